This design comes from an exercise in tuning for small area on the open sky130 flow, not from production work.
At most, simulation tests tie the RTL to the original design; equivalence was not proved.
Order is by start time. A run may have started before the one above it ended, and the first run may already hold edits.
Some runs may be left out. An edit can pass the tests and still lose a function that they never use.
The RTL of runs 2 to 6, 10, 12, 14, 16, 17 and 20 was laid out without a check of its function.
Power and IR drop assume default switching activity. No driver is modelled on the clock port, so clocking that relies on it looks cheaper here than on a real chip.

==> design.v <==
module tile_pixel_encoder #(
    parameter int TILE_W = 20,
    parameter int TILE_H = 20,
    parameter int DEPTH  = TILE_W * TILE_H,
    parameter int ADDR_W = 9,
    parameter int IDX_W  = 4
) (
    input  logic              Clk,
    input  logic              Reset,
    input  logic              start,
    input  logic              pix_valid,
    input  logic [23:0]       pix_color,
    output logic              pix_ready,
    input  logic [ADDR_W-1:0] read_address,
    output logic [IDX_W-1:0]  output_index,
    output logic              busy,
    output logic              done,
    output logic              err,
    output logic [ADDR_W-1:0] err_addr
);
    typedef enum logic [1:0] {ST_IDLE, ST_LOAD, ST_DONE} state_t;
    localparam int                NUM_PAL = 9;
    localparam logic [ADDR_W-1:0] LAST    = ADDR_W'(DEPTH - 1);
    localparam logic [24*NUM_PAL-1:0] PAL = {
        24'hE33F00, 24'h756C5F, 24'hAB3A00, 24'hE6570C, 24'hFFC89C,
        24'hFFFFEF, 24'h0A0000, 24'h888173, 24'h800080
    };
    state_t            r_state;
    logic [ADDR_W-1:0] r_addr;
    logic [IDX_W-1:0]  r_out;
    logic [IDX_W-1:0]  r_mem [0:DEPTH-1];
    logic              w_xfer;
    logic [IDX_W-1:0]  w_idx;
    assign w_xfer       = (r_state == ST_LOAD) && pix_valid;
    assign pix_ready    = (r_state == ST_LOAD);
    assign busy         = (r_state == ST_LOAD);
    assign done         = (r_state == ST_DONE);
    assign output_index = r_out;
    logic              w_miss;
    logic              r_err;
    logic [ADDR_W-1:0] r_err_addr;
    always_comb begin
        w_idx  = '0;
        w_miss = 1'b1;
        for (int i = NUM_PAL - 1; i >= 0; i--) begin
            if (pix_color == PAL[24*i +: 24]) begin
                w_idx  = IDX_W'(i);
                w_miss = 1'b0;
            end
        end
    end
    always_ff @(posedge Clk) begin
        if (Reset) begin
            r_err      <= 1'b0;
            r_err_addr <= '0;
        end else if ((r_state != ST_LOAD) && start) begin
            r_err      <= 1'b0;
            r_err_addr <= '0;
        end else if (w_xfer && w_miss && !r_err) begin
            r_err      <= 1'b1;
            r_err_addr <= r_addr;
        end
    end
    assign err      = r_err;
    assign err_addr = r_err_addr;
    always_ff @(posedge Clk) begin
        if (Reset) begin
            r_state <= ST_IDLE;
            r_addr  <= '0;
        end else begin
            case (r_state)
                ST_IDLE, ST_DONE: begin
                    if (start) begin
                        r_state <= ST_LOAD;
                        r_addr  <= '0;
                    end
                end
                ST_LOAD: begin
                    if (w_xfer) begin
                        if (r_addr == LAST) begin
                            r_state <= ST_DONE;
                            r_addr  <= '0;
                        end else begin
                            r_addr <= r_addr + ADDR_W'(1);
                        end
                    end
                end
                default: begin
                    r_state <= ST_IDLE;
                    r_addr  <= '0;
                end
            endcase
        end
    end
    always_ff @(posedge Clk) begin
        if (!Reset && w_xfer) begin
            r_mem[r_addr] <= w_idx;
        end
    end
    always_ff @(posedge Clk) begin
        if (Reset) begin
            r_out <= '0;
        end else if (read_address <= LAST) begin
            r_out <= r_mem[read_address];
        end else begin
            r_out <= '0;
        end
    end
endmodule
==> run.sh <==
#!/bin/bash
# synth_recipe.tcl (not shown) runs the flow's synth.tcl, then flattens the netlist and writes it again
# the make line also repeats each setting of config.mk as NAME=value (left out here)
make -C /OpenROAD-flow-scripts/flow DESIGN_CONFIG=/design/flow/config.mk WORK_HOME=/design/flow/orfs CLKGATE_MAP_FILE= SYNTH_SCRIPT=/design/flow/synth_recipe.tcl finish
==> config.mk <==
export PLATFORM = sky130hd
export DESIGN_NAME = tile_pixel_encoder
export DESIGN_NICKNAME = tile_pixel_encoder
export VERILOG_FILES = /design/flow/design.v
export SDC_FILE = /design/flow/constraint.sdc
export NUM_CORES = 4
export LEC_CHECK = 0
export CAP_MARGIN = 20
export CORE_MARGIN = 2
export CORE_UTILIZATION = 50
export SLEW_MARGIN = 20
==> constraint.sdc <==
create_clock -name core_clock -period 5.0 [get_ports {Clk}]
set_input_delay 1.0000 -clock core_clock [delete_from_list [all_inputs] [get_ports {Clk}]]
set_output_delay 1.0000 -clock core_clock [all_outputs]
set_load 0.01 [all_outputs]
==> metrics.cfg, run 1 <==
[drt]
wl_mm = 171
wire_per_inst_um = 32.6
drt_first_iter_violations = 4437
wl_met3_mm = 15.8
top_layer = met5
vias = 33543
vias_per_cell = 6.40
drc = 0
wl_met1_mm = 68.9
dr_wl_met2_mm = 81.4
firstDrtPassIters = 7
ant_nets = 0

[setup_path]
startpoint = read_address[1]
critPathArrivalTime_ps = 4300
required_ps = 5670
path_class = in -> reg
rr_startpoint = r_state[0]
end_kind = flop
path_max_fanout = 48
cp-start-kind = input pin

[yosys]
synth_compound_area_share_pct = 2.75
ys_warn_count = 1
ys_seq_area_share_pct = 75.2
yosysTopAreaCell = edfxtp_1
synth_edf_count = 1600
synth_area_sq_um = 64600
synth.avg_cell_area_sq_um = 19.5
ys_ff_latch = 1625
syn-instance-count = 3309
ys_async_sr_fraction_pct = 0
synth_xor_area_share_pct = 0.0814
synth-simple-area-share_pct = 4.30
synthMuxAreaShare_pct = 15.7
synth.distinct_cells = 65
yosys_most_used_dff = edfxtp_1
synth_top_area_share_pct = 74.4
synth_comb_area_leader = multiplexers
synth_area_leaders = edfxtp_1, mux4_2, nor2_1
synth-adder-area-share_pct = 0.0775

[cts]
htree_levels = 4
cts_buffers = 167
clock_latency_ps = 800
cts_hold_buffers = 0
cts.clk_slew.worst_paths_ps = 60
clock_sinks = 1625
cts_tree = done
cts_resized = 0
clock-root-buffer = clkbuf_16
cts_max_path_buffers = 3
post_cts_buffers = 0

[sta]
final.setup.tns_ps = 0
worst_slew_pin_slew_ps = 1020
slew_viol_final = 0
max_freq_mhz = 275
period_minus_slack_ps = 3630
hold_violations = 0
min_period_over_period_pct = 72.7
rsz0062_at_grt = no
maxSlewHeadroom_pct = 31.6
worst_slack_ps = 1370
worst_clock_skew_ps = 30.9
fin_hold_ws_ps = 480
setup_violations = 0

[finish]
multi_input_area_sq_um = 14900
drive_gt1_share_pct = 22.2
regArea_sq_um = 48500
fillers = 9443
synthToLayoutAreaGrowth_pct = 13.0
nNetsFinal = 3488
design_area_sq_um = 72900
layout_common_cells = edfxtp_1, nor2_1, mux4_2, clkbuf_16, mux2i_1
final_common_cell = edfxtp_1

[global_routing]
antenna_found_initial = 4
grt_use_total_pct = 26.2
grt.overflow.total = 0
grt_pass1_vias = 34521
grt_max_degree = 116
grt_first_pass_wirelength_mm = 246

[outcome]
status = complete, no violations

[place]
place.gp.congestion = 0.922
place_ws_ps = 612
io_buffers = 53
hpwlAfterDp_mm = 106
dpl-instance-area_sq_um = 67600

[pwr]
p_per_area_nw_per_um2 = 381
ir_drop_mv = 0.353
fin_total_pwr_mw = 27.8
power.leakage_nw = 19.7

[hold_path]
hp-class = reg -> reg
hold_start = r_err

[die]
die_y_um = 363
core_area_sq_um = 128000
fp.dieW_um = 363
initial_utilization_pct = 50.5
dieArea_sq_um = 132000
fp-row-count = 131
io_pins = 54

[flow_run]
maxCapViolations = 0

## worst paths after layout
check | endpoint | slack, ps | depth (start not counted)
worst max-delay path | r_out[2] | 1370 | 10
worst min-delay path | r_err | 480 | 2
worst max register to register | r_mem[382][0] | 1650 | 8
worst min register to register | r_err | 480 | 2
## power by group
part	switching, mW	total [mW]	internal (mW)	leakage (nW)
Clock	5.11	12.1	7.01	2.58
Combinational	0.551	0.902	0.350	4.97
Sequential	0.00676	14.7	14.7	12.2
Total	5.67	27.8	22.1	19.7
## metal layers
layer	GRT usage (%)	up-vias
met5	0	-
met4	7.92	2
met3	6.08	281
met2	41.6	1712
met1	36.6	17788
li1	-	13760
## cell type report
class	count	area share (%)
clock buffer	214	6.16
tap	1662	2.85
antenna	1	0.00343
sequential	1625	66.6
timing repair buffer	188	2.82
multi-input combinational	1449	20.4
inverter	16	0.0944
clock inverter	88	1.10
## logic make-up (layout without fill, tap and decap cells)
| logic type | Yosys count | in the layout |
|---|---|---|
| XOR/XNOR | 6 | 6 |
| buffers and inverters | 235 | 506 |
| adder cells (fa/ha/maj) | 4 | 4 |
| AND/OR/NAND/NOR | 652 | 652 |
| AO/OA/AOI/OAI | 253 | 253 |
| multiplexers | 534 | 534 |
| other | 0 | 1 |
| flip-flops | 1625 | 1625 |
## critical path: stages
cell and delay, ps:
buf_8 470, buf_12 290, buf_4 280, mux4_2 350
a221oi_1 720, buf_4 270, o22ai_1 120, nor3_1 280
o31ai_1 120, o31a_1 310
## cell usage after synthesis, types with 25 or more instances
master / instances
mux4_2: 379
buf_2: 45
a221oi_1: 32
buf_4: 26
nand2_1: 58
o21ai_0: 30
a21oi_1: 51
nand3_1: 28
a22oi_1: 49
nor2_1: 456
edfxtp_1: 1600
mux2i_1: 142
clkbuf_1: 110
dfxtp_1: 25
## stage by stage
step | std cells | util, %
floorplan | 3309 | -
global placement | 4939 | 52.9
detailed placement | 4940 | 52.9
CTS | 5242 | 57.0
global route | 5242 | 57.0
finish | 5243 | 57.0
## sequential cells by signal (all words and copies together) (netlist names)
name / count
r_addr: 9
r_err: 1
r_err_addr: 9
r_mem: 1600
r_out: 4
r_state: 2
==> run 2: changes to the inputs <==
--- a/design.v
+++ b/design.v
@@ -20,15 +20,64 @@
 );
     typedef enum logic [1:0] {ST_IDLE, ST_LOAD, ST_DONE} state_t;
     localparam int                NUM_PAL = 9;
+    localparam int                NWORDS  = DEPTH / 4;
     localparam logic [ADDR_W-1:0] LAST    = ADDR_W'(DEPTH - 1);
     localparam logic [24*NUM_PAL-1:0] PAL = {
         24'hE33F00, 24'h756C5F, 24'hAB3A00, 24'hE6570C, 24'hFFC89C,
         24'hFFFFEF, 24'h0A0000, 24'h888173, 24'h800080
     };
+    function automatic logic [12:0] enc(input logic [3:0] d0, input logic [3:0] d1,
+                                        input logic [3:0] d2, input logic [3:0] d3);
+        logic [3:0] m;
+        logic [2:0] f [0:3];
+        logic [11:0] pk;
+        int n;
+        m = {d3[3], d2[3], d1[3], d0[3]};
+        pk = '0;
+        n = 0;
+        f[0] = d0[2:0]; f[1] = d1[2:0]; f[2] = d2[2:0]; f[3] = d3[2:0];
+        for (int i = 0; i < 4; i++) begin
+            if (!m[i]) begin
+                pk[3*n +: 3] = f[i];
+                n = n + 1;
+            end
+        end
+        case (m)
+            4'b0000: enc = {1'b0, d3[2:0], d2[2:0], d1[2:0], d0[2:0]};
+            4'b0001: enc = {4'b1000, pk[8:0]};
+            4'b0010: enc = {4'b1001, pk[8:0]};
+            4'b0100: enc = {4'b1010, pk[8:0]};
+            4'b1000: enc = {4'b1011, pk[8:0]};
+            default: enc = {3'b110, m, pk[5:0]};
+        endcase
+    endfunction
+    function automatic logic [3:0] dec(input logic [12:0] w, input logic [1:0] p);
+        logic [1:0] q;
+        logic [3:0] m;
+        logic [1:0] s;
+        dec = '0;
+        if (!w[12]) begin
+            dec = {1'b0, w[3*p +: 3]};
+        end else if (!w[11]) begin
+            q = w[10:9];
+            if (p == q)     dec = 4'd8;
+            else if (p < q) dec = {1'b0, w[3*p +: 3]};
+            else            dec = {1'b0, w[3*(p-2'd1) +: 3]};
+        end else begin
+            m = w[9:6];
+            s = 2'd0;
+            for (int i = 0; i < 3; i++)
+                if (i < p && !m[i]) s = s + 2'd1;
+            if (m[p])       dec = 4'd8;
+            else if (s[0])  dec = {1'b0, w[5:3]};
+            else            dec = {1'b0, w[2:0]};
+        end
+    endfunction
     state_t            r_state;
     logic [ADDR_W-1:0] r_addr;
     logic [IDX_W-1:0]  r_out;
-    logic [IDX_W-1:0]  r_mem [0:DEPTH-1];
+    logic [12:0]       r_mem [0:NWORDS-1];
+    logic [IDX_W-1:0]  r_stage [0:2];
     logic              w_xfer;
     logic [IDX_W-1:0]  w_idx;
     assign w_xfer       = (r_state == ST_LOAD) && pix_valid;
@@ -94,16 +143,23 @@
     end
     always_ff @(posedge Clk) begin
         if (!Reset && w_xfer) begin
-            r_mem[r_addr] <= w_idx;
+            if (r_addr[1:0] == 2'd3)
+                r_mem[r_addr[ADDR_W-1:2]] <= enc(r_stage[0], r_stage[1], r_stage[2], w_idx);
+            else
+                r_stage[r_addr[1:0]] <= w_idx;
         end
     end
+    logic w_hit;
+    assign w_hit = (read_address[ADDR_W-1:2] == r_addr[ADDR_W-1:2]) && (read_address[1:0] < r_addr[1:0]);
     always_ff @(posedge Clk) begin
         if (Reset) begin
             r_out <= '0;
-        end else if (read_address <= LAST) begin
-            r_out <= r_mem[read_address];
+        end else if (read_address > LAST) begin
+            r_out <= '0;
+        end else if (w_hit) begin
+            r_out <= r_stage[read_address[1:0]];
         end else begin
-            r_out <= '0;
+            r_out <= dec(r_mem[read_address[ADDR_W-1:2]], read_address[1:0]);
         end
     end
 endmodule
==> metrics.cfg, run 2 <==
[setup_path]
path_class = reg -> reg
end_kind = flop
reg2reg_slack_ps = 410
rr_startpoint = r_stage[0][3]
startpoint = r_stage[0][3]
path_max_fanout = 100
required_ps = 5380
rr_endpoint = r_mem[22][1]
cp-start-kind = flop
r2r_cells = 15
critPathArrivalTime_ps = 4970

[pwr]
netSwitchingFraction_pct = 20.7
clock_power_share_pct = 42.3
pwr-share-comb_pct = 4.7
p_sw_mw = 4.78
sequentialPowerShare_pct = 53.0
ir_drop_mv = 0.241
fin_total_pwr_mw = 23.0
power.leakage_nw = 19.4
p_per_area_nw_per_um2 = 368
power.internal_mw = 18.3

[drt]
drt_first_iter_violations = 3432
ant_nets = 0
drc = 0
firstDrtPassIters = 5
wire_per_inst_um = 32.4
wl_mm = 148
vias = 29219
vias_per_cell = 6.38

[global_routing]
grt_first_pass_wirelength_mm = 212
grt_max_degree = 101
antenna_found_initial = 8
grt.overflow.total = 0
grt_pass1_vias = 29054
grt_use_total_pct = 26.9

[cts]
cts_buffers = 140
cts_max_path_buffers = 3
htree_levels = 4
cts.clk_slew.worst_paths_ps = 60
cts_tree = done
clock-root-buffer = clkbuf_16
cts_hold_buffers = 0
clock_sinks = 1341
clock_latency_ps = 740

[outcome]
status = complete, no violations

[hold_path]
hold_start = r_err
hp-class = reg -> reg
worstHoldPathCells = 2
holdPathEnd = r_err

[yosys]
synth.distinct_cells = 80
synth_edf_count = 1316
ys_warn_count = 2
ys_seq_area_share_pct = 74.0
ys_async_sr_fraction_pct = 0
synth_top_area_share_pct = 73.1
yosysTopAreaCell = edfxtp_1
syn-instance-count = 2750
synth.avg_cell_area_sq_um = 19.7
synth.most_common_cell = edfxtp_1
synthTopCellsByCount = edfxtp_1, mux4_2, nor2_1
synth_area_leaders = edfxtp_1, mux4_2, mux2i_1
synth_area_sq_um = 54100
yosys_most_used_dff = edfxtp_1
ys_ff_latch = 1341

[finish]
final_common_cell = edfxtp_1
largest_register_ffs = 1300
layout_common_cells = edfxtp_1, mux4_2, buf_4, nor2_1, clkbuf_16
fillers = 7892
synthToLayoutAreaGrowth_pct = 15.6
nNetsFinal = 3143
drive_gt1_share_pct = 26.0
instances_no_fill = 4579

[die]
io_pins = 54
fp.dieW_um = 333
core_area_sq_um = 107000
die_y_um = 333
dieArea_sq_um = 111000
fp-row-count = 120
initial_utilization_pct = 50.5

[sta]
final.setup.tns_ps = 0
hold_violations = 0
maxSlewHeadroom_pct = 27.0
worst_slew_pin_slew_ps = 1090
worst_clock_skew_ps = 24.9
slew_viol_final = 0
min_period_over_period_pct = 91.8
setup_violations = 0
max_freq_mhz = 218
period_minus_slack_ps = 4590
rsz0062_at_grt = no

[place]
place_inst = 4339
place.gp.congestion = 0.901
io_buffers = 53
hpwlAfterDp_mm = 94.0

[flow_run]
maxCapViolations = 0

## run 2: cell type report
type / instances / area (sq um) / area share, %
tap: 1403 / 1760 / 2.81
sequential: 1341 / 40000 / 64.0
clock inverter: 59 / 500 / 0.801
inverter: 27 / 105 / 0.168
multi-input combinational: 1240 / 13200 / 21.1
antenna: 1 / 2.50 / 0.00400
timing repair buffer: 330 / 3180 / 5.08
clock buffer: 178 / 3730 / 5.97
## run 2: power groups by stage
stage | clock [mW] | combinational, mW | sequential, mW
6_report | 9.74 | 1.08 | 12.2
2_1_floorplan | 0 | 0.631 | 12.4
3_3_place_gp | 0 | 1.07 | 12.4
4_1_cts | 9.90 | 1.08 | 12.2
3_5_place_dp | 0 | 1.07 | 12.4
5_1_grt | 10.3 | 1.13 | 12.2
## run 2: through the flow
step / instance area [sq um] / util, % / hold WS (ps) / setup WS, ps
after floorplan: 54200 / - / 460 / -232
after detailed placement: 58200 / 54.3 / 470 / 105
final: 62500 / 58.3 / 480 / 411
after global placement: 58200 / 54.3 / 464 / -10.3
after global routing: 62500 / 58.3 / 488 / 144
after CTS: 62500 / 58.3 / 479 / 248
## run 2: what timing repair did
item                                    4_1_cts  5_1_grt
endpoints found under the setup margin        0      335
resized for setup                             0        2
setup buffers                                 0        2
## run 2: logic make-up (layout without fill, tap and decap cells)
family | after synthesis | count (layout) | synth area share, %
compound gates | 276 | 276 | 3.52
xor+xnor | 17 | 17 | 0.301
fa+ha+maj | 26 | 26 | 0.615
buf+inv | 172 | 594 | 1.88
flops | 1341 | 1341 | 74.0
mux | 432 | 432 | 15.3
other cells | 1 | 5 | 0.00693
simple gates | 485 | 485 | 4.35
## run 2: how the worst max path moves through the flow
| stage | cells after the start | end | slack [ps] |
|---|---|---|---|
| 4_1_cts | 15 | r_mem[72][4] | 250 |
| 6_report | 15 | r_mem[22][1] | 410 |
| 5_1_grt | 17 | r_mem[52][2] | 140 |
| 3_5_place_dp | 11 | r_mem[3][3] | 100 |
| 3_3_place_gp | 11 | r_mem[72][4] | -10 |
| 2_1_floorplan | 7 | r_mem[0][9] | -230 |
## run 2: metal layers
| metal | up-vias | routed length [um] | global-route usage [%] |
|---|---|---|---|
| met1 | 15561 | 61800 | 39.2 |
| li1 | 12022 | - | - |
| met5 | - | 53 | 0 |
| met3 | 210 | 12500 | 5.28 |
| met4 | 10 | 3750 | 7.81 |
| met2 | 1416 | 70100 | 41.8 |
## run 2: critical path, cell delays in order, from the launching register on
cell      delay, ps
edfxtp_1        560
inv_1           290
fa_1            490
ha_1            260
ha_1            190
ha_1            380
nor3b_1          80
ha_1            300
nand2_1         120
nor3_2          350
a21oi_1         150
a31oi_1         140
o21ai_0          90
a21oi_1         380
o21ai_4          90
buf_12          240
==> run 3: changes to the inputs <==
--- a/design.v
+++ b/design.v
@@ -21,6 +21,9 @@
     typedef enum logic [1:0] {ST_IDLE, ST_LOAD, ST_DONE} state_t;
     localparam int                NUM_PAL = 9;
     localparam int                NWORDS  = DEPTH / 4;
+    localparam int                NGRP3   = 32;   
+    localparam int                NGRP2   = 2;    
+    localparam int                NGRP    = NGRP3 + NGRP2;
     localparam logic [ADDR_W-1:0] LAST    = ADDR_W'(DEPTH - 1);
     localparam logic [24*NUM_PAL-1:0] PAL = {
         24'hE33F00, 24'h756C5F, 24'hAB3A00, 24'hE6570C, 24'hFFC89C,
@@ -149,6 +152,25 @@
                 r_stage[r_addr[1:0]] <= w_idx;
         end
     end
+    logic [NWORDS-1:0] w_rsel;
+    logic [13*NGRP-1:0] w_grp_n;
+    logic [12:0]       w_rword;
+    tpe_rd_decode u_rdec (.a(read_address[ADDR_W-1:2]), .sel(w_rsel));
+    for (genvar g = 0; g < NGRP3; g++) begin : g_grp3
+        tpe_aoi3 u_aoi (
+            .a(r_mem[3*g]), .b(r_mem[3*g+1]), .c(r_mem[3*g+2]),
+            .sa(w_rsel[3*g]), .sb(w_rsel[3*g+1]), .sc(w_rsel[3*g+2]),
+            .y_n(w_grp_n[13*g +: 13])
+        );
+    end
+    for (genvar g = 0; g < NGRP2; g++) begin : g_grp2
+        tpe_aoi2 u_aoi (
+            .a(r_mem[3*NGRP3+2*g]), .b(r_mem[3*NGRP3+2*g+1]),
+            .sa(w_rsel[3*NGRP3+2*g]), .sb(w_rsel[3*NGRP3+2*g+1]),
+            .y_n(w_grp_n[13*(NGRP3+g) +: 13])
+        );
+    end
+    tpe_nand_tree #(.N(NGRP)) u_tree (.x_n(w_grp_n), .y(w_rword));
     logic w_hit;
     assign w_hit = (read_address[ADDR_W-1:2] == r_addr[ADDR_W-1:2]) && (read_address[1:0] < r_addr[1:0]);
     always_ff @(posedge Clk) begin
@@ -159,7 +181,47 @@
         end else if (w_hit) begin
             r_out <= r_stage[read_address[1:0]];
         end else begin
-            r_out <= dec(r_mem[read_address[ADDR_W-1:2]], read_address[1:0]);
-        end
-    end
-endmodule
+            r_out <= dec(w_rword, read_address[1:0]);
+        end
+    end
+endmodule
+module tpe_rd_decode (
+    input  logic [6:0]  a,
+    output logic [99:0] sel
+);
+    always_comb
+        for (int i = 0; i < 100; i++)
+            sel[i] = (a == 7'(i));
+endmodule
+module tpe_aoi3 (
+    input  logic [12:0] a,
+    input  logic [12:0] b,
+    input  logic [12:0] c,
+    input  logic        sa,
+    input  logic        sb,
+    input  logic        sc,
+    output logic [12:0] y_n
+);
+    assign y_n = ~(({13{sa}} & a) | ({13{sb}} & b) | ({13{sc}} & c));
+endmodule
+module tpe_aoi2 (
+    input  logic [12:0] a,
+    input  logic [12:0] b,
+    input  logic        sa,
+    input  logic        sb,
+    output logic [12:0] y_n
+);
+    assign y_n = ~(({13{sa}} & a) | ({13{sb}} & b));
+endmodule
+module tpe_nand_tree #(
+    parameter int N = 34
+) (
+    input  logic [13*N-1:0] x_n,
+    output logic [12:0] y
+);
+    always_comb begin
+        y = '0;
+        for (int i = 0; i < N; i++)
+            y = y | ~x_n[13*i +: 13];
+    end
+endmodule
--- a/config.mk
+++ b/config.mk
@@ -9,3 +9,5 @@
 export CORE_MARGIN = 2
 export CORE_UTILIZATION = 50
 export SLEW_MARGIN = 20
+export SYNTH_HIERARCHICAL = 1
+export SYNTH_MINIMUM_KEEP_SIZE = 0
==> metrics.cfg, run 3 <==
[outcome]
status = complete, no violations

[pwr]
power.leakage_nw = 19.6
ir_drop_mv = 0.322
p_per_area_nw_per_um2 = 374

[global_routing]
grt_first_pass_wirelength_mm = 201
grt.overflow.total = 0
grt_use_total_pct = 26.7
antenna_found_initial = 4
grt_max_degree = 101
grt_pass1_vias = 29917

[finish]
fillers = 7285
drive_gt1_share_pct = 20.8
nNetsFinal = 3320
synthToLayoutAreaGrowth_pct = 18.9
instances_no_fill = 4661
layout_common_cells = edfxtp_1, buf_4, a222oi_1, nor2_1, clkbuf_16
largest_register_ffs = 1300
final_common_cell = edfxtp_1

[sta]
worst_slack_ps = 207
worst_clock_skew_ps = 28.0
maxSlewHeadroom_pct = 26.6
min_period_over_period_pct = 95.9
worst_slew_pin_slew_ps = 1100
rsz0062_at_grt = no
max_freq_mhz = 209
setup_violations = 0
period_minus_slack_ps = 4790
hold_violations = 0
slew_viol_final = 0

[yosys]
synth_comb_area_leader = compound AO/OA/AOI/OAI gates
synth-adder-area-share_pct = 0.636
synth_area_leaders = edfxtp_1, a222oi_1, nor2_1
synthMuxAreaShare_pct = 0.844
synth_top_area_share_pct = 78.4
yosys_most_used_dff = edfxtp_1
ys_seq_area_share_pct = 79.4
ys_warn_count = 11
synth_xor_area_share_pct = 0.305
syn-instance-count = 2743
synthTopCellsByCount = edfxtp_1, a222oi_1, nor2_1
synth_compound_area_share_pct = 10.0
ys_ff_latch = 1341
synth.most_common_cell = edfxtp_1
synth.avg_cell_area_sq_um = 18.4
synth.distinct_cells = 81
synth-simple-area-share_pct = 6.36
synth_area_sq_um = 50400
ys_async_sr_fraction_pct = 0
yosysTopAreaCell = edfxtp_1
synth_edf_count = 1316

[cts]
cts.clk_slew.worst_paths_ps = 60
cts_hold_buffers = 0
clock_sinks = 1341
cts_tree = done
clock_latency_ps = 740
clock-root-buffer = clkbuf_16
htree_levels = 4
cts_max_path_buffers = 3
cts_buffers = 136

[drt]
wire_per_inst_um = 30.0
drc = 0
ant_nets = 0
drt_first_iter_violations = 5635
firstDrtPassIters = 12
wl_mm = 140
vias = 30645
vias_per_cell = 6.57

[setup_path]
path_class = in -> reg
critPathArrivalTime_ps = 5450
cp-start-kind = input pin
path_max_fanout = 13
required_ps = 5660
end_kind = flop

[place]
hpwlAfterDp_mm = 90.6
place_inst = 4413
place.gp.congestion = 0.920
place_ws_ps = -550
io_buffers = 53

[hold_path]
hp-class = reg -> reg

[die]
fp.dieW_um = 321
io_pins = 54
initial_utilization_pct = 50.4
die_y_um = 321
fp-row-count = 116
core_area_sq_um = 100000
dieArea_sq_um = 103000

[flow_run]
maxCapViolations = 0

run 3: cell types whose count changed in the layout (fill, tap and decap cells not counted), moves of 62 or more:
cell,delta
a222oi_1,+416
mux4_2,-307
buf_4,+190
nand4_1,+97
mux2i_1,-87
nor2_1,+62
run 3: worst max-delay path, cell delays in order:
cell and delay, ps:
clkdlybuf4s50_1 460, buf_4 200, buf_4 150, nand4bb_1 120, buf_4 180, buf_4 130, nor2_1 160, a222oi_1 710
nand4_1 300, nor4_1 330, buf_4 190, nand3_1 230, mux4_2 510, nor2_1 170, nand2_1 150, o32a_1 180
a311oi_1 250
run 3: cell type report:
cell class / instances / area, sq um / share of cell area [%]
inverters: 21 / 82.6 / 0.138
multi-input cells: 1238 / 9370 / 15.6
flip-flops and latches: 1341 / 40000 / 66.8
diodes: 1 / 2.50 / 0.00418
clock buffers: 174 / 3650 / 6.09
repair buffers: 520 / 4610 / 7.69
well taps: 1298 / 1620 / 2.71
clock inverters: 68 / 579 / 0.967
run 3: stage by stage:
step	hold WS (ps)	utilization (%)	total power, mW	area (sq um)	TNS [ps]
4_1_cts	470	59.8	22.6	59800	0
3_3_place_gp	456	55.6	13.0	55600	-1500
6_report	472	59.9	22.4	59900	0
2_1_floorplan	479	-	12.7	50500	-263
5_1_grt	483	59.9	23.1	59900	0
3_5_place_dp	450	55.6	13.0	55600	-1970
run 3: what timing repair did:
item,4_1_cts,5_1_grt
setup buffers,0,4
gates resized for setup,0,6
setup endpoints to repair,0,437
run 3: where the power goes:
| group | internal, mW | switching [mW] |
|---|---|---|
| clock | 5.58 | 4.09 |
| combinational | 0.250 | 0.338 |
| sequential | 12.2 | 0.00697 |
run 3: routing by layer:
layer	part of all wire, %	vias to the layer above	global-route usage, %
li1	-	13009	-
met1	40	15689	37.2
met2	47	1718	42.4
met3	10	223	5.50
met4	3.1	6	8.66
met5	0.024	-	0
run 3: final timing paths:
check | slack (ps) | end | start | cells past startpoint
worst min-delay path | 470 | r_err_addr[6] | r_err_addr[6] | 2
worst max-delay path | 210 | r_out[1] | read_address[3] | 17
worst min register to register | 470 | r_err_addr[6] | r_err_addr[6] | 2
worst max register to register | 220 | r_mem[54][1] | r_stage[2][3] | 13
run 3: cells by family after synthesis:
logic type / Yosys count
AND/OR/NAND/NOR: 624
adder cells (fa/ha/maj): 25
multiplexers: 30
buffers and inverters: 168
flip-flops: 1341
XOR/XNOR: 16
AO/OA/AOI/OAI: 538
other: 1
run 3: modules after synthesis (local to each module, per instance), a selection:
module              flops+latches  area, sq um
tile_pixel_encoder           1341        43400
tpe_rd_decode                   0          728
tpe_aoi3                        0          158
tpe_aoi2                        0          120
==> run 4: changes to the inputs <==
--- a/design.v
+++ b/design.v
@@ -31,50 +31,57 @@
     };
     function automatic logic [12:0] enc(input logic [3:0] d0, input logic [3:0] d1,
                                         input logic [3:0] d2, input logic [3:0] d3);
-        logic [3:0] m;
-        logic [2:0] f [0:3];
-        logic [11:0] pk;
-        int n;
-        m = {d3[3], d2[3], d1[3], d0[3]};
-        pk = '0;
-        n = 0;
-        f[0] = d0[2:0]; f[1] = d1[2:0]; f[2] = d2[2:0]; f[3] = d3[2:0];
-        for (int i = 0; i < 4; i++) begin
-            if (!m[i]) begin
-                pk[3*n +: 3] = f[i];
-                n = n + 1;
-            end
-        end
-        case (m)
+        case ({d3[3], d2[3], d1[3], d0[3]})
             4'b0000: enc = {1'b0, d3[2:0], d2[2:0], d1[2:0], d0[2:0]};
-            4'b0001: enc = {4'b1000, pk[8:0]};
-            4'b0010: enc = {4'b1001, pk[8:0]};
-            4'b0100: enc = {4'b1010, pk[8:0]};
-            4'b1000: enc = {4'b1011, pk[8:0]};
-            default: enc = {3'b110, m, pk[5:0]};
+            4'b0001: enc = {4'b1000, d3[2:0], d2[2:0], d1[2:0]};
+            4'b0010: enc = {4'b1001, d3[2:0], d2[2:0], d0[2:0]};
+            4'b0100: enc = {4'b1010, d3[2:0], d1[2:0], d0[2:0]};
+            4'b1000: enc = {4'b1011, d2[2:0], d1[2:0], d0[2:0]};
+            4'b0011: enc = {7'b1100011, d3[2:0], d2[2:0]};
+            4'b0101: enc = {7'b1100101, d3[2:0], d1[2:0]};
+            4'b1001: enc = {7'b1101001, d2[2:0], d1[2:0]};
+            4'b0110: enc = {7'b1100110, d3[2:0], d0[2:0]};
+            4'b1010: enc = {7'b1101010, d2[2:0], d0[2:0]};
+            4'b1100: enc = {7'b1101100, d1[2:0], d0[2:0]};
+            4'b0111: enc = {7'b1100111, 3'b000, d3[2:0]};
+            4'b1011: enc = {7'b1101011, 3'b000, d2[2:0]};
+            4'b1101: enc = {7'b1101101, 3'b000, d1[2:0]};
+            4'b1110: enc = {7'b1101110, 3'b000, d0[2:0]};
+            default: enc = {7'b1101111, 6'b000000};
         endcase
     endfunction
     function automatic logic [3:0] dec(input logic [12:0] w, input logic [1:0] p);
-        logic [1:0] q;
-        logic [3:0] m;
-        logic [1:0] s;
-        dec = '0;
+        logic [2:0] s0, s1, s2, s3;
+        logic       e;    
+        logic [2:0] v;    
+        s0 = w[2:0]; s1 = w[5:3]; s2 = w[8:6]; s3 = w[11:9];
+        e = 1'b0;
+        v = s0;
         if (!w[12]) begin
-            dec = {1'b0, w[3*p +: 3]};
+            case (p)
+                2'd0: v = s0;
+                2'd1: v = s1;
+                2'd2: v = s2;
+                default: v = s3;
+            endcase
         end else if (!w[11]) begin
-            q = w[10:9];
-            if (p == q)     dec = 4'd8;
-            else if (p < q) dec = {1'b0, w[3*p +: 3]};
-            else            dec = {1'b0, w[3*(p-2'd1) +: 3]};
+            e = (w[10:9] == p);
+            case (p)
+                2'd0: v = s0;
+                2'd1: v = w[10:9] == 2'd0 ? s0 : s1;
+                2'd2: v = (w[10:9] == 2'd0 || w[10:9] == 2'd1) ? s1 : s2;
+                default: v = s2;
+            endcase
         end else begin
-            m = w[9:6];
-            s = 2'd0;
-            for (int i = 0; i < 3; i++)
-                if (i < p && !m[i]) s = s + 2'd1;
-            if (m[p])       dec = 4'd8;
-            else if (s[0])  dec = {1'b0, w[5:3]};
-            else            dec = {1'b0, w[2:0]};
-        end
+            e = w[6 + p];
+            case (p)
+                2'd0: v = s0;
+                2'd1: v = !w[6] ? s1 : s0;
+                2'd2: v = (!w[6] || !w[7]) ? s1 : s0;
+                default: v = (!w[6] || !w[7] || !w[8]) ? s1 : s0;
+            endcase
+        end
+        dec = e ? 4'd8 : {1'b0, v};
     endfunction
     state_t            r_state;
     logic [ADDR_W-1:0] r_addr;
--- a/config.mk
+++ b/config.mk
@@ -8,6 +8,9 @@
 export CAP_MARGIN = 20
 export CORE_MARGIN = 2
 export CORE_UTILIZATION = 50
+export CTS_BUF_LIST = sky130_fd_sc_hd__clkbuf_16
+export CTS_CLUSTER_DIAMETER = 60
+export CTS_CLUSTER_SIZE = 24
 export SLEW_MARGIN = 20
 export SYNTH_HIERARCHICAL = 1
 export SYNTH_MINIMUM_KEEP_SIZE = 0
==> metrics.cfg, run 4 <==
[cts]
cts_buffers = 96
clock_latency_ps = 710
clock_sinks = 1341
htree_levels = 3
cts.clk_slew.worst_paths_ps = 90
cts_tree = done
cts_max_path_buffers = 3
clock-root-buffer = clkbuf_16
cts_hold_buffers = 0

[sta]
period_minus_slack_ps = 4760
rsz0062_at_grt = no
worst_clock_skew_ps = 32.0
slew_viol_final = 0
max_freq_mhz = 210
hold_violations = 0
min_period_over_period_pct = 95.1
fin_hold_ws_ps = 466
setup_violations = 0
maxSlewHeadroom_pct = 32.9
worst_slew_pin_slew_ps = 1000

[pwr]
power.leakage_nw = 20.0
ir_drop_mv = 0.346
p_per_area_nw_per_um2 = 359

[yosys]
synth_area_sq_um = 49800
yosys_most_used_dff = edfxtp_1
synth_top_area_share_pct = 79.4
ys_seq_area_share_pct = 80.4
ys_warn_count = 9
ys_ff_latch = 1341
synth_area_leaders = edfxtp_1, a222oi_1, nor2_1
synthTopCellsByCount = edfxtp_1, a222oi_1, nor2_1
syn-instance-count = 2679
synth.distinct_cells = 71
synth_edf_count = 1316
ys_async_sr_fraction_pct = 0
synth.most_common_cell = edfxtp_1
synth.avg_cell_area_sq_um = 18.6
yosysTopAreaCell = edfxtp_1

[setup_path]
path_max_fanout = 12
critPathArrivalTime_ps = 5370
cp-start-kind = input pin
path_class = in -> reg
required_ps = 5610
end_kind = flop

[finish]
nNetsFinal = 3280
largest_register_ffs = 1300
fin_util_pct = 60.1
design_area_sq_um = 59200
final_common_cell = edfxtp_1
drive_gt1_share_pct = 23.2
instances_no_fill = 4608
fillers = 7066
synthToLayoutAreaGrowth_pct = 18.9
layout_common_cells = edfxtp_1, buf_4, a222oi_1, nor2_1, nand4_1

[die]
core_area_sq_um = 98600
initial_utilization_pct = 50.5
io_pins = 54
fp.dieW_um = 320
dieArea_sq_um = 102000
die_y_um = 320
fp-row-count = 115

[place]
place.gp.congestion = 0.898
hpwlAfterDp_mm = 89.4
place_inst = 4427
dpl-instance-area_sq_um = 55700
io_buffers = 53

[global_routing]
antenna_found_initial = 1
grt_max_degree = 101
grt_pass1_vias = 29191
grt_first_pass_wirelength_mm = 196
grt.overflow.total = 0
grt_use_total_pct = 26.1

[flow_run]
maxCapViolations = 0

[drt]
ant_nets = 0
vias_per_cell = 6.45
wire_per_inst_um = 29.1
wl_mm = 134
drt_first_iter_violations = 5261
firstDrtPassIters = 8
drc = 0
vias = 29700

[hold_path]
hp-class = reg -> reg

[outcome]
status = complete, no violations

==> run 4: cell families (layout without fill, tap and decap cells) <==
| logic type | after synthesis | in the layout | share of synthesized area [%] |
|---|---|---|---|
| flops | 1341 | 1341 | 80.4 |
| mux | 33 | 33 | 0.864 |
| compound gates | 504 | 504 | 9.64 |
| xor+xnor | 18 | 18 | 0.317 |
| simple gates | 611 | 611 | 6.19 |
| other cells | 1 | 5 | 0.00753 |
| buf+inv | 165 | 803 | 2.47 |
| fa+ha+maj | 6 | 6 | 0.146 |
==> run 4: per-stage QoR <==
stage	setup WS [ps]	TNS, ps	power, mW
4_1_cts	73.7	0	21.4
3_5_place_dp	-624	-2370	13.0
3_3_place_gp	-633	-2380	13.0
2_1_floorplan	253	0	12.7
6_report	244	0	21.3
5_1_grt	90.3	0	21.9
==> run 4: metal layers <==
| metal | part of all wire (%) | GRT usage, % | wire [um] |
|---|---|---|---|
| met5 | 0 | 0 | 0 |
| met1 | 41 | 36.3 | 54700 |
| met3 | 8.3 | 4.81 | 11100 |
| met4 | 3.1 | 8.14 | 4120 |
| met2 | 48 | 42.1 | 64200 |
==> run 4: path summary, 6_finish.rpt <==
path	from	endpoint	slack, ps	cells after the start
setup / recovery	read_address[4]	r_out[2]	240	20
hold / removal	r_err_addr[4]	r_err_addr[4]	470	2
setup reg to reg	r_mem[57][10]	r_out[1]	1570	12
hold reg to reg	r_err_addr[4]	r_err_addr[4]	470	2
==> run 4: Yosys stat by module (local to each module, per instance), a selection <==
module | copies in the design | area, sq um
tile_pixel_encoder | 1 | 42800
tpe_aoi2 | 2 | 120
tpe_aoi3 | 32 | 158
tpe_rd_decode | 1 | 728
==> run 4: critical path, cell delays in order <==
cell	delay (ps)
clkdlybuf4s50_1	460
buf_4	150
buf_4	170
or4_1	370
buf_4	190
nor2_1	40
buf_4	180
a222oi_1	390
buf_4	170
nand4_1	230
nor4_1	370
buf_4	180
nand3_1	150
mux4_2	500
nand2_1	80
a21boi_0	110
buf_4	160
nor3_1	150
o21ai_0	120
a21boi_0	170
==> run 4: where the power goes <==
part	leakage, nW	switching [mW]	internal [mW]
logic	5.51	0.332	0.254
registers	12.8	0.0119	12.2
clock network	1.71	4.32	4.17
total	20.0	4.66	16.6
==> run 4: final cells by class <==
class                      instances  area [sq um]  area share (%)
tap                             1287          1610            2.72
clock inverter                    83          1100            1.85
clock buffer                      97          2430            4.10
multi-input combinational       1176          8730            14.7
antenna                            1          2.50         0.00423
timing repair buffer             608          5250            8.87
sequential                      1341         40000            67.6
inverter                          15          56.3          0.0951
==> run 4: timing repair <==
action	CTS	global route
gates resized for setup	0	2
endpoints found under the setup margin	0	4
setup buffers	0	0
==> run 5: changes to the inputs <==
--- a/design.v
+++ b/design.v
@@ -85,7 +85,7 @@
     endfunction
     state_t            r_state;
     logic [ADDR_W-1:0] r_addr;
-    logic [IDX_W-1:0]  r_out;
+    logic [IDX_W-1:0]  r_out;    
     logic [12:0]       r_mem [0:NWORDS-1];
     logic [IDX_W-1:0]  r_stage [0:2];
     logic              w_xfer;
@@ -178,19 +178,26 @@
         );
     end
     tpe_nand_tree #(.N(NGRP)) u_tree (.x_n(w_grp_n), .y(w_rword));
-    logic w_hit;
-    assign w_hit = (read_address[ADDR_W-1:2] == r_addr[ADDR_W-1:2]) && (read_address[1:0] < r_addr[1:0]);
-    always_ff @(posedge Clk) begin
-        if (Reset) begin
-            r_out <= '0;
-        end else if (read_address > LAST) begin
-            r_out <= '0;
-        end else if (w_hit) begin
-            r_out <= r_stage[read_address[1:0]];
-        end else begin
-            r_out <= dec(w_rword, read_address[1:0]);
-        end
-    end
+    logic        w_hit;
+    logic [3:0]  w_sidx;
+    logic [12:0] w_sword;
+    assign w_hit  = (read_address[ADDR_W-1:2] == r_addr[ADDR_W-1:2]) && (read_address[1:0] < r_addr[1:0]);
+    assign w_sidx = r_stage[read_address[1:0]];
+    always_comb begin
+        if (w_sidx[3]) w_sword = {2'b10, read_address[1:0], 9'b0};
+        else           w_sword = 13'({w_sidx[2:0]} << (3 * read_address[1:0]));
+    end
+    logic [12:0] r_rword;
+    logic [1:0]  r_rpos;
+    always_ff @(posedge Clk) begin
+        if (Reset)      r_rword <= '0;
+        else if (w_hit) r_rword <= w_sword;
+        else            r_rword <= w_rword;
+    end
+    always_ff @(posedge Clk) begin
+        r_rpos <= read_address[1:0];
+    end
+    assign r_out = dec(r_rword, r_rpos);
 endmodule
 module tpe_rd_decode (
     input  logic [6:0]  a,
==> metrics.cfg, run 5 <==
[outcome]
status = complete, no violations

[pwr]
clock_power_share_pct = 38.6
p_sw_mw = 4.65
power.internal_mw = 16.2
fin_total_pwr_mw = 20.9
sequentialPowerShare_pct = 59.1
power.leakage_nw = 18.8
p_per_area_nw_per_um2 = 366
pwr-share-comb_pct = 2.2
ir_drop_mv = 0.288
netSwitchingFraction_pct = 22.3

[setup_path]
critPathArrivalTime_ps = 3370
startpoint = r_rpos[0]
end_kind = primary output
path_max_fanout = 16
required_ps = 4000
path_class = reg -> out
rr_startpoint = r_state[1]
cp-start-kind = flop

[global_routing]
grt_pass1_vias = 28396
grt_use_total_pct = 26.8
grt_first_pass_wirelength_mm = 200
grt.overflow.total = 0
antenna_found_initial = 2
grt_max_degree = 101

[yosys]
synth.most_common_cell = edfxtp_1
synth.avg_cell_area_sq_um = 18.4
synth_edf_count = 1316
ys_seq_area_share_pct = 80.1
yosys_most_used_dff = edfxtp_1
synth.distinct_cells = 75
ys_warn_count = 9
synth_top_area_share_pct = 78.7
ys_ff_latch = 1352
yosysTopAreaCell = edfxtp_1
syn-instance-count = 2733
synth_area_leaders = edfxtp_1, a222oi_1, nor2_1
synth_area_sq_um = 50200
ys_async_sr_fraction_pct = 0
synthTopCellsByCount = edfxtp_1, a222oi_1, nor2_1

[cts]
cts_resized = 0
htree_levels = 3
cts_tree = done
clock-root-buffer = clkbuf_16
cts.clk_slew.worst_paths_ps = 80
clock_sinks = 1352
clock_latency_ps = 710
post_cts_buffers = 0
cts_buffers = 91
cts_max_path_buffers = 3
cts_hold_buffers = 0

[hold_path]
hold_start = r_err_addr[5]
hp-class = reg -> reg

[sta]
rsz0062_at_grt = no
slew_viol_final = 0
fin_hold_ws_ps = 468
period_minus_slack_ps = 4370
setup_violations = 0
min_period_over_period_pct = 87.3
maxSlewHeadroom_pct = 25.4
worst_clock_skew_ps = 31.2
worst_slew_pin_slew_ps = 1110
worst_slack_ps = 633
max_freq_mhz = 229
hold_violations = 0

[drt]
ant_nets = 0
vias_per_cell = 6.73
drt_first_iter_violations = 5911
wl_mm = 140
wire_per_inst_um = 31.9
firstDrtPassIters = 10
drc = 0
vias = 29572

[finish]
drive_gt1_share_pct = 16.6
nNetsFinal = 3065
layout_common_cells = edfxtp_1, a222oi_1, buf_4, nor2_1, nand4_1
design_area_sq_um = 57000
synthToLayoutAreaGrowth_pct = 13.5
final_common_cell = edfxtp_1
fin_util_pct = 57.1
fillers = 7607
largest_register_ffs = 1300

[die]
core_area_sq_um = 99900
dieArea_sq_um = 103000
die_y_um = 321
io_pins = 54
initial_utilization_pct = 50.3
fp.dieW_um = 321
fp-row-count = 116

[place]
io_buffers = 53
place_ws_ps = -64.4
dpl-instance-area_sq_um = 53700
hpwlAfterDp_mm = 89.5
place.gp.congestion = 0.891

[flow_run]
maxCapViolations = 0

run 5: changes by cell type in the layout (fill, tap and decap cells not counted), moves of 7 or more:
cell / before / now
a21oi_1: 11 / 20
nor2_1: 248 / 238
dfxtp_1: 25 / 36
or2_2: 0 / 7
inv_8: 16 / 7
nand3_1: 45 / 35
nand2_1: 71 / 92
buf_12: 44 / 13
buf_4: 511 / 285
run 5: per-stage QoR:
stage                     TNS (ps)  instances
final                            0       4396
after global routing             0       4395
after CTS                        0       4395
after detailed placement     -64.4       4228
after global placement       -91.6       4227
after floorplan                  0       2736
run 5: cells by family after synthesis:
group | synth area share, %
flops | 80.1
mux | 0.665
xor+xnor | 0.314
buf+inv | 2.48
compound gates | 9.78
fa+ha+maj | 0.125
simple gates | 6.50
other cells | 0.00747
run 5: path summary, 6_finish.rpt:
kind	endpoint	slack [ps]	cells past startpoint
setup / recovery	output_index[0]	630	7
hold / removal	r_err_addr[5]	470	2
setup reg to reg	r_mem[32][11]	2010	7
hold reg to reg	r_err_addr[5]	470	2
run 5: layout make-up:
cell class | count | area (sq um) | share of cell area, %
inverter | 12 | 45.0 | 0.0790
clock inverter | 76 | 976 | 1.71
clock buffer | 91 | 2280 | 3.99
tap | 1298 | 1620 | 2.85
sequential | 1352 | 40200 | 70.6
antenna | 1 | 2.50 | 0.00439
multi-input combinational | 1214 | 8910 | 15.6
timing repair buffer | 352 | 2940 | 5.16
run 5: power by group through the flow:
stage / combinational (mW) / clock, mW / sequential (mW)
after floorplan: 0.226 / 0 / 12.6
after global placement: 0.452 / 0 / 12.6
after detailed placement: 0.461 / 0 / 12.6
after CTS: 0.462 / 8.17 / 12.3
after global routing: 0.490 / 8.55 / 12.3
final: 0.469 / 8.05 / 12.3
run 5: worst max-delay path, stage by stage, from the launching register on:
cell and delay, ps:
dfxtp_1 760, mux4_2 580, nand2_1 80, o31ai_1 120, nor2_1 150, o311ai_0 130, o21ai_0 260, clkdlybuf4s50_1 590
run 5: per-layer routing:
| metal | vias up | GRT usage, % | part of all wire, % |
|---|---|---|---|
| met5 | - | 0 | 0.019 |
| met4 | 4 | 9.12 | 3.5 |
| met3 | 240 | 4.98 | 10 |
| met2 | 1711 | 42.5 | 47 |
| met1 | 15204 | 37.7 | 39 |
| li1 | 12413 | - | - |
run 5: modules after synthesis (local to each module, per instance), excerpt:
| module | cell area, sq um | flip-flops and latches | cells inside | copies in the design |
|---|---|---|---|---|
| tpe_aoi3 | 158 | 0 | 16 | 32 |
| tpe_aoi2 | 120 | 0 | 15 | 2 |
| tpe_rd_decode | 728 | 0 | 143 | 1 |
| tile_pixel_encoder | 43200 | 1352 | 1879 | 1 |
==> run 6: changes to the inputs <==
==> flow/run.sh (new file) <==
#!/bin/bash
# Standard layout, with plain buffers on the ports and no dummy clock loads.
set -euo pipefail
export BUFFER_PORTS_ARGS="-buffer_cell sky130_fd_sc_hd__buf_2"
export CTS_ARGS="-sink_clustering_enable -repair_clock_nets -dont_use_dummy_load -sink_clustering_size 24 -sink_clustering_max_diameter 60 -buf_list sky130_fd_sc_hd__clkbuf_16"
bash standard.sh > standard.log 2>&1
==> standard.sh (new file) <==
#!/bin/bash
# synth_recipe.tcl (not shown) runs the flow's synth.tcl, then flattens the netlist and writes it again
# the make line also repeats each setting of config.mk as NAME=value (left out here)
make -C /OpenROAD-flow-scripts/flow DESIGN_CONFIG=/design/flow/config.mk WORK_HOME=/design/flow/orfs CLKGATE_MAP_FILE= SYNTH_SCRIPT=/design/flow/synth_recipe.tcl "${@:-finish}"
removed: run.sh
==> metrics.cfg, run 6 <==
[place]
io_buffers = 53
dpl-instance-area_sq_um = 52800
place_inst = 4148
place.gp.congestion = 0.892
hpwlAfterDp_mm = 90.6

[setup_path]
worst-path-buf-inv = 2
critPathArrivalTime_ps = 4610
critical_path.cell_chain = buf_2 -> nand4bb_1 -> nor2_2 -> a222oi_1 -> nand4_1 -> nor4_1 -> buf_4 -> nand3_1 -> nand2_1 -> a21oi_1
slowest_delay_ps = 760
required_ps = 5520
path_class = in -> reg
critPathTopFamily = simple AND/OR/NAND/NOR gates
path_max_fanout = 17
cp-start-kind = input pin
critPathSlowestCell = nand4bb_1
end_kind = flop

[cts]
clock_sinks = 1352
cts_max_path_buffers = 3
cts_buffers = 92
cts.clk_slew.worst_paths_ps = 70
clock-root-buffer = clkbuf_16
htree_levels = 3
cts_resized = 0
clock_latency_ps = 690
cts_tree = done
cts_hold_buffers = 0
post_cts_buffers = 0

[yosys]
syn-instance-count = 2733
synthTopCellsByCount = edfxtp_1, a222oi_1, nor2_1
synth.most_common_cell = edfxtp_1
synth-adder-area-share_pct = 0.125
synth_comb_area_leader = compound AO/OA/AOI/OAI gates
ys_async_sr_fraction_pct = 0
yosys_most_used_dff = edfxtp_1
synth_compound_area_share_pct = 9.78
synth-simple-area-share_pct = 6.50
synth_top_area_share_pct = 78.7
ys_seq_area_share_pct = 80.1
yosysTopAreaCell = edfxtp_1
ys_ff_latch = 1352
synth_xor_area_share_pct = 0.314
synth_area_sq_um = 50200
synth.distinct_cells = 75
synth.avg_cell_area_sq_um = 18.4
synthMuxAreaShare_pct = 0.665
synth_edf_count = 1316
synth_area_leaders = edfxtp_1, a222oi_1, nor2_1
ys_warn_count = 9

[finish]
largest_register_ffs = 1300
synthToLayoutAreaGrowth_pct = 9.93
final_common_cell = edfxtp_1
fin_util_pct = 55.3
design_area_sq_um = 55200
layout_common_cells = edfxtp_1, a222oi_1, nor2_1, buf_4, nand4_1
instances_no_fill = 4248
drive_gt1_share_pct = 14.5
nNetsFinal = 2989

[die]
core_area_sq_um = 99900
io_pins = 54
die_y_um = 321
fp-row-count = 116
initial_utilization_pct = 50.3
fp.dieW_um = 321
dieArea_sq_um = 103000

[drt]
wl_met3_mm = 14.8
drc = 0
firstDrtPassIters = 10
vias = 29179
vias_per_cell = 6.87
wire_per_inst_um = 33.2
top_layer = met5
dr_wl_met2_mm = 67.5
ant_nets = 0
wl_mm = 141
drt_first_iter_violations = 5573
wl_met1_mm = 53.9

[outcome]
status = complete, no violations

[sta]
period_minus_slack_ps = 4090
worst_slew_pin_slew_ps = 1160
rsz0062_at_grt = no
hold_violations = 0
final.setup.tns_ps = 0
worst_clock_skew_ps = 69.2
maxSlewHeadroom_pct = 22.2
min_period_over_period_pct = 81.8
slew_viol_final = 0
max_freq_mhz = 245
setup_violations = 0

[pwr]
sequentialPowerShare_pct = 63.5
p_sw_mw = 3.78
ir_drop_mv = 0.241
netSwitchingFraction_pct = 19.4
p_per_area_nw_per_um2 = 353
pwr-share-comb_pct = 2.3
power.leakage_nw = 18.0
power.internal_mw = 15.7
clock_power_share_pct = 34.3

[global_routing]
grt.overflow.total = 0
grt_use_total_pct = 27.0
grt_max_degree = 101
grt_pass1_vias = 28167
grt_first_pass_wirelength_mm = 200
antenna_found_initial = 10

[flow_run]
maxCapViolations = 0

[hold_path]
hp-class = reg -> reg

run 6: cell counts after synthesis:
Identical to the previous run, type by type.
run 6: per-stage QoR:
step | total power [mW] | hold WS (ps) | setup slack (ps)
2_1_floorplan | 12.8 | 479 | 182
3_3_place_gp | 13.0 | 453 | 392
3_5_place_dp | 13.0 | 455 | 410
4_1_cts | 19.6 | 467 | 1090
5_1_grt | 20.0 | 483 | 960
6_report | 19.5 | 468 | 910
run 6: power groups by stage:
stage | combinational, mW | clock (mW) | sequential, mW
6_report | 0.439 | 6.67 | 12.4
5_1_grt | 0.464 | 7.17 | 12.4
4_1_cts | 0.432 | 6.77 | 12.4
3_5_place_dp | 0.432 | 0 | 12.6
3_3_place_gp | 0.424 | 0 | 12.6
2_1_floorplan | 0.226 | 0 | 12.6
run 6: worst register-to-register path: stages (launching register included):
cell and delay, ps:
dfxtp_1 460, ha_1 250, nor3b_1 410, nor2b_1 350, nand3_1 570, buf_4 460, nor2_1 170, buf_4 290
run 6: per-module statistics from Yosys, one instance, submodules excluded, excerpt:
module	cell area, sq um	cells	copies in the design
tile_pixel_encoder	43200	1879	1
tpe_aoi2	120	15	2
tpe_aoi3	158	16	32
tpe_rd_decode	728	143	1
run 6: cells by family (layout without fill, tap and decap cells):
group           Yosys count  in the layout
xor+xnor                 18             18
fa+ha+maj                 5              5
flops                  1352           1352
mux                      27             27
other cells               1              9
buf+inv                 170            379
simple gates            638            638
compound gates          522            522
run 6: area by class of cell:
type / instances / area, sq um
tap: 1298 / 1620
inverter: 12 / 45.0
fill: 7697 / 44700
multi-input combinational: 1214 / 8920
clock buffer: 92 / 2300
antenna: 5 / 12.5
sequential: 1352 / 40200
timing repair buffer: 275 / 2060
run 6: layer usage:
layer,vias to the layer above,track usage (%)
met5,-,0
met4,12,9.57
met3,248,5.62
met2,1741,43.4
met1,15001,36.8
li1,12177,-
run 6: final timing paths:
path / from / end / slack, ps / cells past startpoint
max: read_address[5] / r_rword[3] / 910 / 10
max reg2reg: r_addr[0] / r_mem[53][2] / 1740 / 7
min reg2reg: r_err_addr[0] / r_err_addr[0] / 470 / 2
min: r_err_addr[0] / r_err_addr[0] / 470 / 2
==> run 7: changes to the inputs <==
--- a/design.v
+++ b/design.v
@@ -87,7 +87,9 @@
     logic [ADDR_W-1:0] r_addr;
     logic [IDX_W-1:0]  r_out;    
     logic [12:0]       r_mem [0:NWORDS-1];
-    logic [IDX_W-1:0]  r_stage [0:2];
+    logic [IDX_W-1:0]  r_stage [0:3];
+    logic              r_wpend;    
+    logic [6:0]        w_pword;    
     logic              w_xfer;
     logic [IDX_W-1:0]  w_idx;
     assign w_xfer       = (r_state == ST_LOAD) && pix_valid;
@@ -152,12 +154,16 @@
         end
     end
     always_ff @(posedge Clk) begin
-        if (!Reset && w_xfer) begin
-            if (r_addr[1:0] == 2'd3)
-                r_mem[r_addr[ADDR_W-1:2]] <= enc(r_stage[0], r_stage[1], r_stage[2], w_idx);
-            else
-                r_stage[r_addr[1:0]] <= w_idx;
-        end
+        if (!Reset && w_xfer)
+            r_stage[r_addr[1:0]] <= w_idx;
+    end
+    always_ff @(posedge Clk) begin
+        r_wpend <= !Reset && w_xfer && (r_addr[1:0] == 2'd3);
+    end
+    assign w_pword = (r_addr[ADDR_W-1:2] == 7'd0) ? 7'(NWORDS - 1) : r_addr[ADDR_W-1:2] - 7'd1;
+    always_ff @(posedge Clk) begin
+        if (r_wpend)
+            r_mem[w_pword] <= enc(r_stage[0], r_stage[1], r_stage[2], r_stage[3]);
     end
     logic [NWORDS-1:0] w_rsel;
     logic [13*NGRP-1:0] w_grp_n;
@@ -181,7 +187,8 @@
     logic        w_hit;
     logic [3:0]  w_sidx;
     logic [12:0] w_sword;
-    assign w_hit  = (read_address[ADDR_W-1:2] == r_addr[ADDR_W-1:2]) && (read_address[1:0] < r_addr[1:0]);
+    assign w_hit  = ((read_address[ADDR_W-1:2] == r_addr[ADDR_W-1:2]) && (read_address[1:0] < r_addr[1:0])) ||
+                    (r_wpend && (read_address[ADDR_W-1:2] == w_pword));
     assign w_sidx = r_stage[read_address[1:0]];
     always_comb begin
         if (w_sidx[3]) w_sword = {2'b10, read_address[1:0], 9'b0};
==> metrics.cfg, run 7 <==
[yosys]
synth_area_sq_um = 50500
yosysTopAreaCell = edfxtp_1
syn-instance-count = 2758
ys_async_sr_fraction_pct = 0
ys_ff_latch = 1353
synth.most_common_cell = edfxtp_1
ys_warn_count = 9
synthTopCellsByCount = edfxtp_1, a222oi_1, nor2_1
synth_edf_count = 1316
synth_top_area_share_pct = 78.3
ys_seq_area_share_pct = 79.8
synth_area_leaders = edfxtp_1, a222oi_1, nor2_1
synth.distinct_cells = 73
synth.avg_cell_area_sq_um = 18.3
yosys_most_used_dff = edfxtp_1

[place]
hpwlAfterDp_mm = 93.2
place_inst = 4160
io_buffers = 53
place.gp.congestion = 0.924
dpl-instance-area_sq_um = 52900

[die]
dieArea_sq_um = 103000
die_y_um = 322
fp.dieW_um = 322
initial_utilization_pct = 50.5
io_pins = 54
core_area_sq_um = 100000
fp-row-count = 116

[outcome]
status = complete, no violations

[sta]
setup_violations = 0
worst_slew_pin_slew_ps = 1140
max_freq_mhz = 230
slew_viol_final = 0
worst_clock_skew_ps = 96.9
min_period_over_period_pct = 87.0
maxSlewHeadroom_pct = 23.7
hold_violations = 0
period_minus_slack_ps = 4350
rsz0062_at_grt = no
fin_hold_ws_ps = 500

[finish]
multi_input_area_sq_um = 9040
fillers = 7590
design_area_sq_um = 55100
synthToLayoutAreaGrowth_pct = 9.21
instances_no_fill = 4254
nNetsFinal = 2999
layout_common_cells = edfxtp_1, a222oi_1, nor2_1, buf_4, nand4_1
largest_register_ffs = 1300
final_common_cell = edfxtp_1
drive_gt1_share_pct = 13.5
regArea_sq_um = 40300

[pwr]
p_per_area_nw_per_um2 = 350
ir_drop_mv = 0.341
fin_total_pwr_mw = 19.3
power.leakage_nw = 17.6

[setup_path]
rr_startpoint = r_addr[2]
critPathArrivalTime_ps = 4700
slowest_delay_ps = 830
path_max_fanout = 14
critPathTopFamily = simple AND/OR/NAND/NOR gates
worst-path-buf-inv = 2
startpoint = r_addr[2]
end_kind = flop
required_ps = 5350
cp-start-kind = flop
critPathSlowestCell = dfxtp_1
crit_cells = 8
path_class = reg -> reg
r2r_cells = 8
critical_path.cell_chain = inv_1 -> ha_1 -> nor2b_1 -> and2_1 -> nor3_1 -> nand3_1 -> nor2_1 -> buf_4

[cts]
htree_levels = 3
cts_tree = done
cts_hold_buffers = 0
post_cts_buffers = 0
cts.clk_slew.worst_paths_ps = 80
cts_max_path_buffers = 3
cts_buffers = 88
clock_sinks = 1353
clock_latency_ps = 690
cts_resized = 0
clock-root-buffer = clkbuf_16

[drt]
wl_mm = 141
wire_per_inst_um = 33.1
drt_first_iter_violations = 6000
vias_per_cell = 6.95
firstDrtPassIters = 10
drc = 0
ant_nets = 0
vias = 29564

[global_routing]
grt_max_degree = 101
antenna_found_initial = 6
grt_first_pass_wirelength_mm = 199
grt_use_total_pct = 26.8
grt_pass1_vias = 27706
grt.overflow.total = 0

[flow_run]
maxCapViolations = 0

[hold_path]
hold_start = r_err_addr[0]
hp-class = reg -> reg
worstHoldPathCells = 2

[run 7: kinds of logic (layout without fill, tap and decap cells)]
| family | count (synthesis) | after routing | synth area share [%] |
|---|---|---|---|
| adder cells (fa/ha/maj) | 8 | 8 | 0.198 |
| buffers and inverters | 176 | 370 | 2.52 |
| other | 0 | 4 | 0 |
| XOR/XNOR | 29 | 29 | 0.531 |
| multiplexers | 38 | 38 | 0.915 |
| AO/OA/AOI/OAI | 530 | 530 | 9.85 |
| flip-flops | 1353 | 1353 | 79.8 |
| AND/OR/NAND/NOR | 624 | 624 | 6.21 |
[run 7: final timing paths]
path	slack [ps]	to
max	650	r_mem[77][11]
min	500	r_err_addr[0]
max reg2reg	650	r_mem[77][11]
min reg2reg	500	r_err_addr[0]
[run 7: per-module statistics from Yosys, one instance, submodules excluded, a selection]
module / flip-flops and latches / cell area (sq um)
tpe_rd_decode: 0 / 728
tpe_aoi3: 0 / 158
tile_pixel_encoder: 1353 / 43500
tpe_aoi2: 0 / 120
[run 7: worst reg2reg max path, cell delays in order, from the launching register on]
cell	delay (ps)
dfxtp_1	830
inv_1	330
ha_1	290
nor2b_1	150
and2_1	350
nor3_1	310
nand3_1	700
nor2_1	810
buf_4	290
[run 7: per-stage QoR]
step	setup slack (ps)	setup TNS [ps]	utilization [%]
3_3_place_gp	156	0	52.8
6_report	651	0	55.1
4_1_cts	858	0	55.1
2_1_floorplan	-155	-15510	-
5_1_grt	726	0	55.1
3_5_place_dp	154	0	52.9
[run 7: layer usage]
layer  GRT usage (%)  routed length, um  vias up
met5               0                 45        -
met3            4.62              15000      257
met4            9.01               5590        8
met2            41.3              64500     1882
met1            39.0              55500    15193
li1                -                  -    12224
[run 7: where the power goes]
| part | switching [mW] | internal (mW) | total [mW] |
|---|---|---|---|
| clock | 3.39 | 3.11 | 6.50 |
| sequential | 0.0450 | 12.3 | 12.3 |
| combinational | 0.301 | 0.140 | 0.441 |
| total | 3.73 | 15.5 | 19.3 |
[run 7: layout make-up]
type                    count  share of cell area, %
clock buffers              88                   4.00
inverters                  18                  0.129
multi-input cells        1229                   16.4
flip-flops and latches   1353                   73.1
well taps                1298                   2.95
repair buffers            264                   3.45
diodes                      4                 0.0182
==> run 8: changes to the inputs <==
--- a/config.mk
+++ b/config.mk
@@ -11,6 +11,7 @@
 export CTS_BUF_LIST = sky130_fd_sc_hd__clkbuf_16
 export CTS_CLUSTER_DIAMETER = 60
 export CTS_CLUSTER_SIZE = 24
+export GPL_TIMING_DRIVEN = 0
 export SLEW_MARGIN = 20
 export SYNTH_HIERARCHICAL = 1
 export SYNTH_MINIMUM_KEEP_SIZE = 0
==> metrics.cfg, run 8 <==
[outcome]
status = complete, no violations

[flow_run]
maxCapViolations = 0

[global_routing]
grt_first_pass_wirelength_mm = 187
grt.overflow.total = 0
grt_use_total_pct = 25.0
grt_pass1_vias = 28022
antenna_found_initial = 5
grt_max_degree = 101

[die]
io_pins = 54
fp-row-count = 116
die_y_um = 322
fp.dieW_um = 322
dieArea_sq_um = 103000
core_area_sq_um = 100000
initial_utilization_pct = 50.5

[yosys]
synth.avg_cell_area_sq_um = 18.3
ys_warn_count = 9
synth_edf_count = 1316
synth_area_sq_um = 50500
synthTopCellsByCount = edfxtp_1, a222oi_1, nor2_1
ys_seq_area_share_pct = 79.8
synth_top_area_share_pct = 78.3
syn-instance-count = 2758
ys_ff_latch = 1353
synth_area_leaders = edfxtp_1, a222oi_1, nor2_1
yosys_most_used_dff = edfxtp_1
synth.most_common_cell = edfxtp_1
ys_async_sr_fraction_pct = 0
yosysTopAreaCell = edfxtp_1
synth.distinct_cells = 73

[drt]
drt_first_iter_violations = 4853
vias = 28720
wl_met3_mm = 11.3
vias_per_cell = 6.74
wl_met1_mm = 52.4
wl_mm = 131
firstDrtPassIters = 7
dr_wl_met2_mm = 62.1
ant_nets = 0
top_layer = met5
wire_per_inst_um = 30.8
drc = 0

[sta]
worst_slack_ps = 392
setup_violations = 0
worst_clock_skew_ps = 59.1
slew_viol_final = 0
period_minus_slack_ps = 4610
hold_violations = 0
final.setup.tns_ps = 0
max_freq_mhz = 217
min_period_over_period_pct = 92.2
maxSlewHeadroom_pct = 16.8
rsz0062_at_grt = no
worst_slew_pin_slew_ps = 1240

[setup_path]
reg2reg_slack_ps = 440
worst-path-buf-inv = 3
slowest_delay_ps = 1120
critPathTopFamily = simple AND/OR/NAND/NOR gates
critPathArrivalTime_ps = 5120
path_max_fanout = 12
path_class = in -> reg
end_kind = flop
critPathSlowestCell = nor4_1
critical_path.cell_chain = buf_2 -> buf_2 -> nand4bb_1 -> nor2_1 -> buf_6 -> a222oi_1 -> nand4_1 -> nor4_1 -> nand3_1 -> nand3_1 -> a21oi_1
required_ps = 5510
cp-start-kind = input pin

[hold_path]
hp-class = in -> reg

[finish]
design_area_sq_um = 55700
regArea_sq_um = 40300
fillers = 7607
nNetsFinal = 3005
synthToLayoutAreaGrowth_pct = 10.3
largest_register_ffs = 1300
drive_gt1_share_pct = 15.6
layout_common_cells = edfxtp_1, a222oi_1, nor2_1, nand4_1, nor2_2
final_common_cell = edfxtp_1
multi_input_area_sq_um = 9280

[cts]
post_cts_buffers = 0
cts_buffers = 92
cts_hold_buffers = 0
cts_tree = done
cts_resized = 0
clock-root-buffer = clkbuf_16
clock_latency_ps = 690
cts.clk_slew.worst_paths_ps = 70
clock_sinks = 1353
cts_max_path_buffers = 3
htree_levels = 3

[pwr]
ir_drop_mv = 0.312
fin_total_pwr_mw = 19.4
p_per_area_nw_per_um2 = 349
power.leakage_nw = 17.6

[place]
hpwlAfterDp_mm = 89.3
io_buffers = 53
place.gp.congestion = 0.924
dpl-instance-area_sq_um = 53200
place_ws_ps = -347

-- run 8: area by class of cell --
| type | count | share of cell area, % |
|---|---|---|
| Multi-Input combinational cell | 1229 | 16.7 |
| Clock buffer | 92 | 4.14 |
| Timing Repair Buffer | 108 | 1.64 |
| Buffer | 158 | 2.18 |
| Antenna cell | 2 | 0.00899 |
| Inverter | 18 | 0.135 |
| Sequential cell | 1353 | 72.3 |
| Tap cell | 1298 | 2.92 |
-- run 8: path summary, 6_finish.rpt --
path | from | to | cells after the start
setup / recovery | read_address[4] | r_rword[9] | 11
hold / removal | read_address[0] | r_rpos[0] | 1
setup reg to reg | r_addr[2] | r_mem[32][1] | 10
hold reg to reg | r_err_addr[7] | r_err_addr[7] | 2
-- run 8: per-module statistics from Yosys, one instance, submodules excluded, a selection --
module,copies in the design,flops+latches,area [sq um],cells inside
tile_pixel_encoder,1,1353,43500,1904
tpe_rd_decode,1,0,728,143
tpe_aoi3,32,0,158,16
tpe_aoi2,2,0,120,15
-- run 8: through the flow --
| step | hold slack (ps) | utilization, % | cells |
|---|---|---|---|
| 2_1_floorplan | 504 | - | 2758 |
| 3_3_place_gp | 487 | 52.4 | 4109 |
| 3_5_place_dp | 491 | 53.2 | 4163 |
| 4_1_cts | 423 | 55.5 | 4255 |
| 5_1_grt | 440 | 55.7 | 4256 |
| 6_report | 469 | 55.7 | 4258 |
-- run 8: cell families (layout without fill, tap and decap cells) --
kind of cell / after synthesis / after routing / share of synthesized area (%)
DFF: 1353 / 1353 / 79.8
AOI/OAI and AO/OA: 530 / 530 / 9.85
xor gates and xnor gates: 29 / 29 / 0.531
muxes: 38 / 38 / 0.915
adders and majority gates: 8 / 8 / 0.198
and+or+nand+nor: 624 / 624 / 6.21
other: 0 / 2 / 0
buffers and inverters: 176 / 376 / 2.52
-- run 8: power by group --
part           switching (mW)  internal [mW]
Sequential             0.0191           12.3
Combinational           0.310          0.139
Clock                    3.42           3.24
-- run 8: worst reg2reg max path, stage by stage (launching register included) --
cell and delay (ps):
dfxtp_1 420, clkbuf_1 450, inv_1 270, ha_1 260, nor2b_1 140, and2_1 230
clkbuf_1 250, nor3_1 340, nand3_1 420, clkbuf_2 540, nor2_2 870
-- run 8: routing by layer --
layer | up-vias | track usage [%]
li1 | 12264 | -
met5 | - | 0
met2 | 1438 | 39.9
met1 | 14747 | 34.7
met3 | 265 | 4.60
met4 | 6 | 9.13
==> run 9: changes to the inputs <==
==> flow/run.sh (replaced) <==
#!/bin/bash
# Standard layout, with plain buffers on the ports and no dummy clock loads.
set -euo pipefail
export BUFFER_PORTS_ARGS="-buffer_cell sky130_fd_sc_hd__buf_2"
export CTS_ARGS="-sink_clustering_enable -repair_clock_nets -dont_use_dummy_load -sink_clustering_size 32 -sink_clustering_max_diameter 90 -buf_list sky130_fd_sc_hd__clkbuf_16"
bash standard.sh > standard.log 2>&1
--- a/config.mk
+++ b/config.mk
@@ -7,11 +7,10 @@
 export LEC_CHECK = 0
 export CAP_MARGIN = 20
 export CORE_MARGIN = 2
-export CORE_UTILIZATION = 50
+export CORE_UTILIZATION = 70
 export CTS_BUF_LIST = sky130_fd_sc_hd__clkbuf_16
-export CTS_CLUSTER_DIAMETER = 60
-export CTS_CLUSTER_SIZE = 24
-export GPL_TIMING_DRIVEN = 0
+export CTS_CLUSTER_DIAMETER = 90
+export CTS_CLUSTER_SIZE = 32
 export SLEW_MARGIN = 20
 export SYNTH_HIERARCHICAL = 1
 export SYNTH_MINIMUM_KEEP_SIZE = 0
==> metrics.cfg, run 9 <==
[finish]
synthToLayoutAreaGrowth_pct = 6.30
layout_common_cells = edfxtp_1, a222oi_1, nor2_1, buf_4, nand4_1
largest_register_ffs = 1300
multi_input_area_sq_um = 9030
final_common_cell = edfxtp_1
fillers = 4093
regArea_sq_um = 40300
design_area_sq_um = 53600
n_antenna_cell = 0
drive_gt1_share_pct = 12.1
nNetsFinal = 2952

[outcome]
status = complete, no violations

[cts]
clock_sinks = 1353
cts_buffers = 49
clock-root-buffer = clkbuf_16
cts_resized = 0
cts_hold_buffers = 0
htree_levels = 2
cts_max_path_buffers = 3
clock_latency_ps = 670
cts_tree = done
post_cts_buffers = 0
cts.clk_slew.worst_paths_ps = 110

[pwr]
ir_drop_mv = 0.325
fin_total_pwr_mw = 17.6
p_per_area_nw_per_um2 = 328
power.leakage_nw = 17.1

[place]
dpl-instance-area_sq_um = 52300
hpwlAfterDp_mm = 90.0
place_ws_ps = 293
place.gp.congestion = 1.00
io_buffers = 53

[die]
initial_utilization_pct = 70.6
die_y_um = 272
core_area_sq_um = 71500
fp.dieW_um = 272
io_pins = 54
dieArea_sq_um = 74300
fp-row-count = 98

[yosys]
synthTopCellsByCount = edfxtp_1, a222oi_1, nor2_1
ys_async_sr_fraction_pct = 0
synth_area_sq_um = 50500
synth.avg_cell_area_sq_um = 18.3
ys_seq_area_share_pct = 79.8
synth_top_area_share_pct = 78.3
ys_warn_count = 9
syn-instance-count = 2758
synth_area_leaders = edfxtp_1, a222oi_1, nor2_1
ys_ff_latch = 1353
synth.distinct_cells = 73
synth.most_common_cell = edfxtp_1
yosysTopAreaCell = edfxtp_1
synth_edf_count = 1316
yosys_most_used_dff = edfxtp_1

[setup_path]
required_ps = 5540
end_kind = flop
reg2reg_slack_ps = 830
cp-start-kind = input pin
path_max_fanout = 21
path_class = in -> reg
critPathArrivalTime_ps = 4980

[global_routing]
grt_pass1_vias = 28160
grt_first_pass_wirelength_mm = 197
grt.overflow.total = 0
grt_use_total_pct = 37.3
antenna_found_initial = 2
grt_max_degree = 101

[sta]
setup_violations = 0
hold_violations = 0
maxSlewHeadroom_pct = 20.3
rsz0062_at_grt = no
max_freq_mhz = 225
period_minus_slack_ps = 4440
final.setup.tns_ps = 0
worst_slew_pin_slew_ps = 1190
worst_slack_ps = 559
min_period_over_period_pct = 88.8
worst_clock_skew_ps = 65.4
slew_viol_final = 0

[drt]
vias_per_cell = 7.76
drc = 0
wire_per_inst_um = 36.0
firstDrtPassIters = 13
drt_first_iter_violations = 6664
wl_mm = 139
vias = 29929
ant_nets = 0

[flow_run]
maxCapViolations = 0

[hold_path]
hp-class = reg -> reg

-- run 9: critical path, stage by stage --
cell and delay (ps):
buf_2 320, nand4bb_1 470, buf_4 290, nor2_1 270, a222oi_1 670, nand4_1 480, nor4_1 1060, nand3_1 200
nand3_1 120, a21oi_1 80
-- run 9: worst paths after layout --
path                   end  depth (start not counted)             from
max            r_rword[11]                         10  read_address[4]
min          r_err_addr[7]                          2    r_err_addr[7]
max reg2reg   r_mem[52][1]                          8        r_addr[2]
min reg2reg  r_err_addr[7]                          2    r_err_addr[7]
-- run 9: modules after synthesis, one instance, submodules excluded, excerpt --
module / copies in the design / area (sq um) / cells inside
tile_pixel_encoder: 1 / 43500 / 1904
tpe_rd_decode: 1 / 728 / 143
tpe_aoi3: 32 / 158 / 16
tpe_aoi2: 2 / 120 / 15
-- run 9: per-layer routing --
layer	global-route usage, %	vias to the layer above	part of all wire [%]
met4	17.9	4	5.8
met2	57.7	2421	47
met5	0	-	0.022
met1	51.7	15004	34
met3	7.91	392	13
li1	-	12108	-
-- run 9: logic make-up after synthesis --
logic type / Yosys count / synth area share [%]
simple gates: 624 / 6.21
compound gates: 530 / 9.85
mux: 38 / 0.915
xor+xnor: 29 / 0.531
buf+inv: 176 / 2.52
flops: 1353 / 79.8
fa+ha+maj: 8 / 0.198
-- run 9: final cells by class --
cell class,count,share of cell area [%]
flip-flops and latches,1353,75.1
well taps,950,2.22
clock buffers,49,2.29
repair buffers,256,3.47
inverters,18,0.135
multi-input cells,1229,16.8
-- run 9: per-stage QoR --
step                      util (%)  std cells  hold WS, ps
final                         75.0       3855          505
after global routing          75.0       3855          550
after CTS                     74.9       3851          505
after floorplan                  -       2758          504
after detailed placement      73.2       3802          481
after global placement        73.1       3799          476
-- run 9: power breakdown --
part / internal (mW) / total [mW] / leakage, nW / switching, mW
sequential: 12.3 / 12.3 / 12.6 / 0.0449
combinational: 0.140 / 0.434 / 3.86 / 0.294
clock: 1.77 / 4.82 / 0.604 / 3.05
total: 14.2 / 17.6 / 17.1 / 3.39
==> run 10: changes to the inputs <==
--- a/design.v
+++ b/design.v
@@ -85,11 +85,12 @@
     endfunction
     state_t            r_state;
     logic [ADDR_W-1:0] r_addr;
-    logic [IDX_W-1:0]  r_out;    
-    logic [12:0]       r_mem [0:NWORDS-1];
-    logic [IDX_W-1:0]  r_stage [0:3];
-    logic              r_wpend;    
-    logic [6:0]        w_pword;    
+    logic [IDX_W-1:0]  r_out;       
+    logic [12:0]       r_ring [0:NWORDS-1];    
+    logic [2:0]        r_ph;        
+    logic [IDX_W-1:0]  r_stage [0:2];
+    logic [12:0]       r_pend [0:1];    
+    logic [1:0]        r_pvalid;
     logic              w_xfer;
     logic [IDX_W-1:0]  w_idx;
     assign w_xfer       = (r_state == ST_LOAD) && pix_valid;
@@ -153,32 +154,76 @@
             endcase
         end
     end
-    always_ff @(posedge Clk) begin
-        if (!Reset && w_xfer)
+    logic       w_last;        
+    logic [6:0] w_m1, w_m2;    
+    logic [6:0] w_pw [0:1];    
+    logic [1:0] w_due;         
+    logic [12:0] w_wdata;
+    logic [6:0]  w_wword;
+    assign w_last = w_xfer && (r_addr[1:0] == 2'd3);
+    assign w_m1   = (r_addr[ADDR_W-1:2] == 7'd0) ? 7'd99 : r_addr[ADDR_W-1:2] - 7'd1;
+    assign w_m2   = (r_addr[ADDR_W-1:2] == 7'd0) ? 7'd98 :
+                    (r_addr[ADDR_W-1:2] == 7'd1) ? 7'd99 : r_addr[ADDR_W-1:2] - 7'd2;
+    assign w_pw[0] = w_m1[0] ? w_m2 : w_m1;
+    assign w_pw[1] = w_m1[0] ? w_m1 : w_m2;
+    function automatic logic due(input logic [6:0] w, input logic [2:0] ph);
+        if (w[6:3] == 4'd12) due = (2'(ph[1:0] + w[1:0] + 2'd1) == 2'd0);
+        else                 due = (3'(ph + w[2:0] + 3'd1) == 3'd0);
+    endfunction
+    assign w_due[0] = r_pvalid[0] && due(w_pw[0], r_ph);
+    assign w_due[1] = r_pvalid[1] && due(w_pw[1], r_ph);
+    assign w_wdata  = w_due[1] ? r_pend[1] : r_pend[0];
+    assign w_wword  = w_due[1] ? w_pw[1] : w_pw[0];
+    always_ff @(posedge Clk) begin
+        if (!Reset && w_xfer && !w_last)
             r_stage[r_addr[1:0]] <= w_idx;
     end
-    always_ff @(posedge Clk) begin
-        r_wpend <= !Reset && w_xfer && (r_addr[1:0] == 2'd3);
-    end
-    assign w_pword = (r_addr[ADDR_W-1:2] == 7'd0) ? 7'(NWORDS - 1) : r_addr[ADDR_W-1:2] - 7'd1;
-    always_ff @(posedge Clk) begin
-        if (r_wpend)
-            r_mem[w_pword] <= enc(r_stage[0], r_stage[1], r_stage[2], r_stage[3]);
+    for (genvar b = 0; b < 2; b++) begin : g_pend
+        always_ff @(posedge Clk) begin
+            if (!Reset && w_last && (r_addr[2] == 1'(b)))
+                r_pend[b] <= enc(r_stage[0], r_stage[1], r_stage[2], w_idx);
+        end
+        always_ff @(posedge Clk) begin
+            if (Reset)                                 r_pvalid[b] <= 1'b0;
+            else if (w_last && (r_addr[2] == 1'(b)))   r_pvalid[b] <= 1'b1;
+            else if (w_due[b])                         r_pvalid[b] <= 1'b0;
+        end
+    end
+    always_ff @(posedge Clk) begin
+        if (Reset) r_ph <= 3'd0;
+        else       r_ph <= r_ph + 3'd1;
+    end
+    for (genvar r = 0; r < 13; r++) begin : g_ring
+        localparam int L = (r < 12) ? 8 : 4;
+        always_ff @(posedge Clk) begin
+            if ((w_due != 2'b00) && (w_wword[6:3] == 4'(r)))
+                r_ring[8*r] <= w_wdata;
+            else
+                r_ring[8*r] <= r_ring[8*r+L-1];
+            for (int k = 1; k < L; k++)
+                r_ring[8*r+k] <= r_ring[8*r+k-1];
+        end
     end
     logic [NWORDS-1:0] w_rsel;
     logic [13*NGRP-1:0] w_grp_n;
     logic [12:0]       w_rword;
-    tpe_rd_decode u_rdec (.a(read_address[ADDR_W-1:2]), .sel(w_rsel));
+    logic [2:0] w_rslot;
+    always_comb begin
+        w_rslot = read_address[4:2] + r_ph;
+        if (read_address[ADDR_W-1:5] == 4'd12)
+            w_rslot[2] = read_address[4];
+    end
+    tpe_rd_decode u_rdec (.a({read_address[ADDR_W-1:5], w_rslot}), .sel(w_rsel));
     for (genvar g = 0; g < NGRP3; g++) begin : g_grp3
         tpe_aoi3 u_aoi (
-            .a(r_mem[3*g]), .b(r_mem[3*g+1]), .c(r_mem[3*g+2]),
+            .a(r_ring[3*g]), .b(r_ring[3*g+1]), .c(r_ring[3*g+2]),
             .sa(w_rsel[3*g]), .sb(w_rsel[3*g+1]), .sc(w_rsel[3*g+2]),
             .y_n(w_grp_n[13*g +: 13])
         );
     end
     for (genvar g = 0; g < NGRP2; g++) begin : g_grp2
         tpe_aoi2 u_aoi (
-            .a(r_mem[3*NGRP3+2*g]), .b(r_mem[3*NGRP3+2*g+1]),
+            .a(r_ring[3*NGRP3+2*g]), .b(r_ring[3*NGRP3+2*g+1]),
             .sa(w_rsel[3*NGRP3+2*g]), .sb(w_rsel[3*NGRP3+2*g+1]),
             .y_n(w_grp_n[13*(NGRP3+g) +: 13])
         );
@@ -187,8 +232,10 @@
     logic        w_hit;
     logic [3:0]  w_sidx;
     logic [12:0] w_sword;
-    assign w_hit  = ((read_address[ADDR_W-1:2] == r_addr[ADDR_W-1:2]) && (read_address[1:0] < r_addr[1:0])) ||
-                    (r_wpend && (read_address[ADDR_W-1:2] == w_pword));
+    assign w_hit  = (read_address[ADDR_W-1:2] == r_addr[ADDR_W-1:2]) && (read_address[1:0] < r_addr[1:0]);
+    logic [1:0]  w_phit;
+    assign w_phit[0] = r_pvalid[0] && (read_address[ADDR_W-1:2] == w_pw[0]);
+    assign w_phit[1] = r_pvalid[1] && (read_address[ADDR_W-1:2] == w_pw[1]);
     assign w_sidx = r_stage[read_address[1:0]];
     always_comb begin
         if (w_sidx[3]) w_sword = {2'b10, read_address[1:0], 9'b0};
@@ -199,6 +246,8 @@
     always_ff @(posedge Clk) begin
         if (Reset)      r_rword <= '0;
         else if (w_hit) r_rword <= w_sword;
+        else if (w_phit[0]) r_rword <= r_pend[0];
+        else if (w_phit[1]) r_rword <= r_pend[1];
         else            r_rword <= w_rword;
     end
     always_ff @(posedge Clk) begin
==> flow/run.sh (replaced) <==
#!/bin/bash
# Standard layout, with plain buffers on the ports and no dummy clock loads.
set -euo pipefail
export BUFFER_PORTS_ARGS="-buffer_cell sky130_fd_sc_hd__buf_2"
export CTS_ARGS="-sink_clustering_enable -repair_clock_nets -dont_use_dummy_load -sink_clustering_size 28 -sink_clustering_max_diameter 80 -buf_list sky130_fd_sc_hd__clkbuf_16"
bash standard.sh > standard.log 2>&1
--- a/config.mk
+++ b/config.mk
@@ -9,8 +9,8 @@
 export CORE_MARGIN = 2
 export CORE_UTILIZATION = 70
 export CTS_BUF_LIST = sky130_fd_sc_hd__clkbuf_16
-export CTS_CLUSTER_DIAMETER = 90
-export CTS_CLUSTER_SIZE = 32
+export CTS_CLUSTER_DIAMETER = 80
+export CTS_CLUSTER_SIZE = 28
 export SLEW_MARGIN = 20
 export SYNTH_HIERARCHICAL = 1
 export SYNTH_MINIMUM_KEEP_SIZE = 0
==> metrics.cfg, run 10 <==
[sta]
period_minus_slack_ps = 4790
slew_viol_final = 0
fin_hold_ws_ps = 279
worst_clock_skew_ps = 97.4
worst_slack_ps = 212
hold_violations = 0
maxSlewHeadroom_pct = 15.8
min_period_over_period_pct = 95.8
max_freq_mhz = 209
rsz0062_at_grt = no
setup_violations = 0
worst_slew_pin_slew_ps = 1260

[cts]
htree_levels = 2
cts.clk_slew.worst_paths_ps = 110
clock_latency_ps = 670
cts_resized = 0
clock_sinks = 1383
clock-root-buffer = clkbuf_16
cts_hold_buffers = 0
cts_buffers = 57
post_cts_buffers = 0
cts_max_path_buffers = 3
cts_tree = done

[drt]
wl_mm = 121
vias_per_cell = 7.17
vias = 28302
drc = 0
ant_nets = 1
firstDrtPassIters = 13
drt_first_iter_violations = 5488
wire_per_inst_um = 30.7

[pwr]
fin_total_pwr_mw = 16.6
ir_drop_mv = 0.471
clock_power_share_pct = 31.2
p_sw_mw = 3.39
pwr-share-comb_pct = 2.1
sequentialPowerShare_pct = 66.7
netSwitchingFraction_pct = 20.4
power.internal_mw = 13.2
power.leakage_nw = 16.6
p_per_area_nw_per_um2 = 376

[die]
fp-row-count = 89
io_pins = 54
die_y_um = 247
dieArea_sq_um = 61000
fp.dieW_um = 247
initial_utilization_pct = 70.4
core_area_sq_um = 58700

[setup_path]
rr_startpoint = r_ph[0]
cp-start-kind = input pin
rr_endpoint = r_rword[10]
reg2reg_slack_ps = 400
r2r_cells = 17
required_ps = 5500
path_max_fanout = 16
end_kind = flop
critPathArrivalTime_ps = 5290
path_class = in -> reg

[outcome]
status = complete, but fails checks
violations = antenna rules

[global_routing]
grt_max_degree = 29
antenna_found_initial = 6
grt_use_total_pct = 38.7
grt.overflow.total = 0
grt_first_pass_wirelength_mm = 175
grt_pass1_vias = 27008

[yosys]
ys_warn_count = 15
synth.most_common_cell = dfxtp_1
synth_top_area_share_pct = 65.0
yosys_most_used_dff = dfxtp_1
synthTopCellsByCount = dfxtp_1, a222oi_1, nor2_1
yosysTopAreaCell = dfxtp_1
ys_ff_latch = 1383
ys_async_sr_fraction_pct = 0
synth.distinct_cells = 96
synth_area_sq_um = 41300
syn-instance-count = 3050
ys_seq_area_share_pct = 68.0
synth_edf_count = 42
synth_area_leaders = dfxtp_1, a222oi_1, edfxtp_1
synth.avg_cell_area_sq_um = 13.6

[hold_path]
holdPathEnd = r_ring[44][11]
hold_start = r_ring[43][11]
hp-class = reg -> reg
worstHoldPathCells = 0

[finish]
fillers = 3700
design_area_sq_um = 44100
nNetsFinal = 3221
layout_common_cells = dfxtp_1, a222oi_1, buf_4, nor2_1, nand4_1
synthToLayoutAreaGrowth_pct = 6.78
drive_gt1_share_pct = 14.4
final_common_cell = dfxtp_1
largest_register_ffs = 1300

[place]
place.gp.congestion = 1.00
io_buffers = 53
place_ws_ps = -458
hpwlAfterDp_mm = 86.1
dpl-instance-area_sq_um = 42600

[flow_run]
maxCapViolations = 0

## run 10: cell count changes in the layout (fill, tap and decap cells not counted), moves of 20 or more
| cell | change |
|---|---|
| o21ai_0 | +20 |
| dfxtp_1 | +1304 |
| edfxtp_1 | -1274 |
| nor2_1 | -102 |
| mux2_1 | +38 |
| buf_4 | -27 |
| o22a_1 | +52 |
| mux2_2 | +74 |
## run 10: area by class of cell
| cell class | instances | area (sq um) | share of cell area [%] |
|---|---|---|---|
| Antenna cell | 9 | 22.5 | 0.0510 |
| Clock buffer | 57 | 1430 | 3.23 |
| Inverter | 30 | 113 | 0.255 |
| Multi-Input combinational cell | 1464 | 11800 | 26.8 |
| Sequential cell | 1383 | 28100 | 63.7 |
| Tap cell | 773 | 967 | 2.19 |
| Timing Repair Buffer | 229 | 1660 | 3.76 |
## run 10: kinds of logic (layout without fill, tap and decap cells)
group	count (synthesis)	after routing	share of synthesized area, %
mux	180	180	5.17
compound gates	654	654	14.4
other cells	1	14	0.00907
buf+inv	207	316	3.56
xor+xnor	40	40	0.866
simple gates	566	566	7.44
fa+ha+maj	19	19	0.593
flops	1383	1383	68.0
## run 10: power groups by stage
| stage | sequential [mW] | combinational (mW) | clock (mW) |
|---|---|---|---|
| after floorplan | 11.3 | 0.200 | 0 |
| after detailed placement | 11.3 | 0.327 | 0 |
| after global routing | 11.1 | 0.357 | 5.56 |
| after global placement | 11.3 | 0.315 | 0 |
| after CTS | 11.1 | 0.328 | 5.19 |
| final | 11.1 | 0.342 | 5.18 |
## run 10: worst max path at each step
stage,from,to,slack (ps),depth (start not counted)
after floorplan,read_address[2],r_rword[10],1130,16
after global placement,read_address[2],r_rword[12],-450,17
after detailed placement,read_address[2],r_rword[12],-460,17
after CTS,read_address[2],r_rword[12],200,17
after global routing,read_address[2],r_rword[10],120,18
final,read_address[2],r_rword[10],210,18
## run 10: worst max-delay path: stages
cell and delay, ps:
buf_2 140, ha_1 160, inv_1 50, fa_1 380
xor2_1 150, a31oi_1 180, xor2_1 300, buf_12 180
or4b_1 250, nor2_1 270, a222oi_1 770, buf_4 270
nand4_1 170, nor4_1 390, buf_4 220, nand3_1 110
mux2i_1 200, o21ai_0 90
## run 10: per-module statistics from Yosys (local to each module, per instance), a selection
module              area, sq um  cells
tpe_aoi3                    158     16
tpe_aoi2                    120     15
tile_pixel_encoder        34400   2196
tpe_rd_decode               728    143
## run 10: through the flow
step                      instances  setup TNS, ps  utilization, %
final                          3945              0            75.2
after global routing           3936              0            75.2
after CTS                      3935              0            75.1
after detailed placement       3878          -2080            72.7
after global placement         3877          -1550            72.6
after floorplan                3054              0               -
## run 10: per-layer routing
metal	track usage (%)	vias to the layer above	part of all wire, %
met5	0	-	0.011
met4	18.4	2	5.4
met3	8.12	336	12
met2	57.8	1906	43
met1	54.0	13978	40
li1	-	12080	-
==> run 11: changes to the inputs <==
==> design.v: back to that of run 7 <==
==> flow/run.sh (replaced) <==
#!/bin/bash
# Standard layout, with plain buffers on the ports and no dummy clock loads.
set -euo pipefail
export BUFFER_PORTS_ARGS="-buffer_cell sky130_fd_sc_hd__buf_2"
export CTS_ARGS="-sink_clustering_enable -repair_clock_nets -dont_use_dummy_load -sink_clustering_size 24 -sink_clustering_max_diameter 60 -buf_list sky130_fd_sc_hd__clkbuf_16"
bash standard.sh > standard.log 2>&1
--- a/config.mk
+++ b/config.mk
@@ -9,8 +9,8 @@
 export CORE_MARGIN = 2
 export CORE_UTILIZATION = 70
 export CTS_BUF_LIST = sky130_fd_sc_hd__clkbuf_16
-export CTS_CLUSTER_DIAMETER = 80
-export CTS_CLUSTER_SIZE = 28
+export CTS_CLUSTER_DIAMETER = 60
+export CTS_CLUSTER_SIZE = 24
 export SLEW_MARGIN = 20
 export SYNTH_HIERARCHICAL = 1
 export SYNTH_MINIMUM_KEEP_SIZE = 0
==> metrics.cfg, run 11 <==
[outcome]
status = complete, no violations

[yosys]
yosysTopAreaCell = edfxtp_1
synth_area_leaders = edfxtp_1, a222oi_1, nor2_1
ys_warn_count = 9
ys_seq_area_share_pct = 79.8
synth.distinct_cells = 73
synth_comb_area_leader = compound AO/OA/AOI/OAI gates
ys_async_sr_fraction_pct = 0
synth_area_sq_um = 50500
ys_ff_latch = 1353
synth_compound_area_share_pct = 9.85
synthMuxAreaShare_pct = 0.915
synth.most_common_cell = edfxtp_1
yosys_most_used_dff = edfxtp_1
syn-instance-count = 2758
synthTopCellsByCount = edfxtp_1, a222oi_1, nor2_1
synth_xor_area_share_pct = 0.531
synth_edf_count = 1316
synth-adder-area-share_pct = 0.198
synth.avg_cell_area_sq_um = 18.3
synth_top_area_share_pct = 78.3
synth-simple-area-share_pct = 6.21

[cts]
cts.clk_slew.worst_paths_ps = 70
clock_sinks = 1353
cts_buffers = 74
post_cts_buffers = 0
cts_hold_buffers = 0
htree_levels = 3
cts_resized = 0
cts_max_path_buffers = 3
clock-root-buffer = clkbuf_16
clock_latency_ps = 650
cts_tree = done

[die]
die_y_um = 272
initial_utilization_pct = 70.6
core_area_sq_um = 71500
fp.dieW_um = 272
dieArea_sq_um = 74300
io_pins = 54
fp-row-count = 98

[sta]
worst_clock_skew_ps = 64.5
maxSlewHeadroom_pct = 17.4
min_period_over_period_pct = 89.2
period_minus_slack_ps = 4460
max_freq_mhz = 224
setup_violations = 0
rsz0062_at_grt = no
hold_violations = 0
slew_viol_final = 0
worst_slew_pin_slew_ps = 1230
final.setup.tns_ps = 0

[drt]
vias = 30029
drt_first_iter_violations = 6677
firstDrtPassIters = 21
wire_per_inst_um = 36.2
wl_mm = 140
vias_per_cell = 7.74
ant_nets = 0
drc = 0

[global_routing]
grt.overflow.total = 0
grt_use_total_pct = 37.8
grt_pass1_vias = 28416
antenna_found_initial = 3
grt_max_degree = 101
grt_first_pass_wirelength_mm = 199

[finish]
multi_input_area_sq_um = 9040
synthToLayoutAreaGrowth_pct = 7.53
nNetsFinal = 2975
layout_common_cells = edfxtp_1, a222oi_1, nor2_1, buf_4, nand4_1
drive_gt1_share_pct = 12.9
regArea_sq_um = 40300
fin_util_pct = 75.9
fillers = 4010
largest_register_ffs = 1300
final_common_cell = edfxtp_1

[place]
place.gp.congestion = 1.00
hpwlAfterDp_mm = 90.0
io_buffers = 53

[pwr]
power.leakage_nw = 17.4
p_per_area_nw_per_um2 = 344
ir_drop_mv = 0.300

[setup_path]
path_max_fanout = 12
rr_startpoint = r_addr[2]
required_ps = 5490
cp-start-kind = input pin
path_class = in -> reg
critPathArrivalTime_ps = 4950
end_kind = flop
rr_endpoint = r_mem[52][0]
reg2reg_slack_ps = 780
r2r_cells = 8

[hold_path]
hp-class = reg -> reg
holdPathEnd = r_err_addr[7]
hold_start = r_err_addr[7]
worstHoldPathCells = 2

[flow_run]
maxCapViolations = 0

[run 11: cell count changes in the layout (fill, tap and decap cells not counted), moves of 25 or more]
cell and delta:
dfxtp_1 -1304, o22a_1 -52, edfxtp_1 +1274, buf_4 +25, mux2_1 -38, nor2_1 +98, mux2_2 -74
[run 11: layer usage]
metal,routed length (um),part of all wire [%],global-route usage [%],vias up
met3,18700,13,7.99,354
met1,48200,34,52.7,15078
met4,7600,5.4,17.7,4
li1,-,-,-,12163
met5,27,0.019,0,-
met2,65800,47,58.6,2430
[run 11: power by group]
| group | total [mW] | switching [mW] | leakage, nW | internal [mW] |
|---|---|---|---|---|
| clock | 5.89 | 3.25 | 0.912 | 2.64 |
| sequential | 12.3 | 0.0448 | 12.6 | 12.3 |
| combinational | 0.434 | 0.295 | 3.85 | 0.140 |
[run 11: critical path: stages]
cell      delay (ps)
buf_2            230
or3b_1           840
nor2_1           370
buf_4            280
a222oi_1         510
nand4_1          480
nor4_1           880
nand3_1          150
nand2b_1         100
mux2i_1           60
[run 11: worst max-delay path by stage]
| stage | cells past startpoint | end | start |
|---|---|---|---|
| floorplan | 4 | r_mem[0][10] | r_stage[3][3] |
| global placement | 10 | r_rword[11] | read_address[4] |
| detailed placement | 10 | r_rword[11] | read_address[4] |
| CTS | 7 | r_mem[35][5] | r_addr[2] |
| global route | 8 | r_mem[52][2] | r_addr[2] |
| finish | 10 | r_rword[4] | read_address[7] |
[run 11: layout make-up]
type / instances / share of cell area (%)
Antenna cell: 1 / 0.00461
Sequential cell: 1353 / 74.2
Inverter: 18 / 0.134
Tap cell: 950 / 2.19
Timing Repair Buffer: 254 / 3.40
Multi-Input combinational cell: 1229 / 16.7
Clock buffer: 74 / 3.41
[run 11: kinds of logic after synthesis]
logic type | after synthesis
XOR/XNOR | 29
flip-flops | 1353
buffers and inverters | 176
multiplexers | 38
AO/OA/AOI/OAI | 530
AND/OR/NAND/NOR | 624
adder cells (fa/ha/maj) | 8
[run 11: per-module statistics from Yosys (local to each module, per instance), a selection]
module	flops+latches	copies in the design	cells inside
tile_pixel_encoder	1353	1	1904
tpe_rd_decode	0	1	143
tpe_aoi3	0	32	16
tpe_aoi2	0	2	15
[run 11: per-stage QoR]
step | cell area (sq um) | std cells | setup slack [ps] | hold WS [ps] | total power, mW
2_1_floorplan | 50500 | 2758 | -155 | 504 | 12.8
3_3_place_gp | 52300 | 3799 | 352 | 476 | 13.0
4_1_cts | 54200 | 3876 | 870 | 495 | 18.6
6_report | 54300 | 3879 | 540 | 495 | 18.6
3_5_place_dp | 52300 | 3802 | 293 | 481 | 13.0
5_1_grt | 54300 | 3878 | 695 | 544 | 19.0
==> run 12: changes to the inputs <==
==> design.v: back to that of run 10 <==
==> flow/run.sh (replaced) <==
#!/bin/bash
# Standard layout, with plain buffers on the ports and no dummy clock loads.
set -euo pipefail
export BUFFER_PORTS_ARGS="-buffer_cell sky130_fd_sc_hd__buf_2"
export CTS_ARGS="-sink_clustering_enable -repair_clock_nets -dont_use_dummy_load -sink_clustering_size 28 -sink_clustering_max_diameter 80 -buf_list sky130_fd_sc_hd__clkbuf_16"
bash standard.sh > standard.log 2>&1
--- a/config.mk
+++ b/config.mk
@@ -9,8 +9,9 @@
 export CORE_MARGIN = 2
 export CORE_UTILIZATION = 70
 export CTS_BUF_LIST = sky130_fd_sc_hd__clkbuf_16
-export CTS_CLUSTER_DIAMETER = 60
-export CTS_CLUSTER_SIZE = 24
+export CTS_CLUSTER_DIAMETER = 80
+export CTS_CLUSTER_SIZE = 28
+export SETUP_SLACK_MARGIN = 0.1
 export SLEW_MARGIN = 20
 export SYNTH_HIERARCHICAL = 1
 export SYNTH_MINIMUM_KEEP_SIZE = 0
==> metrics.cfg, run 12 <==
[yosys]
ys_warn_count = 15
synth_top_area_share_pct = 65.0
synth.avg_cell_area_sq_um = 13.6
ys_seq_area_share_pct = 68.0
synth.distinct_cells = 96
synth_area_sq_um = 41300
yosysTopAreaCell = dfxtp_1
ys_ff_latch = 1383
synth_edf_count = 42
ys_async_sr_fraction_pct = 0
syn-instance-count = 3050
yosys_most_used_dff = dfxtp_1
synth_area_leaders = dfxtp_1, a222oi_1, edfxtp_1
synth.most_common_cell = dfxtp_1
synthTopCellsByCount = dfxtp_1, a222oi_1, nor2_1

[pwr]
power.leakage_nw = 16.6
p_per_area_nw_per_um2 = 376
power.internal_mw = 13.2
netSwitchingFraction_pct = 20.4
pwr-share-comb_pct = 2.1
clock_power_share_pct = 31.2
sequentialPowerShare_pct = 66.7
ir_drop_mv = 0.471
p_sw_mw = 3.39

[place]
dpl-instance-area_sq_um = 42600
place.gp.congestion = 1.00
hpwlAfterDp_mm = 86.1
io_buffers = 53

[hold_path]
hold_start = r_ring[43][11]
hp-class = reg -> reg

[die]
die_y_um = 247
fp.dieW_um = 247
core_area_sq_um = 58700
initial_utilization_pct = 70.4
io_pins = 54
dieArea_sq_um = 61000
fp-row-count = 89

[setup_path]
end_kind = flop
startpoint = read_address[2]
cp-start-kind = input pin
required_ps = 5500
path_max_fanout = 16
rr_startpoint = r_ph[0]
path_class = in -> reg
critPathArrivalTime_ps = 5290

[cts]
cts_buffers = 57
cts_hold_buffers = 0
clock_latency_ps = 670
cts_tree = done
cts_resized = 0
htree_levels = 2
cts.clk_slew.worst_paths_ps = 110
clock_sinks = 1383
cts_max_path_buffers = 3
clock-root-buffer = clkbuf_16
post_cts_buffers = 0

[sta]
slew_viol_final = 0
final.setup.tns_ps = 0
maxSlewHeadroom_pct = 15.8
period_minus_slack_ps = 4790
worst_slew_pin_slew_ps = 1260
worst_clock_skew_ps = 97.4
max_freq_mhz = 209
rsz0062_at_grt = no
min_period_over_period_pct = 95.8
setup_violations = 0
hold_violations = 0

[finish]
layout_common_cells = dfxtp_1, a222oi_1, buf_4, nor2_1, nand4_1
final_common_cell = dfxtp_1
largest_register_ffs = 1300
synthToLayoutAreaGrowth_pct = 6.78
drive_gt1_share_pct = 14.4
design_area_sq_um = 44100
nNetsFinal = 3221

[global_routing]
antenna_found_initial = 6
grt_util_met2_pct = 57.8
grt_use_total_pct = 38.7
grt_pass1_vias = 27008
use_met1_pct = 54.0
grt_first_pass_wirelength_mm = 175
grt.overflow.total = 0
grt_max_degree = 29
use_met3_pct = 8.12
gr-max-usage-layer = met2

[drt]
vias_per_cell = 7.17
drt_first_iter_violations = 5488
wire_per_inst_um = 30.7
vias = 28302
wl_mm = 121
drc = 0
ant_nets = 1
firstDrtPassIters = 13

[outcome]
violations = antenna rules
status = complete, but fails checks

[flow_run]
maxCapViolations = 0

-- run 12: changes by cell type in the layout (fill, tap and decap cells not counted), sizes merged, moves of 13 or more --
cell    change
buf        -25
edfxtp   -1274
nor2       -89
o21ai      +20
o22a       +52
dfxtp    +1304
mux2      +130
a21oi      +16
clkbuf     -17
inv        +13
-- run 12: power by group through the flow --
stage                     registers (mW)  logic [mW]  clock network, mW
final                               11.1       0.342               5.18
after global routing                11.1       0.357               5.56
after detailed placement            11.3       0.327                  0
after global placement              11.3       0.315                  0
after CTS                           11.1       0.328               5.19
after floorplan                     11.3       0.200                  0
-- run 12: layer usage --
layer  part of all wire, %  vias up  wire length [um]
li1                      -    12080                 -
met1                    40    13978             48400
met2                    43     1906             52300
met3                    12      336             13900
met4                   5.4        2              6550
met5                 0.011        -                13
-- run 12: cell type report --
type / instances / area [sq um]
antenna: 9 / 22.5
clock buffer: 57 / 1430
fill: 3700 / 14500
inverter: 30 / 113
multi-input combinational: 1464 / 11800
sequential: 1383 / 28100
tap: 773 / 967
timing repair buffer: 229 / 1660
-- run 12: modules after synthesis, one instance, submodules excluded, a selection --
module	area, sq um	flops+latches
tpe_rd_decode	728	0
tpe_aoi2	120	0
tile_pixel_encoder	34400	1383
tpe_aoi3	158	0
-- run 12: critical path: stages --
cell and delay, ps:
buf_2 140, ha_1 160, inv_1 50, fa_1 380, xor2_1 150, a31oi_1 180, xor2_1 300, buf_12 180
or4b_1 250, nor2_1 270, a222oi_1 770, buf_4 270, nand4_1 170, nor4_1 390, buf_4 220, nand3_1 110
mux2i_1 200, o21ai_0 90
-- run 12: path summary, 6_finish.rpt --
check | endpoint | slack, ps | depth (start not counted)
max reg2reg | r_rword[10] | 400 | 17
min reg2reg | r_ring[44][11] | 280 | 0
max | r_rword[10] | 210 | 18
min | r_ring[44][11] | 280 | 0
-- run 12: kinds of logic after synthesis --
family,after synthesis,synth area share [%]
flip-flops,1383,68.0
AO/OA/AOI/OAI,654,14.4
AND/OR/NAND/NOR,566,7.44
buffers and inverters,207,3.56
multiplexers,180,5.17
XOR/XNOR,40,0.866
adder cells (fa/ha/maj),19,0.593
other,1,0.00907
-- run 12: through the flow --
| stage | utilization, % | hold WS [ps] | instances | setup slack [ps] | power, mW |
|---|---|---|---|---|---|
| finish | 75.2 | 279 | 3945 | 212 | 16.6 |
| global route | 75.2 | 273 | 3936 | 121 | 17.0 |
| detailed placement | 72.7 | 336 | 3878 | -458 | 11.7 |
| CTS | 75.1 | 279 | 3935 | 198 | 16.6 |
| floorplan | - | 330 | 3054 | 1130 | 11.5 |
| global placement | 72.6 | 332 | 3877 | -449 | 11.7 |
==> run 13: changes to the inputs <==
--- a/design.v
+++ b/design.v
@@ -208,12 +208,8 @@
     logic [13*NGRP-1:0] w_grp_n;
     logic [12:0]       w_rword;
     logic [2:0] w_rslot;
-    always_comb begin
-        w_rslot = read_address[4:2] + r_ph;
-        if (read_address[ADDR_W-1:5] == 4'd12)
-            w_rslot[2] = read_address[4];
-    end
-    tpe_rd_decode u_rdec (.a({read_address[ADDR_W-1:5], w_rslot}), .sel(w_rsel));
+    assign w_rslot = read_address[4:2] + r_ph;
+    tpe_rd_decode u_rdec (.ring(read_address[ADDR_W-1:5]), .b4(read_address[4]), .slot(w_rslot), .sel(w_rsel));
     for (genvar g = 0; g < NGRP3; g++) begin : g_grp3
         tpe_aoi3 u_aoi (
             .a(r_ring[3*g]), .b(r_ring[3*g+1]), .c(r_ring[3*g+2]),
@@ -256,12 +252,18 @@
     assign r_out = dec(r_rword, r_rpos);
 endmodule
 module tpe_rd_decode (
-    input  logic [6:0]  a,
+    input  logic [3:0]  ring,
+    input  logic        b4,
+    input  logic [2:0]  slot,
     output logic [99:0] sel
 );
-    always_comb
-        for (int i = 0; i < 100; i++)
-            sel[i] = (a == 7'(i));
+    always_comb begin
+        for (int r = 0; r < 12; r++)
+            for (int k = 0; k < 8; k++)
+                sel[8*r+k] = (ring == 4'(r)) && (slot == 3'(k));
+        for (int k = 0; k < 4; k++)
+            sel[96+k] = (ring == 4'd12) && !b4 && (slot[1:0] == 2'(k));
+    end
 endmodule
 module tpe_aoi3 (
     input  logic [12:0] a,
==> metrics.cfg, run 13 <==
[die]
die_y_um = 247
initial_utilization_pct = 70.5
fp-row-count = 89
io_pins = 54
fp.dieW_um = 247
core_area_sq_um = 58700
dieArea_sq_um = 61100

[sta]
maxSlewHeadroom_pct = 19.0
final.setup.tns_ps = 0
worst_slew_pin_slew_ps = 1210
slew_viol_final = 0
worst_clock_skew_ps = 95.3
min_period_over_period_pct = 96.7
rsz0062_at_grt = no
max_freq_mhz = 207
worst_slack_ps = 163
setup_violations = 0
hold_violations = 0
period_minus_slack_ps = 4840

[yosys]
ys_warn_count = 15
ys_async_sr_fraction_pct = 0
synth_area_leaders = dfxtp_1, a222oi_1, mux2_2
synth_edf_count = 42
synth.most_common_cell = dfxtp_1
syn-instance-count = 3049
yosys_most_used_dff = dfxtp_1
yosysTopAreaCell = dfxtp_1
synth.distinct_cells = 90
synth_area_sq_um = 41400
ys_ff_latch = 1383
synth_top_area_share_pct = 64.9
synthTopCellsByCount = dfxtp_1, a222oi_1, nor2_1
synth.avg_cell_area_sq_um = 13.6
ys_seq_area_share_pct = 67.9

[finish]
synthToLayoutAreaGrowth_pct = 7.14
nNetsFinal = 3222
layout_common_cells = dfxtp_1, a222oi_1, buf_4, nor2_1, mux2_2
largest_register_ffs = 1300
drive_gt1_share_pct = 17.2
final_common_cell = dfxtp_1

[pwr]
p_per_area_nw_per_um2 = 376
power.leakage_nw = 16.8
ir_drop_mv = 0.452

[drt]
wl_met1_mm = 46.7
drt_first_iter_violations = 4835
ant_nets = 0
top_layer = met5
wl_met3_mm = 12.4
firstDrtPassIters = 10
vias_per_cell = 7.12
wire_per_inst_um = 30.5
dr_wl_met2_mm = 55.0
vias = 28037
wl_mm = 120
drc = 0

[cts]
cts_tree = done
cts_buffers = 57
cts_hold_buffers = 0
cts_resized = 0
clock_latency_ps = 680
clock_sinks = 1383
cts_max_path_buffers = 3
cts.clk_slew.worst_paths_ps = 100
clock-root-buffer = clkbuf_16
htree_levels = 2
post_cts_buffers = 0

[place]
place.gp.congestion = 0.980
place_ws_ps = -392
io_buffers = 53
hpwlAfterDp_mm = 83.6

[setup_path]
cp-start-kind = input pin
critPathSlowestCell = a222oi_1
slowest_delay_ps = 590
required_ps = 5480
cp-endpoint = r_rword[3]
startpoint = read_address[2]
rr_endpoint = r_rword[3]
path_max_fanout = 12
critPathArrivalTime_ps = 5320
end_kind = flop
r2r_cells = 16
cpMostUsedCell = buf_4
critical_path.cell_chain = buf_2 -> ha_1 -> inv_1 -> fa_1 -> xor2_1 -> xnor2_1 -> or3b_1 -> buf_12 -> nor2_1 -> buf_4 -> a222oi_1 -> nand4_1 -> nor3_1 -> buf_4 -> nand3_1 -> mux2i_1 -> o221ai_1
rr_startpoint = r_ph[0]
path_class = in -> reg
reg2reg_slack_ps = 280

[outcome]
status = complete, no violations

[hold_path]
hp-class = reg -> reg

[global_routing]
grt_max_degree = 34
grt.overflow.total = 0
grt_pass1_vias = 27180
grt_first_pass_wirelength_mm = 177
antenna_found_initial = 5
grt_use_total_pct = 38.9

[flow_run]
maxCapViolations = 0

## run 13: layout make-up
type / count / area [sq um]
clock buffer: 57 / 1430
inverter: 41 / 154
tap: 773 / 967
antenna: 3 / 7.51
multi-input combinational: 1440 / 11800
sequential: 1383 / 28100
fill: 3662 / 14300
timing repair buffer: 243 / 1840
## run 13: report_power, final
group	leakage (nW)	internal, mW	switching, mW
combinational	4.88	0.115	0.250
sequential	11.2	11.1	0.0228
clock	0.702	2.04	3.18
## run 13: per-stage QoR
step	hold WS [ps]	instance area (sq um)	util, %	power [mW]	instances
after detailed placement	336	42900	73.0	11.7	3879
final	246	44300	75.6	16.7	3940
after global routing	250	44300	75.5	17.1	3937
after CTS	242	44300	75.5	16.7	3936
after floorplan	330	41400	-	11.6	3053
after global placement	331	42800	73.0	11.7	3878
## run 13: worst min path at each step
stage | end | depth (start not counted) | startpoint | slack, ps
6_report | r_ring[9][11] | 0 | r_ring[8][11] | 250
2_1_floorplan | r_ring[10][11] | 0 | r_ring[9][11] | 330
4_1_cts | r_ring[9][11] | 0 | r_ring[8][11] | 240
3_5_place_dp | r_ring[23][7] | 0 | r_ring[22][7] | 340
5_1_grt | r_ring[9][11] | 0 | r_ring[8][11] | 250
3_3_place_gp | r_ring[82][8] | 0 | r_ring[81][8] | 330
## run 13: worst max-delay path: cells and delay by family
family	cells	cell delay (ps)
xor gates and xnor gates	2	650
AOI/OAI and AO/OA	2	730
and+or+nand+nor	5	1390
adders and majority gates	2	530
buffers and inverters	5	810
muxes	1	220
## run 13: cell families after synthesis
group	count (synthesis)	synth area share, %
flip-flops	1383	67.9
buffers and inverters	230	3.83
AND/OR/NAND/NOR	571	7.61
adder cells (fa/ha/maj)	19	0.593
XOR/XNOR	38	0.804
other	1	0.00906
AO/OA/AOI/OAI	593	13.4
multiplexers	214	5.85
## run 13: per-layer routing
layer  track usage (%)  up-vias
met4              18.3        6
li1                  -    11987
met3              8.16      287
met2              61.3     1751
met1              51.4    14006
met5                 0        -
## run 13: per-module statistics from Yosys (local to each module, per instance), excerpt
module,area [sq um],cells
tile_pixel_encoder,34300,2190
tpe_rd_decode,857,148
tpe_aoi3,158,16
tpe_aoi2,120,15
==> run 14: changes to the inputs <==
--- a/design.v
+++ b/design.v
@@ -195,11 +195,12 @@
     end
     for (genvar r = 0; r < 13; r++) begin : g_ring
         localparam int L = (r < 12) ? 8 : 4;
+        logic        w_we;
+        logic [12:0] w_d0;
+        assign w_we = (w_due != 2'b00) && (w_wword[6:3] == 4'(r));
+        tpe_port u_port (.we(w_we), .keep(!w_we), .wdata(w_wdata), .q(r_ring[8*r+L-1]), .d(w_d0));
         always_ff @(posedge Clk) begin
-            if ((w_due != 2'b00) && (w_wword[6:3] == 4'(r)))
-                r_ring[8*r] <= w_wdata;
-            else
-                r_ring[8*r] <= r_ring[8*r+L-1];
+            r_ring[8*r] <= w_d0;
             for (int k = 1; k < L; k++)
                 r_ring[8*r+k] <= r_ring[8*r+k-1];
         end
@@ -208,7 +209,14 @@
     logic [13*NGRP-1:0] w_grp_n;
     logic [12:0]       w_rword;
     logic [2:0] w_rslot;
-    assign w_rslot = read_address[4:2] + r_ph;
+    logic       w_c0, w_c1, w_x1, w_x2;
+    tpe_xor u_s0 (.a(read_address[2]), .b(r_ph[0]), .y(w_rslot[0]));
+    tpe_and u_c0 (.a(read_address[2]), .b(r_ph[0]), .y(w_c0));
+    tpe_xor u_x1 (.a(read_address[3]), .b(r_ph[1]), .y(w_x1));
+    tpe_xor u_s1 (.a(w_x1), .b(w_c0), .y(w_rslot[1]));
+    tpe_maj u_c1 (.a(read_address[3]), .b(r_ph[1]), .c(w_c0), .y(w_c1));
+    tpe_xor u_x2 (.a(read_address[4]), .b(r_ph[2]), .y(w_x2));
+    tpe_xor u_s2 (.a(w_x2), .b(w_c1), .y(w_rslot[2]));
     tpe_rd_decode u_rdec (.ring(read_address[ADDR_W-1:5]), .b4(read_address[4]), .slot(w_rslot), .sel(w_rsel));
     for (genvar g = 0; g < NGRP3; g++) begin : g_grp3
         tpe_aoi3 u_aoi (
@@ -297,3 +305,34 @@
             y = y | ~x_n[13*i +: 13];
     end
 endmodule
+module tpe_port (
+    input  logic        we,
+    input  logic        keep,
+    input  logic [12:0] wdata,
+    input  logic [12:0] q,
+    output logic [12:0] d
+);
+    assign d = ({13{we}} & wdata) | ({13{keep}} & q);
+endmodule
+module tpe_xor (
+    input  logic a,
+    input  logic b,
+    output logic y
+);
+    assign y = a ^ b;
+endmodule
+module tpe_and (
+    input  logic a,
+    input  logic b,
+    output logic y
+);
+    assign y = a & b;
+endmodule
+module tpe_maj (
+    input  logic a,
+    input  logic b,
+    input  logic c,
+    output logic y
+);
+    assign y = (a & b) | (a & c) | (b & c);
+endmodule
==> metrics.cfg, run 14 <==
[yosys]
ys_seq_area_share_pct = 68.7
synth_compound_area_share_pct = 16.5
synth_comb_area_leader = compound AO/OA/AOI/OAI gates
syn-instance-count = 3053
synth-simple-area-share_pct = 8.08
yosys_most_used_dff = dfxtp_1
synth_top_area_share_pct = 65.6
synth-adder-area-share_pct = 0.547
synth.distinct_cells = 87
synth_area_sq_um = 40900
ys_async_sr_fraction_pct = 0
ys_ff_latch = 1383
yosysTopAreaCell = dfxtp_1
synth.most_common_cell = dfxtp_1
ys_warn_count = 15
synth_area_leaders = dfxtp_1, a222oi_1, edfxtp_1
synthTopCellsByCount = dfxtp_1, a222oi_1, nor2_1
synth.avg_cell_area_sq_um = 13.4
synthMuxAreaShare_pct = 1.31
synth_edf_count = 42
synth_xor_area_share_pct = 0.878

[die]
fp.dieW_um = 246
io_pins = 54
die_y_um = 246
initial_utilization_pct = 70.9
fp-row-count = 88
core_area_sq_um = 57700
dieArea_sq_um = 60400

[pwr]
p_per_area_nw_per_um2 = 385
fin_total_pwr_mw = 16.6
power.leakage_nw = 16.1
ir_drop_mv = 0.393

[sta]
maxSlewHeadroom_pct = 17.7
worst_clock_skew_ps = 98.6
slew_viol_final = 0
final.setup.tns_ps = 0
rsz0062_at_grt = no
min_period_over_period_pct = 95.3
worst_slack_ps = 234
period_minus_slack_ps = 4770
setup_violations = 0
fin_hold_ws_ps = 284
hold_violations = 0
max_freq_mhz = 210
worst_slew_pin_slew_ps = 1230

[cts]
cts.clk_slew.worst_paths_ps = 100
cts_tree = done
cts_hold_buffers = 0
clock-root-buffer = clkbuf_16
cts_max_path_buffers = 3
clock_latency_ps = 700
cts_buffers = 56
clock_sinks = 1383
htree_levels = 2

[setup_path]
reg2reg_slack_ps = 230
r2r_cells = 11
cp-start-kind = flop
path_max_fanout = 13
rr_startpoint = r_addr[3]
required_ps = 5510
end_kind = flop
path_class = reg -> reg
rr_endpoint = r_ring[64][11]
critPathArrivalTime_ps = 5280

[outcome]
status = complete, no violations

[finish]
layout_common_cells = dfxtp_1, a222oi_1, nor2_1, buf_4, a22o_1
synthToLayoutAreaGrowth_pct = 5.44
nNetsFinal = 3177
instances_no_fill = 3886
fin_util_pct = 74.8
drive_gt1_share_pct = 12.1
design_area_sq_um = 43100
final_common_cell = dfxtp_1
n_antenna_cell = 0
largest_register_ffs = 1300

[place]
hpwlAfterDp_mm = 84.6
io_buffers = 53
dpl-instance-area_sq_um = 41700
place.gp.congestion = 1.00
place_ws_ps = -162
place_inst = 3827

[flow_run]
maxCapViolations = 0

[hold_path]
hold_start = r_ring[26][4]
hp-class = reg -> reg
worstHoldPathCells = 0
holdPathEnd = r_ring[27][4]

[drt]
vias_per_cell = 7.35
drc = 0
wire_per_inst_um = 31.5
ant_nets = 0
wl_mm = 122
firstDrtPassIters = 11
vias = 28570
drt_first_iter_violations = 5438

[global_routing]
grt_max_degree = 29
antenna_found_initial = 0
grt_use_total_pct = 39.7
grt_first_pass_wirelength_mm = 179
grt_pass1_vias = 27357
grt.overflow.total = 0

-- run 14: cell count changes after synthesis, moves of 10 or more --
cell and change:
nand2_1 +41, o21ai_1 -13, inv_1 -17, mux2_1 -50
mux2_2 -120, buf_6 +18, a22o_2 +39, clkbuf_2 -10
nand3_1 -18, a22o_1 +130
-- run 14: worst max-delay path by stage --
| stage | from | to | slack, ps |
|---|---|---|---|
| 2_1_floorplan | r_addr[2] | r_ring[96][11] | 1260 |
| 3_3_place_gp | read_address[2] | r_rword[3] | -60 |
| 3_5_place_dp | read_address[2] | r_rword[1] | -160 |
| 4_1_cts | r_addr[3] | r_ring[24][4] | 310 |
| 5_1_grt | r_addr[3] | r_ring[64][11] | 120 |
| 6_report | r_addr[3] | r_ring[64][11] | 230 |
-- run 14: power breakdown --
part | internal [mW] | switching, mW | total [mW] | leakage (nW)
clock | 2.01 | 3.17 | 5.18 | 0.690
combinational | 0.0979 | 0.235 | 0.333 | 4.21
sequential | 11.1 | 0.0226 | 11.1 | 11.2
-- run 14: cell families after synthesis --
kind of cell,after synthesis
AOI/OAI and AO/OA,739
buffers and inverters,208
DFF,1383
xor gates and xnor gates,41
and+or+nand+nor,616
adders and majority gates,18
muxes,47
other,1
-- run 14: area by class of cell --
class | instances | area [sq um]
clock buffers | 56 | 1400
fillers | 3793 | 14600
inverters | 23 | 86.3
multi-input cells | 1466 | 11200
flip-flops and latches | 1383 | 28100
well taps | 765 | 957
repair buffers | 193 | 1350
-- run 14: repair_timing --
| item | 4_1_cts | 5_1_grt |
|---|---|---|
| gates resized for setup | 0 | 1 |
| endpoints found under the setup margin | 0 | 1 |
| setup buffers | 0 | 0 |
-- run 14: modules after synthesis (local to each module, per instance), excerpt --
| module | cell area [sq um] | flip-flops and latches | cells inside | copies in the design |
|---|---|---|---|---|
| tpe_maj | 11.3 | 0 | 1 | 1 |
| tpe_aoi3 | 158 | 0 | 16 | 32 |
| tpe_rd_decode | 857 | 0 | 148 | 1 |
| tpe_xor | 8.76 | 0 | 1 | 5 |
| tpe_and | 6.26 | 0 | 1 | 1 |
| tpe_aoi2 | 120 | 0 | 15 | 2 |
| tpe_port | 140 | 0 | 15 | 13 |
-- run 14: layer usage --
metal	vias to the layer above	global-route usage [%]	share of wire, %
li1	12020	-	-
met1	14144	54.1	39
met2	2016	58.3	43
met3	390	10.5	12
met4	0	20.9	6.0
met5	-	0	0
-- run 14: worst max-delay path: stages (launching register included) --
cell and delay, ps:
dfxtp_1 450, inv_1 250, ha_1 310, or3b_2 490, xor2_1 170, nand2_1 330, o221ai_1 280, a21oi_1 560
o22ai_1 300, a211o_1 390, nand2b_1 630, a22o_2 450
==> run 15: changes to the inputs <==
--- a/design.v
+++ b/design.v
@@ -209,14 +209,7 @@
     logic [13*NGRP-1:0] w_grp_n;
     logic [12:0]       w_rword;
     logic [2:0] w_rslot;
-    logic       w_c0, w_c1, w_x1, w_x2;
-    tpe_xor u_s0 (.a(read_address[2]), .b(r_ph[0]), .y(w_rslot[0]));
-    tpe_and u_c0 (.a(read_address[2]), .b(r_ph[0]), .y(w_c0));
-    tpe_xor u_x1 (.a(read_address[3]), .b(r_ph[1]), .y(w_x1));
-    tpe_xor u_s1 (.a(w_x1), .b(w_c0), .y(w_rslot[1]));
-    tpe_maj u_c1 (.a(read_address[3]), .b(r_ph[1]), .c(w_c0), .y(w_c1));
-    tpe_xor u_x2 (.a(read_address[4]), .b(r_ph[2]), .y(w_x2));
-    tpe_xor u_s2 (.a(w_x2), .b(w_c1), .y(w_rslot[2]));
+    assign w_rslot = read_address[4:2] + r_ph;
     tpe_rd_decode u_rdec (.ring(read_address[ADDR_W-1:5]), .b4(read_address[4]), .slot(w_rslot), .sel(w_rsel));
     for (genvar g = 0; g < NGRP3; g++) begin : g_grp3
         tpe_aoi3 u_aoi (
@@ -314,25 +307,3 @@
 );
     assign d = ({13{we}} & wdata) | ({13{keep}} & q);
 endmodule
-module tpe_xor (
-    input  logic a,
-    input  logic b,
-    output logic y
-);
-    assign y = a ^ b;
-endmodule
-module tpe_and (
-    input  logic a,
-    input  logic b,
-    output logic y
-);
-    assign y = a & b;
-endmodule
-module tpe_maj (
-    input  logic a,
-    input  logic b,
-    input  logic c,
-    output logic y
-);
-    assign y = (a & b) | (a & c) | (b & c);
-endmodule
==> metrics.cfg, run 15 <==
[outcome]
status = complete, no violations

[cts]
cts_buffers = 56
clock_sinks = 1383
cts.clk_slew.worst_paths_ps = 110
cts_hold_buffers = 0
cts_tree = done
clock_latency_ps = 670
htree_levels = 2
cts_max_path_buffers = 3
clock-root-buffer = clkbuf_16
post_cts_buffers = 0

[drt]
ant_nets = 0
vias = 28136
vias_per_cell = 7.26
wire_per_inst_um = 30.1
wl_mm = 117
drt_first_iter_violations = 5092
firstDrtPassIters = 13
drc = 0

[finish]
drive_gt1_share_pct = 12.9
largest_register_ffs = 1300
nNetsFinal = 3167
final_common_cell = dfxtp_1
layout_common_cells = dfxtp_1, a222oi_1, buf_4, a22o_1
instances_no_fill = 3875
synthToLayoutAreaGrowth_pct = 5.38
design_area_sq_um = 43300

[hold_path]
worstHoldPathCells = 0
hp-class = reg -> reg
hold_start = r_ring[24][12]

[place]
place.gp.congestion = 0.924
hpwlAfterDp_mm = 80.4
place_inst = 3816
dpl-instance-area_sq_um = 41800
io_buffers = 53

[yosys]
synth_area_sq_um = 41100
synth_area_leaders = dfxtp_1, a222oi_1, edfxtp_1
syn-instance-count = 3049
synthTopCellsByCount = dfxtp_1, a222oi_1, nor2_1
synth.avg_cell_area_sq_um = 13.5
ys_ff_latch = 1383
ys_seq_area_share_pct = 68.5
synth.distinct_cells = 89
synth_edf_count = 42
synth_top_area_share_pct = 65.4
ys_warn_count = 15
yosysTopAreaCell = dfxtp_1
yosys_most_used_dff = dfxtp_1
ys_async_sr_fraction_pct = 0
synth.most_common_cell = dfxtp_1

[global_routing]
grt_use_total_pct = 37.8
antenna_found_initial = 1
grt.overflow.total = 0
grt_max_degree = 29
grt_pass1_vias = 27177
grt_first_pass_wirelength_mm = 173

[die]
die_y_um = 246
fp-row-count = 88
io_pins = 54
core_area_sq_um = 57800
dieArea_sq_um = 60600
fp.dieW_um = 246
initial_utilization_pct = 71.0

[setup_path]
path_class = reg -> reg
startpoint = r_ph[0]
cp-start-kind = flop
end_kind = flop
r2r_cells = 17
path_max_fanout = 8
rr_startpoint = r_ph[0]
critPathArrivalTime_ps = 5390
required_ps = 5520

[sta]
hold_violations = 0
rsz0062_at_grt = no
period_minus_slack_ps = 4860
max_freq_mhz = 206
slew_viol_final = 0
setup_violations = 0
worst_slew_pin_slew_ps = 1240
maxSlewHeadroom_pct = 17.0
worst_clock_skew_ps = 63.9
final.setup.tns_ps = 0
min_period_over_period_pct = 97.3

[pwr]
power.leakage_nw = 15.9
p_per_area_nw_per_um2 = 384
ir_drop_mv = 0.381

[flow_run]
maxCapViolations = 0

-- run 15: per-layer routing --
layer	routed length (um)	global-route usage [%]	part of all wire (%)	vias up
met5	0	0	0	-
met4	5970	17.5	5.1	0
met3	13600	7.79	12	282
met2	51000	57.0	44	1895
met1	46200	52.6	40	13919
li1	-	-	-	12040
-- run 15: power breakdown --
| part | internal [mW] | switching, mW |
|---|---|---|
| registers | 11.1 | 0.0287 |
| clock network | 2.01 | 3.12 |
| logic | 0.112 | 0.250 |
-- run 15: kinds of logic (layout without fill, tap and decap cells) --
family                   count (synthesis)  after routing  synth area share [%]
AO/OA/AOI/OAI                          755            755                  16.8
XOR/XNOR                                34             34                 0.725
adder cells (fa/ha/maj)                 19             19                 0.597
buffers and inverters                  217            273                  4.02
flip-flops                            1383           1383                  68.5
multiplexers                            50             50                  1.44
other                                    1              6               0.00914
AND/OR/NAND/NOR                        590            590                  7.98
-- run 15: cell type report --
cell class | instances | area, sq um
Inverter | 29 | 109
Sequential cell | 1383 | 28100
Multi-Input combinational cell | 1453 | 11400
Fill cell | 3660 | 14500
Timing Repair Buffer | 188 | 1290
Tap cell | 765 | 957
Clock buffer | 56 | 1400
Antenna cell | 1 | 2.50
-- run 15: final timing paths --
path                            slack, ps        endpoint
worst min-delay path                  310  r_ring[25][12]
worst max register to register        140      r_rword[7]
worst max-delay path                  140      r_rword[7]
worst min register to register        310  r_ring[25][12]
-- run 15: metrics by stage --
| stage | utilization [%] | hold WS [ps] | setup WS, ps | power, mW |
|---|---|---|---|---|
| after global routing | 74.8 | 325 | 129 | 17.1 |
| final | 74.8 | 312 | 136 | 16.6 |
| after floorplan | - | 330 | 1020 | 11.6 |
| after detailed placement | 72.3 | 335 | -443 | 11.7 |
| after global placement | 72.3 | 332 | -364 | 11.7 |
| after CTS | 74.7 | 309 | 137 | 16.6 |
-- run 15: per-module statistics from Yosys, one instance, submodules excluded, excerpt --
module	copies in the design	cells	cell area (sq um)	flops+latches
tpe_aoi2	2	15	120	0
tile_pixel_encoder	1	1995	32100	1383
tpe_rd_decode	1	148	857	0
tpe_port	13	15	140	0
tpe_aoi3	32	16	158	0
-- run 15: repair_timing --
action / in CTS / in global routing
hold endpoints to repair: 0 / 0
resized for setup: 0 / 2
setup endpoints to repair: 0 / 10
-- run 15: worst max-delay path: stages, from the launching register on --
cell and delay (ps):
dfxtp_1 440, ha_1 180, inv_1 50, fa_1 390
xor2_1 300, buf_4 200, xnor2_2 120, or3b_1 280
nor2_1 210, buf_4 230, a222oi_1 570, nand4_1 340
nor4_1 570, buf_4 200, nand3_1 150, a221o_1 350
o211ai_1 80, nand2_1 60
==> run 16: changes to the inputs <==
--- a/design.v
+++ b/design.v
@@ -209,7 +209,14 @@
     logic [13*NGRP-1:0] w_grp_n;
     logic [12:0]       w_rword;
     logic [2:0] w_rslot;
-    assign w_rslot = read_address[4:2] + r_ph;
+    logic       w_c0, w_c1, w_x1, w_x2;
+    tpe_xor u_s0 (.a(read_address[2]), .b(r_ph[0]), .y(w_rslot[0]));
+    tpe_and u_c0 (.a(read_address[2]), .b(r_ph[0]), .y(w_c0));
+    tpe_xor u_x1 (.a(read_address[3]), .b(r_ph[1]), .y(w_x1));
+    tpe_xor u_s1 (.a(w_x1), .b(w_c0), .y(w_rslot[1]));
+    tpe_maj u_c1 (.a(read_address[3]), .b(r_ph[1]), .c(w_c0), .y(w_c1));
+    tpe_xor u_x2 (.a(read_address[4]), .b(r_ph[2]), .y(w_x2));
+    tpe_xor u_s2 (.a(w_x2), .b(w_c1), .y(w_rslot[2]));
     tpe_rd_decode u_rdec (.ring(read_address[ADDR_W-1:5]), .b4(read_address[4]), .slot(w_rslot), .sel(w_rsel));
     for (genvar g = 0; g < NGRP3; g++) begin : g_grp3
         tpe_aoi3 u_aoi (
@@ -235,8 +242,7 @@
     assign w_phit[1] = r_pvalid[1] && (read_address[ADDR_W-1:2] == w_pw[1]);
     assign w_sidx = r_stage[read_address[1:0]];
     always_comb begin
-        if (w_sidx[3]) w_sword = {2'b10, read_address[1:0], 9'b0};
-        else           w_sword = 13'({w_sidx[2:0]} << (3 * read_address[1:0]));
+        w_sword = {w_sidx[3], 9'b0, w_sidx[2:0]};
     end
     logic [12:0] r_rword;
     logic [1:0]  r_rpos;
@@ -248,7 +254,7 @@
         else            r_rword <= w_rword;
     end
     always_ff @(posedge Clk) begin
-        r_rpos <= read_address[1:0];
+        r_rpos <= w_hit ? 2'd0 : read_address[1:0];
     end
     assign r_out = dec(r_rword, r_rpos);
 endmodule
@@ -307,3 +313,25 @@
 );
     assign d = ({13{we}} & wdata) | ({13{keep}} & q);
 endmodule
+module tpe_xor (
+    input  logic a,
+    input  logic b,
+    output logic y
+);
+    assign y = a ^ b;
+endmodule
+module tpe_and (
+    input  logic a,
+    input  logic b,
+    output logic y
+);
+    assign y = a & b;
+endmodule
+module tpe_maj (
+    input  logic a,
+    input  logic b,
+    input  logic c,
+    output logic y
+);
+    assign y = (a & b) | (a & c) | (b & c);
+endmodule
==> metrics.cfg, run 16 <==
[outcome]
status = complete, no violations

[sta]
max_freq_mhz = 206
hold_violations = 0
slew_viol_final = 0
min_period_over_period_pct = 97.3
worst_clock_skew_ps = 55.1
setup_violations = 0
rsz0062_at_grt = no
period_minus_slack_ps = 4860
fin_hold_ws_ps = 292
final.setup.tns_ps = 0
worst_slew_pin_slew_ps = 1230
maxSlewHeadroom_pct = 18.3

[global_routing]
grt_pass1_vias = 26655
grt_first_pass_wirelength_mm = 176
antenna_found_initial = 1
grt_max_degree = 29
grt_use_total_pct = 39.0
grt.overflow.total = 0

[die]
initial_utilization_pct = 70.9
core_area_sq_um = 57700
fp.dieW_um = 246
fp-row-count = 88
die_y_um = 246
io_pins = 54
dieArea_sq_um = 60400

[yosys]
syn-instance-count = 3004
synth_top_area_share_pct = 65.6
synth_area_sq_um = 40900
synth_area_leaders = dfxtp_1, a222oi_1, edfxtp_1
yosys_most_used_dff = dfxtp_1
synth_edf_count = 42
synth.distinct_cells = 84
yosysTopAreaCell = dfxtp_1
ys_seq_area_share_pct = 68.7
ys_ff_latch = 1383
synth.most_common_cell = dfxtp_1
synth.avg_cell_area_sq_um = 13.6
synthTopCellsByCount = dfxtp_1, a222oi_1, nor2_1
ys_warn_count = 15
ys_async_sr_fraction_pct = 0

[cts]
clock_latency_ps = 640
cts.clk_slew.worst_paths_ps = 110
post_cts_buffers = 0
cts_resized = 0
htree_levels = 2
cts_buffers = 56
cts_max_path_buffers = 3
clock_sinks = 1383
cts_hold_buffers = 0
clock-root-buffer = clkbuf_16
cts_tree = done

[drt]
vias = 27997
drc = 0
drt_first_iter_violations = 5915
vias_per_cell = 7.35
wire_per_inst_um = 31.6
wl_mm = 120
ant_nets = 0
firstDrtPassIters = 14

[finish]
design_area_sq_um = 42900
drive_gt1_share_pct = 11.6
layout_common_cells = dfxtp_1, a222oi_1, a22o_1, nor2_1, nand4_1
synthToLayoutAreaGrowth_pct = 4.92
nNetsFinal = 3100
final_common_cell = dfxtp_1
fillers = 3794
largest_register_ffs = 1300
fin_util_pct = 74.4

[place]
place.gp.congestion = 0.987
dpl-instance-area_sq_um = 41500
hpwlAfterDp_mm = 83.1
io_buffers = 53

[setup_path]
path_class = in -> reg
path_max_fanout = 13
critPathSlowestCell = a222oi_1
critical_path.cell_chain = buf_2 -> and2_1 -> maj3_2 -> xor2_2 -> or3b_1 -> nor2_1 -> a222oi_1 -> nand4_1 -> nor4_1 -> nand3_1 -> mux2i_1 -> o221ai_1
slowest_delay_ps = 890
cp-start-kind = input pin
critPathArrivalTime_ps = 5380
required_ps = 5520
end_kind = flop

[pwr]
fin_total_pwr_mw = 16.6
ir_drop_mv = 0.372
power.leakage_nw = 15.8
p_per_area_nw_per_um2 = 387

[flow_run]
maxCapViolations = 0

[hold_path]
hp-class = reg -> reg

## run 16: power by group
part	switching [mW]	leakage [nW]	internal (mW)	total (mW)
Clock	3.15	0.690	2.01	5.15
Combinational	0.239	3.93	0.100	0.339
Sequential	0.0250	11.2	11.1	11.1
Total	3.41	15.8	13.2	16.6
## run 16: cell type report
class                      count  area [sq um]  share of cell area [%]
multi-input combinational   1413         11200                    26.1
antenna                        1          2.50                 0.00583
clock buffer                  56          1400                    3.27
timing repair buffer         168          1130                    2.63
tap                          765           957                    2.23
sequential                  1383         28100                    65.5
inverter                      24          90.1                   0.210
## run 16: critical path, delay by kind of cell
| family | cells | cell delay (ps) |
|---|---|---|
| XOR/XNOR | 1 | 530 |
| buffers and inverters | 1 | 110 |
| AO/OA/AOI/OAI | 2 | 1020 |
| AND/OR/NAND/NOR | 6 | 2210 |
| multiplexers | 1 | 180 |
| adder cells (fa/ha/maj) | 1 | 340 |
## run 16: cell families (layout without fill, tap and decap cells)
family                     Yosys count  in the layout  synth area share [%]
AOI/OAI and AO/OA                  726            726                  16.4
xor gates and xnor gates            45             45                 0.982
adders and majority gates           18             18                 0.548
other                                1              6               0.00917
DFF                               1383           1383                  68.7
and+or+nand+nor                    556            556                  7.51
muxes                               63             63                  1.85
buffers and inverters              212            248                  3.98
## run 16: stage by stage
| stage | worst slack [ps] | instances |
|---|---|---|
| 6_report | 136 | 3810 |
| 5_1_grt | 101 | 3809 |
| 4_1_cts | 293 | 3809 |
| 3_5_place_dp | -361 | 3753 |
| 3_3_place_gp | -207 | 3753 |
| 2_1_floorplan | 1280 | 3008 |
## run 16: worst paths after layout
kind | from | to | slack, ps | cells after the start
max | read_address[2] | r_rword[1] | 140 | 12
min | r_ring[44][4] | r_ring[45][4] | 290 | 0
max reg2reg | r_ph[0] | r_rword[1] | 210 | 11
min reg2reg | r_ring[44][4] | r_ring[45][4] | 290 | 0
## run 16: Yosys stat by module, one instance, submodules excluded, a selection
module	cell area (sq um)	copies in the design
tpe_and	6.26	1
tpe_aoi3	158	32
tpe_maj	11.3	1
tpe_port	140	13
tpe_rd_decode	857	1
tpe_xor	8.76	5
## run 16: metal layers
metal,track usage [%],vias to the layer above,share of wire (%)
met5,0,-,0
met4,17.8,0,5.4
met3,8.05,334,12
met2,57.9,2035,43
met1,55.1,13827,39
li1,-,11801,-
==> run 17: changes to the inputs <==
==> flow/run.sh (replaced) <==
#!/bin/bash
# Standard layout, with plain buffers on the ports and no dummy clock loads.
set -euo pipefail
export BUFFER_PORTS_ARGS="-buffer_cell sky130_fd_sc_hd__buf_2"
export CTS_ARGS="-sink_clustering_enable -repair_clock_nets -dont_use_dummy_load -sink_clustering_size 32 -sink_clustering_max_diameter 90 -buf_list sky130_fd_sc_hd__clkbuf_16"
bash standard.sh > standard.log 2>&1
--- a/config.mk
+++ b/config.mk
@@ -9,8 +9,8 @@
 export CORE_MARGIN = 2
 export CORE_UTILIZATION = 70
 export CTS_BUF_LIST = sky130_fd_sc_hd__clkbuf_16
-export CTS_CLUSTER_DIAMETER = 80
-export CTS_CLUSTER_SIZE = 28
+export CTS_CLUSTER_DIAMETER = 90
+export CTS_CLUSTER_SIZE = 32
 export SETUP_SLACK_MARGIN = 0.1
 export SLEW_MARGIN = 20
 export SYNTH_HIERARCHICAL = 1
==> metrics.cfg, run 17 <==
[die]
fp-row-count = 88
core_area_sq_um = 57700
fp.dieW_um = 246
initial_utilization_pct = 70.9
io_pins = 54
die_y_um = 246
dieArea_sq_um = 60400

[yosys]
ys_warn_count = 15
syn-instance-count = 3004
synth_edf_count = 42
synth.avg_cell_area_sq_um = 13.6
synth_area_leaders = dfxtp_1, a222oi_1, edfxtp_1
ys_ff_latch = 1383
synth_area_sq_um = 40900
synthTopCellsByCount = dfxtp_1, a222oi_1, nor2_1
synth.distinct_cells = 84
synth.most_common_cell = dfxtp_1
yosys_most_used_dff = dfxtp_1
yosysTopAreaCell = dfxtp_1
synth_top_area_share_pct = 65.6
ys_async_sr_fraction_pct = 0
ys_seq_area_share_pct = 68.7

[cts]
cts_buffers = 50
clock_latency_ps = 660
cts_hold_buffers = 0
cts.clk_slew.worst_paths_ps = 110
cts_tree = done
cts_max_path_buffers = 3
clock-root-buffer = clkbuf_16
htree_levels = 2
clock_sinks = 1383

[sta]
period_minus_slack_ps = 4750
min_period_over_period_pct = 95.0
rsz0062_at_grt = no
hold_violations = 0
setup_violations = 0
worst_slew_pin_slew_ps = 1270
worst_clock_skew_ps = 99.0
max_freq_mhz = 210
slew_viol_final = 0
maxSlewHeadroom_pct = 15.0

[finish]
n_antenna_cell = 0
fillers = 3842
synthToLayoutAreaGrowth_pct = 4.54
fin_util_pct = 74.1
drive_gt1_share_pct = 11.3
instances_no_fill = 3803
final_common_cell = dfxtp_1
largest_register_ffs = 1300
nNetsFinal = 3094
layout_common_cells = dfxtp_1, a222oi_1, a22o_1, nor2_1, nand4_1

[global_routing]
grt_use_total_pct = 38.6
grt_pass1_vias = 26415
grt.overflow.total = 0
grt_max_degree = 33
grt_first_pass_wirelength_mm = 174
antenna_found_initial = 2

[place]
place.gp.congestion = 0.987
place_inst = 3753
hpwlAfterDp_mm = 83.1
io_buffers = 53

[setup_path]
end_kind = flop
path_class = reg -> reg
slowest_delay_ps = 640
critPathSlowestCell = nand2b_1
critPathArrivalTime_ps = 5300
required_ps = 5550
path_max_fanout = 13
cp-start-kind = flop
startpoint = r_addr[3]
r2r_cells = 12
rr_startpoint = r_addr[3]
critical_path.cell_chain = inv_1 -> ha_1 -> or2_2 -> ha_1 -> a21oi_1 -> xnor2_1 -> xnor2_1 -> or2_1 -> o22ai_1 -> nor2b_1 -> nand2b_1 -> a22o_2

[drt]
vias = 27922
firstDrtPassIters = 9
wl_mm = 119
wire_per_inst_um = 31.4
drc = 0
vias_per_cell = 7.34
drt_first_iter_violations = 5727
ant_nets = 0

[hold_path]
hold_start = r_ring[46][4]
hp-class = reg -> reg
worstHoldPathCells = 0

[outcome]
status = complete, no violations

[pwr]
power.leakage_nw = 15.7
ir_drop_mv = 0.397
p_per_area_nw_per_um2 = 383

[flow_run]
maxCapViolations = 0

run 17: cell counts after synthesis:
No cell type changed its count.
run 17: worst paths after layout:
check / to / slack, ps
worst min-delay path: r_ring[47][4] / 290
worst min register to register: r_ring[47][4] / 290
worst max register to register: r_ring[16][12] / 250
worst max-delay path: r_ring[16][12] / 250
run 17: layout make-up:
type | instances | area (sq um) | share of cell area, %
multi-input cells | 1413 | 11200 | 26.2
well taps | 765 | 957 | 2.24
flip-flops and latches | 1383 | 28100 | 65.7
repair buffers | 168 | 1130 | 2.64
inverters | 24 | 90.1 | 0.211
clock buffers | 50 | 1250 | 2.93
run 17: repair_timing:
action | CTS | global route
setup endpoints to repair | 0 | 1
setup buffers | 0 | 0
gates resized for setup | 0 | 1
run 17: modules after synthesis, one instance, submodules excluded, a selection:
module              cells  flops+latches  area [sq um]
tpe_aoi2               15              0           120
tpe_and                 1              0          6.26
tpe_aoi3               16              0           158
tpe_port               15              0           140
tpe_xor                 1              0          8.76
tile_pixel_encoder   1943           1383         31900
tpe_maj                 1              0          11.3
tpe_rd_decode         148              0           857
run 17: cells by family after synthesis:
logic type | after synthesis | share of synthesized area, %
buffers and inverters | 212 | 3.98
and+or+nand+nor | 556 | 7.51
muxes | 63 | 1.85
adders and majority gates | 18 | 0.548
AOI/OAI and AO/OA | 726 | 16.4
xor gates and xnor gates | 45 | 0.982
other | 1 | 0.00917
DFF | 1383 | 68.7
run 17: through the flow:
step	instance area [sq um]	TNS, ps	total power [mW]	hold WS, ps	setup WS (ps)
6_report	42800	0	16.4	290	249
5_1_grt	42800	0	16.7	294	101
4_1_cts	42700	0	16.3	290	297
3_5_place_dp	41500	-1110	11.7	335	-361
3_3_place_gp	41500	-444	11.7	332	-207
2_1_floorplan	40900	0	11.5	330	1280
run 17: worst max-delay path: cells and delay by family (launching register included):
family	cells	cell delay, ps
xor+xnor	2	310
simple gates	4	1860
flops	1	550
compound gates	3	1150
buf+inv	1	200
fa+ha+maj	2	610
run 17: routing by layer:
| metal | up-vias | GRT usage, % | part of all wire [%] |
|---|---|---|---|
| met1 | 13782 | 54.2 | 39 |
| li1 | 11800 | - | - |
| met3 | 315 | 8.68 | 13 |
| met2 | 2023 | 56.8 | 43 |
| met5 | - | 0 | 0.0059 |
| met4 | 2 | 18.6 | 5.5 |
run 17: power breakdown:
part	total, mW	internal [mW]	switching, mW
Sequential	11.1	11.1	0.0247
Clock	4.92	1.81	3.11
Combinational	0.338	0.100	0.238
Total	16.4	13.0	3.37
==> run 18: changes to the inputs <==
--- a/design.v
+++ b/design.v
@@ -31,57 +31,53 @@
     };
     function automatic logic [12:0] enc(input logic [3:0] d0, input logic [3:0] d1,
                                         input logic [3:0] d2, input logic [3:0] d3);
-        case ({d3[3], d2[3], d1[3], d0[3]})
-            4'b0000: enc = {1'b0, d3[2:0], d2[2:0], d1[2:0], d0[2:0]};
-            4'b0001: enc = {4'b1000, d3[2:0], d2[2:0], d1[2:0]};
-            4'b0010: enc = {4'b1001, d3[2:0], d2[2:0], d0[2:0]};
-            4'b0100: enc = {4'b1010, d3[2:0], d1[2:0], d0[2:0]};
-            4'b1000: enc = {4'b1011, d2[2:0], d1[2:0], d0[2:0]};
-            4'b0011: enc = {7'b1100011, d3[2:0], d2[2:0]};
-            4'b0101: enc = {7'b1100101, d3[2:0], d1[2:0]};
-            4'b1001: enc = {7'b1101001, d2[2:0], d1[2:0]};
-            4'b0110: enc = {7'b1100110, d3[2:0], d0[2:0]};
-            4'b1010: enc = {7'b1101010, d2[2:0], d0[2:0]};
-            4'b1100: enc = {7'b1101100, d1[2:0], d0[2:0]};
-            4'b0111: enc = {7'b1100111, 3'b000, d3[2:0]};
-            4'b1011: enc = {7'b1101011, 3'b000, d2[2:0]};
-            4'b1101: enc = {7'b1101101, 3'b000, d1[2:0]};
-            4'b1110: enc = {7'b1101110, 3'b000, d0[2:0]};
-            default: enc = {7'b1101111, 6'b000000};
-        endcase
+        logic [3:0] m;
+        logic [2:0] sl [0:2];
+        logic [2:0] t;
+        logic [2:0] dk [0:2];
+        logic       multi;
+        logic [1:0] s;
+        logic [1:0] u;    
+        m = {d3[3], d2[3], d1[3], d0[3]};
+        dk[0] = d0[2:0]; dk[1] = d1[2:0]; dk[2] = d2[2:0];
+        multi = (m[0] && m[1]) || (m[0] && m[2]) || (m[0] && m[3]) || (m[1] && m[2]) || (m[1] && m[3]) || (m[2] && m[3]);
+        s = m[0] ? 2'd0 : m[1] ? 2'd1 : 2'd2;
+        if (!multi) begin
+            t = m[0] ? 3'd0 : m[1] ? 3'd1 : m[2] ? 3'd2 : 3'd3;
+            u = s;
+        end else begin
+            t = {1'b1, 1'b0, 1'b0} | {1'b0, s};
+            u = (m[0] && m[1]) ? 2'd1 : 2'd2;
+        end
+        for (int k = 0; k < 3; k++) begin
+            if (!m[k])                    sl[k] = dk[k];
+            else if (multi && s == 2'(k)) sl[k] = m[3:1];
+            else if (u == 2'(k))          sl[k] = d3[2:0];
+            else                          sl[k] = 3'd0;
+        end
+        if (m == 4'b0000) enc = {1'b0, d3[2:0], d2[2:0], d1[2:0], d0[2:0]};
+        else              enc = {1'b1, t, sl[2], sl[1], sl[0]};
     endfunction
     function automatic logic [3:0] dec(input logic [12:0] w, input logic [1:0] p);
-        logic [2:0] s0, s1, s2, s3;
-        logic       e;    
-        logic [2:0] v;    
-        s0 = w[2:0]; s1 = w[5:3]; s2 = w[8:6]; s3 = w[11:9];
-        e = 1'b0;
-        v = s0;
+        logic [2:0] sl [0:3];
+        logic [3:0] mask;
+        logic [1:0] s;
+        logic [1:0] u;
+        sl[0] = w[2:0]; sl[1] = w[5:3]; sl[2] = w[8:6]; sl[3] = w[11:9];
+        s = w[10:9];
         if (!w[12]) begin
-            case (p)
-                2'd0: v = s0;
-                2'd1: v = s1;
-                2'd2: v = s2;
-                default: v = s3;
-            endcase
+            mask = 4'b0000;
+            u = 2'd3;
         end else if (!w[11]) begin
-            e = (w[10:9] == p);
-            case (p)
-                2'd0: v = s0;
-                2'd1: v = w[10:9] == 2'd0 ? s0 : s1;
-                2'd2: v = (w[10:9] == 2'd0 || w[10:9] == 2'd1) ? s1 : s2;
-                default: v = s2;
-            endcase
+            mask = 4'b0001 << s;
+            u = s;
         end else begin
-            e = w[6 + p];
-            case (p)
-                2'd0: v = s0;
-                2'd1: v = !w[6] ? s1 : s0;
-                2'd2: v = (!w[6] || !w[7]) ? s1 : s0;
-                default: v = (!w[6] || !w[7] || !w[8]) ? s1 : s0;
-            endcase
+            mask = {sl[s], s == 2'd0};
+            u = (mask[0] && mask[1]) ? 2'd1 : 2'd2;
         end
-        dec = e ? 4'd8 : {1'b0, v};
+        if (mask[p])      dec = 4'd8;
+        else if (p == 3)  dec = {1'b0, sl[u]};
+        else              dec = {1'b0, sl[p]};
     endfunction
     state_t            r_state;
     logic [ADDR_W-1:0] r_addr;
==> flow/run.sh (replaced) <==
#!/bin/bash
# Standard layout, with plain buffers on the ports and no dummy clock loads.
set -euo pipefail
export BUFFER_PORTS_ARGS="-buffer_cell sky130_fd_sc_hd__buf_2"
export CTS_ARGS="-sink_clustering_enable -repair_clock_nets -dont_use_dummy_load -sink_clustering_size 28 -sink_clustering_max_diameter 80 -buf_list sky130_fd_sc_hd__clkbuf_16"
bash standard.sh > standard.log 2>&1
--- a/config.mk
+++ b/config.mk
@@ -9,8 +9,8 @@
 export CORE_MARGIN = 2
 export CORE_UTILIZATION = 70
 export CTS_BUF_LIST = sky130_fd_sc_hd__clkbuf_16
-export CTS_CLUSTER_DIAMETER = 90
-export CTS_CLUSTER_SIZE = 32
+export CTS_CLUSTER_DIAMETER = 80
+export CTS_CLUSTER_SIZE = 28
 export SETUP_SLACK_MARGIN = 0.1
 export SLEW_MARGIN = 20
 export SYNTH_HIERARCHICAL = 1
==> metrics.cfg, run 18 <==
[outcome]
status = complete, no violations

[pwr]
power.internal_mw = 13.2
p_sw_mw = 3.40
p_per_area_nw_per_um2 = 387
netSwitchingFraction_pct = 20.5
sequentialPowerShare_pct = 66.8
clock_power_share_pct = 31.1
pwr-share-comb_pct = 2.1
ir_drop_mv = 0.396
power.leakage_nw = 15.9
fin_total_pwr_mw = 16.6

[sta]
worst_slack_ps = 126
fin_hold_ws_ps = 288
min_period_over_period_pct = 97.5
final.setup.tns_ps = 0
maxSlewHeadroom_pct = 21.6
hold_violations = 0
setup_violations = 0
max_freq_mhz = 205
slew_viol_final = 0
rsz0062_at_grt = no
worst_slew_pin_slew_ps = 1170
worst_clock_skew_ps = 66.1
period_minus_slack_ps = 4870

[yosys]
synth_area_sq_um = 40700
synth.avg_cell_area_sq_um = 13.5
synth_area_leaders = dfxtp_1, a222oi_1, edfxtp_1
synth.most_common_cell = dfxtp_1
synth_edf_count = 42
ys_ff_latch = 1383
syn-instance-count = 3001
yosys_most_used_dff = dfxtp_1
yosysTopAreaCell = dfxtp_1
ys_async_sr_fraction_pct = 0
ys_seq_area_share_pct = 69.1
ys_warn_count = 25
synth_top_area_share_pct = 66.0
synthTopCellsByCount = dfxtp_1, a222oi_1, nor2_1
synth.distinct_cells = 81

[finish]
regArea_sq_um = 28100
final_common_cell = dfxtp_1
layout_common_cells = dfxtp_1, a222oi_1, nor2_1, a22o_1, buf_4
drive_gt1_share_pct = 11.8
nNetsFinal = 3117
synthToLayoutAreaGrowth_pct = 5.28
multi_input_area_sq_um = 11000
largest_register_ffs = 1300
n_antenna_cell = 0
fillers = 3810

[die]
fp.dieW_um = 245
dieArea_sq_um = 60000
die_y_um = 245
initial_utilization_pct = 70.6
core_area_sq_um = 57600
fp-row-count = 88
io_pins = 54

[cts]
clock-root-buffer = clkbuf_16
cts_resized = 0
cts.clk_slew.worst_paths_ps = 100
cts_hold_buffers = 0
cts_tree = done
cts_max_path_buffers = 3
post_cts_buffers = 0
htree_levels = 2
clock_sinks = 1383
clock_latency_ps = 670
cts_buffers = 56

[setup_path]
critPathSlowestCell = nor4_1
required_ps = 5490
path_class = in -> reg
worst-path-buf-inv = 4
critPathArrivalTime_ps = 5360
cpMostUsedCell = buf_4
end_kind = flop
critical_path.cell_chain = buf_2 -> and2_1 -> maj3_2 -> xor2_1 -> buf_4 -> or3b_1 -> buf_4 -> nor2_1 -> a222oi_1 -> nand4_1 -> nor4_1 -> buf_4 -> nand3_1 -> mux2i_1 -> a21oi_1
slowest_delay_ps = 710
critPathTopFamily = simple AND/OR/NAND/NOR gates
cp-start-kind = input pin
path_max_fanout = 13

[global_routing]
grt_first_pass_wirelength_mm = 172
grt_pass1_vias = 26520
grt.overflow.total = 0
grt_max_degree = 29
antenna_found_initial = 1
grt_use_total_pct = 38.2

[place]
place.gp.congestion = 0.999
place_ws_ps = -311
io_buffers = 53
hpwlAfterDp_mm = 81.3

[drt]
firstDrtPassIters = 9
vias = 27325
wire_per_inst_um = 30.5
drc = 0
wl_mm = 116
vias_per_cell = 7.15
drt_first_iter_violations = 4652
ant_nets = 0

[hold_path]
hp-class = reg -> reg

[flow_run]
maxCapViolations = 0

[run 18: worst reg2reg max path, stage by stage (launching register included)]
cell and delay, ps:
dfxtp_1 370, and2_1 190, maj3_2 310, xor2_1 360
buf_4 230, or3b_1 180, buf_4 250, nor2_1 240
a222oi_1 700, nand4_1 400, nor4_1 710, buf_4 220
nand3_1 160, mux2i_1 190, a21oi_1 80
[run 18: cell type report]
type	instances	area share (%)
multi-input combinational	1409	25.7
clock buffer	56	3.27
inverter	32	0.281
sequential	1383	65.7
tap	765	2.24
timing repair buffer	179	2.87
[run 18: power groups by stage]
| stage | sequential, mW | combinational (mW) | clock (mW) |
|---|---|---|---|
| CTS | 11.1 | 0.340 | 5.16 |
| floorplan | 11.3 | 0.198 | 0 |
| global placement | 11.3 | 0.333 | 0 |
| global route | 11.1 | 0.369 | 5.54 |
| finish | 11.1 | 0.353 | 5.15 |
| detailed placement | 11.3 | 0.339 | 0 |
[run 18: modules after synthesis, one instance, submodules excluded, a selection]
| module | area [sq um] | cells | copies in the design |
|---|---|---|---|
| tile_pixel_encoder | 31700 | 1940 | 1 |
| tpe_port | 140 | 15 | 13 |
| tpe_rd_decode | 857 | 148 | 1 |
| tpe_aoi3 | 158 | 16 | 32 |
| tpe_maj | 11.3 | 1 | 1 |
| tpe_xor | 8.76 | 1 | 5 |
| tpe_aoi2 | 120 | 15 | 2 |
| tpe_and | 6.26 | 1 | 1 |
[run 18: cells by family (layout without fill, tap and decap cells)]
group,count (synthesis),count (layout),synth area share [%]
adders and majority gates,20,20,0.612
DFF,1383,1383,69.1
AOI/OAI and AO/OA,742,742,16.6
and+or+nand+nor,556,556,7.43
other,1,5,0.00922
muxes,46,46,1.30
xor gates and xnor gates,40,40,0.862
buffers and inverters,213,267,4.03
[run 18: metrics by stage]
stage	util (%)	area [sq um]	std cells
global placement	71.9	41400	3767
detailed placement	71.9	41400	3768
floorplan	-	40700	3005
global route	74.3	42800	3824
CTS	74.3	42800	3824
finish	74.3	42800	3824
[run 18: metal layers]
layer	wire (um)	global-route usage (%)	vias to the layer above
li1	-	-	11810
met1	46100	52.8	13479
met2	50000	57.3	1756
met3	13600	7.94	278
met4	6800	19.4	2
met5	17	0	-
[run 18: path summary, 6_finish.rpt]
path	startpoint	endpoint	slack, ps	depth (start not counted)
worst max-delay path	read_address[2]	r_rword[3]	130	15
worst min-delay path	r_ring[66][8]	r_ring[67][8]	290	0
worst max register to register	r_ph[0]	r_rword[3]	290	14
worst min register to register	r_ring[66][8]	r_ring[67][8]	290	0
==> run 19: changes to the inputs <==
--- a/config.mk
+++ b/config.mk
@@ -7,7 +7,7 @@
 export LEC_CHECK = 0
 export CAP_MARGIN = 20
 export CORE_MARGIN = 2
-export CORE_UTILIZATION = 70
+export CORE_UTILIZATION = 76
 export CTS_BUF_LIST = sky130_fd_sc_hd__clkbuf_16
 export CTS_CLUSTER_DIAMETER = 80
 export CTS_CLUSTER_SIZE = 28
==> metrics.cfg, run 19 <==
[outcome]
status = complete, no violations

[global_routing]
use_met3_pct = 14.8
grt_max_degree = 29
use_met1_pct = 58.5
grt_first_pass_wirelength_mm = 184
gr-max-usage-layer = met2
grt_util_met2_pct = 65.2
grt.overflow.total = 0
grt_pass1_vias = 27819
antenna_found_initial = 0
grt_use_total_pct = 44.4

[die]
dieArea_sq_um = 55400
io_pins = 54
die_y_um = 235
fp.dieW_um = 235
core_area_sq_um = 52800
fp-row-count = 84
initial_utilization_pct = 77.1

[sta]
rsz0062_at_grt = no
setup_violations = 0
slew_viol_final = 0
fin_hold_ws_ps = 313
max_freq_mhz = 209
hold_violations = 0
worst_slew_pin_slew_ps = 1210
maxSlewHeadroom_pct = 19.1
min_period_over_period_pct = 95.8
worst_clock_skew_ps = 66.1
period_minus_slack_ps = 4790

[cts]
cts_buffers = 56
htree_levels = 2
cts.clk_slew.worst_paths_ps = 100
cts_tree = done
clock_latency_ps = 680
clock-root-buffer = clkbuf_16
cts_max_path_buffers = 3
post_cts_buffers = 0
cts_hold_buffers = 0
clock_sinks = 1383

[finish]
layout_common_cells = dfxtp_1, a222oi_1, a22o_1, buf_4, nor2_1
final_common_cell = dfxtp_1
largest_register_ffs = 1300
nNetsFinal = 3124
drive_gt1_share_pct = 12.3
instances_no_fill = 3756
synthToLayoutAreaGrowth_pct = 5.19

[place]
place.gp.congestion = 1.05
hpwlAfterDp_mm = 83.6
io_buffers = 53
place_inst = 3698

[yosys]
ys_ff_latch = 1383
syn-instance-count = 3001
synth_top_area_share_pct = 66.0
ys_warn_count = 25
synth_edf_count = 42
synth.avg_cell_area_sq_um = 13.5
synth.most_common_cell = dfxtp_1
synth_area_sq_um = 40700
ys_async_sr_fraction_pct = 0
synth.distinct_cells = 81
yosys_most_used_dff = dfxtp_1
yosysTopAreaCell = dfxtp_1
synthTopCellsByCount = dfxtp_1, a222oi_1, nor2_1
synth_area_leaders = dfxtp_1, a222oi_1, edfxtp_1
ys_seq_area_share_pct = 69.1

[drt]
vias = 28968
ant_nets = 0
wire_per_inst_um = 33.4
drt_first_iter_violations = 6118
wl_mm = 125
drc = 0
firstDrtPassIters = 16
vias_per_cell = 7.71

[setup_path]
path_max_fanout = 13
r2r_cells = 13
cp-start-kind = input pin
required_ps = 5530
path_class = in -> reg
rr_startpoint = r_ph[1]
reg2reg_slack_ps = 230
critPathArrivalTime_ps = 5320
rr_endpoint = r_rword[8]
end_kind = flop

[pwr]
p_per_area_nw_per_um2 = 388
ir_drop_mv = 0.314
power.leakage_nw = 15.9
fin_total_pwr_mw = 16.6

[hold_path]
worstHoldPathCells = 0
holdPathEnd = r_ring[63][7]
hp-class = reg -> reg
hold_start = r_ring[62][7]

[flow_run]
maxCapViolations = 0

[run 19: worst max-delay path by stage]
stage,startpoint,to,slack [ps],cells after the start
2_1_floorplan,r_addr[2],r_ring[0][2],1390,14
3_3_place_gp,read_address[2],r_rword[10],-490,13
3_5_place_dp,read_address[2],r_rword[10],-580,13
4_1_cts,read_address[2],r_rword[9],260,13
5_1_grt,r_addr[2],r_ring[32][4],230,14
6_report,read_address[2],r_rword[8],210,14
[run 19: final cells by class]
class / instances / area [sq um]
multi-input combinational: 1409 / 11000
tap: 688 / 861
inverter: 32 / 120
clock buffer: 56 / 1400
antenna: 2 / 5.00
fill: 2945 / 9990
timing repair buffer: 186 / 1280
sequential: 1383 / 28100
[run 19: worst max-delay path: stages]
cell,delay (ps)
buf_2,120
and2_1,180
maj3_2,340
xor2_2,460
or3_1,490
buf_12,200
nor2_1,200
a222oi_1,850
nand4_1,380
nor4_1,540
buf_4,210
nand3_1,90
mux2i_1,190
a21oi_1,90
[run 19: cells by family after synthesis]
group | after synthesis | synth area share [%]
xor+xnor | 40 | 0.862
buf+inv | 213 | 4.03
other cells | 1 | 0.00922
simple gates | 556 | 7.43
compound gates | 742 | 16.6
fa+ha+maj | 20 | 0.612
flops | 1383 | 69.1
mux | 46 | 1.30
[run 19: per-layer routing]
layer / part of all wire [%] / vias up / wire length, um
met3: 15 / 511 / 18400
met4: 6.5 / 0 / 8180
met5: 0 / - / 0
met2: 43 / 2515 / 53400
met1: 36 / 14110 / 45400
li1: - / 11832 / -
[run 19: through the flow]
step / instance area, sq um / utilization [%] / TNS, ps / worst slack (ps)
CTS: 42700 / 81.0 / 0 / 258
finish: 42800 / 81.1 / 0 / 212
global route: 42800 / 81.0 / 0 / 226
global placement: 41300 / 78.3 / -1100 / -490
floorplan: 40700 / - / 0 / 1390
detailed placement: 41300 / 78.3 / -1630 / -583
[run 19: what timing repair did]
action,CTS,global route
setup endpoints to repair,1,2
gates cloned,0,0
gates resized for setup,1,2
[run 19: per-module statistics from Yosys, one instance, submodules excluded, a selection]
module,copies in the design,flip-flops and latches,cells
tpe_aoi2,2,0,15
tile_pixel_encoder,1,1383,1940
tpe_maj,1,0,1
tpe_and,1,0,1
tpe_rd_decode,1,0,148
tpe_port,13,0,15
tpe_aoi3,32,0,16
tpe_xor,5,0,1
[run 19: power by group]
part	leakage (nW)	switching [mW]	internal, mW
Sequential	11.2	0.0113	11.1
Clock	0.690	3.16	2.01
Combinational	4.09	0.249	0.105
==> run 20: changes to the inputs <==
--- a/design.v
+++ b/design.v
@@ -294,11 +294,50 @@
     input  logic [13*N-1:0] x_n,
     output logic [12:0] y
 );
-    always_comb begin
-        y = '0;
-        for (int i = 0; i < N; i++)
-            y = y | ~x_n[13*i +: 13];
+    logic [13*9-1:0] l1;    
+    logic [13*3-1:0] l2_n;  
+    for (genvar j = 0; j < 8; j++) begin : g_l1
+        tpe_nand4w u_n (.a(x_n[13*(4*j) +: 13]), .b(x_n[13*(4*j+1) +: 13]),
+                        .c(x_n[13*(4*j+2) +: 13]), .d(x_n[13*(4*j+3) +: 13]), .y(l1[13*j +: 13]));
     end
+    tpe_nand2w u_n8 (.a(x_n[13*32 +: 13]), .b(x_n[13*33 +: 13]), .y(l1[13*8 +: 13]));
+    for (genvar j = 0; j < 3; j++) begin : g_l2
+        tpe_nor3w u_o (.a(l1[13*(3*j) +: 13]), .b(l1[13*(3*j+1) +: 13]), .c(l1[13*(3*j+2) +: 13]),
+                       .y(l2_n[13*j +: 13]));
+    end
+    tpe_nand3w u_l3 (.a(l2_n[0 +: 13]), .b(l2_n[13 +: 13]), .c(l2_n[26 +: 13]), .y(y));
+endmodule
+module tpe_nand4w (
+    input  logic [12:0] a,
+    input  logic [12:0] b,
+    input  logic [12:0] c,
+    input  logic [12:0] d,
+    output logic [12:0] y
+);
+    assign y = ~(a & b & c & d);
+endmodule
+module tpe_nand3w (
+    input  logic [12:0] a,
+    input  logic [12:0] b,
+    input  logic [12:0] c,
+    output logic [12:0] y
+);
+    assign y = ~(a & b & c);
+endmodule
+module tpe_nand2w (
+    input  logic [12:0] a,
+    input  logic [12:0] b,
+    output logic [12:0] y
+);
+    assign y = ~(a & b);
+endmodule
+module tpe_nor3w (
+    input  logic [12:0] a,
+    input  logic [12:0] b,
+    input  logic [12:0] c,
+    output logic [12:0] y
+);
+    assign y = ~(a | b | c);
 endmodule
 module tpe_port (
     input  logic        we,
--- a/config.mk
+++ b/config.mk
@@ -7,7 +7,7 @@
 export LEC_CHECK = 0
 export CAP_MARGIN = 20
 export CORE_MARGIN = 2
-export CORE_UTILIZATION = 76
+export CORE_UTILIZATION = 70
 export CTS_BUF_LIST = sky130_fd_sc_hd__clkbuf_16
 export CTS_CLUSTER_DIAMETER = 80
 export CTS_CLUSTER_SIZE = 28
==> metrics.cfg, run 20 <==
[yosys]
syn-instance-count = 3013
yosys_most_used_dff = dfxtp_1
ys_seq_area_share_pct = 68.6
ys_ff_latch = 1383
ys_async_sr_fraction_pct = 0
yosysTopAreaCell = dfxtp_1
synth_edf_count = 42
synth.avg_cell_area_sq_um = 13.6
synth.distinct_cells = 84
synth_top_area_share_pct = 65.6
synth.most_common_cell = dfxtp_1
synthTopCellsByCount = dfxtp_1, a222oi_1, nor2_1
ys_warn_count = 24
synth_area_sq_um = 41000
synth_area_leaders = dfxtp_1, a222oi_1, edfxtp_1

[finish]
design_area_sq_um = 42900
largest_register_ffs = 1300
final_common_cell = dfxtp_1
synthToLayoutAreaGrowth_pct = 4.78
drive_gt1_share_pct = 13.1
instances_no_fill = 3811
regArea_sq_um = 28100
layout_common_cells = dfxtp_1, a222oi_1, a22o_1, nor2_1, nand4_1
nNetsFinal = 3101
multi_input_area_sq_um = 11300
fillers = 3822

[setup_path]
worst-path-buf-inv = 2
critPathSlowestCell = xor2_1
cp-start-kind = input pin
required_ps = 5530
path_max_fanout = 13
startpoint = read_address[2]
path_class = in -> reg
critPathTopFamily = simple AND/OR/NAND/NOR gates
end_kind = flop
rr_startpoint = r_addr[3]
critical_path.cell_chain = buf_2 -> and2_1 -> maj3_2 -> xor2_1 -> or3_1 -> buf_4 -> nor2_1 -> a222oi_1 -> nand4_1 -> nor3_2 -> nand3_1 -> mux2i_1 -> a211oi_1
critPathArrivalTime_ps = 4810
slowest_delay_ps = 620

[place]
dpl-instance-area_sq_um = 41500
io_buffers = 53
hpwlAfterDp_mm = 74.6
place.gp.congestion = 0.908
place_inst = 3751

[drt]
wl_met1_mm = 44.6
vias = 27268
firstDrtPassIters = 12
drt_first_iter_violations = 4751
vias_per_cell = 7.16
ant_nets = 0
wire_per_inst_um = 29.0
wl_mm = 111
wl_met3_mm = 11.3
drc = 0
dr_wl_met2_mm = 50.0
top_layer = met4

[sta]
worst_slew_pin_slew_ps = 1300
rsz0062_at_grt = no
period_minus_slack_ps = 4290
max_freq_mhz = 233
hold_violations = 0
min_period_over_period_pct = 85.8
final.setup.tns_ps = 0
maxSlewHeadroom_pct = 13.1
slew_viol_final = 0
worst_clock_skew_ps = 75.4
setup_violations = 0

[global_routing]
grt_use_total_pct = 36.1
grt_pass1_vias = 26745
antenna_found_initial = 1
grt_max_degree = 30
grt.overflow.total = 0
grt_first_pass_wirelength_mm = 166

[cts]
clock_sinks = 1383
cts_hold_buffers = 0
htree_levels = 2
clock_latency_ps = 680
cts.clk_slew.worst_paths_ps = 100
cts_buffers = 56
post_cts_buffers = 0
clock-root-buffer = clkbuf_16
cts_tree = done
cts_resized = 0
cts_max_path_buffers = 3

[outcome]
status = complete, no violations

[pwr]
power.internal_mw = 13.2
power.leakage_nw = 15.8
p_sw_mw = 3.39
netSwitchingFraction_pct = 20.4
p_per_area_nw_per_um2 = 386
pwr-share-comb_pct = 2.0
clock_power_share_pct = 31.0
ir_drop_mv = 0.381
sequentialPowerShare_pct = 67.0

[die]
core_area_sq_um = 57800
fp-row-count = 88
fp.dieW_um = 246
dieArea_sq_um = 60500
io_pins = 54
die_y_um = 246
initial_utilization_pct = 70.8

[hold_path]
hp-class = reg -> reg
hold_start = r_ring[57][0]

[flow_run]
maxCapViolations = 0

[run 20: kinds of logic after synthesis]
kind of cell,Yosys count,synth area share (%)
adders and majority gates,20,0.608
xor gates and xnor gates,37,0.791
buffers and inverters,215,4.04
DFF,1383,68.6
and+or+nand+nor,566,8.00
muxes,49,1.37
AOI/OAI and AO/OA,742,16.6
other,1,0.00916
[run 20: per-layer routing]
| layer | up-vias | track usage, % |
|---|---|---|
| met5 | - | 0.490 |
| met4 | 0 | 15.7 |
| met3 | 272 | 7.63 |
| met2 | 1626 | 56.2 |
| met1 | 13547 | 48.8 |
| li1 | 11823 | - |
[run 20: modules after synthesis (local to each module, per instance), a selection]
module              area, sq um  cells
tpe_nand2w                 48.8     13
tpe_xor                    8.76      1
tpe_nor3w                   130     13
tpe_nand3w                 65.1     13
tpe_nand4w                 81.3     13
tpe_port                    140     15
tpe_rd_decode               857    148
tile_pixel_encoder        31800   1952
tpe_and                    6.26      1
tpe_maj                    11.3      1
[run 20: layout make-up]
| type | instances | share of cell area (%) |
|---|---|---|
| antenna | 3 | 0.0175 |
| clock buffer | 56 | 3.27 |
| inverter | 32 | 0.280 |
| multi-input combinational | 1419 | 26.3 |
| sequential | 1383 | 65.5 |
| tap | 765 | 2.23 |
| timing repair buffer | 153 | 2.40 |
[run 20: power groups by stage]
stage               clock (mW)  sequential, mW  combinational, mW
floorplan                    0            11.4              0.195
global placement             0            11.4              0.316
detailed placement           0            11.4              0.326
CTS                       5.15            11.1              0.328
global route              5.54            11.1              0.357
finish                    5.14            11.1              0.339
[run 20: path summary, 6_finish.rpt]
path | slack (ps) | depth (start not counted) | to
worst max-delay path | 710 | 13 | r_rword[3]
worst min-delay path | 320 | 0 | r_ring[58][0]
worst max register to register | 760 | 12 | r_ring[8][0]
worst min register to register | 320 | 0 | r_ring[58][0]
[run 20: stage by stage]
step                setup slack, ps  power, mW  hold WS [ps]  util [%]
finish                          711       16.6           320      74.2
global placement                224       11.7           331      71.7
floorplan                      1400       11.5           330         -
detailed placement             35.5       11.7           335      71.7
global route                    523       17.0           322      74.2
CTS                             681       16.6           315      74.1
[run 20: worst reg2reg max path, stage by stage (launching register included)]
cell and delay (ps):
dfxtp_1 330, inv_1 180, ha_1 380, or3b_2 500
o21ai_0 340, a21oi_1 120, nor2_1 310, a22o_1 320
xnor2_1 210, mux2i_1 230, buf_4 220, nand3b_1 570
a22o_2 460
==> run 21: changes to the inputs <==
--- a/design.v
+++ b/design.v
@@ -294,50 +294,11 @@
     input  logic [13*N-1:0] x_n,
     output logic [12:0] y
 );
-    logic [13*9-1:0] l1;    
-    logic [13*3-1:0] l2_n;  
-    for (genvar j = 0; j < 8; j++) begin : g_l1
-        tpe_nand4w u_n (.a(x_n[13*(4*j) +: 13]), .b(x_n[13*(4*j+1) +: 13]),
-                        .c(x_n[13*(4*j+2) +: 13]), .d(x_n[13*(4*j+3) +: 13]), .y(l1[13*j +: 13]));
+    always_comb begin
+        y = '0;
+        for (int i = 0; i < N; i++)
+            y = y | ~x_n[13*i +: 13];
     end
-    tpe_nand2w u_n8 (.a(x_n[13*32 +: 13]), .b(x_n[13*33 +: 13]), .y(l1[13*8 +: 13]));
-    for (genvar j = 0; j < 3; j++) begin : g_l2
-        tpe_nor3w u_o (.a(l1[13*(3*j) +: 13]), .b(l1[13*(3*j+1) +: 13]), .c(l1[13*(3*j+2) +: 13]),
-                       .y(l2_n[13*j +: 13]));
-    end
-    tpe_nand3w u_l3 (.a(l2_n[0 +: 13]), .b(l2_n[13 +: 13]), .c(l2_n[26 +: 13]), .y(y));
-endmodule
-module tpe_nand4w (
-    input  logic [12:0] a,
-    input  logic [12:0] b,
-    input  logic [12:0] c,
-    input  logic [12:0] d,
-    output logic [12:0] y
-);
-    assign y = ~(a & b & c & d);
-endmodule
-module tpe_nand3w (
-    input  logic [12:0] a,
-    input  logic [12:0] b,
-    input  logic [12:0] c,
-    output logic [12:0] y
-);
-    assign y = ~(a & b & c);
-endmodule
-module tpe_nand2w (
-    input  logic [12:0] a,
-    input  logic [12:0] b,
-    output logic [12:0] y
-);
-    assign y = ~(a & b);
-endmodule
-module tpe_nor3w (
-    input  logic [12:0] a,
-    input  logic [12:0] b,
-    input  logic [12:0] c,
-    output logic [12:0] y
-);
-    assign y = ~(a | b | c);
 endmodule
 module tpe_port (
     input  logic        we,
==> flow/run.sh (replaced) <==
#!/bin/bash
# Standard layout, with plain buffers on the ports and no dummy clock loads.
set -euo pipefail
export BUFFER_PORTS_ARGS="-buffer_cell sky130_fd_sc_hd__buf_1"
export CTS_ARGS="-sink_clustering_enable -repair_clock_nets -dont_use_dummy_load -sink_clustering_size 28 -sink_clustering_max_diameter 80 -buf_list sky130_fd_sc_hd__clkbuf_16"
bash standard.sh > standard.log 2>&1
==> metrics.cfg, run 21 <==
[drt]
wl_met3_mm = 13.9
ant_nets = 0
dr_wl_met2_mm = 50.3
wire_per_inst_um = 30.5
firstDrtPassIters = 12
top_layer = met5
vias_per_cell = 7.21
vias = 27436
drc = 0
drt_first_iter_violations = 5485
wl_met1_mm = 47.0
wl_mm = 116

[die]
dieArea_sq_um = 60000
core_area_sq_um = 57600
die_y_um = 245
fp.dieW_um = 245
io_pins = 54
initial_utilization_pct = 70.6
fp-row-count = 88

[pwr]
fin_total_pwr_mw = 16.5
p_per_area_nw_per_um2 = 388
power.leakage_nw = 15.6
ir_drop_mv = 0.375

[global_routing]
antenna_found_initial = 2
grt_use_total_pct = 38.0
grt.overflow.total = 0
grt_pass1_vias = 26085
grt_max_degree = 29
grt_first_pass_wirelength_mm = 170

[finish]
n_antenna_cell = 0
drive_gt1_share_pct = 9.77
fin_util_pct = 74.0
nNetsFinal = 3098
layout_common_cells = dfxtp_1, a222oi_1, a22o_1, nor2_1, nand4_1
instances_no_fill = 3805
multi_input_area_sq_um = 11000
regArea_sq_um = 28100
final_common_cell = dfxtp_1
largest_register_ffs = 1300
synthToLayoutAreaGrowth_pct = 4.77
fillers = 3774

[setup_path]
cp-start-kind = input pin
required_ps = 5520
path_class = in -> reg
path_max_fanout = 9
critPathArrivalTime_ps = 5320
reg2reg_slack_ps = 350
end_kind = flop

[yosys]
synth.most_common_cell = dfxtp_1
synth_top_area_share_pct = 66.0
synth_area_leaders = dfxtp_1, a222oi_1, edfxtp_1
synth.distinct_cells = 81
yosys_most_used_dff = dfxtp_1
synth_edf_count = 42
ys_warn_count = 25
ys_seq_area_share_pct = 69.1
ys_async_sr_fraction_pct = 0
ys_ff_latch = 1383
synth_area_sq_um = 40700
synthTopCellsByCount = dfxtp_1, a222oi_1, nor2_1
synth.avg_cell_area_sq_um = 13.5
syn-instance-count = 3001
yosysTopAreaCell = dfxtp_1

[hold_path]
hp-class = reg -> reg

[place]
place.gp.congestion = 0.940
place_inst = 3747
io_buffers = 53
hpwlAfterDp_mm = 80.0

[sta]
rsz0062_at_grt = no
setup_violations = 0
maxSlewHeadroom_pct = 17.8
hold_violations = 0
min_period_over_period_pct = 96.1
worst_clock_skew_ps = 65.4
worst_slew_pin_slew_ps = 1230
period_minus_slack_ps = 4800
slew_viol_final = 0
max_freq_mhz = 208

[outcome]
status = complete, no violations

[cts]
clock_sinks = 1383
clock-root-buffer = clkbuf_16
clock_latency_ps = 680
cts_max_path_buffers = 3
cts_tree = done
cts_buffers = 55
htree_levels = 2
cts.clk_slew.worst_paths_ps = 100
post_cts_buffers = 0
cts_hold_buffers = 0

[flow_run]
maxCapViolations = 0

[run 21: changes by cell type after synthesis, sizes merged, moves of 7 or more]
cell,delta
o21ai,+7
a21oi,+11
nand2,+7
a211oi,-12
nor3,-33
nand3,+16
buf,-9
clkbuf,+7
nor4,+16
[run 21: worst paths after layout]
| check | from | end | depth (start not counted) |
|---|---|---|---|
| hold / removal | r_ring[34][10] | r_ring[35][10] | 0 |
| hold reg to reg | r_ring[34][10] | r_ring[35][10] | 0 |
| setup reg to reg | r_ph[0] | r_rword[10] | 12 |
| setup / recovery | read_address[2] | r_rword[10] | 13 |
[run 21: timing repair]
action / CTS / global route
setup endpoints to repair: 1 / 3
resized for setup: 1 / 2
pin swaps: 0 / 2
[run 21: cell families after synthesis]
family	after synthesis	share of synthesized area, %
flip-flops	1383	69.1
AO/OA/AOI/OAI	742	16.6
AND/OR/NAND/NOR	556	7.43
buffers and inverters	213	4.03
multiplexers	46	1.30
XOR/XNOR	40	0.862
adder cells (fa/ha/maj)	20	0.612
other	1	0.00922
[run 21: area by class of cell]
class | instances | share of cell area, %
inverters | 32 | 0.282
flip-flops and latches | 1383 | 66.0
clock buffers | 55 | 3.23
multi-input cells | 1409 | 25.8
repair buffers | 161 | 2.42
well taps | 765 | 2.25
[run 21: power breakdown]
group	leakage (nW)	internal, mW	switching, mW
sequential	11.2	11.1	0.0112
combinational	3.79	0.100	0.233
clock	0.678	1.97	3.12
[run 21: Yosys stat by module (local to each module, per instance), a selection]
module / copies in the design / cell area (sq um) / flops+latches
tile_pixel_encoder: 1 / 31700 / 1383
tpe_aoi2: 2 / 120 / 0
tpe_port: 13 / 140 / 0
tpe_xor: 5 / 8.76 / 0
tpe_and: 1 / 6.26 / 0
tpe_rd_decode: 1 / 857 / 0
tpe_aoi3: 32 / 158 / 0
tpe_maj: 1 / 11.3 / 0
[run 21: worst max-delay path, stage by stage]
cell,delay (ps)
buf_1,130
and2_1,200
maj3_2,310
xor2_1,410
or3b_2,480
nor2_1,220
buf_4,210
a222oi_1,880
nand4_1,370
nor4_2,600
nand3_1,240
mux2i_1,170
a21oi_1,80
[run 21: through the flow]
| step | setup WS, ps | cell area (sq um) | setup TNS, ps | hold WS (ps) |
|---|---|---|---|---|
| finish | 197 | 42600 | 0 | 304 |
| global route | 229 | 42600 | 0 | 302 |
| CTS | 213 | 42600 | 0 | 310 |
| detailed placement | -568 | 41200 | -2180 | 334 |
| global placement | -556 | 41200 | -2040 | 333 |
| floorplan | 1390 | 40700 | 0 | 330 |
[run 21: layer usage]
layer / track usage [%] / vias to the layer above
met1: 55.0 / 13608
met3: 7.80 / 238
met4: 14.9 / 4
li1: - / 11788
met5: 0 / -
met2: 56.3 / 1798
==> run 22: changes to the inputs <==
--- a/design.v
+++ b/design.v
@@ -294,11 +294,42 @@
     input  logic [13*N-1:0] x_n,
     output logic [12:0] y
 );
-    always_comb begin
-        y = '0;
-        for (int i = 0; i < N; i++)
-            y = y | ~x_n[13*i +: 13];
+    logic [13*9-1:0] l1;    
+    logic [13*3-1:0] l2;    
+    for (genvar j = 0; j < 8; j++) begin : g_l1
+        tpe_nand4w u_n (.a(x_n[13*(4*j) +: 13]), .b(x_n[13*(4*j+1) +: 13]),
+                        .c(x_n[13*(4*j+2) +: 13]), .d(x_n[13*(4*j+3) +: 13]), .y(l1[13*j +: 13]));
     end
+    tpe_nand2w u_n8 (.a(x_n[13*32 +: 13]), .b(x_n[13*33 +: 13]), .y(l1[13*8 +: 13]));
+    for (genvar j = 0; j < 3; j++) begin : g_l2
+        tpe_or3w u_o (.a(l1[13*(3*j) +: 13]), .b(l1[13*(3*j+1) +: 13]), .c(l1[13*(3*j+2) +: 13]),
+                      .y(l2[13*j +: 13]));
+    end
+    tpe_or3w u_l3 (.a(l2[0 +: 13]), .b(l2[13 +: 13]), .c(l2[26 +: 13]), .y(y));
+endmodule
+module tpe_nand4w (
+    input  logic [12:0] a,
+    input  logic [12:0] b,
+    input  logic [12:0] c,
+    input  logic [12:0] d,
+    output logic [12:0] y
+);
+    assign y = ~(a & b & c & d);
+endmodule
+module tpe_nand2w (
+    input  logic [12:0] a,
+    input  logic [12:0] b,
+    output logic [12:0] y
+);
+    assign y = ~(a & b);
+endmodule
+module tpe_or3w (
+    input  logic [12:0] a,
+    input  logic [12:0] b,
+    input  logic [12:0] c,
+    output logic [12:0] y
+);
+    assign y = a | b | c;
 endmodule
 module tpe_port (
     input  logic        we,
==> flow/run.sh (replaced) <==
#!/bin/bash
# Standard layout, with plain buffers on the ports and no dummy clock loads.
set -euo pipefail
export BUFFER_PORTS_ARGS="-buffer_cell sky130_fd_sc_hd__buf_1"
export CTS_ARGS="-sink_clustering_enable -repair_clock_nets -dont_use_dummy_load -sink_clustering_size 32 -sink_clustering_max_diameter 90 -buf_list sky130_fd_sc_hd__clkbuf_16"
bash standard.sh > standard.log 2>&1
--- a/config.mk
+++ b/config.mk
@@ -9,8 +9,8 @@
 export CORE_MARGIN = 2
 export CORE_UTILIZATION = 70
 export CTS_BUF_LIST = sky130_fd_sc_hd__clkbuf_16
-export CTS_CLUSTER_DIAMETER = 80
-export CTS_CLUSTER_SIZE = 28
+export CTS_CLUSTER_DIAMETER = 90
+export CTS_CLUSTER_SIZE = 32
 export SETUP_SLACK_MARGIN = 0.1
 export SLEW_MARGIN = 20
 export SYNTH_HIERARCHICAL = 1
==> metrics.cfg, run 22 <==
[cts]
htree_levels = 2
clock_latency_ps = 650
cts_buffers = 49
clock-root-buffer = clkbuf_16
cts.clk_slew.worst_paths_ps = 110
cts_max_path_buffers = 3
clock_sinks = 1383
cts_hold_buffers = 0
cts_tree = done

[yosys]
synth_top_area_share_pct = 65.6
synth.most_common_cell = dfxtp_1
ys_ff_latch = 1383
synth.avg_cell_area_sq_um = 13.5
synth_area_sq_um = 40900
yosysTopAreaCell = dfxtp_1
synth_edf_count = 42
ys_warn_count = 24
synthTopCellsByCount = dfxtp_1, a222oi_1, nor2_1
synth_area_leaders = dfxtp_1, a222oi_1, edfxtp_1
ys_async_sr_fraction_pct = 0
synth.distinct_cells = 87
syn-instance-count = 3022
yosys_most_used_dff = dfxtp_1
ys_seq_area_share_pct = 68.7

[place]
hpwlAfterDp_mm = 73.9
place_inst = 3717
dpl-instance-area_sq_um = 41100
place_ws_ps = -222
io_buffers = 53
place.gp.congestion = 0.925

[setup_path]
r2r_cells = 14
reg2reg_slack_ps = 330
rr_startpoint = r_addr[2]
critPathArrivalTime_ps = 5230
rr_endpoint = r_ring[8][5]
required_ps = 5530
cp-start-kind = input pin
path_class = in -> reg
path_max_fanout = 13
end_kind = flop

[drt]
drc = 0
drt_first_iter_violations = 4372
wl_mm = 110
vias = 27061
wl_met1_mm = 43.9
top_layer = met5
firstDrtPassIters = 14
dr_wl_met2_mm = 50.0
wire_per_inst_um = 29.1
vias_per_cell = 7.17
wl_met3_mm = 10.7
ant_nets = 0

[finish]
drive_gt1_share_pct = 9.09
instances_no_fill = 3772
final_common_cell = dfxtp_1
synthToLayoutAreaGrowth_pct = 3.52
layout_common_cells = dfxtp_1, a222oi_1, a22o_1, nor2_1, nand4_1
design_area_sq_um = 42400
largest_register_ffs = 1300
nNetsFinal = 3061
fillers = 3849

[sta]
worst_slack_ps = 298
worst_slew_pin_slew_ps = 1200
rsz0062_at_grt = no
slew_viol_final = 0
max_freq_mhz = 213
hold_violations = 0
period_minus_slack_ps = 4700
maxSlewHeadroom_pct = 19.5
setup_violations = 0
worst_clock_skew_ps = 41.5
min_period_over_period_pct = 94.0

[die]
fp.dieW_um = 246
initial_utilization_pct = 70.9
fp-row-count = 88
core_area_sq_um = 57700
io_pins = 54
dieArea_sq_um = 60400
die_y_um = 246

[hold_path]
hp-class = reg -> reg
hold_start = r_ring[58][3]
holdPathEnd = r_ring[59][3]
worstHoldPathCells = 0

[global_routing]
grt_use_total_pct = 35.8
grt_pass1_vias = 26655
grt.overflow.total = 0
grt_first_pass_wirelength_mm = 165
antenna_found_initial = 10
grt_max_degree = 33

[pwr]
power.leakage_nw = 15.6
fin_total_pwr_mw = 16.2
p_per_area_nw_per_um2 = 383
ir_drop_mv = 0.404

[outcome]
status = complete, no violations

[flow_run]
maxCapViolations = 0

## run 22: cell types whose count changed after synthesis, sizes merged, moves of 6 or more
cell and change:
or3 +50, nand2 -13, nor4 -16, mux2 +7, nand3 -7, and2 -6, a211oi +10, nor3 -14
## run 22: worst max-delay path: stages
cell,delay (ps)
buf_1,100
and2_1,190
maj3_2,320
xor2_1,600
or3b_1,440
buf_4,190
nor2_1,830
a222oi_1,260
nand4_1,190
or3_1,390
or3_1,320
mux2i_1,130
a211oi_1,250
## run 22: per-stage QoR
stage / TNS (ps) / hold slack [ps] / util (%)
after CTS: 0 / 318 / 73.3
after detailed placement: -541 / 335 / 71.2
after global routing: 0 / 326 / 73.4
final: 0 / 324 / 73.4
after floorplan: 0 / 330 / -
after global placement: -165 / 332 / 71.1
## run 22: how the worst max path moves through the flow
stage	from	end	slack (ps)
5_1_grt	r_addr[2]	r_ring[8][5]	130
2_1_floorplan	read_address[2]	r_rword[1]	800
3_3_place_gp	read_address[2]	r_rword[4]	-120
3_5_place_dp	read_address[2]	r_rword[4]	-220
4_1_cts	r_addr[5]	r_ring[72][0]	260
6_report	read_address[2]	r_rword[4]	300
## run 22: repair_timing
item / CTS / global route
endpoints found under the hold margin: 0 / 0
endpoints found under the setup margin: 0 / 15
setup buffers: 0 / 1
gates resized for setup: 0 / 1
## run 22: final cells by class
| class | instances | area [sq um] | area share [%] |
|---|---|---|---|
| Antenna cell | 4 | 10.0 | 0.0236 |
| Clock buffer | 49 | 1230 | 2.90 |
| Inverter | 36 | 135 | 0.319 |
| Multi-Input combinational cell | 1425 | 11300 | 26.6 |
| Sequential cell | 1383 | 28100 | 66.4 |
| Tap cell | 765 | 957 | 2.26 |
| Timing Repair Buffer | 110 | 639 | 1.51 |
## run 22: report_power, final
group | total [mW] | internal, mW | switching, mW | leakage (nW)
Combinational | 0.325 | 0.0971 | 0.228 | 3.84
Sequential | 11.1 | 11.1 | 0.0120 | 11.2
Clock | 4.82 | 1.78 | 3.05 | 0.604
## run 22: kinds of logic after synthesis
family          after synthesis  synth area share, %
compound gates              757                 16.9
xor+xnor                     35                0.749
fa+ha+maj                    20                0.609
buf+inv                     218                 4.05
flops                      1383                 68.7
mux                          49                 1.41
other cells                   1              0.00917
simple gates                559                 7.60
## run 22: routing by layer
metal / global-route usage (%) / vias up
met5: 0 / -
met4: 14.7 / 12
met3: 6.59 / 257
met2: 56.9 / 1556
met1: 48.7 / 13457
li1: - / 11779
## run 22: Yosys stat by module, one instance, submodules excluded, a selection
module	cells inside	times used	flip-flops and latches
tpe_and	1	1	0
tpe_nand2w	13	1	0
tpe_aoi3	16	32	0
tpe_aoi2	15	2	0
tpe_nand4w	13	8	0
tpe_or3w	13	4	0
tpe_xor	1	5	0
tpe_port	15	13	0
tpe_rd_decode	148	1	0
tpe_maj	1	1	0
tile_pixel_encoder	1961	1	1383
==> run 23: changes to the inputs <==
==> flow/run.sh (replaced) <==
#!/bin/bash
# Standard layout, with plain buffers on the ports and no dummy clock loads.
set -euo pipefail
export BUFFER_PORTS_ARGS="-buffer_cell sky130_fd_sc_hd__buf_1"
export CTS_ARGS="-sink_clustering_enable -repair_clock_nets -dont_use_dummy_load -sink_clustering_size 28 -sink_clustering_max_diameter 80 -buf_list sky130_fd_sc_hd__clkbuf_16"
bash standard.sh > standard.log 2>&1
--- a/config.mk
+++ b/config.mk
@@ -9,8 +9,8 @@
 export CORE_MARGIN = 2
 export CORE_UTILIZATION = 70
 export CTS_BUF_LIST = sky130_fd_sc_hd__clkbuf_16
-export CTS_CLUSTER_DIAMETER = 90
-export CTS_CLUSTER_SIZE = 32
+export CTS_CLUSTER_DIAMETER = 80
+export CTS_CLUSTER_SIZE = 28
 export SETUP_SLACK_MARGIN = 0.1
 export SLEW_MARGIN = 20
 export SYNTH_HIERARCHICAL = 1
==> metrics.cfg, run 23 <==
[finish]
synthToLayoutAreaGrowth_pct = 3.96
drive_gt1_share_pct = 9.30
largest_register_ffs = 1300
layout_common_cells = dfxtp_1, a222oi_1, a22o_1, nor2_1, nand4_1
multi_input_area_sq_um = 11300
final_common_cell = dfxtp_1
nNetsFinal = 3069
fillers = 3812
fin_util_pct = 73.7
instances_no_fill = 3780
regArea_sq_um = 28100

[yosys]
synth_top_area_share_pct = 65.6
synth.avg_cell_area_sq_um = 13.5
synth_xor_area_share_pct = 0.749
yosys_most_used_dff = dfxtp_1
synth_comb_area_leader = compound AO/OA/AOI/OAI gates
synth_compound_area_share_pct = 16.9
synth.most_common_cell = dfxtp_1
yosysTopAreaCell = dfxtp_1
ys_seq_area_share_pct = 68.7
synth_edf_count = 42
synthTopCellsByCount = dfxtp_1, a222oi_1, nor2_1
syn-instance-count = 3022
synth.distinct_cells = 87
ys_async_sr_fraction_pct = 0
ys_warn_count = 24
synth-adder-area-share_pct = 0.609
synthMuxAreaShare_pct = 1.41
synth-simple-area-share_pct = 7.60
synth_area_leaders = dfxtp_1, a222oi_1, edfxtp_1
synth_area_sq_um = 40900
ys_ff_latch = 1383

[place]
hpwlAfterDp_mm = 73.9
place.gp.congestion = 0.925
place_inst = 3717
io_buffers = 53

[setup_path]
path_max_fanout = 13
rr_startpoint = r_addr[2]
worst-path-buf-inv = 2
cpMostUsedCell = or3_1
critical_path.cell_chain = buf_1 -> and2_1 -> maj3_2 -> xor2_1 -> or3b_1 -> buf_4 -> nor2_1 -> a222oi_1 -> nand4_1 -> or3_1 -> or3_1 -> mux2i_1 -> a211oi_1
critPathTopFamily = simple AND/OR/NAND/NOR gates
critPathSlowestCell = nor2_1
rr_endpoint = r_ring[8][5]
startpoint = read_address[2]
required_ps = 5520
reg2reg_slack_ps = 330
cp-start-kind = input pin
slowest_delay_ps = 810
critPathArrivalTime_ps = 5200
end_kind = flop
path_class = in -> reg
r2r_cells = 14

[hold_path]
holdPathEnd = r_ring[59][2]
hp-class = reg -> reg
hold_start = r_ring[58][2]
worstHoldPathCells = 0

[global_routing]
grt_max_degree = 29
grt_first_pass_wirelength_mm = 166
grt_pass1_vias = 26718
grt.overflow.total = 0
antenna_found_initial = 8
grt_use_total_pct = 35.9

[sta]
worst_slew_pin_slew_ps = 1210
worst_clock_skew_ps = 58.8
hold_violations = 0
min_period_over_period_pct = 93.5
max_freq_mhz = 214
maxSlewHeadroom_pct = 19.0
rsz0062_at_grt = no
setup_violations = 0
period_minus_slack_ps = 4680
slew_viol_final = 0

[drt]
vias = 27179
ant_nets = 0
drt_first_iter_violations = 4519
wl_mm = 110
vias_per_cell = 7.19
firstDrtPassIters = 9
wire_per_inst_um = 29.1
drc = 0

[cts]
clock_sinks = 1383
cts_max_path_buffers = 3
clock_latency_ps = 670
htree_levels = 2
cts_tree = done
cts.clk_slew.worst_paths_ps = 110
clock-root-buffer = clkbuf_16
cts_buffers = 56

[flow_run]
maxCapViolations = 0

[die]
core_area_sq_um = 57700
io_pins = 54
fp-row-count = 88
dieArea_sq_um = 60400
initial_utilization_pct = 70.9
fp.dieW_um = 246
die_y_um = 246

[pwr]
power.leakage_nw = 15.7
ir_drop_mv = 0.420
p_per_area_nw_per_um2 = 389

[outcome]
status = complete, no violations

-- run 23: cell counts after synthesis --
No cell type changed its count.
-- run 23: per-module statistics from Yosys (local to each module, per instance), excerpt --
module              flops+latches  times used
tpe_xor                         0           5
tpe_port                        0          13
tpe_aoi2                        0           2
tpe_rd_decode                   0           1
tpe_and                         0           1
tpe_or3w                        0           4
tpe_nand2w                      0           1
tile_pixel_encoder           1383           1
tpe_aoi3                        0          32
tpe_maj                         0           1
-- run 23: area by class of cell --
class,instances,area share (%)
repair buffers,111,1.52
diodes,4,0.0235
inverters,36,0.318
clock buffers,56,3.29
multi-input cells,1425,26.5
well taps,765,2.25
flip-flops and latches,1383,66.1
-- run 23: routing by layer --
metal | share of wire (%) | wire (um) | global-route usage, % | vias up
met5 | 0.035 | 38 | 0 | -
met4 | 4.2 | 4630 | 14.0 | 6
met3 | 10 | 10900 | 5.89 | 254
met2 | 46 | 50200 | 57.8 | 1611
met1 | 40 | 44100 | 49.1 | 13508
li1 | - | - | - | 11800
-- run 23: kinds of logic after synthesis --
kind of cell | after synthesis
buffers and inverters | 218
DFF | 1383
and+or+nand+nor | 559
muxes | 49
AOI/OAI and AO/OA | 757
adders and majority gates | 20
other | 1
xor gates and xnor gates | 35
-- run 23: what timing repair did --
action,4_1_cts,5_1_grt
setup endpoints to repair,0,30
setup buffers,0,1
resized for setup,0,2
hold buffers,0,0
-- run 23: how the worst max path moves through the flow --
| stage | to | slack (ps) | depth (start not counted) |
|---|---|---|---|
| global placement | r_rword[4] | -120 | 13 |
| CTS | r_ring[72][7] | 230 | 9 |
| floorplan | r_rword[1] | 800 | 14 |
| finish | r_rword[4] | 320 | 13 |
| detailed placement | r_rword[4] | -220 | 13 |
| global route | r_ring[8][5] | 130 | 14 |
-- run 23: where the power goes --
| part | switching (mW) | total, mW | internal, mW |
|---|---|---|---|
| Combinational | 0.228 | 0.325 | 0.0972 |
| Clock | 3.13 | 5.13 | 2.01 |
| Sequential | 0.0121 | 11.1 | 11.1 |
-- run 23: stage by stage --
step / instance area, sq um / hold slack [ps] / setup TNS [ps] / setup WS [ps] / power (mW)
2_1_floorplan: 40900 / 330 / 0 / 804 / 11.5
3_3_place_gp: 41000 / 332 / -165 / -116 / 11.6
3_5_place_dp: 41100 / 335 / -541 / -222 / 11.6
4_1_cts: 42500 / 316 / 0 / 231 / 16.6
5_1_grt: 42500 / 327 / 0 / 132 / 16.9
6_report: 42500 / 324 / 0 / 324 / 16.5
-- run 23: worst register-to-register path, delay by kind of cell, from the launching register on --
family,cells,cell delay (ps)
buffers and inverters,2,220
adders and majority gates,2,570
AOI/OAI and AO/OA,2,450
muxes,1,340
and+or+nand+nor,5,2170
xor gates and xnor gates,2,280
DFF,1,550
==> run 24: changes to the inputs <==
--- a/config.mk
+++ b/config.mk
@@ -5,13 +5,13 @@
 export SDC_FILE = /design/flow/constraint.sdc
 export NUM_CORES = 4
 export LEC_CHECK = 0
-export CAP_MARGIN = 20
+export CAP_MARGIN = 0
 export CORE_MARGIN = 2
 export CORE_UTILIZATION = 70
 export CTS_BUF_LIST = sky130_fd_sc_hd__clkbuf_16
 export CTS_CLUSTER_DIAMETER = 80
 export CTS_CLUSTER_SIZE = 28
 export SETUP_SLACK_MARGIN = 0.1
-export SLEW_MARGIN = 20
+export SLEW_MARGIN = 0
 export SYNTH_HIERARCHICAL = 1
 export SYNTH_MINIMUM_KEEP_SIZE = 0
==> metrics.cfg, run 24 <==
[outcome]
status = complete, no violations

[cts]
cts_max_path_buffers = 3
htree_levels = 2
cts_hold_buffers = 0
clock_latency_ps = 640
cts_tree = done
clock-root-buffer = clkbuf_16
cts.clk_slew.worst_paths_ps = 100
cts_buffers = 56
clock_sinks = 1383

[setup_path]
end_kind = flop
cp-start-kind = input pin
cpMostUsedCell = or3_1
critPathArrivalTime_ps = 5310
r2r_cells = 14
rr_endpoint = r_ring[8][5]
reg2reg_slack_ps = 290
critPathSlowestCell = nor2_1
rr_startpoint = r_addr[2]
path_class = in -> reg
path_max_fanout = 13
required_ps = 5530
critical_path.cell_chain = buf_1 -> and2_1 -> maj3_2 -> xor2_1 -> nand3b_1 -> buf_4 -> nor2_1 -> a222oi_1 -> nand4_1 -> or3_1 -> or3_1 -> mux2i_1 -> a211oi_1
slowest_delay_ps = 1000

[flow_run]
maxCapViolations = 0

[sta]
period_minus_slack_ps = 4780
maxSlewHeadroom_pct = 6.10
hold_violations = 0
min_period_over_period_pct = 95.5
setup_violations = 0
slew_viol_final = 0
final.setup.tns_ps = 0
rsz0062_at_grt = no
max_freq_mhz = 209
worst_clock_skew_ps = 51.0
worst_slack_ps = 223
worst_slew_pin_slew_ps = 1400

[global_routing]
antenna_found_initial = 9
grt.overflow.total = 0
grt_use_total_pct = 36.0
grt_first_pass_wirelength_mm = 166
grt_max_degree = 29
grt_pass1_vias = 26668

[place]
place_ws_ps = -157
dpl-instance-area_sq_um = 41000
hpwlAfterDp_mm = 73.9
place.gp.congestion = 0.925
io_buffers = 53

[yosys]
synth.avg_cell_area_sq_um = 13.5
synth_area_leaders = dfxtp_1, a222oi_1, edfxtp_1
synth.distinct_cells = 87
synth_edf_count = 42
yosysTopAreaCell = dfxtp_1
yosys_most_used_dff = dfxtp_1
syn-instance-count = 3022
synth.most_common_cell = dfxtp_1
ys_warn_count = 24
ys_ff_latch = 1383
ys_async_sr_fraction_pct = 0
synthTopCellsByCount = dfxtp_1, a222oi_1, nor2_1
synth_top_area_share_pct = 65.6
ys_seq_area_share_pct = 68.7
synth_area_sq_um = 40900

[drt]
wire_per_inst_um = 29.2
drc = 0
firstDrtPassIters = 11
drt_first_iter_violations = 4620
vias = 27179
ant_nets = 0
vias_per_cell = 7.20
wl_mm = 110

[die]
fp-row-count = 88
fp.dieW_um = 246
initial_utilization_pct = 70.9
die_y_um = 246
io_pins = 54
core_area_sq_um = 57700
dieArea_sq_um = 60400

[finish]
design_area_sq_um = 42500
multi_input_area_sq_um = 11200
regArea_sq_um = 28100
final_common_cell = dfxtp_1
layout_common_cells = dfxtp_1, a222oi_1, nor2_1, a22o_1, nand4_1
drive_gt1_share_pct = 8.58
largest_register_ffs = 1300
nNetsFinal = 3066
fillers = 3775
synthToLayoutAreaGrowth_pct = 3.77

[hold_path]
hp-class = reg -> reg
holdPathEnd = r_ring[91][11]
hold_start = r_ring[90][11]
worstHoldPathCells = 0

[pwr]
ir_drop_mv = 0.384
power.leakage_nw = 15.7
p_per_area_nw_per_um2 = 389
fin_total_pwr_mw = 16.5

-- run 24: worst max path at each step --
| stage | cells after the start | slack (ps) | end | start |
|---|---|---|---|---|
| 2_1_floorplan | 14 | 800 | r_rword[1] | read_address[2] |
| 5_1_grt | 14 | 120 | r_ring[8][5] | r_addr[2] |
| 3_5_place_dp | 13 | -160 | r_rword[4] | read_address[2] |
| 4_1_cts | 14 | 240 | r_ring[64][12] | r_addr[2] |
| 6_report | 13 | 220 | r_rword[4] | read_address[2] |
| 3_3_place_gp | 13 | -120 | r_rword[4] | read_address[2] |
-- run 24: layout make-up --
class,count,area share [%]
diodes,2,0.0118
clock buffers,56,3.30
inverters,36,0.318
multi-input cells,1425,26.4
flip-flops and latches,1383,66.2
well taps,765,2.25
repair buffers,108,1.47
-- run 24: cell families (layout without fill, tap and decap cells) --
kind of cell	after synthesis	after routing	synth area share [%]
other cells	1	7	0.00917
flops	1383	1383	68.7
mux	49	49	1.41
simple gates	559	559	7.60
xor+xnor	35	35	0.749
fa+ha+maj	20	20	0.609
compound gates	757	757	16.9
buf+inv	218	200	4.05
-- run 24: critical path, delay by kind of cell --
| kind | cells | cell delay [ps] |
|---|---|---|
| compound gates | 2 | 650 |
| xor+xnor | 1 | 590 |
| fa+ha+maj | 1 | 320 |
| buf+inv | 2 | 320 |
| mux | 1 | 130 |
| simple gates | 6 | 2280 |
-- run 24: routing by layer --
layer	up-vias	wire [um]	track usage (%)
li1	11767	-	-
met1	13463	44100	49.3
met5	-	37	0
met3	255	11200	6.38
met2	1688	50600	57.4
met4	6	4150	13.6
-- run 24: modules after synthesis (local to each module, per instance), excerpt --
module	cells	copies in the design	flops+latches	cell area [sq um]
tpe_nand4w	13	8	0	81.3
tpe_aoi2	15	2	0	120
tpe_maj	1	1	0	11.3
tpe_xor	1	5	0	8.76
tpe_and	1	1	0	6.26
tpe_or3w	13	4	0	81.3
tpe_port	15	13	0	140
tpe_nand2w	13	1	0	48.8
tile_pixel_encoder	1961	1	1383	31900
-- run 24: through the flow --
step / cells / hold slack [ps] / utilization [%]
final: 3775 / 295 / 73.6
after global routing: 3773 / 303 / 73.6
after CTS: 3772 / 295 / 73.5
after detailed placement: 3716 / 335 / 71.1
after global placement: 3716 / 332 / 71.1
after floorplan: 3026 / 330 / -
-- run 24: power by group --
| part | internal, mW | switching (mW) | total [mW] |
|---|---|---|---|
| Combinational | 0.0961 | 0.223 | 0.319 |
| Clock | 2.01 | 3.12 | 5.13 |
| Sequential | 11.1 | 0.0121 | 11.1 |
| Total | 13.2 | 3.36 | 16.5 |
-- run 24: timing repair --
item	CTS	global route
setup buffers	0	1
endpoints found under the setup margin	0	57
gates resized for setup	0	4
==> run 25: changes to the inputs <==
==> flow/run.sh (replaced) <==
#!/bin/bash
# Standard layout, with plain buffers on the ports and no dummy clock loads.
set -euo pipefail
export BUFFER_PORTS_ARGS="-buffer_cell sky130_fd_sc_hd__buf_1"
export CTS_ARGS="-sink_clustering_enable -repair_clock_nets -dont_use_dummy_load -sink_clustering_size 32 -sink_clustering_max_diameter 90 -buf_list sky130_fd_sc_hd__clkbuf_16"
bash standard.sh > standard.log 2>&1
--- a/config.mk
+++ b/config.mk
@@ -9,8 +9,8 @@
 export CORE_MARGIN = 2
 export CORE_UTILIZATION = 70
 export CTS_BUF_LIST = sky130_fd_sc_hd__clkbuf_16
-export CTS_CLUSTER_DIAMETER = 80
-export CTS_CLUSTER_SIZE = 28
+export CTS_CLUSTER_DIAMETER = 90
+export CTS_CLUSTER_SIZE = 32
 export SETUP_SLACK_MARGIN = 0.1
 export SLEW_MARGIN = 0
 export SYNTH_HIERARCHICAL = 1
==> metrics.cfg, run 25 <==
[drt]
wire_per_inst_um = 28.9
drt_first_iter_violations = 4605
ant_nets = 0
vias_per_cell = 7.16
firstDrtPassIters = 10
vias = 26995
wl_mm = 109
drc = 0

[place]
io_buffers = 53
place_ws_ps = -157
place_inst = 3716
hpwlAfterDp_mm = 73.9
place.gp.congestion = 0.925

[hold_path]
hold_start = r_ring[48][12]
worstHoldPathCells = 0
hp-class = reg -> reg
holdPathEnd = r_ring[49][12]

[setup_path]
critPathTopFamily = simple AND/OR/NAND/NOR gates
end_kind = flop
r2r_cells = 14
critPathSlowestCell = nor2_1
rr_startpoint = r_addr[2]
worst-path-buf-inv = 3
critPathArrivalTime_ps = 5240
path_max_fanout = 13
critical_path.cell_chain = buf_1 -> xor2_1 -> xor2_1 -> buf_4 -> nand3b_1 -> buf_4 -> nor2_1 -> a222oi_1 -> nand4_1 -> or3_1 -> or3_1 -> mux2i_1 -> a211oi_1
slowest_delay_ps = 990
cp-start-kind = input pin
startpoint = read_address[3]
rr_endpoint = r_ring[8][5]
path_class = in -> reg
reg2reg_slack_ps = 370
required_ps = 5530

[yosys]
synth.distinct_cells = 87
ys_async_sr_fraction_pct = 0
synth.avg_cell_area_sq_um = 13.5
synth_area_leaders = dfxtp_1, a222oi_1, edfxtp_1
ys_warn_count = 24
syn-instance-count = 3022
yosys_most_used_dff = dfxtp_1
synth.most_common_cell = dfxtp_1
synthTopCellsByCount = dfxtp_1, a222oi_1, nor2_1
ys_seq_area_share_pct = 68.7
synth_area_sq_um = 40900
synth_edf_count = 42
ys_ff_latch = 1383
yosysTopAreaCell = dfxtp_1
synth_top_area_share_pct = 65.6

[cts]
cts_tree = done
clock_sinks = 1383
cts.clk_slew.worst_paths_ps = 120
cts_max_path_buffers = 3
htree_levels = 2
clock-root-buffer = clkbuf_16
cts_hold_buffers = 0
cts_buffers = 49
clock_latency_ps = 650

[global_routing]
grt_first_pass_wirelength_mm = 165
grt_pass1_vias = 26487
grt_use_total_pct = 35.7
grt_max_degree = 33
grt.overflow.total = 0
antenna_found_initial = 2

[sta]
worst_slew_pin_slew_ps = 1400
fin_hold_ws_ps = 327
min_period_over_period_pct = 94.0
worst_clock_skew_ps = 52.8
rsz0062_at_grt = no
hold_violations = 0
slew_viol_final = 0
maxSlewHeadroom_pct = 6.12
worst_slack_ps = 299
setup_violations = 0
max_freq_mhz = 213
period_minus_slack_ps = 4700
final.setup.tns_ps = 0

[die]
fp-row-count = 88
initial_utilization_pct = 70.9
io_pins = 54
die_y_um = 246
dieArea_sq_um = 60400
fp.dieW_um = 246
core_area_sq_um = 57700

[pwr]
fin_total_pwr_mw = 16.2
p_per_area_nw_per_um2 = 384
power.leakage_nw = 15.6
ir_drop_mv = 0.443

[finish]
synthToLayoutAreaGrowth_pct = 3.35
nNetsFinal = 3059
largest_register_ffs = 1300
final_common_cell = dfxtp_1
layout_common_cells = dfxtp_1, a222oi_1, nor2_1, a22o_1, nand4_1
instances_no_fill = 3769
drive_gt1_share_pct = 8.36

[flow_run]
maxCapViolations = 0

[outcome]
status = complete, no violations

==> run 25: worst max-delay path by stage <==
stage | to | slack (ps) | cells past startpoint
global placement | r_rword[4] | -120 | 13
CTS | r_ring[64][12] | 260 | 14
detailed placement | r_rword[4] | -160 | 13
global route | r_ring[8][2] | 150 | 14
finish | r_rword[4] | 300 | 13
floorplan | r_rword[1] | 800 | 14
==> run 25: per-layer routing <==
layer | routed length (um) | vias to the layer above | track usage [%] | part of all wire, %
li1 | - | 11769 | - | -
met1 | 44300 | 13441 | 49.5 | 41
met2 | 49600 | 1558 | 56.5 | 46
met3 | 10700 | 227 | 6.08 | 9.8
met4 | 4340 | 0 | 13.7 | 4.0
met5 | 0 | - | 0 | 0
==> run 25: repair_timing <==
| action | CTS | global route |
|---|---|---|
| setup buffers | 0 | 1 |
| gates resized for setup | 0 | 4 |
| endpoints found under the setup margin | 0 | 46 |
==> run 25: final cells by class <==
| class | count | area, sq um |
|---|---|---|
| Fill cell | 3804 | 15400 |
| Timing Repair Buffer | 108 | 624 |
| Multi-Input combinational cell | 1425 | 11200 |
| Antenna cell | 3 | 7.51 |
| Tap cell | 765 | 957 |
| Sequential cell | 1383 | 28100 |
| Clock buffer | 49 | 1230 |
| Inverter | 36 | 135 |
==> run 25: modules after synthesis, one instance, submodules excluded, excerpt <==
module / times used / flip-flops and latches
tile_pixel_encoder: 1 / 1383
tpe_rd_decode: 1 / 0
tpe_aoi3: 32 / 0
tpe_port: 13 / 0
tpe_aoi2: 2 / 0
tpe_nand4w: 8 / 0
tpe_or3w: 4 / 0
tpe_nand2w: 1 / 0
tpe_maj: 1 / 0
tpe_xor: 5 / 0
tpe_and: 1 / 0
==> run 25: per-stage QoR <==
stage / utilization, % / cell area (sq um)
finish: 73.3 / 42300
global route: 73.3 / 42300
CTS: 73.2 / 42300
detailed placement: 71.1 / 41000
global placement: 71.1 / 41000
floorplan: - / 40900
==> run 25: cell families after synthesis <==
logic type	share of synthesized area [%]
compound gates	16.9
fa+ha+maj	0.609
other cells	0.00917
xor+xnor	0.749
simple gates	7.60
buf+inv	4.05
mux	1.41
flops	68.7
==> run 25: report_power, final <==
group          internal [mW]  switching (mW)
clock                   1.78            3.07
sequential              11.1          0.0120
combinational         0.0961           0.223
total                   12.9            3.30
==> run 26: changes to the inputs <==
--- a/design.v
+++ b/design.v
@@ -21,9 +21,8 @@
     typedef enum logic [1:0] {ST_IDLE, ST_LOAD, ST_DONE} state_t;
     localparam int                NUM_PAL = 9;
     localparam int                NWORDS  = DEPTH / 4;
-    localparam int                NGRP3   = 32;   
-    localparam int                NGRP2   = 2;    
-    localparam int                NGRP    = NGRP3 + NGRP2;
+    localparam int                NGRP3   = 33;   
+    localparam int                NGRP    = NGRP3 + 1;    
     localparam logic [ADDR_W-1:0] LAST    = ADDR_W'(DEPTH - 1);
     localparam logic [24*NUM_PAL-1:0] PAL = {
         24'hE33F00, 24'h756C5F, 24'hAB3A00, 24'hE6570C, 24'hFFC89C,
@@ -221,13 +220,7 @@
             .y_n(w_grp_n[13*g +: 13])
         );
     end
-    for (genvar g = 0; g < NGRP2; g++) begin : g_grp2
-        tpe_aoi2 u_aoi (
-            .a(r_ring[3*NGRP3+2*g]), .b(r_ring[3*NGRP3+2*g+1]),
-            .sa(w_rsel[3*NGRP3+2*g]), .sb(w_rsel[3*NGRP3+2*g+1]),
-            .y_n(w_grp_n[13*(NGRP3+g) +: 13])
-        );
-    end
+    tpe_nand1 u_last (.a(r_ring[3*NGRP3]), .sa(w_rsel[3*NGRP3]), .y_n(w_grp_n[13*NGRP3 +: 13]));
     tpe_nand_tree #(.N(NGRP)) u_tree (.x_n(w_grp_n), .y(w_rword));
     logic        w_hit;
     logic [3:0]  w_sidx;
@@ -279,14 +272,12 @@
 );
     assign y_n = ~(({13{sa}} & a) | ({13{sb}} & b) | ({13{sc}} & c));
 endmodule
-module tpe_aoi2 (
+module tpe_nand1 (
     input  logic [12:0] a,
-    input  logic [12:0] b,
     input  logic        sa,
-    input  logic        sb,
     output logic [12:0] y_n
 );
-    assign y_n = ~(({13{sa}} & a) | ({13{sb}} & b));
+    assign y_n = ~({13{sa}} & a);
 endmodule
 module tpe_nand_tree #(
     parameter int N = 34
@@ -338,7 +329,18 @@
     input  logic [12:0] q,
     output logic [12:0] d
 );
-    assign d = ({13{we}} & wdata) | ({13{keep}} & q);
+    for (genvar i = 0; i < 13; i++) begin : g_bit
+        tpe_ao22 u_b (.we(we), .keep(keep), .wdata(wdata[i]), .q(q[i]), .d(d[i]));
+    end
+endmodule
+module tpe_ao22 (
+    input  logic we,
+    input  logic keep,
+    input  logic wdata,
+    input  logic q,
+    output logic d
+);
+    assign d = (we & wdata) | (keep & q);
 endmodule
 module tpe_xor (
     input  logic a,
==> metrics.cfg, run 26 <==
[cts]
cts_tree = done
clock_sinks = 1383
cts_max_path_buffers = 3
cts_hold_buffers = 0
clock-root-buffer = clkbuf_16
cts_buffers = 50
htree_levels = 2
post_cts_buffers = 0
cts_resized = 0
cts.clk_slew.worst_paths_ps = 110
clock_latency_ps = 670

[sta]
final.setup.tns_ps = 0
worst_slew_pin_slew_ps = 1390
worst_slack_ps = 336
rsz0062_at_grt = no
maxSlewHeadroom_pct = 7.12
hold_violations = 0
period_minus_slack_ps = 4660
max_freq_mhz = 214
slew_viol_final = 0
min_period_over_period_pct = 93.3
setup_violations = 0
worst_clock_skew_ps = 82.9

[die]
die_y_um = 245
fp.dieW_um = 245
initial_utilization_pct = 70.5
core_area_sq_um = 57500
io_pins = 54
fp-row-count = 88
dieArea_sq_um = 59800

[place]
place_inst = 3738
place_ws_ps = -148
io_buffers = 53
dpl-instance-area_sq_um = 41300
place.gp.congestion = 0.935
hpwlAfterDp_mm = 76.2

[setup_path]
rr_endpoint = r_rword[0]
critPathArrivalTime_ps = 5220
startpoint = read_address[2]
cp-start-kind = input pin
worst-path-buf-inv = 2
crit_cells = 13
r2r_cells = 12
required_ps = 5560
path_max_fanout = 8
cp-endpoint = r_rword[0]
end_kind = flop
slowest_delay_ps = 860
rr_startpoint = r_ph[0]
path_class = in -> reg
cpMostUsedCell = or3_1
critPathTopFamily = simple AND/OR/NAND/NOR gates
critical_path.cell_chain = buf_1 -> and2_1 -> maj3_2 -> xor2_1 -> or3b_1 -> buf_4 -> nor2_1 -> a222oi_1 -> nand4_1 -> or3_1 -> or3_1 -> mux2i_1 -> o221ai_1
reg2reg_slack_ps = 500
critPathSlowestCell = nor2_1

[drt]
wl_mm = 115
vias_per_cell = 7.29
vias = 27633
firstDrtPassIters = 11
drc = 0
wire_per_inst_um = 30.2
ant_nets = 0
drt_first_iter_violations = 4805

[finish]
nNetsFinal = 3081
synthToLayoutAreaGrowth_pct = 4.92
final_common_cell = dfxtp_1
instances_no_fill = 3789
fillers = 3841
layout_common_cells = dfxtp_1, a222oi_1, a22o_1, nor2_1, nand4_1
drive_gt1_share_pct = 7.84
design_area_sq_um = 42500
largest_register_ffs = 1300

[yosys]
synth-adder-area-share_pct = 0.615
ys_warn_count = 24
synth-simple-area-share_pct = 7.48
syn-instance-count = 2975
yosys_most_used_dff = dfxtp_1
synth_edf_count = 42
synthTopCellsByCount = dfxtp_1, a222oi_1, a22o_1
synth_comb_area_leader = compound AO/OA/AOI/OAI gates
synth.most_common_cell = dfxtp_1
synth.avg_cell_area_sq_um = 13.6
synth_top_area_share_pct = 66.3
synth_xor_area_share_pct = 0.800
ys_ff_latch = 1383
synthMuxAreaShare_pct = 1.56
synth.distinct_cells = 80
synth_area_sq_um = 40500
synth_area_leaders = dfxtp_1, a222oi_1, a22o_1
ys_seq_area_share_pct = 69.4
yosysTopAreaCell = dfxtp_1
synth_compound_area_share_pct = 16.9
ys_async_sr_fraction_pct = 0

[global_routing]
grt.overflow.total = 0
grt_max_degree = 33
grt_use_total_pct = 37.4
grt_first_pass_wirelength_mm = 170
grt_pass1_vias = 26926
antenna_found_initial = 4

[hold_path]
hp-class = reg -> reg

[outcome]
status = complete, no violations

[flow_run]
maxCapViolations = 0

[pwr]
power.leakage_nw = 15.8
fin_total_pwr_mw = 16.3
p_per_area_nw_per_um2 = 384
ir_drop_mv = 0.413

-- run 26: cell count changes after synthesis, moves of 13 or more --
cell      previous run  this run
a22o_2              39         0
a222oi_1           416       429
a22o_1             134       172
buf_6              102        74
nor2_1             141       119
a22oi_1             31         3
-- run 26: cell type report --
cell class                 count  area, sq um  area share [%]
sequential                  1383        28100            66.1
multi-input combinational   1411        11100            26.2
clock buffer                  50         1250            2.94
tap                          765          957            2.25
timing repair buffer         146          947            2.23
inverter                      33          124           0.291
antenna                        1         2.50         0.00589
-- run 26: worst min-delay path by stage --
stage                   start             end  slack [ps]  cells after the start
5_1_grt         r_ring[70][8]   r_ring[71][8]         300                      0
3_5_place_dp   r_ring[48][12]  r_ring[49][12]         330                      0
2_1_floorplan   r_ring[9][11]  r_ring[10][11]         330                      0
4_1_cts         r_ring[70][8]   r_ring[71][8]         290                      0
3_3_place_gp     r_ring[9][9]   r_ring[10][9]         330                      0
6_report        r_ring[70][8]   r_ring[71][8]         290                      0
-- run 26: report_power, final --
group          switching [mW]  leakage [nW]  total, mW  internal, mW
combinational           0.242          3.95      0.348         0.107
clock                    3.08         0.616       4.89          1.81
sequential             0.0149          11.2       11.1          11.1
total                    3.34          15.8       16.3          13.0
-- run 26: per-stage QoR --
stage,utilization [%],hold WS [ps]
3_5_place_dp,71.8,335
3_3_place_gp,71.8,332
2_1_floorplan,-,330
4_1_cts,74.0,295
5_1_grt,74.0,301
6_report,74.0,292
-- run 26: modules after synthesis (local to each module, per instance), excerpt --
module / cells inside / area [sq um]
tile_pixel_encoder: 1940 / 31800
tpe_rd_decode: 148 / 857
tpe_aoi3: 16 / 158
tpe_nand4w: 13 / 81.3
tpe_or3w: 13 / 81.3
tpe_nand1: 14 / 60.1
tpe_nand2w: 13 / 48.8
tpe_maj: 1 / 11.3
tpe_ao22: 1 / 8.76
tpe_xor: 1 / 8.76
tpe_and: 1 / 6.26
-- run 26: routing by layer --
| layer | up-vias | part of all wire (%) | track usage (%) |
|---|---|---|---|
| met1 | 13658 | 40 | 51.4 |
| met2 | 1888 | 44 | 56.5 |
| li1 | 11800 | - | - |
| met5 | - | 0.011 | 0 |
| met3 | 285 | 11 | 7.98 |
| met4 | 2 | 5.3 | 18.3 |
-- run 26: kinds of logic (layout without fill, tap and decap cells) --
logic type               count (synthesis)  in the layout
buffers and inverters                  185            229
flip-flops                            1383           1383
adder cells (fa/ha/maj)                 20             20
other                                    1              6
XOR/XNOR                                37             37
multiplexers                            53             53
AND/OR/NAND/NOR                        543            543
AO/OA/AOI/OAI                          753            753
==> run 27: changes to the inputs <==
--- a/config.mk
+++ b/config.mk
@@ -7,7 +7,7 @@
 export LEC_CHECK = 0
 export CAP_MARGIN = 0
 export CORE_MARGIN = 2
-export CORE_UTILIZATION = 70
+export CORE_UTILIZATION = 73
 export CTS_BUF_LIST = sky130_fd_sc_hd__clkbuf_16
 export CTS_CLUSTER_DIAMETER = 90
 export CTS_CLUSTER_SIZE = 32
==> metrics.cfg, run 27 <==
[outcome]
status = complete, no violations

[cts]
cts_buffers = 49
cts.clk_slew.worst_paths_ps = 110
cts_resized = 0
clock-root-buffer = clkbuf_16
cts_max_path_buffers = 3
post_cts_buffers = 0
cts_hold_buffers = 0
cts_tree = done
htree_levels = 2
clock_sinks = 1383
clock_latency_ps = 660

[yosys]
synth.avg_cell_area_sq_um = 13.6
ys_seq_area_share_pct = 69.4
synth.most_common_cell = dfxtp_1
synth_top_area_share_pct = 66.3
syn-instance-count = 2975
synthTopCellsByCount = dfxtp_1, a222oi_1, a22o_1
synth_area_leaders = dfxtp_1, a222oi_1, a22o_1
synth_edf_count = 42
ys_warn_count = 24
yosysTopAreaCell = dfxtp_1
yosys_most_used_dff = dfxtp_1
synth_area_sq_um = 40500
ys_async_sr_fraction_pct = 0
synth.distinct_cells = 80
ys_ff_latch = 1383

[sta]
min_period_over_period_pct = 91.7
worst_clock_skew_ps = 81.9
slew_viol_final = 0
rsz0062_at_grt = no
worst_slew_pin_slew_ps = 1370
max_freq_mhz = 218
hold_violations = 0
setup_violations = 0
maxSlewHeadroom_pct = 8.09
final.setup.tns_ps = 0
period_minus_slack_ps = 4590

[finish]
drive_gt1_share_pct = 7.99
instances_no_fill = 3780
nNetsFinal = 3086
fin_util_pct = 77.4
synthToLayoutAreaGrowth_pct = 5.09
multi_input_area_sq_um = 11100
layout_common_cells = dfxtp_1, a222oi_1, a22o_1, nor2_1, nand4_1
largest_register_ffs = 1300
final_common_cell = dfxtp_1
fillers = 3467
regArea_sq_um = 28100

[die]
fp.dieW_um = 240
core_area_sq_um = 55000
initial_utilization_pct = 73.7
dieArea_sq_um = 57400
fp-row-count = 86
io_pins = 54
die_y_um = 240

[global_routing]
grt_first_pass_wirelength_mm = 170
grt_pass1_vias = 27009
grt_max_degree = 33
grt_use_total_pct = 39.4
grt.overflow.total = 0
antenna_found_initial = 4

[setup_path]
critPathArrivalTime_ps = 5100
critical_path.cell_chain = inv_1 -> ha_1 -> nor3b_1 -> nor4b_1 -> inv_1 -> ha_1 -> inv_1 -> a21oi_1 -> xnor2_1 -> xnor2_1 -> o31a_1 -> o21ai_2 -> nand3_1 -> a22o_1
path_class = reg -> reg
cp-start-kind = flop
critPathTopFamily = compound AO/OA/AOI/OAI gates
worst-path-buf-inv = 3
slowest_delay_ps = 640
cpMostUsedCell = inv_1
path_max_fanout = 13
end_kind = flop
required_ps = 5520
critPathSlowestCell = o21ai_2

[drt]
drt_first_iter_violations = 4976
firstDrtPassIters = 9
ant_nets = 0
wire_per_inst_um = 30.4
drc = 0
wl_mm = 115
vias_per_cell = 7.33
vias = 27700

[pwr]
sequentialPowerShare_pct = 68.0
power.internal_mw = 13.0
fin_total_pwr_mw = 16.3
p_sw_mw = 3.35
netSwitchingFraction_pct = 20.6
pwr-share-comb_pct = 2.2
p_per_area_nw_per_um2 = 383
power.leakage_nw = 15.8
ir_drop_mv = 0.388
clock_power_share_pct = 29.8

[place]
io_buffers = 53
place_inst = 3727
place.gp.congestion = 0.928
hpwlAfterDp_mm = 78.1

[hold_path]
hp-class = reg -> reg

[flow_run]
maxCapViolations = 0

-- run 27: cell counts after synthesis --
No cell type changed its count.
-- run 27: worst paths after layout --
path                                        to  slack, ps  depth (start not counted)          start
worst max-delay path            r_ring[32][11]        410                         14      r_addr[2]
worst min-delay path             r_ring[66][8]        270                          0  r_ring[65][8]
worst max register to register  r_ring[32][11]        410                         14      r_addr[2]
worst min register to register   r_ring[66][8]        270                          0  r_ring[65][8]
-- run 27: kinds of logic after synthesis --
group | Yosys count | synth area share, %
DFF | 1383 | 69.4
AOI/OAI and AO/OA | 753 | 16.9
and+or+nand+nor | 543 | 7.48
buffers and inverters | 185 | 3.27
muxes | 53 | 1.56
xor gates and xnor gates | 37 | 0.800
adders and majority gates | 20 | 0.615
other | 1 | 0.00926
-- run 27: metrics by stage --
| step | instance area (sq um) | worst slack [ps] | hold WS (ps) |
|---|---|---|---|
| after floorplan | 40500 | 1040 | 330 |
| after global placement | 41300 | 144 | 333 |
| after detailed placement | 41300 | 32.9 | 335 |
| after CTS | 42600 | 599 | 270 |
| after global routing | 42600 | 171 | 271 |
| final | 42600 | 413 | 267 |
-- run 27: power by group through the flow --
stage                     clock [mW]  combinational (mW)  sequential, mW
after global placement             0               0.343            11.3
final                           4.86               0.366            11.1
after detailed placement           0               0.353            11.3
after CTS                       4.86               0.354            11.1
after floorplan                    0               0.197            11.3
after global routing            5.23               0.383            11.1
-- run 27: final cells by class --
class	count	area share (%)
multi-input cells	1411	26.1
well taps	748	2.20
repair buffers	152	2.48
diodes	4	0.0235
inverters	33	0.291
clock buffers	49	2.88
flip-flops and latches	1383	66.0
-- run 27: per-module statistics from Yosys (local to each module, per instance), excerpt --
module / cells / copies in the design
tpe_ao22: 1 / 169
tpe_xor: 1 / 5
tpe_nand2w: 13 / 1
tpe_maj: 1 / 1
tpe_aoi3: 16 / 33
tpe_or3w: 13 / 4
-- run 27: metal layers --
layer	global-route usage [%]	share of wire, %	vias up
li1	-	-	11824
met1	53.2	39	13655
met2	61.5	45	1874
met3	5.88	9.9	347
met4	21.9	6.2	0
met5	0	0	-
-- run 27: worst reg2reg max path: cells and delay by family, from the launching register on --
kind / cells / cell delay [ps]
compound gates: 4 / 1360
fa+ha+maj: 2 / 520
xor+xnor: 2 / 420
flops: 1 / 620
simple gates: 3 / 1310
buf+inv: 3 / 300

[afterwards: timing with drivers on the ports]
Ports are ideal in the flow. The routed layouts listed here were re-timed in OpenROAD. Step 1: set_driving_cell puts a clkbuf_16 on Clk and a buf_2 on each other input, an assumption about the parent block. Step 2 also shifts input and output timing later by t, the mid clock arrival at the registers, as if the neighbouring blocks saw the same clock. a / b / c = no drivers / after step 1 / after step 2; a / b = the first two.
| run | shift t [ns] | setup WS [ns] | cell pins on the clock port's net |
|---|---|---|---|
| run 1 | 0.859 | 1.367 / 1.390 / 0.531 | 1 |
| run 2 | 0.801 | 0.411 / 0.411 / 0.040 | 1 |
| run 3 | 0.805 | 0.207 / 0.222 / -0.544 | 1 |
| run 4 | 0.762 | 0.244 / 0.290 / -0.473 | 1 |
| run 5 | 0.760 | 0.633 / 0.569 / -0.141 | 1 |
| run 6 | 0.731 | 0.910 / 0.896 / 0.165 | 1 |
| run 7 | 0.720 | 0.651 / 0.651 / 0.060 | 1 |
| run 8 | 0.720 | 0.392 / 0.320 / -0.400 | 1 |
| run 9 | 0.711 | 0.559 / 0.577 / -0.134 | 1 |
| run 10 | 0.689 | 0.212 / 0.246 / -0.443 | 1 |
| run 11 | 0.689 | 0.540 / 0.568 / -0.121 | 1 |
| run 12 | 0.689 | 0.212 / 0.246 / -0.443 | 1 |
| run 13 | 0.690 | 0.163 / 0.205 / -0.485 | 1 |
| run 14 | 0.720 | 0.234 / 0.234 / -0.329 | 1 |
| run 15 | 0.703 | 0.136 / 0.136 / -0.505 | 1 |
| run 16 | 0.695 | 0.136 / 0.181 / -0.514 | 1 |
| run 17 | 0.674 | 0.249 / 0.249 / -0.376 | 1 |
| run 18 | 0.704 | 0.126 / 0.170 / -0.534 | 1 |
| run 19 | 0.712 | 0.212 / 0.234 / -0.452 | 1 |
| run 20 | 0.706 | 0.711 / 0.753 / 0.047 | 1 |
| run 21 | 0.715 | 0.197 / 0.239 / -0.476 | 1 |
| run 22 | 0.689 | 0.298 / 0.331 / -0.348 | 1 |
| run 23 | 0.705 | 0.324 / 0.334 / -0.339 | 1 |
| run 24 | 0.691 | 0.223 / 0.254 / -0.437 | 1 |
| run 25 | 0.687 | 0.299 / 0.332 / -0.355 | 1 |
| run 26 | 0.693 | 0.336 / 0.372 / -0.321 | 1 |
| run 27 | 0.686 | 0.413 / 0.413 / -0.229 | 1 |
For run 1, which loses most, drivers alone change the setup slack by +0.023 ns; drivers and shift together by -0.836 ns.
